This design comes from an exercise in tuning for small area, a short achievable clock period and few clock cycles per item on the open sky130 flow, not from production work. Only simulation tests tie the RTL to the original design; equivalence was not proved. Runs are listed by start time; runs that overlapped did not see each other's results, and the first one shown may already differ from the original design. Some runs may be left out. An edit can pass the tests and still lose a function that they never use. Power figures rest on the tool's default switching activity, not on a simulated workload.

**design.v**
```verilog
package spq_pkg;
    localparam int DEF_PRIORITY_LEVELS = 8;
    localparam int DEF_QUEUE_DEPTH     = 16;
    localparam int DEF_TAG_WIDTH       = 16;
    localparam int DEF_MAX_SEND        = 32;
    localparam int PRIO_W = 3;
    localparam int SEND_W = 6;
    localparam int QLEN_W = 4;
    localparam logic [QLEN_W-1:0] QLEN_RESET = 4'd15;
    localparam logic ACT_RECEIVE = 1'b0;
    localparam logic ACT_SEND    = 1'b1;
endpackage
module spq_tag_ram #(
    parameter int DATA_W = 16,
    parameter int DEPTH  = 128
) (
    input  logic                       i_clk,
    input  logic                       i_wr_en,
    input  logic [$clog2(DEPTH)-1:0]   i_wr_addr,
    input  logic [DATA_W-1:0]          i_wr_data,
    input  logic                       i_rd_en,
    input  logic [$clog2(DEPTH)-1:0]   i_rd_addr,
    output logic [DATA_W-1:0]          o_rd_data
);
    logic [DATA_W-1:0] r_mem [DEPTH];
    logic [DATA_W-1:0] r_rd_data;
    always_ff @(posedge i_clk) begin
        if (i_wr_en) begin
            r_mem[i_wr_addr] <= i_wr_data;
        end
        if (i_rd_en) begin
            r_rd_data <= r_mem[i_rd_addr];
        end
    end
    assign o_rd_data = r_rd_data;
endmodule
module strict_priority_packet_queue #(
    parameter int PRIORITY_LEVELS = spq_pkg::DEF_PRIORITY_LEVELS,
    parameter int QUEUE_DEPTH     = spq_pkg::DEF_QUEUE_DEPTH,
    parameter int TAG_WIDTH       = spq_pkg::DEF_TAG_WIDTH,
    parameter int MAX_SEND        = spq_pkg::DEF_MAX_SEND
) (
    input  logic i_clk,
    input  logic i_rst_n,
    input  logic i_s_axis_tvalid,
    output logic o_s_axis_tready,
    input  logic [((spq_pkg::PRIO_W+TAG_WIDTH+spq_pkg::SEND_W+7)/8)*8-1:0] i_s_axis_tdata,
    input  logic i_s_axis_tuser,
    output logic o_m_axis_tvalid,
    input  logic i_m_axis_tready,
    output logic [((TAG_WIDTH+spq_pkg::PRIO_W+7)/8)*8-1:0] o_m_axis_tdata,
    output logic o_m_axis_tlast,
    input  logic                        i_cfg_wr_en,
    input  logic [spq_pkg::QLEN_W-1:0]  i_cfg_wr_data
);
    localparam int LVL_W      = (PRIORITY_LEVELS > 1) ? $clog2(PRIORITY_LEVELS) : 1;
    localparam int SLOT_W     = $clog2(QUEUE_DEPTH);
    localparam int CNT_W      = $clog2(QUEUE_DEPTH + 1);
    localparam int RAM_DEPTH  = PRIORITY_LEVELS * QUEUE_DEPTH;
    localparam int ADDR_W     = $clog2(RAM_DEPTH);
    localparam int REM_W      = $clog2(MAX_SEND + 1);
    localparam int OUT_DATA_W = ((TAG_WIDTH + spq_pkg::PRIO_W + 7) / 8) * 8;
    typedef enum logic [3:0] {
        ST_IDLE  = 4'b0001,
        ST_CMPCT = 4'b0010,
        ST_PICK  = 4'b0100,
        ST_DATA  = 4'b1000
    } t_state;
    function automatic logic [SLOT_W-1:0] slot_add(input logic [SLOT_W-1:0] base,
                                                   input logic [SLOT_W:0]   off);
        logic [SLOT_W+1:0] sum;
        sum = {2'b00, base} + {1'b0, off};
        if (sum >= (SLOT_W+2)'(QUEUE_DEPTH)) begin
            sum = sum - (SLOT_W+2)'(QUEUE_DEPTH);
        end
        slot_add = sum[SLOT_W-1:0];
    endfunction
    function automatic logic [ADDR_W-1:0] ram_addr(input logic [LVL_W-1:0]  lvl,
                                                   input logic [SLOT_W-1:0] slot);
        logic [ADDR_W-1:0] base;
        base = ADDR_W'(lvl) * ADDR_W'(QUEUE_DEPTH);
        ram_addr = base + ADDR_W'(slot);
    endfunction
    t_state                r_state, n_state;
    logic [spq_pkg::QLEN_W-1:0] r_max_len;
    logic [CNT_W-1:0]      r_count [PRIORITY_LEVELS];
    logic [SLOT_W-1:0]     r_head  [PRIORITY_LEVELS];
    logic [LVL_W-1:0]      r_clvl;
    logic [SLOT_W-1:0]     r_chead;
    logic [CNT_W-1:0]      r_keep;
    logic [CNT_W-1:0]      r_ci;
    logic                  r_cpend;
    logic [SLOT_W-1:0]     r_cwslot;
    logic [REM_W-1:0]      r_remain;
    logic [LVL_W-1:0]      r_pick_lvl;
    logic                  r_pick_last;
    logic                  r_out_valid;
    logic [TAG_WIDTH-1:0]  r_out_tag;
    logic [spq_pkg::PRIO_W-1:0]     r_out_prio;
    logic                  r_out_last;
    logic                  in_xfer;
    logic                  in_action;
    logic [spq_pkg::PRIO_W-1:0]     in_prio;
    logic [TAG_WIDTH-1:0]  in_tag;
    logic [spq_pkg::SEND_W-1:0]     in_want;
    logic [LVL_W-1:0]      in_lvl;
    logic [REM_W-1:0]      want_sat;
    assign o_s_axis_tready = (r_state == ST_IDLE);
    assign in_xfer   = i_s_axis_tvalid && o_s_axis_tready;
    assign in_action = i_s_axis_tuser;
    assign in_prio   = i_s_axis_tdata[spq_pkg::PRIO_W-1:0];
    assign in_tag    = i_s_axis_tdata[spq_pkg::PRIO_W +: TAG_WIDTH];
    assign in_want   = i_s_axis_tdata[spq_pkg::PRIO_W+TAG_WIDTH +: spq_pkg::SEND_W];
    assign in_lvl    = LVL_W'(in_prio);
    assign want_sat  = (32'(in_want) > MAX_SEND) ? REM_W'(MAX_SEND) : REM_W'(in_want);
    logic [PRIORITY_LEVELS-1:0] nonempty;
    logic [PRIORITY_LEVELS-1:0] nonempty_after;
    logic [LVL_W-1:0]           top_lvl;
    always_comb begin
        top_lvl = '0;
        for (int l = 0; l < PRIORITY_LEVELS; l++) begin
            nonempty[l] = (r_count[l] != '0);
            if (nonempty[l]) begin
                top_lvl = LVL_W'(l);
            end
        end
    end
    logic [LVL_W-1:0]  sel_lvl;
    logic [CNT_W-1:0]  cnt_sel;
    logic [SLOT_W-1:0] head_sel;
    assign sel_lvl  = (r_state == ST_PICK) ? top_lvl : in_lvl;
    assign cnt_sel  = r_count[sel_lvl];
    assign head_sel = r_head[sel_lvl];
    always_comb begin
        nonempty_after = nonempty;
        if (cnt_sel == CNT_W'(1)) begin
            nonempty_after[top_lvl] = 1'b0;
        end
    end
    logic             rcv_ok;
    logic [CNT_W:0]   rcv_cnt;
    logic             rcv_cmp;
    logic [CNT_W-1:0] rcv_keep;
    logic [CNT_W:0]   rcv_cnt_p1;
    assign rcv_ok     = in_xfer && (in_action == spq_pkg::ACT_RECEIVE)
                        && (32'(in_prio) < PRIORITY_LEVELS)
                        && (32'(cnt_sel) < QUEUE_DEPTH);
    assign rcv_cnt    = {1'b0, cnt_sel} + (CNT_W+1)'(1);
    assign rcv_cnt_p1 = rcv_cnt + (CNT_W+1)'(1);
    assign rcv_keep   = CNT_W'(rcv_cnt_p1 >> 1);
    assign rcv_cmp    = 32'(rcv_cnt) > 32'(r_max_len);
    logic out_free;
    logic pick_go;
    logic pick_last;
    assign out_free  = !r_out_valid || i_m_axis_tready;
    assign pick_go   = (r_state == ST_PICK) && out_free;
    assign pick_last = (r_remain == REM_W'(1)) || (nonempty_after == '0);
    logic c_step;
    assign c_step = (r_state == ST_CMPCT) && (r_ci < r_keep);
    logic                 ram_wr_en;
    logic [ADDR_W-1:0]    ram_wr_addr;
    logic [TAG_WIDTH-1:0] ram_wr_data;
    logic                 ram_rd_en;
    logic [ADDR_W-1:0]    ram_rd_addr;
    logic [TAG_WIDTH-1:0] ram_rd_data;
    always_comb begin
        ram_wr_en   = r_cpend || rcv_ok;
        ram_wr_addr = ram_addr(in_lvl, slot_add(head_sel, (SLOT_W+1)'(cnt_sel)));
        ram_wr_data = in_tag;
        if (r_cpend) begin
            ram_wr_addr = ram_addr(r_clvl, r_cwslot);
            ram_wr_data = ram_rd_data;
        end
        ram_rd_en   = c_step || pick_go;
        ram_rd_addr = ram_addr(top_lvl, head_sel);
        if (r_state == ST_CMPCT) begin
            ram_rd_addr = ram_addr(r_clvl,
                                   slot_add(r_chead, (SLOT_W+1)'({r_ci, 1'b0})));
        end
    end
    spq_tag_ram #(
        .DATA_W (TAG_WIDTH),
        .DEPTH  (RAM_DEPTH)
    ) u_tag_ram (
        .i_clk     (i_clk),
        .i_wr_en   (ram_wr_en),
        .i_wr_addr (ram_wr_addr),
        .i_wr_data (ram_wr_data),
        .i_rd_en   (ram_rd_en),
        .i_rd_addr (ram_rd_addr),
        .o_rd_data (ram_rd_data)
    );
    always_comb begin
        n_state = r_state;
        unique case (r_state)
            ST_IDLE: begin
                if (rcv_ok && rcv_cmp) begin
                    n_state = ST_CMPCT;
                end else if (in_xfer && (in_action == spq_pkg::ACT_SEND)
                             && (want_sat != '0) && (nonempty != '0)) begin
                    n_state = ST_PICK;
                end
            end
            ST_CMPCT: begin
                if (!c_step && !r_cpend) begin
                    n_state = ST_IDLE;
                end
            end
            ST_PICK: begin
                if (pick_go) begin
                    n_state = ST_DATA;
                end
            end
            ST_DATA: begin
                n_state = r_pick_last ? ST_IDLE : ST_PICK;
            end
            default: begin
                n_state = ST_IDLE;
            end
        endcase
    end
    always_ff @(posedge i_clk) begin
        if (!i_rst_n) begin
            r_state     <= ST_IDLE;
            r_max_len   <= spq_pkg::QLEN_RESET;
            r_cpend     <= 1'b0;
            r_out_valid <= 1'b0;
            for (int l = 0; l < PRIORITY_LEVELS; l++) begin
                r_count[l] <= '0;
                r_head[l]  <= '0;
            end
        end else begin
            r_state <= n_state;
            if (i_cfg_wr_en) begin
                r_max_len <= i_cfg_wr_data;
            end
            if (rcv_ok) begin
                r_count[in_lvl] <= rcv_cmp ? rcv_keep : CNT_W'(rcv_cnt);
                r_clvl          <= in_lvl;
                r_chead         <= head_sel;
                r_keep          <= rcv_keep;
                r_ci            <= CNT_W'(1);
            end
            if (in_xfer && (in_action == spq_pkg::ACT_SEND)) begin
                r_remain <= want_sat;
            end
            r_cpend <= c_step;
            if (c_step) begin
                r_cwslot <= slot_add(r_chead, (SLOT_W+1)'(r_ci));
                r_ci     <= r_ci + CNT_W'(1);
            end
            if (pick_go) begin
                r_head[top_lvl]  <= slot_add(head_sel, (SLOT_W+1)'(1));
                r_count[top_lvl] <= cnt_sel - CNT_W'(1);
                r_remain         <= r_remain - REM_W'(1);
                r_pick_lvl       <= top_lvl;
                r_pick_last      <= pick_last;
            end
            if (r_state == ST_DATA) begin
                r_out_valid <= 1'b1;
            end else if (i_m_axis_tready) begin
                r_out_valid <= 1'b0;
            end
        end
    end
    always_ff @(posedge i_clk) begin
        if (r_state == ST_DATA) begin
            r_out_tag  <= ram_rd_data;
            r_out_prio <= spq_pkg::PRIO_W'(r_pick_lvl);
            r_out_last <= r_pick_last;
        end
    end
    assign o_m_axis_tvalid = r_out_valid;
    assign o_m_axis_tdata  = OUT_DATA_W'({r_out_prio, r_out_tag});
    assign o_m_axis_tlast  = r_out_last;
endmodule
```
**run.sh**
```bash
#!/bin/bash
# synth_recipe.tcl (not shown) runs the flow's synth.tcl, then flattens the netlist and writes it again
# the make line also repeats each setting of config.mk as NAME=value (left out here)
make -C /OpenROAD-flow-scripts/flow DESIGN_CONFIG=/design/flow/config.mk WORK_HOME=/design/flow/orfs CLKGATE_MAP_FILE= SYNTH_SCRIPT=/design/flow/synth_recipe.tcl finish
```
**config.mk**
```make
export PLATFORM = sky130hd
export DESIGN_NAME = strict_priority_packet_queue
export DESIGN_NICKNAME = strict_priority_packet_queue
export VERILOG_FILES = /design/flow/design.v
export SDC_FILE = /design/flow/constraint.sdc
export NUM_CORES = 4
export LEC_CHECK = 0
export CAP_MARGIN = 20
export CORE_MARGIN = 2
export CORE_UTILIZATION = 40
export SLEW_MARGIN = 20
```
**constraint.sdc**
```tcl
create_clock -name core_clock -period 6.5 [get_ports {i_clk}]
set_input_delay 1.3000 -clock core_clock [delete_from_list [all_inputs] [get_ports {i_clk}]]
set_output_delay 1.3000 -clock core_clock [all_outputs]
set_load 0.01 [all_outputs]
```
==> flow_metrics.env, run 1 <==
export IMPL_clk_latency_ns=0.87
export IMPL_synth_cell_types=91
export IMPL_period_needed_ns=6.09
export IMPL_status="no timing/DRC/antenna violations"
export IMPL_place_port_buffers=56
export IMPL_ctsHoldBuffers=0
export IMPL_drtIter0Drc=7381
export IMPL_die_width_um=475
export IMPL_antenna_left=0
export IMPL_synth_mux_area_share_pct=2.45
export IMPL_worst_setup_path_type="reg2reg"
export IMPL_synth_compound_area_share_pct=6.29
export IMPL_grt_pass1_vias=54400
export IMPL_cp_cell_sequence="or4_1, or2_2, o31ai_4, inv_2, a21oi_4, buf_4, mux4_2, mux2_2, ha_1, a21oi_1, xor2_1, xnor2_1, o21ai_0, nor2_1, buf_4, nand2_1, nor2_1, buf_4"
export IMPL_grt_max_degree=79
export IMPL_ys_seq_area_share_pct=74.1
export IMPL_area_growth_pct=15.8
export IMPL_synth_edff_count=2187
export IMPL_worstMarginPinSlew_ns=1.16
export IMPL_numCtsBuffers=217
export IMPL_async_flop_share_pct=0
export IMPL_slew_headroom_pct=22.2
export IMPL_clk_path_buf_depth=3
export IMPL_grt_usage_pct=23.0
export IMPL_synthAdderAreaFrac_pct=0.490
export IMPL_critPathArrivalTime_ns=6.64
export IMPL_skew_ns=0.0443
export IMPL_yosysWarningCount=2
export IMPL_crit_path_max_incr_delay_ns=0.62
export IMPL_cts_reportedPaths_clkPinSlew_ns=0.06
export IMPL_start_util_pct=40.1
export IMPL_cts_tree="built"
export IMPL_netlist_area_um2=88900
export IMPL_firstDrtPassIters=6
export IMPL_path_max_fanout=14
export IMPL_cp_data_required_time_ns=7.04
export IMPL_synthTopCellsByCount="2,187 x edfxtp_1, 1,617 x nand2_1, 639 x nand3_1"
export IMPL_yosysTopAreaCellShare_pct=73.9
export IMPL_maxSlewViolCount=0
export IMPL_setup_viol=0
export IMPL_vias=57400
export IMPL_syn_inst=6573
export IMPL_r2r_cells=18
export IMPL_gp_congestion=0.896
export IMPL_ys_top_cells_by_area="edfxtp_1 74%, nand2_1 6.8%, nand3_1 3.6%, mux2i_1 2.0%, a21oi_1 1.3%"
export IMPL_peakVddDrop_v=0.000355
export IMPL_rsz0062_at_grt="false"
export IMPL_hold_class="reg2reg"
export IMPL_hold_depth=0
export IMPL_startpoint_type="flop"
export IMPL_fmax_ghz=0.164
export IMPL_synthSimpleGateAreaFrac_pct=14.0
export IMPL_cts_max_level=4
export IMPL_critPathBufInv=4
export IMPL_crit_family="simple AND/OR/NAND/NOR gates"
export IMPL_fin_crit_sh_pct=93.7
export IMPL_finalHoldViolCount=0
export IMPL_antenna_found_initial=9
export IMPL_dp_hpwl_um=163000
export IMPL_synthFlopType="edfxtp_1"
export IMPL_clock_sinks=2197
export IMPL_grt_pass1_wl_um=381000
export IMPL_cp_end_kind="flop"
export IMPL_cts_root_buffer="clkbuf_16"
export IMPL_ys_ff_latch=2197
export IMPL_worst_path_stages=18
export IMPL_yosysMostFrequentCell="edfxtp_1"
export IMPL_dieArea_um2=226000
export IMPL_synth_avg_cell_area_um2=13.5
export IMPL_cp_slowest_cell="or4_1"
export IMPL_fin_util_pct=46.5
export IMPL_post_cts_buffers=0
export IMPL_nets=6982
export IMPL_maxCapViolations=0
export IMPL_synth_comb_area_leader="simple AND/OR/NAND/NOR gates"
export IMPL_core_um2=222000
export IMPL_power_density_nw_per_um2=306
export IMPL_cp_common_cell="buf_4"
export IMPL_synth_top_area_cell="edfxtp_1"
export IMPL_io_pins=69
export IMPL_via_per_inst=5.71
export IMPL_p_leak_nw=35.1
export IMPL_routedWlPerCell_um=26.3
export IMPL_die_height_um=475
export IMPL_synth_xor_area_share_pct=0.266
export IMPL_drive_gt1_share_pct=12.4
export IMPL_rows=173
export IMPL_wl_um=265000
export IMPL_tns_ns=0
export IMPL_grt_overflow=0
export IMPL_drc_errors=0
==> cells by family (layout without fill, tap and decap cells) <==
family	count (synthesis)	after routing
and+or+nand+nor	2858	2858
muxes	205	205
AOI/OAI and AO/OA	822	822
DFF	2197	2197
adders and majority gates	33	33
xor gates and xnor gates	24	24
buffers and inverters	433	938
other	1	8
==> worst reg2reg max path: cells and delay by family, from the launching register on <==
kind                       cells  cell delay (ns)
AOI/OAI and AO/OA              4             1.05
xor gates and xnor gates       2             0.42
adders and majority gates      1             0.35
buffers and inverters          4             0.87
DFF                            1             0.41
muxes                          2             0.92
and+or+nand+nor                5             1.74
==> layer usage <==
layer | wire (µm) | part of all wire (%) | vias up | GRT usage (%)
met1 | 108000 | 41 | 29100 | 31.6
met2 | 123000 | 46 | 2680 | 36.4
met5 | 12 | 0.0045 | - | 0
li1 | - | - | 25200 | -
met4 | 10200 | 3.9 | 2 | 8.61
met3 | 24000 | 9.1 | 423 | 4.29
==> layout make-up <==
| cell class | count | area, µm² |
|---|---|---|
| Clock buffer | 272 | 5720 |
| Inverter | 32 | 120 |
| Fill cell | 19500 | 119000 |
| Tap cell | 2975 | 3720 |
| Clock inverter | 122 | 1280 |
| Antenna cell | 3 | 7.51 |
| Sequential cell | 2197 | 65900 |
| Multi-Input combinational cell | 3947 | 21100 |
| Timing Repair Buffer | 512 | 5170 |
==> state kept, by name (all words and copies together) (netlist names), 5 cells and up <==
name and cells:
r_keep 5, r_remain 6, u_tag_ram.r_mem 2048, r_ci 5
u_tag_ram.r_rd_data 16, r_count 40, r_head 32, r_out_tag 16
==> cell usage in the layout, fill, tap and decap left out, drive strengths merged, types with 10 or more instances in the layout <==
cell type / count
and3: 142
clkdlybuf4s50: 56
a311oi: 34
mux2: 22
o2111ai: 19
nor4: 40
nor2: 288
inv: 36
nand2: 1625
a32oi: 47
clkinv: 90
a21oi: 231
xnor2: 11
dfxtp: 10
o21ai: 54
nand4: 38
nor3: 31
o22ai: 48
bufinv: 22
a31oi: 117
a22oi: 31
nand3b: 11
a21o: 10
edfxtp: 2187
a211oi: 150
mux2i: 175
ha: 30
nand3: 642
o211ai: 17
xor2: 13
buf: 456
clkbuf: 272
==> power by group <==
part           internal, mW  leakage (nW)  switching, mW
Combinational         0.983          11.9           2.38
Clock                  7.09          3.42           5.36
Sequential             15.6          19.8         0.0281
==> what timing repair did <==
action                                  4_1_cts  5_1_grt
gates resized for setup                       0        1
endpoints found under the setup margin        0       14
hold endpoints to repair                      0        0
==> worst paths after layout <==
path	start	end	slack, ns
min reg2reg	r_pick_lvl[1]$_DFFE_PP_	r_out_prio[1]$_DFFE_PP_	0.42
max	r_count[4][0]$_SDFFCE_PN0P_	u_tag_ram.r_mem[84][3]$_DFFE_PP_	0.41
min	r_pick_lvl[1]$_DFFE_PP_	r_out_prio[1]$_DFFE_PP_	0.42
max reg2reg	r_count[4][0]$_SDFFCE_PN0P_	u_tag_ram.r_mem[84][3]$_DFFE_PP_	0.41
==> through the flow <==
stage | cell area, µm² | hold WS [ns] | instances | power (mW) | setup slack [ns]
2_1_floorplan | 88900 | 0.400 | 6577 | 17.9 | 0.963
3_3_place_gp | 95900 | 0.410 | 9662 | 19.3 | 0.216
3_5_place_dp | 95900 | 0.408 | 9663 | 19.3 | 0.168
4_1_cts | 103000 | 0.426 | 10100 | 31.6 | 0.312
5_1_grt | 103000 | 0.439 | 10100 | 32.4 | 0.0284
6_report | 103000 | 0.422 | 10100 | 31.5 | 0.406
Testbench counts, summed over its fixed seeds: cycles 10,775, items 4,800.
==> run 2: changes to the inputs <==
==> design.v (replaced) <==
package spq_pkg;
    localparam int DEF_PRIORITY_LEVELS = 8;
    localparam int DEF_QUEUE_DEPTH     = 16;
    localparam int DEF_TAG_WIDTH       = 16;
    localparam int DEF_MAX_SEND        = 32;
    localparam int PRIO_W = 3;
    localparam int SEND_W = 6;
    localparam int QLEN_W = 4;
    localparam logic [QLEN_W-1:0] QLEN_RESET = 4'd15;
    localparam logic ACT_RECEIVE = 1'b0;
    localparam logic ACT_SEND    = 1'b1;
endpackage
module spq_tag_ram #(
    parameter int DATA_W = 16,
    parameter int LEVELS = 8,
    parameter int SLOTS  = 15
) (
    input  logic                                  i_clk,
    input  logic                                  i_wr_en,
    input  logic [$clog2(LEVELS)-1:0]             i_wr_lvl,
    input  logic [$clog2(SLOTS)-1:0]              i_wr_slot,
    input  logic [DATA_W-1:0]                     i_wr_data,
    input  logic [LEVELS-1:0][$clog2(SLOTS)-1:0]  i_rd_slot,
    input  logic [LEVELS-1:0]                     i_rd_lvl_oh,
    output logic [DATA_W-1:0]                     o_rd_data
);
    logic [DATA_W-1:0] r_mem [LEVELS][SLOTS];
    always_ff @(posedge i_clk) begin
        for (int l = 0; l < LEVELS; l++) begin
            for (int s = 0; s < SLOTS; s++) begin
                if (i_wr_en && (i_wr_lvl == l) && (i_wr_slot == s)) begin
                    r_mem[l][s] <= i_wr_data;
                end
            end
        end
    end
    logic [DATA_W-1:0] lvl_data [LEVELS];
    always_comb begin
        o_rd_data = '0;
        for (int l = 0; l < LEVELS; l++) begin
            lvl_data[l] = '0;
            for (int s = 0; s < SLOTS; s++) begin
                lvl_data[l] = lvl_data[l] | (r_mem[l][s] & {DATA_W{i_rd_slot[l] == s}});
            end
            o_rd_data = o_rd_data | (lvl_data[l] & {DATA_W{i_rd_lvl_oh[l]}});
        end
    end
endmodule
module strict_priority_packet_queue #(
    parameter int PRIORITY_LEVELS = spq_pkg::DEF_PRIORITY_LEVELS,
    parameter int QUEUE_DEPTH     = spq_pkg::DEF_QUEUE_DEPTH,
    parameter int TAG_WIDTH       = spq_pkg::DEF_TAG_WIDTH,
    parameter int MAX_SEND        = spq_pkg::DEF_MAX_SEND
) (
    input  logic i_clk,
    input  logic i_rst_n,
    input  logic i_s_axis_tvalid,
    output logic o_s_axis_tready,
    input  logic [((spq_pkg::PRIO_W+TAG_WIDTH+spq_pkg::SEND_W+7)/8)*8-1:0] i_s_axis_tdata,
    input  logic i_s_axis_tuser,
    output logic o_m_axis_tvalid,
    input  logic i_m_axis_tready,
    output logic [((TAG_WIDTH+spq_pkg::PRIO_W+7)/8)*8-1:0] o_m_axis_tdata,
    output logic o_m_axis_tlast,
    input  logic                        i_cfg_wr_en,
    input  logic [spq_pkg::QLEN_W-1:0]  i_cfg_wr_data
);
    localparam int LEVELS     = PRIORITY_LEVELS;
    localparam int LVL_W      = (LEVELS > 1) ? $clog2(LEVELS) : 1;
    localparam int SLOTS      = QUEUE_DEPTH - 1;            
    localparam int SLOT_W     = $clog2(SLOTS);
    localparam int CNT_W      = $clog2(SLOTS + 1);
    localparam int TOT_W      = $clog2(SLOTS * LEVELS + 1);
    localparam int W_W        = $clog2(MAX_SEND + 1);
    localparam int OUT_DATA_W = ((TAG_WIDTH + spq_pkg::PRIO_W + 7) / 8) * 8;
    localparam int SENDS      = 4;                          
    function automatic logic [SLOT_W-1:0] ring_add(input logic [SLOT_W-1:0] a,
                                                   input logic [CNT_W-1:0]  b);
        logic [SLOT_W+1:0] sum;
        sum = {2'b00, a} + {1'b0, b};
        if (sum >= (SLOT_W+2)'(SLOTS)) begin
            sum = sum - (SLOT_W+2)'(SLOTS);
        end
        ring_add = sum[SLOT_W-1:0];
    endfunction
    function automatic logic [SLOT_W-1:0] ring_sub(input logic [SLOT_W-1:0] a,
                                                   input logic [CNT_W-1:0]  b);
        logic [SLOT_W+1:0] dif;
        dif = {2'b00, a} - {1'b0, b};
        if ({1'b0, a} < b) begin
            dif = dif + (SLOT_W+2)'(SLOTS);
        end
        ring_sub = dif[SLOT_W-1:0];
    endfunction
    function automatic logic [SLOT_W-1:0] ring_inc(input logic [SLOT_W-1:0] a);
        ring_inc = (a == SLOT_W'(SLOTS - 1)) ? '0 : a + SLOT_W'(1);
    endfunction
    logic [spq_pkg::QLEN_W-1:0] r_max_len;
    logic [CNT_W-1:0]      r_count [LEVELS];    
    logic [CNT_W-1:0]      r_used  [LEVELS];    
    logic [TOT_W-1:0]      r_above [LEVELS];    
    logic [SLOT_W-1:0]     r_rdp   [LEVELS];    
    logic [SLOT_W-1:0]     r_tail  [LEVELS];
    logic [CNT_W-1:0]      r_cur   [LEVELS];    
    logic                  r_it_v;
    logic                  r_it_send;
    logic [LVL_W-1:0]      r_it_lvl;
    logic [TAG_WIDTH-1:0]  r_it_tag;
    logic [W_W-1:0]        r_it_w;
    logic [spq_pkg::QLEN_W-1:0] r_it_lim;
    logic                  r_c_act;
    logic [SLOT_W-1:0]     r_c_src;
    logic [SLOT_W-1:0]     r_c_dst;
    logic [SLOT_W-1:0]     r_c_rd;        
    logic                  r_c_tag;       
    logic                  r_c_pend;
    logic [TAG_WIDTH-1:0]  r_c_data;
    logic [SENDS-1:0]      r_snd_v;
    logic [W_W-1:0]        r_snd_n [SENDS];
    logic                  r_out_valid;
    logic [TAG_WIDTH-1:0]  r_out_tag;
    logic [spq_pkg::PRIO_W-1:0] r_out_prio;
    logic                  r_out_last;
    logic [LEVELS-1:0] live;         
    logic [LEVELS-1:0] resv;         
    logic [LEVELS-1:0] curm;         
    logic [LEVELS-1:0] pend;         
    logic [LEVELS-1:0] rmask;        
    logic [CNT_W-1:0]  res_n [LEVELS];
    logic              cur_empty;
    logic [LEVELS-1:0] live_above;   
    logic [LVL_W-1:0]  rd_lvl;       
    logic [LEVELS-1:0] rd_oh;        
    always_comb begin
        rd_lvl = '0;
        for (int l = 0; l < LEVELS; l++) begin
            live[l]  = (r_count[l] != '0);
            res_n[l] = r_used[l] - r_count[l];
            resv[l]  = (r_used[l] != r_count[l]);
            curm[l]  = (r_cur[l] != '0);
            pend[l]  = (res_n[l] != r_cur[l]);
        end
        cur_empty = (curm == '0);
        rmask     = cur_empty ? resv : curm;
        for (int l = 0; l < LEVELS; l++) begin
            if (rmask[l]) begin
                rd_lvl = LVL_W'(l);
            end
        end
        rd_oh[LEVELS-1] = rmask[LEVELS-1];
        for (int l = LEVELS - 2; l >= 0; l--) begin
            rd_oh[l] = rmask[l] && !(rmask[LEVELS-1:0] >> (l + 1));
        end
        live_above[LEVELS-1] = 1'b0;
        for (int l = LEVELS - 2; l >= 0; l--) begin
            live_above[l] = live_above[l+1] || live[l+1];
        end
    end
    logic [CNT_W-1:0]  it_cnt;
    logic [CNT_W-1:0]  it_used;
    logic [SLOT_W-1:0] it_tail;
    assign it_cnt  = r_count[r_it_lvl];
    assign it_used = r_used[r_it_lvl];
    assign it_tail = r_tail[r_it_lvl];
    logic it_rcv, it_snd;
    assign it_rcv = r_it_v && !r_it_send && !r_c_act;
    assign it_snd = r_it_v &&  r_it_send && !r_c_act;
    logic             rcv_cmp;
    logic             rcv_app;
    logic             rcv_cmp_go;
    logic [CNT_W-1:0] rcv_keep;         
    logic [CNT_W-1:0] rcv_drop;         
    assign rcv_cmp    = (it_cnt != '0) && (it_cnt >= CNT_W'(r_it_lim));
    assign rcv_app    = it_rcv && !rcv_cmp && (it_used != CNT_W'(SLOTS));
    assign rcv_cmp_go = it_rcv && rcv_cmp;
    assign rcv_keep   = (it_cnt >> 1) + CNT_W'(1);
    assign rcv_drop   = it_cnt - rcv_keep;
    logic [W_W-1:0]  snd_n;             
    logic            snd_wait;
    logic            snd_go;
    logic            sfifo_full;
    assign snd_n      = (TOT_W'(r_it_w) <= r_above[0]) ? r_it_w : W_W'(r_above[0]);
    assign sfifo_full = r_snd_v[SENDS-1];
    assign snd_wait   = (!cur_empty && ((pend & live_above) != '0)) || sfifo_full;
    assign snd_go     = it_snd && (snd_n != '0) && !snd_wait;
    logic rd_go;
    logic rd_last;
    assign rd_go   = (rmask != '0) && !r_c_act && (!r_out_valid || i_m_axis_tready);
    assign rd_last = (r_snd_n[0] == W_W'(1));
    logic it_done;
    always_comb begin
        it_done = 1'b0;
        if (r_c_act) begin
            it_done = (r_c_rd == '0) && !(r_c_pend && r_c_tag);
        end else if (r_it_v && !r_it_send) begin
            it_done = rcv_app || (rcv_cmp && (it_cnt == CNT_W'(1)));
        end else if (r_it_v) begin
            it_done = (snd_n == '0) || !snd_wait;
        end
    end
    assign o_s_axis_tready = !r_it_v || it_done;
    logic                 ram_wr_en;
    logic [SLOT_W-1:0]    ram_wr_slot;
    logic [TAG_WIDTH-1:0] ram_wr_data;
    logic [LEVELS-1:0]    ram_rd_lvl_oh;
    logic [LEVELS-1:0][SLOT_W-1:0] ram_rd_slot;
    logic [TAG_WIDTH-1:0] ram_rd_data;
    always_comb begin
        ram_wr_en   = rcv_app;
        ram_wr_slot = it_tail;
        ram_wr_data = r_it_tag;
        if (r_c_act) begin
            ram_wr_en   = (r_c_pend || ((r_c_rd == '0) && r_c_tag));
            ram_wr_slot = r_c_dst;
            ram_wr_data = r_c_pend ? r_c_data : r_it_tag;
        end
        for (int l = 0; l < LEVELS; l++) begin
            ram_rd_slot[l]   = (r_c_act && (r_it_lvl == LVL_W'(l))) ? r_c_src : r_rdp[l];
            ram_rd_lvl_oh[l] = r_c_act ? (r_it_lvl == LVL_W'(l)) : rd_oh[l];
        end
    end
    spq_tag_ram #(
        .DATA_W (TAG_WIDTH),
        .LEVELS (LEVELS),
        .SLOTS  (SLOTS)
    ) u_tag_ram (
        .i_clk     (i_clk),
        .i_wr_en   (ram_wr_en),
        .i_wr_lvl  (r_it_lvl),
        .i_wr_slot (ram_wr_slot),
        .i_wr_data (ram_wr_data),
        .i_rd_lvl_oh (ram_rd_lvl_oh),
        .i_rd_slot (ram_rd_slot),
        .o_rd_data (ram_rd_data)
    );
    logic [CNT_W-1:0] n_count [LEVELS];
    logic [CNT_W-1:0] n_used  [LEVELS];
    logic [TOT_W-1:0] n_above [LEVELS];
    always_comb begin
        for (int l = 0; l < LEVELS; l++) begin
            n_count[l] = r_count[l];
            n_used[l]  = r_used[l] - CNT_W'(rd_go && (rd_lvl == LVL_W'(l)));
            n_above[l] = r_above[l];
            if (snd_go) begin
                n_above[l] = (r_above[l] > TOT_W'(r_it_w)) ? r_above[l] - TOT_W'(r_it_w) : '0;
                if (n_above[l] < TOT_W'(r_count[l])) begin
                    n_count[l] = CNT_W'(n_above[l]);
                end
            end
            if (rcv_app) begin
                if (r_it_lvl == LVL_W'(l)) begin
                    n_count[l] = r_count[l] + CNT_W'(1);
                    n_used[l]  = n_used[l] + CNT_W'(1);
                end
                if (r_it_lvl >= LVL_W'(l)) begin
                    n_above[l] = r_above[l] + TOT_W'(1);
                end
            end
            if (rcv_cmp_go) begin
                if (r_it_lvl == LVL_W'(l)) begin
                    n_count[l] = rcv_keep;
                    n_used[l]  = n_used[l] - rcv_drop;
                end
                if (r_it_lvl >= LVL_W'(l)) begin
                    n_above[l] = r_above[l] - TOT_W'(rcv_drop);
                end
            end
        end
    end
    logic [SLOT_W-1:0] c_head;
    assign c_head = ring_sub(it_tail, it_cnt);
    logic             snd_pop;
    logic [SENDS-1:0] after_pop;
    logic [SENDS-1:0] push_at;
    assign snd_pop   = rd_go && rd_last;
    assign after_pop = snd_pop ? (r_snd_v >> 1) : r_snd_v;
    assign push_at   = after_pop ^ {after_pop[SENDS-2:0], 1'b1};
    logic in_xfer;
    assign in_xfer = i_s_axis_tvalid && o_s_axis_tready;
    always_ff @(posedge i_clk) begin
        if (!i_rst_n) begin
            r_max_len   <= spq_pkg::QLEN_RESET;
            r_it_v      <= 1'b0;
            r_c_act     <= 1'b0;
            r_snd_v     <= '0;
            r_out_valid <= 1'b0;
            for (int l = 0; l < LEVELS; l++) begin
                r_count[l] <= '0;
                r_used[l]  <= '0;
                r_above[l] <= '0;
                r_rdp[l]   <= '0;
                r_cur[l]   <= '0;
                r_tail[l]  <= '0;
            end
        end else begin
            if (i_cfg_wr_en) begin
                r_max_len <= i_cfg_wr_data;
            end
            if (in_xfer) begin
                r_it_v    <= 1'b1;
                r_it_send <= (i_s_axis_tuser == spq_pkg::ACT_SEND);
                r_it_lvl  <= i_s_axis_tdata[LVL_W-1:0];
                r_it_tag  <= i_s_axis_tdata[spq_pkg::PRIO_W +: TAG_WIDTH];
                r_it_w    <= (i_s_axis_tdata[spq_pkg::PRIO_W+TAG_WIDTH +: spq_pkg::SEND_W]
                              > spq_pkg::SEND_W'(MAX_SEND))
                             ? W_W'(MAX_SEND)
                             : W_W'(i_s_axis_tdata[spq_pkg::PRIO_W+TAG_WIDTH +: spq_pkg::SEND_W]);
                r_it_lim  <= r_max_len;
            end else if (it_done) begin
                r_it_v    <= 1'b0;
            end
            for (int l = 0; l < LEVELS; l++) begin
                if (rd_go || cur_empty) begin
                    r_cur[l] <= (cur_empty ? res_n[l] : r_cur[l])
                                - CNT_W'(rd_go && (rd_lvl == LVL_W'(l)));
                end
                r_count[l] <= n_count[l];
                r_used[l]  <= n_used[l];
                r_above[l] <= n_above[l];
            end
            if (rcv_app) begin
                r_tail[r_it_lvl] <= ring_inc(it_tail);
            end
            if (rd_go) begin
                r_rdp[rd_lvl] <= ring_inc(r_rdp[rd_lvl]);
            end
            if (rcv_cmp_go) begin
                r_tail[r_it_lvl] <= ring_sub(it_tail, rcv_drop);
            end
            if (rcv_cmp_go && (it_cnt != CNT_W'(1))) begin
                r_c_act   <= 1'b1;
                r_c_src   <= ring_add(c_head, CNT_W'(2));
                r_c_dst   <= ring_inc(c_head);
                r_c_rd    <= SLOT_W'((it_cnt - CNT_W'(1)) >> 1);
                r_c_tag   <= !it_cnt[0];
                r_c_pend  <= 1'b0;
            end
            if (r_c_act) begin
                r_c_pend <= r_c_rd != '0;
                if (r_c_rd != '0) begin
                    r_c_data <= ram_rd_data;
                    r_c_src  <= ring_add(r_c_src, CNT_W'(2));
                    r_c_rd   <= r_c_rd - SLOT_W'(1);
                end
                if (ram_wr_en) begin
                    r_c_dst  <= ring_inc(r_c_dst);
                end
                if (it_done) begin
                    r_c_act  <= 1'b0;
                end
            end
            r_snd_v <= (snd_go) ? (after_pop | push_at) : after_pop;
            for (int k = 0; k < SENDS; k++) begin
                if (snd_pop) begin
                    if (k < SENDS - 1) begin
                        r_snd_n[k] <= r_snd_n[k+1];
                    end
                end else if (k == 0 && rd_go) begin
                    r_snd_n[0] <= r_snd_n[0] - W_W'(1);
                end
                if (snd_go && push_at[k]) begin
                    r_snd_n[k] <= snd_n;
                end
            end
            if (rd_go) begin
                r_out_valid <= 1'b1;
            end else if (i_m_axis_tready) begin
                r_out_valid <= 1'b0;
            end
        end
    end
    always_ff @(posedge i_clk) begin
        if (rd_go) begin
            r_out_tag  <= ram_rd_data;
            r_out_prio <= spq_pkg::PRIO_W'(rd_lvl);
            r_out_last <= rd_last;
        end
    end
    assign o_m_axis_tvalid = r_out_valid;
    assign o_m_axis_tdata  = OUT_DATA_W'({r_out_prio, r_out_tag});
    assign o_m_axis_tlast  = r_out_last;
endmodule
==> run 2 against run 1 <==
Against the previous run: sequential share of layout area shrank 4.6 points; first-iteration DRC count grew 27%; routed wire length grew 18%; die area grew 8.7%; via count grew 13%; still clean on timing, DRC and antenna; cell count grew 4.5%; non-clock buffer count shrank 70.
==> flow_metrics.env, run 2 <==
export IMPL_yosysWarningCount=13
export IMPL_cts_max_level=4
export IMPL_ys_seq_area_share_pct=68.3
export IMPL_skew_ns=0.0911
export IMPL_seqPwrFrac_pct=40.6
export IMPL_nets=7462
export IMPL_firstDrtPassIters=8
export IMPL_via_per_inst=6.19
export IMPL_core_um2=241000
export IMPL_antenna_left=0
export IMPL_async_flop_share_pct=0
export IMPL_grt_usage_pct=24.7
export IMPL_path_max_fanout=18
export IMPL_hold_start="r_max_len[3]$_SDFFE_PN1P_"
export IMPL_maxCapViolations=0
export IMPL_maxSlewViolCount=0
export IMPL_routedWlPerCell_um=29.6
export IMPL_power_density_nw_per_um2=376
export IMPL_place_port_buffers=56
export IMPL_ctsHoldBuffers=0
export IMPL_period_needed_ns=6.20
export IMPL_synth_top_area_cell="edfxtp_1"
export IMPL_cp_end_kind="primary output"
export IMPL_drtIter0Drc=9346
export IMPL_clk_latency_ns=0.89
export IMPL_netlist_area_um2=96700
export IMPL_top_layer_used="met5"
export IMPL_dp_hpwl_um=194000
export IMPL_r2r_setup_slack_ns=0.45
export IMPL_hold_class="reg2reg"
export IMPL_dieArea_um2=246000
export IMPL_drc_errors=0
export IMPL_setup_viol=0
export IMPL_synth_avg_cell_area_um2=14.3
export IMPL_cts_reportedPaths_clkPinSlew_ns=0.06
export IMPL_tns_ns=0
export IMPL_die_height_um=496
export IMPL_drive_gt1_share_pct=13.6
export IMPL_dr_wl_met2_um=143000
export IMPL_worstMarginPinSlew_ns=1.17
export IMPL_grt_overflow=0
export IMPL_rsz0062_at_grt="false"
export IMPL_clkPwrFrac_pct=31.2
export IMPL_hold_end="r_it_lim[3]$_DFFE_PP_"
export IMPL_dp_cells=10100
export IMPL_finalHoldViolCount=0
export IMPL_die_width_um=496
export IMPL_grt_pass1_wl_um=444000
export IMPL_yosysTopAreaCellShare_pct=64.8
export IMPL_switching_share_pct=33.6
export IMPL_p_comb_share_pct=28.2
export IMPL_yosysMostFrequentCell="edfxtp_1"
export IMPL_status="no timing/DRC/antenna violations"
export IMPL_hold_depth=0
export IMPL_regMostFlops="u_tag_ram.r_mem"
export IMPL_grt_max_degree=106
export IMPL_cts_root_buffer="clkbuf_16"
export IMPL_peakVddDrop_v=0.000313
export IMPL_reg2reg_to="r_used[4][3]$_SDFF_PN0_"
export IMPL_reg_largest_list="u_tag_ram.r_mem x1920, r_above x56"
export IMPL_rows=180
export IMPL_fin_crit_sh_pct=95.3
export IMPL_critPathArrivalTime_ns=4.90
export IMPL_startpoint_type="flop"
export IMPL_synthTopCellsByCount="2,088 x edfxtp_1, 561 x nor2_1, 432 x a22oi_1"
export IMPL_wl_met1_um=126000
export IMPL_start_util_pct=40.2
export IMPL_gp_congestion=0.915
export IMPL_power_total_mw=41.8
export IMPL_numCtsBuffers=226
export IMPL_syn_inst=6751
export IMPL_antenna_found_initial=6
export IMPL_vias=65100
export IMPL_crit_path_max_incr_delay_ns=0.48
export IMPL_largest_register_ffs=1920
export IMPL_internal_power_mw=27.8
export IMPL_worst_setup_path_type="reg2out"
export IMPL_clock_sinks=2254
export IMPL_final_cell_mix="2,088 x edfxtp_1, 455 x nor2_1, 431 x a22oi_1"
export IMPL_slew_headroom_pct=21.6
export IMPL_clk_path_buf_depth=3
export IMPL_fin_util_pct=46.2
export IMPL_final_common_cell="edfxtp_1"
export IMPL_ys_ff_latch=2254
export IMPL_synthFlopType="edfxtp_1"
export IMPL_io_pins=69
export IMPL_synth_edff_count=2088
export IMPL_route_met3_wl_um=30700
export IMPL_r2r_cells=25
export IMPL_area_growth_pct=15.0
export IMPL_ys_top_cells_by_area="edfxtp_1 65%, dfxtp_1 3.4%, a22oi_1 3.4%, ha_1 3.2%, nor2_1 2.2%"
export IMPL_fin_cells=10500
export IMPL_worstReg2RegStart="r_count[6][2]$_SDFF_PN0_"
export IMPL_cp_slowest_cell="o32a_2"
export IMPL_fmax_ghz=0.161
export IMPL_cp_cell_sequence="buf_4, buf_4, nor3b_1, buf_4, a22o_1, o32a_2, ha_1, a21o_1, a21o_1, a21o_1, a211o_1, o311a_1, or3_1, o211ai_4, dlygate4sd2_1"
export IMPL_grt_pass1_vias=62600
export IMPL_synth_cell_types=112
export IMPL_cts_tree="built"
export IMPL_p_leak_nw=36.9
export IMPL_switchingPower_mw=14.1
export IMPL_wl_um=312000
export IMPL_cp_data_required_time_ns=5.20
-- run 2: changes by cell type in the layout (fill, tap and decap cells not counted), moves of 99 or more --
cell,previous run,this run
nand2_1,1617,240
nand3_1,638,196
a22oi_1,31,431
ha_1,30,250
nor2_1,259,455
a221oi_1,0,181
a22o_1,1,179
dfxtp_1,9,165
inv_1,31,165
xnor2_1,11,145
a222oi_1,2,130
o21ai_0,44,151
a211oi_1,149,49
edfxtp_1,2187,2088
-- run 2: timing repair --
action	CTS	global route
resized for setup	7	0
setup endpoints to repair	1	0
setup buffers	5	0
-- run 2: cell families (layout without fill, tap and decap cells) --
logic type	count (synthesis)	in the layout	share of synthesized area, %
DFF	2254	2254	68.3
AOI/OAI and AO/OA	1787	1787	13.8
and+or+nand+nor	1553	1553	7.93
buffers and inverters	465	1033	1.89
adders and majority gates	284	284	3.94
xor gates and xnor gates	243	243	2.29
muxes	164	164	1.93
other	1	8	0.00388
-- run 2: power groups by stage --
| stage | clock [mW] | combinational [mW] | sequential, mW |
|---|---|---|---|
| 2_1_floorplan | 0 | 6.92 | 17.1 |
| 3_3_place_gp | 0 | 11.4 | 17.3 |
| 3_5_place_dp | 0 | 11.6 | 17.3 |
| 4_1_cts | 13.2 | 11.6 | 17.0 |
| 5_1_grt | 13.8 | 12.6 | 17.0 |
| 6_report | 13.1 | 11.8 | 17.0 |
-- run 2: area by class of cell --
type | count | area, µm²
Antenna cell | 3 | 7.51
Clock buffer | 260 | 5790
Clock inverter | 155 | 1630
Fill cell | 21100 | 129000
Inverter | 176 | 666
Multi-Input combinational cell | 4036 | 29600
Sequential cell | 2254 | 66000
Tap cell | 3185 | 3990
Timing Repair Buffer | 442 | 3520
-- run 2: per-stage QoR --
step	instance area (µm²)	hold slack [ns]	worst slack, ns
after floorplan	96700	0.408	1.09
after global placement	104000	0.414	0.435
after detailed placement	104000	0.425	0.387
after CTS	111000	0.440	0.282
after global routing	111000	0.454	0.131
final	111000	0.435	0.304
-- run 2: worst max-delay path by stage --
stage / start / endpoint / slack, ns / cells after the start
6_report: r_it_lvl[1]$_DFFE_PP_ / o_s_axis_tready / 0.30 / 15
5_1_grt: r_count[5][2]$_SDFF_PN0_ / r_used[4][3]$_SDFF_PN0_ / 0.13 / 25
4_1_cts: r_it_lvl[1]$_DFFE_PP_ / o_s_axis_tready / 0.28 / 15
3_5_place_dp: r_it_lvl[0]$_DFFE_PP_ / r_tail[2][2]$_SDFFCE_PN0P_ / 0.39 / 22
3_3_place_gp: r_it_lvl[0]$_DFFE_PP_ / r_tail[7][2]$_SDFFCE_PN0P_ / 0.43 / 22
2_1_floorplan: r_it_lvl[2]$_DFFE_PP_ / r_tail[0][2]$_SDFFCE_PN0P_ / 1.09 / 18
-- run 2: critical path: cells and delay by family (launching register included) --
kind	cells	cell delay [ns]
AND/OR/NAND/NOR	2	0.56
flip-flops	1	0.36
adder cells (fa/ha/maj)	1	0.31
buffers and inverters	4	0.88
AO/OA/AOI/OAI	8	1.95
-- run 2: per-layer routing --
layer | track usage [%] | vias up
met5 | 0 | -
met4 | 8.84 | 4
met2 | 39.0 | 3524
li1 | - | 27900
met1 | 34.0 | 33100
met3 | 4.90 | 591
Testbench counts for the RTL of run 2, summed over its fixed seeds: cycles 5,018, items 4,800.
==> run 3: changes to the inputs <==
--- a/design.v
+++ b/design.v
@@ -97,18 +97,26 @@
     endfunction
     logic [spq_pkg::QLEN_W-1:0] r_max_len;
     logic [CNT_W-1:0]      r_count [LEVELS];    
-    logic [CNT_W-1:0]      r_used  [LEVELS];    
+    logic [CNT_W-1:0]      r_cur   [LEVELS];    
+    logic [CNT_W-1:0]      r_pen   [LEVELS];    
     logic [TOT_W-1:0]      r_above [LEVELS];    
     logic [SLOT_W-1:0]     r_rdp   [LEVELS];    
     logic [SLOT_W-1:0]     r_tail  [LEVELS];
-    logic [CNT_W-1:0]      r_cur   [LEVELS];    
     logic                  r_it_v;
     logic                  r_it_send;
-    logic [LVL_W-1:0]      r_it_lvl;
+    logic [LEVELS-1:0]     r_it_lvl;      
     logic [TAG_WIDTH-1:0]  r_it_tag;
     logic [W_W-1:0]        r_it_w;
     logic [spq_pkg::QLEN_W-1:0] r_it_lim;
+    logic                  r_sk_v;
+    logic                  r_sk_send;
+    logic [LEVELS-1:0]     r_sk_lvl;
+    logic [TAG_WIDTH-1:0]  r_sk_tag;
+    logic [W_W-1:0]        r_sk_w;
+    logic [spq_pkg::QLEN_W-1:0] r_sk_lim;
     logic                  r_c_act;
+    logic                  r_c_setup;     
+    logic [CNT_W-1:0]      r_c_cnt;       
     logic [SLOT_W-1:0]     r_c_src;
     logic [SLOT_W-1:0]     r_c_dst;
     logic [SLOT_W-1:0]     r_c_rd;        
@@ -122,67 +130,74 @@
     logic [spq_pkg::PRIO_W-1:0] r_out_prio;
     logic                  r_out_last;
     logic [LEVELS-1:0] live;         
-    logic [LEVELS-1:0] resv;         
     logic [LEVELS-1:0] curm;         
-    logic [LEVELS-1:0] pend;         
-    logic [LEVELS-1:0] rmask;        
-    logic [CNT_W-1:0]  res_n [LEVELS];
-    logic              cur_empty;
+    logic [LEVELS-1:0] penm;         
     logic [LEVELS-1:0] live_above;   
-    logic [LVL_W-1:0]  rd_lvl;       
+    logic [LEVELS-1:0] full;         
+    logic [LEVELS-1:0] cmp;          
+    logic              cur_empty;
+    logic [LEVELS-1:0] rmask;        
     logic [LEVELS-1:0] rd_oh;        
+    logic [LVL_W-1:0]  rd_lvl;
     always_comb begin
-        rd_lvl = '0;
         for (int l = 0; l < LEVELS; l++) begin
-            live[l]  = (r_count[l] != '0);
-            res_n[l] = r_used[l] - r_count[l];
-            resv[l]  = (r_used[l] != r_count[l]);
-            curm[l]  = (r_cur[l] != '0);
-            pend[l]  = (res_n[l] != r_cur[l]);
+            live[l] = (r_count[l] != '0);
+            curm[l] = (r_cur[l] != '0);
+            penm[l] = (r_pen[l] != '0);
+            full[l] = (r_tail[l] == r_rdp[l]) && (live[l] || curm[l] || penm[l]);
+            cmp[l]  = live[l] && (r_count[l] >= CNT_W'(r_it_lim));
+        end
+        live_above[LEVELS-1] = 1'b0;
+        for (int l = LEVELS - 2; l >= 0; l--) begin
+            live_above[l] = live_above[l+1] || live[l+1];
         end
         cur_empty = (curm == '0);
-        rmask     = cur_empty ? resv : curm;
+        rmask     = cur_empty ? penm : curm;
+        rd_lvl    = '0;
         for (int l = 0; l < LEVELS; l++) begin
+            rd_oh[l] = rmask[l] && ((rmask >> (l + 1)) == '0);
             if (rmask[l]) begin
                 rd_lvl = LVL_W'(l);
             end
         end
-        rd_oh[LEVELS-1] = rmask[LEVELS-1];
-        for (int l = LEVELS - 2; l >= 0; l--) begin
-            rd_oh[l] = rmask[l] && !(rmask[LEVELS-1:0] >> (l + 1));
-        end
-        live_above[LEVELS-1] = 1'b0;
-        for (int l = LEVELS - 2; l >= 0; l--) begin
-            live_above[l] = live_above[l+1] || live[l+1];
-        end
     end
     logic [CNT_W-1:0]  it_cnt;
-    logic [CNT_W-1:0]  it_used;
     logic [SLOT_W-1:0] it_tail;
-    assign it_cnt  = r_count[r_it_lvl];
-    assign it_used = r_used[r_it_lvl];
-    assign it_tail = r_tail[r_it_lvl];
+    logic              it_full;
+    logic              it_cmp;
+    always_comb begin
+        it_cnt  = '0;
+        it_tail = '0;
+        it_full = 1'b0;
+        it_cmp  = 1'b0;
+        for (int l = 0; l < LEVELS; l++) begin
+            if (r_it_lvl[l]) begin
+                it_cnt  = it_cnt  | r_count[l];
+                it_tail = it_tail | r_tail[l];
+            end
+        end
+        it_full = (r_it_lvl & full) != '0;
+        it_cmp  = (r_it_lvl & cmp) != '0;
+    end
     logic it_rcv, it_snd;
     assign it_rcv = r_it_v && !r_it_send && !r_c_act;
     assign it_snd = r_it_v &&  r_it_send && !r_c_act;
-    logic             rcv_cmp;
     logic             rcv_app;
     logic             rcv_cmp_go;
-    logic [CNT_W-1:0] rcv_keep;         
-    logic [CNT_W-1:0] rcv_drop;         
-    assign rcv_cmp    = (it_cnt != '0) && (it_cnt >= CNT_W'(r_it_lim));
-    assign rcv_app    = it_rcv && !rcv_cmp && (it_used != CNT_W'(SLOTS));
-    assign rcv_cmp_go = it_rcv && rcv_cmp;
-    assign rcv_keep   = (it_cnt >> 1) + CNT_W'(1);
-    assign rcv_drop   = it_cnt - rcv_keep;
+    logic             c_setup;
+    logic [CNT_W-1:0] c_keep;           
+    logic [CNT_W-1:0] c_drop;           
+    assign rcv_app    = it_rcv && !it_cmp && !it_full;
+    assign rcv_cmp_go = it_rcv && it_cmp;
+    assign c_setup    = r_c_act && r_c_setup;
+    assign c_keep     = (r_c_cnt >> 1) + CNT_W'(1);
+    assign c_drop     = r_c_cnt - c_keep;
     logic [W_W-1:0]  snd_n;             
     logic            snd_wait;
     logic            snd_go;
-    logic            sfifo_full;
-    assign snd_n      = (TOT_W'(r_it_w) <= r_above[0]) ? r_it_w : W_W'(r_above[0]);
-    assign sfifo_full = r_snd_v[SENDS-1];
-    assign snd_wait   = (!cur_empty && ((pend & live_above) != '0)) || sfifo_full;
-    assign snd_go     = it_snd && (snd_n != '0) && !snd_wait;
+    assign snd_n    = (TOT_W'(r_it_w) <= r_above[0]) ? r_it_w : W_W'(r_above[0]);
+    assign snd_wait = (!cur_empty && ((penm & live_above) != '0)) || r_snd_v[SENDS-1];
+    assign snd_go   = it_snd && (snd_n != '0) && !snd_wait;
     logic rd_go;
     logic rd_last;
     assign rd_go   = (rmask != '0) && !r_c_act && (!r_out_valid || i_m_axis_tready);
@@ -191,32 +206,41 @@
     always_comb begin
         it_done = 1'b0;
         if (r_c_act) begin
-            it_done = (r_c_rd == '0) && !(r_c_pend && r_c_tag);
+            it_done = !r_c_setup && (r_c_rd == '0) && !(r_c_pend && r_c_tag);
         end else if (r_it_v && !r_it_send) begin
-            it_done = rcv_app || (rcv_cmp && (it_cnt == CNT_W'(1)));
+            it_done = rcv_app || (it_cmp && (it_cnt == CNT_W'(1)));
         end else if (r_it_v) begin
             it_done = (snd_n == '0) || !snd_wait;
         end
     end
-    assign o_s_axis_tready = !r_it_v || it_done;
+    logic it_free;                      
+    assign it_free         = !r_it_v || it_done;
+    assign o_s_axis_tready = !r_sk_v;
     logic                 ram_wr_en;
     logic [SLOT_W-1:0]    ram_wr_slot;
     logic [TAG_WIDTH-1:0] ram_wr_data;
     logic [LEVELS-1:0]    ram_rd_lvl_oh;
     logic [LEVELS-1:0][SLOT_W-1:0] ram_rd_slot;
     logic [TAG_WIDTH-1:0] ram_rd_data;
+    logic [LVL_W-1:0]     it_lvl_bin;
     always_comb begin
+        it_lvl_bin = '0;
+        for (int l = 0; l < LEVELS; l++) begin
+            if (r_it_lvl[l]) begin
+                it_lvl_bin = it_lvl_bin | LVL_W'(l);
+            end
+        end
         ram_wr_en   = rcv_app;
         ram_wr_slot = it_tail;
         ram_wr_data = r_it_tag;
         if (r_c_act) begin
-            ram_wr_en   = (r_c_pend || ((r_c_rd == '0) && r_c_tag));
+            ram_wr_en   = !r_c_setup && (r_c_pend || ((r_c_rd == '0) && r_c_tag));
             ram_wr_slot = r_c_dst;
             ram_wr_data = r_c_pend ? r_c_data : r_it_tag;
         end
         for (int l = 0; l < LEVELS; l++) begin
-            ram_rd_slot[l]   = (r_c_act && (r_it_lvl == LVL_W'(l))) ? r_c_src : r_rdp[l];
-            ram_rd_lvl_oh[l] = r_c_act ? (r_it_lvl == LVL_W'(l)) : rd_oh[l];
+            ram_rd_slot[l]   = (r_c_act && r_it_lvl[l]) ? r_c_src : r_rdp[l];
+            ram_rd_lvl_oh[l] = r_c_act ? r_it_lvl[l] : rd_oh[l];
         end
     end
     spq_tag_ram #(
@@ -224,51 +248,63 @@
         .LEVELS (LEVELS),
         .SLOTS  (SLOTS)
     ) u_tag_ram (
-        .i_clk     (i_clk),
-        .i_wr_en   (ram_wr_en),
-        .i_wr_lvl  (r_it_lvl),
-        .i_wr_slot (ram_wr_slot),
-        .i_wr_data (ram_wr_data),
+        .i_clk       (i_clk),
+        .i_wr_en     (ram_wr_en),
+        .i_wr_lvl    (it_lvl_bin),
+        .i_wr_slot   (ram_wr_slot),
+        .i_wr_data   (ram_wr_data),
+        .i_rd_slot   (ram_rd_slot),
         .i_rd_lvl_oh (ram_rd_lvl_oh),
-        .i_rd_slot (ram_rd_slot),
-        .o_rd_data (ram_rd_data)
+        .o_rd_data   (ram_rd_data)
     );
-    logic [CNT_W-1:0] n_count [LEVELS];
-    logic [CNT_W-1:0] n_used  [LEVELS];
-    logic [TOT_W-1:0] n_above [LEVELS];
+    logic [CNT_W-1:0]  n_count [LEVELS];
+    logic [CNT_W-1:0]  n_cur   [LEVELS];
+    logic [CNT_W-1:0]  n_pen   [LEVELS];
+    logic [TOT_W-1:0]  n_above [LEVELS];
+    logic [TOT_W-1:0]  left    [LEVELS];    
+    logic [W_W-1:0]    reach   [LEVELS];    
+    logic [CNT_W-1:0]  take    [LEVELS];
+    logic [CNT_W-1:0]  rd_dec  [LEVELS];
     always_comb begin
         for (int l = 0; l < LEVELS; l++) begin
+            left[l]   = (r_above[l] > TOT_W'(r_it_w)) ? r_above[l] - TOT_W'(r_it_w) : '0;
+            if (l == LEVELS - 1) begin
+                reach[l] = r_it_w;
+            end else begin
+                reach[l] = (TOT_W'(r_it_w) > r_above[l+1])
+                           ? W_W'(TOT_W'(r_it_w) - r_above[l+1]) : '0;
+            end
+            take[l]   = (W_W'(r_count[l]) < reach[l]) ? r_count[l] : CNT_W'(reach[l]);
+            rd_dec[l] = CNT_W'(rd_go && rd_oh[l]);
             n_count[l] = r_count[l];
-            n_used[l]  = r_used[l] - CNT_W'(rd_go && (rd_lvl == LVL_W'(l)));
             n_above[l] = r_above[l];
+            n_cur[l]   = (cur_empty ? r_pen[l] : r_cur[l]) - rd_dec[l];
+            n_pen[l]   = cur_empty ? '0 : r_pen[l];
             if (snd_go) begin
-                n_above[l] = (r_above[l] > TOT_W'(r_it_w)) ? r_above[l] - TOT_W'(r_it_w) : '0;
-                if (n_above[l] < TOT_W'(r_count[l])) begin
-                    n_count[l] = CNT_W'(n_above[l]);
-                end
+                n_above[l] = left[l];
+                n_count[l] = r_count[l] - take[l];
+                n_pen[l]   = n_pen[l] + take[l];
             end
             if (rcv_app) begin
-                if (r_it_lvl == LVL_W'(l)) begin
+                if (r_it_lvl[l]) begin
                     n_count[l] = r_count[l] + CNT_W'(1);
-                    n_used[l]  = n_used[l] + CNT_W'(1);
                 end
-                if (r_it_lvl >= LVL_W'(l)) begin
+                if ((r_it_lvl >> l) != '0) begin
                     n_above[l] = r_above[l] + TOT_W'(1);
                 end
             end
-            if (rcv_cmp_go) begin
-                if (r_it_lvl == LVL_W'(l)) begin
-                    n_count[l] = rcv_keep;
-                    n_used[l]  = n_used[l] - rcv_drop;
+            if (c_setup) begin
+                if (r_it_lvl[l]) begin
+                    n_count[l] = c_keep;
                 end
-                if (r_it_lvl >= LVL_W'(l)) begin
-                    n_above[l] = r_above[l] - TOT_W'(rcv_drop);
+                if ((r_it_lvl >> l) != '0) begin
+                    n_above[l] = r_above[l] - TOT_W'(c_drop);
                 end
             end
         end
     end
     logic [SLOT_W-1:0] c_head;
-    assign c_head = ring_sub(it_tail, it_cnt);
+    assign c_head = ring_sub(it_tail, r_c_cnt);
     logic             snd_pop;
     logic [SENDS-1:0] after_pop;
     logic [SENDS-1:0] push_at;
@@ -276,66 +312,87 @@
     assign after_pop = snd_pop ? (r_snd_v >> 1) : r_snd_v;
     assign push_at   = after_pop ^ {after_pop[SENDS-2:0], 1'b1};
     logic in_xfer;
-    assign in_xfer = i_s_axis_tvalid && o_s_axis_tready;
+    assign in_xfer = i_s_axis_tvalid && !r_sk_v;
+    logic [W_W-1:0] in_w;
+    assign in_w = (i_s_axis_tdata[spq_pkg::PRIO_W+TAG_WIDTH +: spq_pkg::SEND_W]
+                   > spq_pkg::SEND_W'(MAX_SEND))
+                  ? W_W'(MAX_SEND)
+                  : W_W'(i_s_axis_tdata[spq_pkg::PRIO_W+TAG_WIDTH +: spq_pkg::SEND_W]);
     always_ff @(posedge i_clk) begin
         if (!i_rst_n) begin
             r_max_len   <= spq_pkg::QLEN_RESET;
             r_it_v      <= 1'b0;
+            r_sk_v      <= 1'b0;
             r_c_act     <= 1'b0;
             r_snd_v     <= '0;
             r_out_valid <= 1'b0;
             for (int l = 0; l < LEVELS; l++) begin
                 r_count[l] <= '0;
-                r_used[l]  <= '0;
+                r_cur[l]   <= '0;
+                r_pen[l]   <= '0;
                 r_above[l] <= '0;
                 r_rdp[l]   <= '0;
-                r_cur[l]   <= '0;
                 r_tail[l]  <= '0;
             end
         end else begin
             if (i_cfg_wr_en) begin
                 r_max_len <= i_cfg_wr_data;
             end
-            if (in_xfer) begin
-                r_it_v    <= 1'b1;
-                r_it_send <= (i_s_axis_tuser == spq_pkg::ACT_SEND);
-                r_it_lvl  <= i_s_axis_tdata[LVL_W-1:0];
-                r_it_tag  <= i_s_axis_tdata[spq_pkg::PRIO_W +: TAG_WIDTH];
-                r_it_w    <= (i_s_axis_tdata[spq_pkg::PRIO_W+TAG_WIDTH +: spq_pkg::SEND_W]
-                              > spq_pkg::SEND_W'(MAX_SEND))
-                             ? W_W'(MAX_SEND)
-                             : W_W'(i_s_axis_tdata[spq_pkg::PRIO_W+TAG_WIDTH +: spq_pkg::SEND_W]);
-                r_it_lim  <= r_max_len;
-            end else if (it_done) begin
-                r_it_v    <= 1'b0;
+            if (it_free) begin
+                r_it_v <= r_sk_v || in_xfer;
+                if (r_sk_v) begin
+                    r_it_send <= r_sk_send;
+                    r_it_lvl  <= r_sk_lvl;
+                    r_it_tag  <= r_sk_tag;
+                    r_it_w    <= r_sk_w;
+                    r_it_lim  <= r_sk_lim;
+                end else begin
+                    r_it_send <= (i_s_axis_tuser == spq_pkg::ACT_SEND);
+                    r_it_lvl  <= LEVELS'(1) << i_s_axis_tdata[LVL_W-1:0];
+                    r_it_tag  <= i_s_axis_tdata[spq_pkg::PRIO_W +: TAG_WIDTH];
+                    r_it_w    <= in_w;
+                    r_it_lim  <= r_max_len;
+                end
+            end
+            if (it_free) begin
+                r_sk_v <= 1'b0;
+            end else if (in_xfer) begin
+                r_sk_v    <= 1'b1;
+                r_sk_send <= (i_s_axis_tuser == spq_pkg::ACT_SEND);
+                r_sk_lvl  <= LEVELS'(1) << i_s_axis_tdata[LVL_W-1:0];
+                r_sk_tag  <= i_s_axis_tdata[spq_pkg::PRIO_W +: TAG_WIDTH];
+                r_sk_w    <= in_w;
+                r_sk_lim  <= r_max_len;
             end
             for (int l = 0; l < LEVELS; l++) begin
-                if (rd_go || cur_empty) begin
-                    r_cur[l] <= (cur_empty ? res_n[l] : r_cur[l])
-                                - CNT_W'(rd_go && (rd_lvl == LVL_W'(l)));
-                end
                 r_count[l] <= n_count[l];
-                r_used[l]  <= n_used[l];
+                r_cur[l]   <= n_cur[l];
+                r_pen[l]   <= n_pen[l];
                 r_above[l] <= n_above[l];
-            end
-            if (rcv_app) begin
-                r_tail[r_it_lvl] <= ring_inc(it_tail);
-            end
-            if (rd_go) begin
-                r_rdp[rd_lvl] <= ring_inc(r_rdp[rd_lvl]);
-            end
-            if (rcv_cmp_go) begin
-                r_tail[r_it_lvl] <= ring_sub(it_tail, rcv_drop);
+                if (rcv_app && r_it_lvl[l]) begin
+                    r_tail[l] <= ring_inc(r_tail[l]);
+                end
+                if (c_setup && r_it_lvl[l]) begin
+                    r_tail[l] <= ring_sub(r_tail[l], c_drop);
+                end
+                if (rd_go && rd_oh[l]) begin
+                    r_rdp[l] <= ring_inc(r_rdp[l]);
+                end
             end
             if (rcv_cmp_go && (it_cnt != CNT_W'(1))) begin
                 r_c_act   <= 1'b1;
+                r_c_setup <= 1'b1;
+                r_c_cnt   <= it_cnt;
+                r_c_pend  <= 1'b0;
+            end
+            if (c_setup) begin
+                r_c_setup <= 1'b0;
                 r_c_src   <= ring_add(c_head, CNT_W'(2));
                 r_c_dst   <= ring_inc(c_head);
-                r_c_rd    <= SLOT_W'((it_cnt - CNT_W'(1)) >> 1);
-                r_c_tag   <= !it_cnt[0];
-                r_c_pend  <= 1'b0;
+                r_c_rd    <= SLOT_W'((r_c_cnt - CNT_W'(1)) >> 1);
+                r_c_tag   <= !r_c_cnt[0];
             end
-            if (r_c_act) begin
+            if (r_c_act && !r_c_setup) begin
                 r_c_pend <= r_c_rd != '0;
                 if (r_c_rd != '0) begin
                     r_c_data <= ram_rd_data;
--- a/config.mk
+++ b/config.mk
@@ -5,7 +5,9 @@
 export SDC_FILE = /design/flow/constraint.sdc
 export NUM_CORES = 4
 export LEC_CHECK = 0
+export ABC_AREA = 1
 export CAP_MARGIN = 20
 export CORE_MARGIN = 2
 export CORE_UTILIZATION = 40
+export SETUP_SLACK_MARGIN = 3.0
 export SLEW_MARGIN = 20
==> run 3 against run 2 <==
Against the previous run: still clean; fmax rose by 52%; die area increased by 8.8%; register-to-register slack improved by 2.0 ns; critical path depth grew 14; non-clock buffer count increased by 460; cell area grew 18%; hold slack gained 0.049 ns; synthesized cell count grew 46%; clock power up 7%; routed wire length rose by 15%; clock-buffer cell count increased by 35; global-route usage up 0.42 points; largest cell class unchanged; largest power group is now combinational cells.
==> flow_metrics.env, run 3 <==
export IMPL_vias=80500
export IMPL_setup_viol=0
export IMPL_final_cell_mix="2,504 x nand2_1, 2,069 x edfxtp_1, 653 x nand3_1"
export IMPL_grt_pass1_wl_um=499000
export IMPL_cp_data_required_time_ns=7.22
export IMPL_critPathBufInv=11
export IMPL_maxCapViolations=0
export IMPL_cp_slowest_cell="edfxtp_1"
export IMPL_skew_ns=0.154
export IMPL_cts_max_level=4
export IMPL_regArea_um2=66700
export IMPL_finalHoldViolCount=0
export IMPL_routedWlPerCell_um=24.9
export IMPL_place_port_buffers=56
export IMPL_async_flop_share_pct=0
export IMPL_switching_share_pct=42.4
export IMPL_path_max_fanout=8
export IMPL_reg_largest_list="u_tag_ram.r_mem x1920, r_above x56"
export IMPL_clk_path_buf_depth=4
export IMPL_cts_reportedPaths_clkPinSlew_ns=0.06
export IMPL_p_leak_nw=48.4
export IMPL_clock_sinks=2297
export IMPL_maxSlewViolCount=0
export IMPL_peakVddDrop_v=0.000385
export IMPL_firstDrtPassIters=6
export IMPL_crit_path_max_incr_delay_ns=0.36
export IMPL_ys_top_cells_by_area="edfxtp_1 59%, nand2_1 9.4%, dfxtp_1 4.3%, ha_1 3.8%, nand3_1 3.6%"
export IMPL_io_pins=69
export IMPL_netlist_area_um2=105000
export IMPL_drtIter0Drc=9827
export IMPL_drive_gt1_share_pct=21.4
export IMPL_dp_hpwl_um=216000
export IMPL_die_width_um=517
export IMPL_via_per_inst=5.60
export IMPL_rows=188
export IMPL_worst_path_stages=29
export IMPL_regMostFlops="u_tag_ram.r_mem"
export IMPL_switchingPower_mw=28.0
export IMPL_start_util_pct=40.2
export IMPL_ys_ff_latch=2297
export IMPL_core_um2=262000
export IMPL_cts_root_buffer="clkbuf_16"
export IMPL_yosysWarningCount=19
export IMPL_hold_depth=0
export IMPL_numCtsBuffers=243
export IMPL_multiInputGateArea_um2=39900
export IMPL_synth_top_area_cell="edfxtp_1"
export IMPL_antenna_left=0
export IMPL_crit_family="buffers and inverters"
export IMPL_internal_power_mw=38.1
export IMPL_whs_ns=0.484
export IMPL_p_comb_share_pct=50.2
export IMPL_yosysTopAreaCellShare_pct=59.0
export IMPL_ctsHoldBuffers=0
export IMPL_fin_crit_sh_pct=62.9
export IMPL_worst_setup_path_type="reg2reg"
export IMPL_seqPwrFrac_pct=28.6
export IMPL_worstMarginPinSlew_ns=1.16
export IMPL_tns_ns=0
export IMPL_area_growth_pct=24.5
export IMPL_grt_overflow=0
export IMPL_fin_util_pct=50.1
export IMPL_cts_tree="built"
export IMPL_antenna_found_initial=12
export IMPL_r2r_cells=29
export IMPL_status="no timing/DRC/antenna violations"
export IMPL_grt_pass1_vias=74600
export IMPL_synthTopCellsByCount="2,652 x nand2_1, 2,069 x edfxtp_1, 750 x nand3_1"
export IMPL_period_needed_ns=4.09
export IMPL_die_height_um=517
export IMPL_synth_cell_types=69
export IMPL_hold_class="reg2reg"
export IMPL_grt_usage_pct=25.1
export IMPL_dieArea_um2=267000
export IMPL_fmax_ghz=0.245
export IMPL_clkPwrFrac_pct=21.1
export IMPL_wl_um=358000
export IMPL_drc_errors=0
export IMPL_synth_edff_count=2069
export IMPL_grt_max_degree=84
export IMPL_finalInstanceArea_um2=131000
export IMPL_syn_inst=9855
export IMPL_ys_seq_area_share_pct=63.3
export IMPL_critPathArrivalTime_ns=4.80
export IMPL_fillers=22800
export IMPL_rsz0062_at_grt="true"
export IMPL_slew_headroom_pct=22.8
export IMPL_synthFlopType="edfxtp_1"
export IMPL_startpoint_type="flop"
export IMPL_power_density_nw_per_um2=504
export IMPL_gp_congestion=0.914
export IMPL_nets=11100
export IMPL_synth_avg_cell_area_um2=10.7
export IMPL_clk_latency_ns=0.97
export IMPL_largest_register_ffs=1920
export IMPL_place_area_um2=111000
export IMPL_cp_end_kind="flop"
export IMPL_final_common_cell="nand2_1"
export IMPL_yosysMostFrequentCell="nand2_1"
export IMPL_cp_common_cell="buf_6"
==> run 3: cell types whose count changed after synthesis, moves of 110 or more <==
cell	delta
a22oi_1	-426
xnor2_1	-116
inv_1	+547
o21ai_0	+185
nand2_1	+2410
clkbuf_1	-133
nand4_1	+212
buf_2	+165
a221oi_1	-147
a21oi_1	+207
and3_1	-110
nand3_1	+554
a222oi_1	-130
==> run 3: per-layer routing <==
layer	GRT usage, %	up-vias	wire length, µm
met3	3.86	718	31200
li1	-	36200	-
met5	0	-	39
met1	34.5	39800	145000
met4	10.3	4	16300
met2	39.9	3823	166000
==> run 3: power by group through the flow <==
stage	registers (mW)	clock network [mW]	logic (mW)
3_3_place_gp	19.1	0	22.0
5_1_grt	19.0	14.7	35.2
6_report	18.9	14.0	33.2
4_1_cts	18.8	14.1	27.6
3_5_place_dp	19.1	0	22.3
2_1_floorplan	18.8	0	14.5
==> run 3: kinds of logic after synthesis <==
kind of cell / Yosys count / synth area share [%]
xor gates and xnor gates: 159 / 1.32
muxes: 17 / 0.181
AOI/OAI and AO/OA: 1244 / 7.06
and+or+nand+nor: 4650 / 19.0
adders and majority gates: 371 / 4.75
buffers and inverters: 1116 / 4.41
other: 1 / 0.00356
DFF: 2297 / 63.3
==> run 3: timing repair <==
| item | CTS | global route |
|---|---|---|
| cloned | 16 | 42 |
| resized for setup | 825 | 717 |
| hold endpoints to repair | 0 | 0 |
| pin swaps | 244 | 359 |
| setup buffers | 322 | 207 |
| endpoints found under the setup margin | 2302 | 2133 |
==> run 3: through the flow <==
| step | std cells | total power, mW | worst slack [ns] |
|---|---|---|---|
| 2_1_floorplan | 9859 | 33.3 | 1.86 |
| 3_3_place_gp | 13300 | 41.1 | 1.18 |
| 3_5_place_dp | 13300 | 41.5 | 1.08 |
| 4_1_cts | 14100 | 60.5 | 2.58 |
| 5_1_grt | 14400 | 68.8 | 2.28 |
| 6_report | 14400 | 66.1 | 2.41 |
==> run 3: final cells by class <==
type                            instances  area share [%]
Inverter                              760            2.37
Antenna cell                            7          0.0134
Clock buffer                          295            4.82
Multi-Input combinational cell       6462            30.4
Timing Repair Buffer                  902            6.97
Sequential cell                      2297            50.9
Tap cell                             3515            3.35
Clock inverter                        143            1.18
==> run 3: final timing paths <==
kind | start | endpoint | slack (ns)
max | r_it_w[5]$_DFFE_PP_ | r_pen[4][3]$_SDFF_PN0_ | 2.41
min | r_max_len[0]$_SDFFE_PN1P_ | r_sk_lim[0]$_DFFE_PP_ | 0.48
max reg2reg | r_it_w[5]$_DFFE_PP_ | r_pen[4][3]$_SDFF_PN0_ | 2.41
min reg2reg | r_max_len[0]$_SDFFE_PN1P_ | r_sk_lim[0]$_DFFE_PP_ | 0.48
==> run 3: worst register-to-register path, delay by kind of cell (launching register included) <==
kind,cells,cell delay (ns)
DFF,1,0.36
adders and majority gates,3,0.64
buffers and inverters,11,1.14
and+or+nand+nor,9,0.88
AOI/OAI and AO/OA,6,0.91
Testbench counts for the RTL of run 3, summed over its fixed seeds: cycles 5,017, items 4,800.
==> run 4: changes to the inputs <==
--- a/design.v
+++ b/design.v
@@ -17,8 +17,8 @@
 ) (
     input  logic                                  i_clk,
     input  logic                                  i_wr_en,
-    input  logic [$clog2(LEVELS)-1:0]             i_wr_lvl,
-    input  logic [$clog2(SLOTS)-1:0]              i_wr_slot,
+    input  logic [LEVELS-1:0]                     i_wr_lvl_oh,
+    input  logic [LEVELS-1:0][$clog2(SLOTS)-1:0]  i_wr_slot,
     input  logic [DATA_W-1:0]                     i_wr_data,
     input  logic [LEVELS-1:0][$clog2(SLOTS)-1:0]  i_rd_slot,
     input  logic [LEVELS-1:0]                     i_rd_lvl_oh,
@@ -28,7 +28,7 @@
     always_ff @(posedge i_clk) begin
         for (int l = 0; l < LEVELS; l++) begin
             for (int s = 0; s < SLOTS; s++) begin
-                if (i_wr_en && (i_wr_lvl == l) && (i_wr_slot == s)) begin
+                if (i_wr_en && i_wr_lvl_oh[l] && (i_wr_slot[l] == s)) begin
                     r_mem[l][s] <= i_wr_data;
                 end
             end
@@ -74,6 +74,7 @@
     localparam int W_W        = $clog2(MAX_SEND + 1);
     localparam int OUT_DATA_W = ((TAG_WIDTH + spq_pkg::PRIO_W + 7) / 8) * 8;
     localparam int SENDS      = 4;                          
+    localparam int PAY_W      = spq_pkg::QLEN_W + TAG_WIDTH;
     function automatic logic [SLOT_W-1:0] ring_add(input logic [SLOT_W-1:0] a,
                                                    input logic [CNT_W-1:0]  b);
         logic [SLOT_W+1:0] sum;
@@ -98,25 +99,27 @@
     logic [spq_pkg::QLEN_W-1:0] r_max_len;
     logic [CNT_W-1:0]      r_count [LEVELS];    
     logic [CNT_W-1:0]      r_cur   [LEVELS];    
-    logic [CNT_W-1:0]      r_pen   [LEVELS];    
+    logic [CNT_W-1:0]      r_pc    [LEVELS];    
     logic [TOT_W-1:0]      r_above [LEVELS];    
     logic [SLOT_W-1:0]     r_rdp   [LEVELS];    
     logic [SLOT_W-1:0]     r_tail  [LEVELS];
     logic                  r_it_v;
     logic                  r_it_send;
     logic [LEVELS-1:0]     r_it_lvl;      
-    logic [TAG_WIDTH-1:0]  r_it_tag;
-    logic [W_W-1:0]        r_it_w;
-    logic [spq_pkg::QLEN_W-1:0] r_it_lim;
+    logic [PAY_W-1:0]      r_it_pay;      
+    logic [TAG_WIDTH-1:0]  it_tag;
+    logic [W_W-1:0]        it_w;
+    logic [spq_pkg::QLEN_W-1:0] it_lim;
     logic                  r_sk_v;
     logic                  r_sk_send;
-    logic [LEVELS-1:0]     r_sk_lvl;
-    logic [TAG_WIDTH-1:0]  r_sk_tag;
-    logic [W_W-1:0]        r_sk_w;
-    logic [spq_pkg::QLEN_W-1:0] r_sk_lim;
+    logic [LVL_W-1:0]      r_sk_lvl;
+    logic [PAY_W-1:0]      r_sk_pay;
     logic                  r_c_act;
     logic                  r_c_setup;     
+    logic                  r_c_setup2;    
+    logic [SLOT_W-1:0]     r_c_head;
     logic [CNT_W-1:0]      r_c_cnt;       
+    logic [CNT_W-1:0]      r_c_drop;      
     logic [SLOT_W-1:0]     r_c_src;
     logic [SLOT_W-1:0]     r_c_dst;
     logic [SLOT_W-1:0]     r_c_rd;        
@@ -143,9 +146,9 @@
         for (int l = 0; l < LEVELS; l++) begin
             live[l] = (r_count[l] != '0);
             curm[l] = (r_cur[l] != '0);
-            penm[l] = (r_pen[l] != '0);
-            full[l] = (r_tail[l] == r_rdp[l]) && (live[l] || curm[l] || penm[l]);
-            cmp[l]  = live[l] && (r_count[l] >= CNT_W'(r_it_lim));
+            penm[l] = (r_pc[l] != r_count[l]);
+            full[l] = (r_tail[l] == r_rdp[l]) && (curm[l] || (r_pc[l] != '0));
+            cmp[l]  = live[l] && (r_count[l] >= CNT_W'(it_lim));
         end
         live_above[LEVELS-1] = 1'b0;
         for (int l = LEVELS - 2; l >= 0; l--) begin
@@ -186,16 +189,14 @@
     logic             rcv_cmp_go;
     logic             c_setup;
     logic [CNT_W-1:0] c_keep;           
-    logic [CNT_W-1:0] c_drop;           
     assign rcv_app    = it_rcv && !it_cmp && !it_full;
     assign rcv_cmp_go = it_rcv && it_cmp;
     assign c_setup    = r_c_act && r_c_setup;
     assign c_keep     = (r_c_cnt >> 1) + CNT_W'(1);
-    assign c_drop     = r_c_cnt - c_keep;
     logic [W_W-1:0]  snd_n;             
     logic            snd_wait;
     logic            snd_go;
-    assign snd_n    = (TOT_W'(r_it_w) <= r_above[0]) ? r_it_w : W_W'(r_above[0]);
+    assign snd_n    = (TOT_W'(it_w) <= r_above[0]) ? it_w : W_W'(r_above[0]);
     assign snd_wait = (!cur_empty && ((penm & live_above) != '0)) || r_snd_v[SENDS-1];
     assign snd_go   = it_snd && (snd_n != '0) && !snd_wait;
     logic rd_go;
@@ -206,7 +207,7 @@
     always_comb begin
         it_done = 1'b0;
         if (r_c_act) begin
-            it_done = !r_c_setup && (r_c_rd == '0) && !(r_c_pend && r_c_tag);
+            it_done = !r_c_setup && !r_c_setup2 && (r_c_rd == '0) && !(r_c_pend && r_c_tag);
         end else if (r_it_v && !r_it_send) begin
             it_done = rcv_app || (it_cmp && (it_cnt == CNT_W'(1)));
         end else if (r_it_v) begin
@@ -217,28 +218,20 @@
     assign it_free         = !r_it_v || it_done;
     assign o_s_axis_tready = !r_sk_v;
     logic                 ram_wr_en;
-    logic [SLOT_W-1:0]    ram_wr_slot;
+    logic [LEVELS-1:0][SLOT_W-1:0] ram_wr_slot;
     logic [TAG_WIDTH-1:0] ram_wr_data;
     logic [LEVELS-1:0]    ram_rd_lvl_oh;
     logic [LEVELS-1:0][SLOT_W-1:0] ram_rd_slot;
     logic [TAG_WIDTH-1:0] ram_rd_data;
-    logic [LVL_W-1:0]     it_lvl_bin;
     always_comb begin
-        it_lvl_bin = '0;
-        for (int l = 0; l < LEVELS; l++) begin
-            if (r_it_lvl[l]) begin
-                it_lvl_bin = it_lvl_bin | LVL_W'(l);
-            end
-        end
-        ram_wr_en   = rcv_app;
-        ram_wr_slot = it_tail;
-        ram_wr_data = r_it_tag;
+        ram_wr_en   = it_rcv && !it_full;
+        ram_wr_data = it_tag;
         if (r_c_act) begin
-            ram_wr_en   = !r_c_setup && (r_c_pend || ((r_c_rd == '0) && r_c_tag));
-            ram_wr_slot = r_c_dst;
-            ram_wr_data = r_c_pend ? r_c_data : r_it_tag;
+            ram_wr_en   = !r_c_setup && !r_c_setup2 && (r_c_pend || ((r_c_rd == '0) && r_c_tag));
+            ram_wr_data = r_c_pend ? r_c_data : it_tag;
         end
         for (int l = 0; l < LEVELS; l++) begin
+            ram_wr_slot[l]   = r_c_act ? r_c_dst : r_tail[l];
             ram_rd_slot[l]   = (r_c_act && r_it_lvl[l]) ? r_c_src : r_rdp[l];
             ram_rd_lvl_oh[l] = r_c_act ? r_it_lvl[l] : rd_oh[l];
         end
@@ -250,7 +243,7 @@
     ) u_tag_ram (
         .i_clk       (i_clk),
         .i_wr_en     (ram_wr_en),
-        .i_wr_lvl    (it_lvl_bin),
+        .i_wr_lvl_oh (r_it_lvl),
         .i_wr_slot   (ram_wr_slot),
         .i_wr_data   (ram_wr_data),
         .i_rd_slot   (ram_rd_slot),
@@ -259,47 +252,44 @@
     );
     logic [CNT_W-1:0]  n_count [LEVELS];
     logic [CNT_W-1:0]  n_cur   [LEVELS];
-    logic [CNT_W-1:0]  n_pen   [LEVELS];
+    logic [CNT_W-1:0]  n_pc    [LEVELS];
     logic [TOT_W-1:0]  n_above [LEVELS];
     logic [TOT_W-1:0]  left    [LEVELS];    
-    logic [W_W-1:0]    reach   [LEVELS];    
-    logic [CNT_W-1:0]  take    [LEVELS];
+    logic [TOT_W-1:0]  diff    [LEVELS];
+    logic              borrow  [LEVELS];
+    logic [TOT_W-1:0]  above_sub;
+    assign above_sub = r_it_send ? TOT_W'(it_w) : (r_c_act ? TOT_W'(r_c_drop) : '1);
     logic [CNT_W-1:0]  rd_dec  [LEVELS];
+    logic [CNT_W-1:0]  cnt_rcv [LEVELS];
     always_comb begin
         for (int l = 0; l < LEVELS; l++) begin
-            left[l]   = (r_above[l] > TOT_W'(r_it_w)) ? r_above[l] - TOT_W'(r_it_w) : '0;
-            if (l == LEVELS - 1) begin
-                reach[l] = r_it_w;
-            end else begin
-                reach[l] = (TOT_W'(r_it_w) > r_above[l+1])
-                           ? W_W'(TOT_W'(r_it_w) - r_above[l+1]) : '0;
-            end
-            take[l]   = (W_W'(r_count[l]) < reach[l]) ? r_count[l] : CNT_W'(reach[l]);
+            {borrow[l], diff[l]} = {1'b0, r_above[l]} - {1'b0, above_sub};
+            left[l]   = (r_it_send && borrow[l]) ? '0 : diff[l];
             rd_dec[l] = CNT_W'(rd_go && rd_oh[l]);
-            n_count[l] = r_count[l];
+            cnt_rcv[l] = r_count[l];
+            n_pc[l]    = r_pc[l];
+            if (rcv_app && r_it_lvl[l]) begin
+                cnt_rcv[l] = r_count[l] + CNT_W'(1);
+                n_pc[l]    = r_pc[l] + CNT_W'(1);
+            end
+            if (c_setup && r_it_lvl[l]) begin
+                cnt_rcv[l] = c_keep;
+                n_pc[l]    = r_pc[l] - r_c_drop;
+            end
+            n_cur[l] = (cur_empty ? r_pc[l] - r_count[l] : r_cur[l]) - rd_dec[l];
+            if (cur_empty) begin
+                n_pc[l] = snd_go ? r_count[l] : cnt_rcv[l];
+            end
+            n_count[l] = cnt_rcv[l];
             n_above[l] = r_above[l];
-            n_cur[l]   = (cur_empty ? r_pen[l] : r_cur[l]) - rd_dec[l];
-            n_pen[l]   = cur_empty ? '0 : r_pen[l];
             if (snd_go) begin
                 n_above[l] = left[l];
-                n_count[l] = r_count[l] - take[l];
-                n_pen[l]   = n_pen[l] + take[l];
-            end
-            if (rcv_app) begin
-                if (r_it_lvl[l]) begin
-                    n_count[l] = r_count[l] + CNT_W'(1);
-                end
-                if ((r_it_lvl >> l) != '0) begin
-                    n_above[l] = r_above[l] + TOT_W'(1);
+                if (left[l] < TOT_W'(r_count[l])) begin
+                    n_count[l] = CNT_W'(left[l]);
                 end
             end
-            if (c_setup) begin
-                if (r_it_lvl[l]) begin
-                    n_count[l] = c_keep;
-                end
-                if ((r_it_lvl >> l) != '0) begin
-                    n_above[l] = r_above[l] - TOT_W'(c_drop);
-                end
+            if ((rcv_app || c_setup) && ((r_it_lvl >> l) != '0)) begin
+                n_above[l] = left[l];
             end
         end
     end
@@ -313,7 +303,14 @@
     assign push_at   = after_pop ^ {after_pop[SENDS-2:0], 1'b1};
     logic in_xfer;
     assign in_xfer = i_s_axis_tvalid && !r_sk_v;
-    logic [W_W-1:0] in_w;
+    assign it_tag = r_it_pay[TAG_WIDTH-1:0];
+    assign it_lim = r_it_pay[TAG_WIDTH +: spq_pkg::QLEN_W];
+    assign it_w   = r_it_pay[W_W-1:0];
+    logic [W_W-1:0]   in_w;
+    logic [PAY_W-1:0] in_pay;
+    assign in_pay = (i_s_axis_tuser == spq_pkg::ACT_SEND)
+                    ? PAY_W'(in_w)
+                    : {r_max_len, i_s_axis_tdata[spq_pkg::PRIO_W +: TAG_WIDTH]};
     assign in_w = (i_s_axis_tdata[spq_pkg::PRIO_W+TAG_WIDTH +: spq_pkg::SEND_W]
                    > spq_pkg::SEND_W'(MAX_SEND))
                   ? W_W'(MAX_SEND)
@@ -324,12 +321,14 @@
             r_it_v      <= 1'b0;
             r_sk_v      <= 1'b0;
             r_c_act     <= 1'b0;
+            r_c_setup   <= 1'b0;
+            r_c_setup2  <= 1'b0;
             r_snd_v     <= '0;
             r_out_valid <= 1'b0;
             for (int l = 0; l < LEVELS; l++) begin
                 r_count[l] <= '0;
                 r_cur[l]   <= '0;
-                r_pen[l]   <= '0;
+                r_pc[l]    <= '0;
                 r_above[l] <= '0;
                 r_rdp[l]   <= '0;
                 r_tail[l]  <= '0;
@@ -342,16 +341,12 @@
                 r_it_v <= r_sk_v || in_xfer;
                 if (r_sk_v) begin
                     r_it_send <= r_sk_send;
-                    r_it_lvl  <= r_sk_lvl;
-                    r_it_tag  <= r_sk_tag;
-                    r_it_w    <= r_sk_w;
-                    r_it_lim  <= r_sk_lim;
+                    r_it_lvl  <= LEVELS'(1) << r_sk_lvl;
+                    r_it_pay  <= r_sk_pay;
                 end else begin
                     r_it_send <= (i_s_axis_tuser == spq_pkg::ACT_SEND);
                     r_it_lvl  <= LEVELS'(1) << i_s_axis_tdata[LVL_W-1:0];
-                    r_it_tag  <= i_s_axis_tdata[spq_pkg::PRIO_W +: TAG_WIDTH];
-                    r_it_w    <= in_w;
-                    r_it_lim  <= r_max_len;
+                    r_it_pay  <= in_pay;
                 end
             end
             if (it_free) begin
@@ -359,21 +354,19 @@
             end else if (in_xfer) begin
                 r_sk_v    <= 1'b1;
                 r_sk_send <= (i_s_axis_tuser == spq_pkg::ACT_SEND);
-                r_sk_lvl  <= LEVELS'(1) << i_s_axis_tdata[LVL_W-1:0];
-                r_sk_tag  <= i_s_axis_tdata[spq_pkg::PRIO_W +: TAG_WIDTH];
-                r_sk_w    <= in_w;
-                r_sk_lim  <= r_max_len;
+                r_sk_lvl  <= i_s_axis_tdata[LVL_W-1:0];
+                r_sk_pay  <= in_pay;
             end
             for (int l = 0; l < LEVELS; l++) begin
                 r_count[l] <= n_count[l];
                 r_cur[l]   <= n_cur[l];
-                r_pen[l]   <= n_pen[l];
+                r_pc[l]    <= n_pc[l];
                 r_above[l] <= n_above[l];
                 if (rcv_app && r_it_lvl[l]) begin
                     r_tail[l] <= ring_inc(r_tail[l]);
                 end
                 if (c_setup && r_it_lvl[l]) begin
-                    r_tail[l] <= ring_sub(r_tail[l], c_drop);
+                    r_tail[l] <= ring_sub(r_tail[l], r_c_drop);
                 end
                 if (rd_go && rd_oh[l]) begin
                     r_rdp[l] <= ring_inc(r_rdp[l]);
@@ -383,16 +376,22 @@
                 r_c_act   <= 1'b1;
                 r_c_setup <= 1'b1;
                 r_c_cnt   <= it_cnt;
+                r_c_drop  <= (it_cnt - CNT_W'(1)) >> 1;
                 r_c_pend  <= 1'b0;
             end
             if (c_setup) begin
-                r_c_setup <= 1'b0;
-                r_c_src   <= ring_add(c_head, CNT_W'(2));
-                r_c_dst   <= ring_inc(c_head);
-                r_c_rd    <= SLOT_W'((r_c_cnt - CNT_W'(1)) >> 1);
-                r_c_tag   <= !r_c_cnt[0];
+                r_c_setup  <= 1'b0;
+                r_c_setup2 <= 1'b1;
+                r_c_head   <= c_head;
+                r_c_rd     <= SLOT_W'(r_c_drop);
+                r_c_tag    <= !r_c_cnt[0];
+            end
+            if (r_c_act && r_c_setup2) begin
+                r_c_setup2 <= 1'b0;
+                r_c_src    <= ring_add(r_c_head, CNT_W'(2));
+                r_c_dst    <= ring_inc(r_c_head);
             end
-            if (r_c_act && !r_c_setup) begin
+            if (r_c_act && !r_c_setup && !r_c_setup2) begin
                 r_c_pend <= r_c_rd != '0;
                 if (r_c_rd != '0) begin
                     r_c_data <= ram_rd_data;
--- a/config.mk
+++ b/config.mk
@@ -8,6 +8,8 @@
 export ABC_AREA = 1
 export CAP_MARGIN = 20
 export CORE_MARGIN = 2
-export CORE_UTILIZATION = 40
+export CORE_UTILIZATION = 60
+export CTS_CLUSTER_DIAMETER = 60
+export CTS_CLUSTER_SIZE = 30
 export SETUP_SLACK_MARGIN = 3.0
 export SLEW_MARGIN = 20
==> run 4 against run 3 <==
Against the previous run: clock skew shrank 0.087 ns; clock power shrank 24%; fmax grew 17%; sequential power grew 4%; flip-flop and latch count shrank 9; cell area shrank 13%; routed wire length shrank 14%; critical path type unchanged.
==> flow_metrics.env, run 4 <==
export IMPL_antenna_found_initial=7
export IMPL_rsz0062_at_grt="true"
export IMPL_slew_headroom_pct=18.6
export IMPL_async_flop_share_pct=0
export IMPL_ys_ff_latch=2288
export IMPL_start_util_pct=60.4
export IMPL_dp_hpwl_um=191000
export IMPL_vias=74400
export IMPL_power_density_nw_per_um2=454
export IMPL_reg_largest_list="u_tag_ram.r_mem x1920, r_above x56"
export IMPL_cts_root_buffer="clkbuf_16"
export IMPL_synth_avg_cell_area_um2=10.5
export IMPL_drc_errors=0
export IMPL_tns_ns=0
export IMPL_via_per_inst=6.01
export IMPL_period_needed_ns=3.48
export IMPL_r2r_setup_slack_ns=3.02
export IMPL_drive_gt1_share_pct=11.0
export IMPL_antenna_left=0
export IMPL_regArea_um2=66400
export IMPL_cts_reportedPaths_clkPinSlew_ns=0.09
export IMPL_clk_latency_ns=0.87
export IMPL_core_um2=169000
export IMPL_synth_top_area_cell="edfxtp_1"
export IMPL_grt_pass1_vias=68400
export IMPL_cts_max_level=4
export IMPL_grt_overflow=0
export IMPL_nets=10300
export IMPL_area_growth_pct=12.1
export IMPL_cts_tree="built"
export IMPL_hold_class="reg2reg"
export IMPL_synthFlopType="edfxtp_1"
export IMPL_routedWlPerCell_um=24.8
export IMPL_clk_path_buf_depth=3
export IMPL_place_port_buffers=56
export IMPL_die_height_um=417
export IMPL_maxCapViolations=0
export IMPL_grt_max_degree=121
export IMPL_worstReg2RegStart="r_it_lvl[1]$_SDFFCE_PP0P_"
export IMPL_setup_viol=0
export IMPL_syn_inst=9743
export IMPL_worst_setup_path_type="reg2reg"
export IMPL_r2r_cells=22
export IMPL_cp_data_required_time_ns=7.07
export IMPL_grt_usage_pct=34.7
export IMPL_maxSlewViolCount=0
export IMPL_multiInputGateArea_um2=33000
export IMPL_grt_pass1_wl_um=442000
export IMPL_die_width_um=417
export IMPL_hold_depth=2
export IMPL_peakVddDrop_v=0.000487
export IMPL_gp_congestion=0.961
export IMPL_wl_um=307000
export IMPL_yosysTopAreaCellShare_pct=60.4
export IMPL_netlist_area_um2=102000
export IMPL_startpoint_type="flop"
export IMPL_dieArea_um2=174000
export IMPL_synth_edff_count=2058
export IMPL_fmax_ghz=0.287
export IMPL_drtIter0Drc=9371
export IMPL_firstDrtPassIters=9
export IMPL_yosysWarningCount=20
export IMPL_final_common_cell="nand2_1"
export IMPL_hold_end="r_above[6][0]$_SDFFE_PN0P_"
export IMPL_fin_crit_sh_pct=53.5
export IMPL_clock_sinks=2288
export IMPL_yosysMostFrequentCell="nand2_1"
export IMPL_skew_ns=0.0670
export IMPL_critPathArrivalTime_ns=4.05
export IMPL_regMostFlops="u_tag_ram.r_mem"
export IMPL_ys_seq_area_share_pct=64.9
export IMPL_fin_util_pct=67.7
export IMPL_ys_top_cells_by_area="edfxtp_1 60%, nand2_1 11%, dfxtp_1 4.5%, nand3_1 3.5%, nor2_1 3.4%"
export IMPL_worstMarginPinSlew_ns=1.21
export IMPL_place_area_um2=106000
export IMPL_synthTopCellsByCount="2,868 x nand2_1, 2,058 x edfxtp_1, 930 x nor2_1"
export IMPL_final_cell_mix="2,832 x nand2_1, 2,058 x edfxtp_1, 887 x nor2_1"
export IMPL_hold_start="r_above[6][0]$_SDFFE_PN0P_"
export IMPL_reg2reg_to="r_sk_pay[7]$_DFFE_PP_"
export IMPL_fillers=12800
export IMPL_rows=151
export IMPL_cp_end_kind="flop"
export IMPL_synth_cell_types=66
export IMPL_numCtsBuffers=153
export IMPL_whs_ns=0.470
export IMPL_finalInstanceArea_um2=115000
export IMPL_path_max_fanout=6
export IMPL_io_pins=69
export IMPL_status="no timing/DRC/antenna violations"
export IMPL_power_total_mw=52.0
export IMPL_p_leak_nw=44.2
export IMPL_largest_register_ffs=1920
export IMPL_finalHoldViolCount=0
[run 4: cell types whose count changed after synthesis, moves of 30 or more]
cell and change:
nand3_1 -30, ha_1 -71, inv_1 -32, nand2_1 +216, xor2_1 -67, o21ai_0 -84
a21oi_1 -35, nor2_1 +316, nor3_1 -75
[run 4: report_power, final]
part           internal, mW  total, mW  switching [mW]
clock network          5.08       10.7            5.66
logic                  6.20       21.7            15.5
registers              18.8       19.6           0.811
total                  30.1       52.0            21.9
[run 4: stage by stage]
| stage | instances | setup WS [ns] |
|---|---|---|
| after floorplan | 9747 | 2.62 |
| after global placement | 11900 | 1.81 |
| after detailed placement | 11900 | 1.72 |
| after CTS | 12300 | 2.82 |
| after global routing | 12400 | 2.89 |
| final | 12400 | 3.02 |
[run 4: worst max-delay path by stage]
stage,endpoint,startpoint,slack (ns),cells past startpoint
2_1_floorplan,u_tag_ram.r_mem[0][0]$_DFFE_PP_,r_c_act$_SDFF_PN0_,2.62,6
3_3_place_gp,r_snd_n[1][5]$_DFFE_PP_,i_m_axis_tready,1.81,8
3_5_place_dp,r_snd_n[1][3]$_DFFE_PP_,i_m_axis_tready,1.72,8
4_1_cts,r_count[3][3]$_SDFF_PN0_,r_c_act$_SDFF_PN0_,2.82,18
5_1_grt,r_count[1][0]$_SDFF_PN0_,r_it_send$_DFFE_PP_,2.89,20
6_report,r_sk_pay[7]$_DFFE_PP_,r_it_lvl[1]$_SDFFCE_PP0P_,3.02,22
[run 4: logic make-up (layout without fill, tap and decap cells)]
family | after synthesis | in the layout | share of synthesized area [%]
fa+ha+maj | 285 | 285 | 3.73
mux | 15 | 15 | 0.164
xor+xnor | 95 | 95 | 0.813
flops | 2288 | 2288 | 64.9
compound gates | 946 | 947 | 5.30
other cells | 1 | 6 | 0.00367
simple gates | 5036 | 5039 | 20.7
buf+inv | 1077 | 1469 | 4.40
[run 4: worst max-delay path, cell delays in order (launching register included)]
cell	delay [ns]
edfxtp_1	0.43
buf_12	0.17
inv_4	0.06
buf_8	0.12
o22ai_2	0.09
a221oi_2	0.25
o21ai_1	0.18
a21oi_1	0.18
o21ai_1	0.14
a21oi_2	0.17
inv_1	0.08
ha_1	0.19
nand2_1	0.06
nor2_1	0.05
inv_2	0.07
o21ai_1	0.06
nand3_1	0.10
nand2_2	0.07
nand2_4	0.13
nand3_4	0.09
nor2_4	0.19
buf_6	0.15
clkbuf_16	0.14
[run 4: cell type report]
class | instances | share of cell area (%)
Clock buffer | 169 | 3.57
Tap cell | 2218 | 2.42
Multi-Input combinational cell | 6386 | 28.8
Timing Repair inverter | 1 | 0.00436
Clock inverter | 119 | 1.26
Antenna cell | 1 | 0.00218
Sequential cell | 2288 | 57.9
Timing Repair Buffer | 443 | 3.54
Inverter | 737 | 2.53
[run 4: routing by layer]
layer | GRT usage (%) | share of wire [%] | vias up
li1 | - | - | 34000
met1 | 49.4 | 41 | 36000
met2 | 53.2 | 45 | 3831
met3 | 6.49 | 11 | 568
met4 | 13.5 | 4.1 | 0
met5 | 0 | 0 | -
[run 4: what timing repair did]
action	in CTS	in global routing
gates resized for setup	197	244
pin swaps	20	43
setup endpoints to repair	886	761
gates cloned	4	5
setup buffers	89	88
hold buffers	0	0
Testbench counts for the RTL of run 4, summed over its fixed seeds: cycles 5,021, items 4,800.
==> run 5: changes to the inputs <==
--- a/design.v
+++ b/design.v
@@ -120,7 +120,7 @@
     logic [SLOT_W-1:0]     r_c_head;
     logic [CNT_W-1:0]      r_c_cnt;       
     logic [CNT_W-1:0]      r_c_drop;      
-    logic [SLOT_W-1:0]     r_c_src;
+    logic [SLOT_W-1:0]     r_c_save;      
     logic [SLOT_W-1:0]     r_c_dst;
     logic [SLOT_W-1:0]     r_c_rd;        
     logic                  r_c_tag;       
@@ -128,6 +128,8 @@
     logic [TAG_WIDTH-1:0]  r_c_data;
     logic [SENDS-1:0]      r_snd_v;
     logic [W_W-1:0]        r_snd_n [SENDS];
+    logic [SENDS-1:0]      r_snd_wp;
+    logic [SENDS-1:0]      r_snd_rp;
     logic                  r_out_valid;
     logic [TAG_WIDTH-1:0]  r_out_tag;
     logic [spq_pkg::PRIO_W-1:0] r_out_prio;
@@ -166,17 +168,23 @@
     end
     logic [CNT_W-1:0]  it_cnt;
     logic [SLOT_W-1:0] it_tail;
+    logic [SLOT_W-1:0] it_rdp;
+    logic [CNT_W-1:0]  it_pc;
     logic              it_full;
     logic              it_cmp;
     always_comb begin
         it_cnt  = '0;
         it_tail = '0;
+        it_rdp  = '0;
+        it_pc   = '0;
         it_full = 1'b0;
         it_cmp  = 1'b0;
         for (int l = 0; l < LEVELS; l++) begin
             if (r_it_lvl[l]) begin
                 it_cnt  = it_cnt  | r_count[l];
                 it_tail = it_tail | r_tail[l];
+                it_rdp  = it_rdp  | r_rdp[l];
+                it_pc   = it_pc   | r_pc[l];
             end
         end
         it_full = (r_it_lvl & full) != '0;
@@ -197,12 +205,17 @@
     logic            snd_wait;
     logic            snd_go;
     assign snd_n    = (TOT_W'(it_w) <= r_above[0]) ? it_w : W_W'(r_above[0]);
-    assign snd_wait = (!cur_empty && ((penm & live_above) != '0)) || r_snd_v[SENDS-1];
+    assign snd_wait = (!cur_empty && ((penm & live_above) != '0)) || (r_snd_v == '1);
     assign snd_go   = it_snd && (snd_n != '0) && !snd_wait;
     logic rd_go;
     logic rd_last;
     assign rd_go   = (rmask != '0) && !r_c_act && (!r_out_valid || i_m_axis_tready);
-    assign rd_last = (r_snd_n[0] == W_W'(1));
+    always_comb begin
+        rd_last = 1'b0;
+        for (int k = 0; k < SENDS; k++) begin
+            rd_last = rd_last || (r_snd_rp[k] && (r_snd_n[k] == W_W'(1)));
+        end
+    end
     logic it_done;
     always_comb begin
         it_done = 1'b0;
@@ -232,7 +245,7 @@
         end
         for (int l = 0; l < LEVELS; l++) begin
             ram_wr_slot[l]   = r_c_act ? r_c_dst : r_tail[l];
-            ram_rd_slot[l]   = (r_c_act && r_it_lvl[l]) ? r_c_src : r_rdp[l];
+            ram_rd_slot[l]   = r_rdp[l];
             ram_rd_lvl_oh[l] = r_c_act ? r_it_lvl[l] : rd_oh[l];
         end
     end
@@ -257,24 +270,38 @@
     logic [TOT_W-1:0]  left    [LEVELS];    
     logic [TOT_W-1:0]  diff    [LEVELS];
     logic              borrow  [LEVELS];
+    logic              reach   [LEVELS];
     logic [TOT_W-1:0]  above_sub;
     assign above_sub = r_it_send ? TOT_W'(it_w) : (r_c_act ? TOT_W'(r_c_drop) : '1);
     logic [CNT_W-1:0]  rd_dec  [LEVELS];
     logic [CNT_W-1:0]  cnt_rcv [LEVELS];
+    logic [CNT_W-1:0]  app_cnt, app_pc, c_pc;
+    logic [SLOT_W-1:0] app_tail, c_tail;
+    assign app_cnt  = it_cnt + CNT_W'(1);
+    assign app_pc   = it_pc + CNT_W'(1);
+    assign app_tail = ring_inc(it_tail);
+    assign c_pc     = it_pc - r_c_drop;
+    assign c_tail   = ring_sub(it_tail, r_c_drop);
+    logic [SLOT_W-1:0] c_src_next;
+    assign c_src_next = ring_add(it_rdp, CNT_W'(2));
     always_comb begin
         for (int l = 0; l < LEVELS; l++) begin
             {borrow[l], diff[l]} = {1'b0, r_above[l]} - {1'b0, above_sub};
+        end
+    end
+    always_comb begin
+        for (int l = 0; l < LEVELS; l++) begin
             left[l]   = (r_it_send && borrow[l]) ? '0 : diff[l];
             rd_dec[l] = CNT_W'(rd_go && rd_oh[l]);
             cnt_rcv[l] = r_count[l];
             n_pc[l]    = r_pc[l];
             if (rcv_app && r_it_lvl[l]) begin
-                cnt_rcv[l] = r_count[l] + CNT_W'(1);
-                n_pc[l]    = r_pc[l] + CNT_W'(1);
+                cnt_rcv[l] = app_cnt;
+                n_pc[l]    = app_pc;
             end
             if (c_setup && r_it_lvl[l]) begin
                 cnt_rcv[l] = c_keep;
-                n_pc[l]    = r_pc[l] - r_c_drop;
+                n_pc[l]    = c_pc;
             end
             n_cur[l] = (cur_empty ? r_pc[l] - r_count[l] : r_cur[l]) - rd_dec[l];
             if (cur_empty) begin
@@ -282,9 +309,14 @@
             end
             n_count[l] = cnt_rcv[l];
             n_above[l] = r_above[l];
+            if (l == LEVELS - 1) begin
+                reach[l] = (it_w != '0);
+            end else begin
+                reach[l] = borrow[l+1];
+            end
             if (snd_go) begin
                 n_above[l] = left[l];
-                if (left[l] < TOT_W'(r_count[l])) begin
+                if (reach[l]) begin
                     n_count[l] = CNT_W'(left[l]);
                 end
             end
@@ -295,12 +327,8 @@
     end
     logic [SLOT_W-1:0] c_head;
     assign c_head = ring_sub(it_tail, r_c_cnt);
-    logic             snd_pop;
-    logic [SENDS-1:0] after_pop;
-    logic [SENDS-1:0] push_at;
-    assign snd_pop   = rd_go && rd_last;
-    assign after_pop = snd_pop ? (r_snd_v >> 1) : r_snd_v;
-    assign push_at   = after_pop ^ {after_pop[SENDS-2:0], 1'b1};
+    logic snd_pop;
+    assign snd_pop = rd_go && rd_last;
     logic in_xfer;
     assign in_xfer = i_s_axis_tvalid && !r_sk_v;
     assign it_tag = r_it_pay[TAG_WIDTH-1:0];
@@ -324,6 +352,8 @@
             r_c_setup   <= 1'b0;
             r_c_setup2  <= 1'b0;
             r_snd_v     <= '0;
+            r_snd_wp    <= SENDS'(1);
+            r_snd_rp    <= SENDS'(1);
             r_out_valid <= 1'b0;
             for (int l = 0; l < LEVELS; l++) begin
                 r_count[l] <= '0;
@@ -363,14 +393,23 @@
                 r_pc[l]    <= n_pc[l];
                 r_above[l] <= n_above[l];
                 if (rcv_app && r_it_lvl[l]) begin
-                    r_tail[l] <= ring_inc(r_tail[l]);
+                    r_tail[l] <= app_tail;
                 end
                 if (c_setup && r_it_lvl[l]) begin
-                    r_tail[l] <= ring_sub(r_tail[l], r_c_drop);
+                    r_tail[l] <= c_tail;
                 end
                 if (rd_go && rd_oh[l]) begin
                     r_rdp[l] <= ring_inc(r_rdp[l]);
                 end
+                if (r_c_act && r_it_lvl[l]) begin
+                    if (r_c_setup2) begin
+                        r_rdp[l] <= ring_add(r_c_head, CNT_W'(2));
+                    end else if (it_done) begin
+                        r_rdp[l] <= r_c_save;
+                    end else if (!r_c_setup && (r_c_rd != '0)) begin
+                        r_rdp[l] <= c_src_next;
+                    end
+                end
             end
             if (rcv_cmp_go && (it_cnt != CNT_W'(1))) begin
                 r_c_act   <= 1'b1;
@@ -388,14 +427,13 @@
             end
             if (r_c_act && r_c_setup2) begin
                 r_c_setup2 <= 1'b0;
-                r_c_src    <= ring_add(r_c_head, CNT_W'(2));
+                r_c_save   <= it_rdp;
                 r_c_dst    <= ring_inc(r_c_head);
             end
             if (r_c_act && !r_c_setup && !r_c_setup2) begin
                 r_c_pend <= r_c_rd != '0;
                 if (r_c_rd != '0) begin
                     r_c_data <= ram_rd_data;
-                    r_c_src  <= ring_add(r_c_src, CNT_W'(2));
                     r_c_rd   <= r_c_rd - SLOT_W'(1);
                 end
                 if (ram_wr_en) begin
@@ -405,19 +443,24 @@
                     r_c_act  <= 1'b0;
                 end
             end
-            r_snd_v <= (snd_go) ? (after_pop | push_at) : after_pop;
             for (int k = 0; k < SENDS; k++) begin
-                if (snd_pop) begin
-                    if (k < SENDS - 1) begin
-                        r_snd_n[k] <= r_snd_n[k+1];
-                    end
-                end else if (k == 0 && rd_go) begin
-                    r_snd_n[0] <= r_snd_n[0] - W_W'(1);
-                end
-                if (snd_go && push_at[k]) begin
+                if (snd_go && r_snd_wp[k]) begin
+                    r_snd_v[k] <= 1'b1;
                     r_snd_n[k] <= snd_n;
+                end else if (rd_go && r_snd_rp[k]) begin
+                    if (rd_last) begin
+                        r_snd_v[k] <= 1'b0;
+                    end else begin
+                        r_snd_n[k] <= r_snd_n[k] - W_W'(1);
+                    end
                 end
             end
+            if (snd_go) begin
+                r_snd_wp <= {r_snd_wp[SENDS-2:0], r_snd_wp[SENDS-1]};
+            end
+            if (snd_pop) begin
+                r_snd_rp <= {r_snd_rp[SENDS-2:0], r_snd_rp[SENDS-1]};
+            end
             if (rd_go) begin
                 r_out_valid <= 1'b1;
             end else if (i_m_axis_tready) begin
==> run 5 against run 4 <==
Against the previous run: register-to-register slack worse by 0.07 ns; cell count is 9.0% lower; highest routed layer unchanged; sequential share of layout area grew 2.5 points; die area shrank 4.8%.
==> flow_metrics.env, run 5 <==
export IMPL_via_per_inst=6.26
export IMPL_path_max_fanout=16
export IMPL_synth_avg_cell_area_um2=11.3
export IMPL_ys_top_cells_by_area="edfxtp_1 63%, nand2_1 9.4%, dfxtp_1 4.9%, inv_1 2.7%, nor2_1 2.2%"
export IMPL_dp_cells=10800
export IMPL_maxCapViolations=0
export IMPL_yosysWarningCount=21
export IMPL_drive_gt1_share_pct=11.9
export IMPL_area_growth_pct=13.3
export IMPL_largest_register_ffs=1920
export IMPL_clock_sinks=2296
export IMPL_die_height_um=407
export IMPL_cp_slowest_cell="o41ai_2"
export IMPL_worst_setup_path_type="reg2reg"
export IMPL_cts_reportedPaths_clkPinSlew_ns=0.07
export IMPL_critPathArrivalTime_ns=4.05
export IMPL_netlist_area_um2=97300
export IMPL_drtIter0Drc=10000
export IMPL_synth_edff_count=2058
export IMPL_crit_path_max_incr_delay_ns=0.72
export IMPL_dpl_worst_slack_ns=1.76
export IMPL_cp_cell_sequence="inv_1, nor2_1, nand2_1, inv_1, a221oi_1, nand4_1, o41ai_2, nand2_1, nor2_4, nand3_1"
export IMPL_grt_overflow=0
export IMPL_dp_hpwl_um=191000
export IMPL_fin_util_pct=68.6
export IMPL_start_util_pct=60.6
export IMPL_yosysTopAreaCellShare_pct=63.5
export IMPL_cts_max_level=4
export IMPL_reg2reg_to="r_c_data[7]$_DFFE_PP_"
export IMPL_ctsHoldBuffers=0
export IMPL_fin_cells=11300
export IMPL_grt_usage_pct=36.7
export IMPL_slew_headroom_pct=21.0
export IMPL_tns_ns=0
export IMPL_vias=70500
export IMPL_r2r_cells=10
export IMPL_rows=147
export IMPL_status="no timing/DRC/antenna violations"
export IMPL_antenna_found_initial=3
export IMPL_place_port_buffers=56
export IMPL_wl_um=308000
export IMPL_setup_viol=0
export IMPL_skew_ns=0.0595
export IMPL_period_needed_ns=3.55
export IMPL_hold_end="r_snd_wp[2]$_SDFFE_PN0P_"
export IMPL_async_flop_share_pct=0
export IMPL_fin_ws_ns=2.95
export IMPL_hold_class="reg2reg"
export IMPL_clk_latency_ns=0.86
export IMPL_firstDrtPassIters=6
export IMPL_grt_max_degree=140
export IMPL_grt_pass1_wl_um=435000
export IMPL_yosysMostFrequentCell="nand2_1"
export IMPL_final_common_cell="nand2_1"
export IMPL_antenna_left=0
export IMPL_maxSlewViolCount=0
export IMPL_startpoint_type="flop"
export IMPL_hold_depth=2
export IMPL_synthFlopType="edfxtp_1"
export IMPL_peakVddDrop_v=0.000391
export IMPL_p_leak_nw=41.0
export IMPL_cts_tree="built"
export IMPL_cp_end_kind="flop"
export IMPL_nets=9193
export IMPL_core_um2=161000
export IMPL_r2r_setup_slack_ns=2.95
export IMPL_regMostFlops="u_tag_ram.r_mem"
export IMPL_rsz0062_at_grt="true"
export IMPL_synthTopCellsByCount="2,441 x nand2_1, 2,058 x edfxtp_1, 692 x inv_1"
export IMPL_grt_pass1_vias=64600
export IMPL_fmax_ghz=0.282
export IMPL_clk_path_buf_depth=3
export IMPL_gp_congestion=0.991
export IMPL_numCtsBuffers=148
export IMPL_synth_cell_types=67
export IMPL_hold_start="r_snd_wp[2]$_SDFFE_PN0P_"
export IMPL_routedWlPerCell_um=27.4
export IMPL_ys_seq_area_share_pct=68.4
export IMPL_finalHoldViolCount=0
export IMPL_cts_root_buffer="clkbuf_16"
export IMPL_synth_top_area_cell="edfxtp_1"
export IMPL_cp_data_required_time_ns=7.00
export IMPL_io_pins=69
export IMPL_final_cell_mix="2,389 x nand2_1, 2,058 x edfxtp_1, 654 x inv_1"
export IMPL_power_density_nw_per_um2=432
export IMPL_syn_inst=8588
export IMPL_drc_errors=0
export IMPL_fin_crit_sh_pct=54.6
export IMPL_die_width_um=407
export IMPL_ys_ff_latch=2296
export IMPL_worstMarginPinSlew_ns=1.18
export IMPL_reg_largest_list="u_tag_ram.r_mem x1920, r_above x56"
export IMPL_dieArea_um2=165000
export IMPL_worstReg2RegStart="r_rdp[3][2]$_SDFF_PN0_"
run 5: what timing repair did:
action,in CTS,in global routing
setup buffers,87,65
endpoints found under the setup margin,2278,923
gates cloned,3,7
gates resized for setup,235,175
pin swaps,29,37
run 5: logic make-up (layout without fill, tap and decap cells):
family | count (synthesis) | in the layout | synth area share [%]
and+or+nand+nor | 3755 | 3758 | 15.9
AOI/OAI and AO/OA | 1268 | 1268 | 8.24
DFF | 2296 | 2296 | 68.4
xor gates and xnor gates | 97 | 97 | 0.873
muxes | 14 | 14 | 0.161
buffers and inverters | 970 | 1466 | 3.84
adders and majority gates | 187 | 187 | 2.55
other | 1 | 6 | 0.00385
run 5: stage by stage:
step	hold WS [ns]	cell area (µm²)	power, mW
5_1_grt	0.488	110000	49.3
6_report	0.468	110000	47.7
4_1_cts	0.469	109000	46.1
2_1_floorplan	0.437	97400	27.9
3_3_place_gp	0.452	102000	34.3
3_5_place_dp	0.458	102000	34.7
run 5: layout make-up:
| cell class | instances | area [µm²] |
|---|---|---|
| flip-flops and latches | 2296 | 66600 |
| fillers | 11900 | 50500 |
| multi-input cells | 5329 | 28800 |
| repair buffers | 481 | 4200 |
| clock buffers | 167 | 3930 |
| inverters | 708 | 2770 |
| well taps | 2160 | 2700 |
| clock inverters | 110 | 1310 |
| diodes | 1 | 2.50 |
run 5: where the power goes:
group	internal, mW	total [mW]	switching [mW]
Sequential	18.2	18.8	0.556
Combinational	5.16	18.5	13.3
Clock	4.94	10.4	5.47
Total	28.3	47.7	19.3
run 5: routing by layer:
layer  GRT usage [%]  vias up  part of all wire [%]
li1                -    31200                     -
met1            51.7    34300                    39
met2            56.3     4278                    45
met3            7.17      727                    12
met4            15.5        0                   4.6
met5               0        -                     0
run 5: worst max path at each step:
stage | startpoint | endpoint | cells past startpoint | slack, ns
2_1_floorplan | r_c_act$_SDFF_PN0_ | u_tag_ram.r_mem[0][2]$_DFFE_PP_ | 6 | 2.73
3_3_place_gp | r_cur[1][3]$_SDFF_PN0_ | r_c_data[10]$_DFFE_PP_ | 16 | 1.78
6_report | r_rdp[3][2]$_SDFF_PN0_ | r_c_data[7]$_DFFE_PP_ | 10 | 2.95
4_1_cts | r_it_send$_DFFE_PP_ | r_count[2][1]$_SDFF_PN0_ | 18 | 2.91
3_5_place_dp | r_cur[1][3]$_SDFF_PN0_ | r_c_data[10]$_DFFE_PP_ | 16 | 1.76
5_1_grt | r_it_lvl[7]$_SDFFCE_PN0P_ | r_count[6][2]$_SDFF_PN0_ | 16 | 2.89
run 5: critical path, delay by kind of cell (launching register included):
| kind | cells | cell delay [ns] |
|---|---|---|
| AO/OA/AOI/OAI | 2 | 1.09 |
| buffers and inverters | 2 | 0.64 |
| flip-flops | 1 | 0.48 |
| AND/OR/NAND/NOR | 6 | 1.00 |
Testbench counts for the RTL of run 5, summed over its fixed seeds: cycles 5,021, items 4,800.
==> run 6: changes to the inputs <==
--- a/design.v
+++ b/design.v
@@ -93,6 +93,14 @@
         end
         ring_sub = dif[SLOT_W-1:0];
     endfunction
+    function automatic logic [TOT_W-1:0] above_mask(input int l);
+        above_mask = '0;
+        for (int b = 0; b < TOT_W; b++) begin
+            if ((SLOTS * (LEVELS - l)) >= (1 << b)) begin
+                above_mask[b] = 1'b1;
+            end
+        end
+    endfunction
     function automatic logic [SLOT_W-1:0] ring_inc(input logic [SLOT_W-1:0] a);
         ring_inc = (a == SLOT_W'(SLOTS - 1)) ? '0 : a + SLOT_W'(1);
     endfunction
@@ -138,8 +146,6 @@
     logic [LEVELS-1:0] curm;         
     logic [LEVELS-1:0] penm;         
     logic [LEVELS-1:0] live_above;   
-    logic [LEVELS-1:0] full;         
-    logic [LEVELS-1:0] cmp;          
     logic              cur_empty;
     logic [LEVELS-1:0] rmask;        
     logic [LEVELS-1:0] rd_oh;        
@@ -149,8 +155,6 @@
             live[l] = (r_count[l] != '0);
             curm[l] = (r_cur[l] != '0);
             penm[l] = (r_pc[l] != r_count[l]);
-            full[l] = (r_tail[l] == r_rdp[l]) && (curm[l] || (r_pc[l] != '0));
-            cmp[l]  = live[l] && (r_count[l] >= CNT_W'(it_lim));
         end
         live_above[LEVELS-1] = 1'b0;
         for (int l = LEVELS - 2; l >= 0; l--) begin
@@ -170,25 +174,26 @@
     logic [SLOT_W-1:0] it_tail;
     logic [SLOT_W-1:0] it_rdp;
     logic [CNT_W-1:0]  it_pc;
-    logic              it_full;
-    logic              it_cmp;
+    logic [CNT_W-1:0]  it_cur;
+    logic              it_full;         
+    logic              it_cmp;          
     always_comb begin
         it_cnt  = '0;
         it_tail = '0;
         it_rdp  = '0;
         it_pc   = '0;
-        it_full = 1'b0;
-        it_cmp  = 1'b0;
+        it_cur  = '0;
         for (int l = 0; l < LEVELS; l++) begin
             if (r_it_lvl[l]) begin
                 it_cnt  = it_cnt  | r_count[l];
                 it_tail = it_tail | r_tail[l];
                 it_rdp  = it_rdp  | r_rdp[l];
                 it_pc   = it_pc   | r_pc[l];
+                it_cur  = it_cur  | r_cur[l];
             end
         end
-        it_full = (r_it_lvl & full) != '0;
-        it_cmp  = (r_it_lvl & cmp) != '0;
+        it_full = (it_tail == it_rdp) && ((it_cur | it_pc) != '0);
+        it_cmp  = (it_cnt != '0) && (it_cnt >= CNT_W'(it_lim));
     end
     logic it_rcv, it_snd;
     assign it_rcv = r_it_v && !r_it_send && !r_c_act;
@@ -286,7 +291,7 @@
     assign c_src_next = ring_add(it_rdp, CNT_W'(2));
     always_comb begin
         for (int l = 0; l < LEVELS; l++) begin
-            {borrow[l], diff[l]} = {1'b0, r_above[l]} - {1'b0, above_sub};
+            {borrow[l], diff[l]} = {1'b0, r_above[l] & above_mask(l)} - {1'b0, above_sub};
         end
     end
     always_comb begin
@@ -391,7 +396,7 @@
                 r_count[l] <= n_count[l];
                 r_cur[l]   <= n_cur[l];
                 r_pc[l]    <= n_pc[l];
-                r_above[l] <= n_above[l];
+                r_above[l] <= n_above[l] & above_mask(l);
                 if (rcv_app && r_it_lvl[l]) begin
                     r_tail[l] <= app_tail;
                 end
==> run 6 against run 5 <==
Against the previous run: critical path depth fell by 1; critical path type unchanged; clock skew is 0.0033 ns lower; synthesized cell count is 4.0% lower; still clean; largest cell class unchanged.
==> flow_metrics.env, run 6 <==
export IMPL_status="no timing/DRC/antenna violations"
export IMPL_power_density_nw_per_um2=497
export IMPL_syn_inst=8244
export IMPL_ys_seq_area_share_pct=69.1
export IMPL_gp_congestion=0.966
export IMPL_p_leak_nw=40.4
export IMPL_grt_max_degree=108
export IMPL_antenna_left=0
export IMPL_whs_ns=0.467
export IMPL_fin_ws_ns=2.88
export IMPL_worstMarginPinSlew_ns=1.24
export IMPL_path_max_fanout=19
export IMPL_netlist_area_um2=96100
export IMPL_clkPwrFrac_pct=19.0
export IMPL_hold_start="r_above[1][0]$_SDFFE_PN0P_"
export IMPL_numCtsBuffers=146
export IMPL_grt_usage_pct=36.8
export IMPL_regMostFlops="u_tag_ram.r_mem"
export IMPL_async_flop_share_pct=0
export IMPL_final_cell_mix="2,125 x nand2_1, 2,058 x edfxtp_1, 645 x inv_1"
export IMPL_nets=8897
export IMPL_rsz0062_at_grt="true"
export IMPL_r2r_setup_slack_ns=2.88
export IMPL_cts_tree="built"
export IMPL_fillers=11400
export IMPL_startpoint_type="flop"
export IMPL_cts_max_level=4
export IMPL_fmax_ghz=0.276
export IMPL_dpl_worst_slack_ns=1.57
export IMPL_yosysTopAreaCellShare_pct=64.3
export IMPL_firstDrtPassIters=6
export IMPL_place_port_buffers=56
export IMPL_via_per_inst=6.32
export IMPL_critPathBufInv=3
export IMPL_final_common_cell="nand2_1"
export IMPL_synth_top_area_cell="edfxtp_1"
export IMPL_critPathArrivalTime_ns=4.32
export IMPL_drc_errors=0
export IMPL_ys_ff_latch=2289
export IMPL_largest_register_ffs=1920
export IMPL_seqPwrFrac_pct=36.4
export IMPL_grt_pass1_wl_um=432000
export IMPL_fin_cells=10900
export IMPL_clk_latency_ns=0.83
export IMPL_cts_reportedPaths_clkPinSlew_ns=0.08
export IMPL_clk_path_buf_depth=3
export IMPL_worst_setup_path_type="reg2reg"
export IMPL_reg_largest_list="u_tag_ram.r_mem x1920, r_above x49"
export IMPL_slew_headroom_pct=16.8
export IMPL_worstReg2RegStart="r_c_act$_SDFF_PN0_"
export IMPL_dieArea_um2=163000
export IMPL_fin_crit_sh_pct=55.7
export IMPL_dp_cells=10400
export IMPL_grt_overflow=0
export IMPL_period_needed_ns=3.62
export IMPL_hold_class="reg2reg"
export IMPL_ys_top_cells_by_area="edfxtp_1 64%, nand2_1 8.5%, dfxtp_1 4.8%, inv_1 2.6%, nor2_1 2.6%"
export IMPL_tns_ns=0
export IMPL_peakVddDrop_v=0.000438
export IMPL_synth_avg_cell_area_um2=11.7
export IMPL_setup_viol=0
export IMPL_finalHoldViolCount=0
export IMPL_synthTopCellsByCount="2,170 x nand2_1, 2,058 x edfxtp_1, 666 x inv_1, 666 x nor2_1, 348 x a21oi_1"
export IMPL_vias=68800
export IMPL_area_growth_pct=14.1
export IMPL_antenna_found_initial=9
export IMPL_internal_power_mw=30.9
export IMPL_yosysWarningCount=21
export IMPL_die_height_um=404
export IMPL_drtIter0Drc=9625
export IMPL_cp_end_kind="flop"
export IMPL_p_comb_share_pct=44.6
export IMPL_crit_path_max_incr_delay_ns=0.89
export IMPL_grt_pass1_vias=63400
export IMPL_wl_um=307000
export IMPL_switching_share_pct=43.2
export IMPL_cp_slowest_cell="nor2_2"
export IMPL_dp_hpwl_um=188000
export IMPL_r2r_cells=9
export IMPL_hold_depth=2
export IMPL_place_area_um2=101000
export IMPL_die_width_um=404
export IMPL_routedWlPerCell_um=28.2
export IMPL_switchingPower_mw=23.5
export IMPL_crit_family="simple AND/OR/NAND/NOR gates"
export IMPL_cp_cell_sequence="buf_6, nand2_1, nor2_2, inv_1, o21ai_0, o21ai_0, inv_1, nand2_1, a21oi_1"
export IMPL_cp_data_required_time_ns=7.20
export IMPL_reg2reg_to="r_pc[2][1]$_SDFFE_PN0P_"
export IMPL_drive_gt1_share_pct=12.8
export IMPL_synthFlopType="edfxtp_1"
export IMPL_maxCapViolations=0
export IMPL_cts_root_buffer="clkbuf_16"
export IMPL_maxSlewViolCount=0
export IMPL_clock_sinks=2289
export IMPL_synth_edff_count=2058
export IMPL_ctsHoldBuffers=0
export IMPL_rows=146
export IMPL_io_pins=69
export IMPL_start_util_pct=60.5
export IMPL_yosysMostFrequentCell="nand2_1"
export IMPL_core_um2=159000
export IMPL_synth_cell_types=70
export IMPL_finalInstanceArea_um2=110000
export IMPL_hold_end="r_above[1][0]$_SDFFE_PN0P_"
export IMPL_skew_ns=0.0562
## run 6: metal layers
| metal | vias up | routed length [µm] | track usage [%] |
|---|---|---|---|
| met5 | - | 53 | 0 |
| met4 | 8 | 14500 | 15.4 |
| met3 | 676 | 35600 | 7.13 |
| met2 | 4152 | 137000 | 56.1 |
| met1 | 33600 | 120000 | 52.4 |
| li1 | 30400 | - | - |
## run 6: area by class of cell
class,count,area (µm²),share of cell area (%)
Clock inverter,109,1400,1.27
Timing Repair inverter,4,30.0,0.0274
Sequential cell,2289,66400,60.6
Clock buffer,159,3770,3.44
Antenna cell,1,2.50,0.00228
Tap cell,2072,2590,2.36
Timing Repair Buffer,548,4950,4.52
Multi-Input combinational cell,5016,27700,25.3
Inverter,697,2740,2.50
## run 6: per-stage QoR
stage / total power [mW] / util [%]
finish: 54.4 / 69.1
global route: 56.5 / 69.1
CTS: 52.1 / 67.8
detailed placement: 40.7 / 63.4
global placement: 40.3 / 63.4
floorplan: 32.1 / -
## run 6: worst reg2reg max path, cell delays in order (launching register included)
cell	delay [ns]
dfxtp_1	0.37
buf_6	0.26
nand2_1	0.71
nor2_2	0.91
inv_1	0.54
o21ai_0	0.38
o21ai_0	0.11
inv_1	0.06
nand2_1	0.07
a21oi_1	0.13
## run 6: kinds of logic after synthesis
| group | count (synthesis) | share of synthesized area [%] |
|---|---|---|
| xor+xnor | 83 | 0.757 |
| other cells | 1 | 0.00390 |
| buf+inv | 946 | 3.84 |
| flops | 2289 | 69.1 |
| fa+ha+maj | 153 | 2.14 |
| compound gates | 1322 | 9.18 |
| simple gates | 3435 | 14.8 |
| mux | 15 | 0.172 |
## run 6: power groups by stage
stage / clock network (mW) / logic, mW / registers (mW)
2_1_floorplan: 0 / 12.3 / 19.8
3_3_place_gp: 0 / 20.2 / 20.1
3_5_place_dp: 0 / 20.6 / 20.2
4_1_cts: 10.4 / 22.0 / 19.7
5_1_grt: 10.9 / 25.7 / 19.9
6_report: 10.3 / 24.3 / 19.8
## run 6: worst max-delay path by stage
stage | depth (start not counted) | to | slack, ns | startpoint
after CTS | 7 | r_count[2][0]$_SDFF_PN0_ | 2.85 | r_c_act$_SDFF_PN0_
after global placement | 14 | u_tag_ram.r_mem[7][1]$_DFFE_PP_ | 1.61 | r_it_lvl[5]$_SDFFCE_PN0P_
after global routing | 10 | r_pc[2][1]$_SDFFE_PN0P_ | 2.76 | r_c_act$_SDFF_PN0_
final | 9 | r_pc[2][1]$_SDFFE_PN0P_ | 2.88 | r_c_act$_SDFF_PN0_
after detailed placement | 15 | u_tag_ram.r_mem[7][0]$_DFFE_PP_ | 1.57 | r_it_lvl[5]$_SDFFCE_PN0P_
after floorplan | 6 | u_tag_ram.r_mem[0][0]$_DFFE_PP_ | 2.92 | r_c_act$_SDFF_PN0_
## run 6: timing repair
action                                   CTS  global route
pin swaps                                 30            75
gates resized for setup                  238           253
endpoints found under the setup margin  2241          1869
setup buffers                             80           105
cloned                                    13            11
Testbench counts for the RTL of run 6, summed over its fixed seeds: cycles 5,021, items 4,800.
==> run 7: changes to the inputs <==
--- a/config.mk
+++ b/config.mk
@@ -11,5 +11,5 @@
 export CORE_UTILIZATION = 60
 export CTS_CLUSTER_DIAMETER = 60
 export CTS_CLUSTER_SIZE = 30
-export SETUP_SLACK_MARGIN = 3.0
+export SETUP_SLACK_MARGIN = 3.2
 export SLEW_MARGIN = 20
==> run 7 against run 6 <==
Against the previous run: hold slack got worse by 0.00094 ns; non-clock buffer count increased by 121; cell area grew 3.6%; combinational power is about 10% higher; first-iteration DRC count up 8.4%; core utilization is 2.5 points higher; routed wire length increased by 2.5%; sequential power barely moved; critical path type unchanged; critical endpoint is now u_tag_ram.r_mem[65][2]$_DFFE_PP_.
==> flow_metrics.env, run 7 <==
export IMPL_status="no timing/DRC/antenna violations"
export IMPL_core_um2=159000
export IMPL_clkPwrFrac_pct=18.4
export IMPL_skew_ns=0.0576
export IMPL_tns_ns=0
export IMPL_antenna_found_initial=9
export IMPL_critPathBufInv=6
export IMPL_r2r_setup_slack_ns=2.97
export IMPL_yosysTopAreaCellShare_pct=64.3
export IMPL_yosysMostFrequentCell="nand2_1"
export IMPL_synth_comb_area_leader="simple AND/OR/NAND/NOR gates"
export IMPL_ys_ff_latch=2289
export IMPL_final_cell_mix="2,058 x edfxtp_1, 2,057 x nand2_1, 620 x inv_1"
export IMPL_final_common_cell="edfxtp_1"
export IMPL_ys_seq_area_share_pct=69.1
export IMPL_critPathLaunch="r_it_lvl[1]$_SDFFCE_PP0P_"
export IMPL_grt_usage_pct=36.6
export IMPL_fin_crit_sh_pct=54.3
export IMPL_cp_common_cell="nand2_2"
export IMPL_fmax_ghz=0.284
export IMPL_synth_edff_count=2058
export IMPL_dp_hpwl_um=190000
export IMPL_ys_top_cells_by_area="edfxtp_1 64%, nand2_1 8.5%, dfxtp_1 4.8%, inv_1 2.6%, nor2_1 2.6%"
export IMPL_antenna_left=0
export IMPL_r2r_cells=18
export IMPL_peakVddDrop_v=0.000454
export IMPL_slew_headroom_pct=20.7
export IMPL_async_flop_share_pct=0
export IMPL_internal_power_mw=32.3
export IMPL_numCtsBuffers=145
export IMPL_crit_family="simple AND/OR/NAND/NOR gates"
export IMPL_grt_max_degree=121
export IMPL_die_height_um=404
export IMPL_cp_end_kind="flop"
export IMPL_fin_util_pct=71.5
export IMPL_p_leak_nw=41.6
export IMPL_diodes=0
export IMPL_crit_path_max_incr_delay_ns=0.47
export IMPL_synth_top_area_cell="edfxtp_1"
export IMPL_fillers=10900
export IMPL_cp_cell_sequence="buf_6, clkbuf_16, nand2_2, nand4_1, nor3_4, nand2_2, nor2_2, nand2_2, nand3_4, nand2_2, nand2_2, clkinvlp_4, buf_12, nor2_4, buf_4, nand3_2, nor2_1, buf_6"
export IMPL_worstReg2RegStart="r_it_lvl[1]$_SDFFCE_PP0P_"
export IMPL_synth_xor_area_share_pct=0.757
export IMPL_reg_largest_list="u_tag_ram.r_mem x1920, r_above x49"
export IMPL_cp_slowest_cell="edfxtp_1"
export IMPL_seqPwrFrac_pct=34.7
export IMPL_clock_sinks=2289
export IMPL_period_needed_ns=3.53
export IMPL_finalHoldViolCount=0
export IMPL_drtIter0Drc=10400
export IMPL_worstMarginPinSlew_ns=1.19
export IMPL_switchingPower_mw=24.9
export IMPL_setup_viol=0
export IMPL_largest_register_ffs=1920
export IMPL_synth_avg_cell_area_um2=11.7
export IMPL_rsz0062_at_grt="true"
export IMPL_gp_congestion=0.971
export IMPL_startpoint_type="flop"
export IMPL_yosysWarningCount=21
export IMPL_grt_pass1_wl_um=431000
export IMPL_cts_reportedPaths_clkPinSlew_ns=0.08
export IMPL_wl_um=315000
export IMPL_clk_latency_ns=0.84
export IMPL_drc_errors=0
export IMPL_switching_share_pct=43.6
export IMPL_place_port_buffers=56
export IMPL_hold_class="reg2reg"
export IMPL_endpoint="u_tag_ram.r_mem[65][2]$_DFFE_PP_"
export IMPL_cts_tree="built"
export IMPL_critPathArrivalTime_ns=4.05
export IMPL_synthSimpleGateAreaFrac_pct=14.8
export IMPL_grt_overflow=0
export IMPL_synth_compound_area_share_pct=9.18
export IMPL_cp_data_required_time_ns=7.02
export IMPL_synthTopCellsByCount="2,170 x nand2_1, 2,058 x edfxtp_1, 666 x inv_1, 666 x nor2_1, 348 x a21oi_1"
export IMPL_worst_path_stages=18
export IMPL_synth_cell_types=70
export IMPL_path_max_fanout=16
export IMPL_die_width_um=404
export IMPL_start_util_pct=60.5
export IMPL_vias=69900
export IMPL_syn_inst=8244
export IMPL_cts_max_level=4
export IMPL_cts_root_buffer="clkbuf_16"
export IMPL_maxCapViolations=0
export IMPL_power_density_nw_per_um2=503
export IMPL_drive_gt1_share_pct=17.3
export IMPL_dieArea_um2=163000
export IMPL_worst_setup_path_type="reg2reg"
export IMPL_firstDrtPassIters=8
export IMPL_synthFlopType="edfxtp_1"
export IMPL_nets=9020
export IMPL_regMostFlops="u_tag_ram.r_mem"
export IMPL_netlist_area_um2=96100
export IMPL_p_comb_share_pct=46.9
export IMPL_grt_pass1_vias=64000
export IMPL_rows=146
export IMPL_area_growth_pct=18.2
export IMPL_reg2reg_to="u_tag_ram.r_mem[65][2]$_DFFE_PP_"
export IMPL_maxSlewViolCount=0
export IMPL_via_per_inst=6.35
export IMPL_clk_path_buf_depth=3
export IMPL_synth_mux_area_share_pct=0.172
export IMPL_synthAdderAreaFrac_pct=2.14
export IMPL_ctsHoldBuffers=0
export IMPL_io_pins=69
export IMPL_routedWlPerCell_um=28.5
-- run 7: worst min path at each step --
stage,start,end,slack [ns],cells after the start
global route,r_above[1][0]$_SDFFE_PN0P_,r_above[1][0]$_SDFFE_PN0P_,0.49,2
finish,r_max_len[0]$_SDFFE_PN1P_,r_max_len[0]$_SDFFE_PN1P_,0.47,2
CTS,r_snd_v[1]$_SDFFE_PN0P_,r_snd_v[1]$_SDFFE_PN0P_,0.47,2
global placement,r_snd_wp[0]$_SDFFE_PN1P_,r_snd_wp[0]$_SDFFE_PN1P_,0.44,2
detailed placement,r_snd_wp[0]$_SDFFE_PN1P_,r_snd_wp[0]$_SDFFE_PN1P_,0.45,2
floorplan,r_snd_wp[0]$_SDFFE_PN1P_,r_snd_wp[0]$_SDFFE_PN1P_,0.43,2
-- run 7: worst register-to-register path, delay by kind of cell (launching register included) --
kind | cells | cell delay [ns]
and+or+nand+nor | 12 | 1.68
buffers and inverters | 6 | 1.08
DFF | 1 | 0.47
-- run 7: per-layer routing --
layer	track usage (%)	vias up	wire length [µm]
met5	0	-	28
met4	15.2	4	15000
li1	-	30700	-
met1	50.8	34300	119000
met3	7.77	698	36700
met2	56.5	4238	144000
-- run 7: metrics by stage --
stage / setup WS, ns / instances / cell area, µm² / power, mW / hold WS, ns
2_1_floorplan: 2.92 / 8248 / 96200 / 32.1 / 0.429
3_3_place_gp: 1.74 / 10400 / 101000 / 40.2 / 0.445
3_5_place_dp: 1.66 / 10400 / 101000 / 40.5 / 0.447
4_1_cts: 3.08 / 10800 / 109000 / 52.9 / 0.470
5_1_grt: 2.88 / 11000 / 114000 / 59.3 / 0.494
6_report: 2.97 / 11000 / 114000 / 57.2 / 0.467
-- run 7: repair_timing --
item	in CTS	in global routing
gates resized for setup	351	945
setup endpoints to repair	2267	2224
gates cloned	8	63
setup buffers	138	127
pin swaps	65	188
hold endpoints to repair	0	0
-- run 7: cells by family after synthesis --
| group | Yosys count |
|---|---|
| compound gates | 1322 |
| xor+xnor | 83 |
| simple gates | 3435 |
| flops | 2289 |
| fa+ha+maj | 153 |
| buf+inv | 946 |
| other cells | 1 |
| mux | 15 |
-- run 7: final cells by class --
cell class | count | area, µm² | share of cell area (%)
clock buffer | 152 | 3740 | 3.29
clock inverter | 120 | 1560 | 1.38
inverter | 697 | 2850 | 2.51
multi-input combinational | 5020 | 29300 | 25.8
sequential | 2289 | 66500 | 58.5
tap | 2072 | 2590 | 2.28
timing repair buffer | 669 | 7000 | 6.17
timing repair inverter | 3 | 36.3 | 0.0320
-- run 7: power by group through the flow --
| stage | clock [mW] | combinational (mW) | sequential [mW] |
|---|---|---|---|
| global route | 11.0 | 28.4 | 19.9 |
| global placement | 0 | 20.1 | 20.1 |
| detailed placement | 0 | 20.4 | 20.1 |
| CTS | 10.5 | 22.6 | 19.8 |
| finish | 10.5 | 26.8 | 19.8 |
| floorplan | 0 | 12.3 | 19.8 |
==> run 8: changes to the inputs <==
--- a/design.v
+++ b/design.v
@@ -148,6 +148,8 @@
     logic [LEVELS-1:0] live_above;   
     logic              cur_empty;
     logic [LEVELS-1:0] rmask;        
+    logic [LEVELS-1:0] full;         
+    logic [LEVELS-1:0] cmp;          
     logic [LEVELS-1:0] rd_oh;        
     logic [LVL_W-1:0]  rd_lvl;
     always_comb begin
@@ -155,6 +157,8 @@
             live[l] = (r_count[l] != '0);
             curm[l] = (r_cur[l] != '0);
             penm[l] = (r_pc[l] != r_count[l]);
+            full[l] = (r_tail[l] == r_rdp[l]) && (curm[l] || (r_pc[l] != '0));
+            cmp[l]  = live[l] && (r_count[l] >= CNT_W'(it_lim));
         end
         live_above[LEVELS-1] = 1'b0;
         for (int l = LEVELS - 2; l >= 0; l--) begin
@@ -174,26 +178,23 @@
     logic [SLOT_W-1:0] it_tail;
     logic [SLOT_W-1:0] it_rdp;
     logic [CNT_W-1:0]  it_pc;
-    logic [CNT_W-1:0]  it_cur;
-    logic              it_full;         
-    logic              it_cmp;          
+    logic              it_full;
+    logic              it_cmp;
     always_comb begin
         it_cnt  = '0;
         it_tail = '0;
         it_rdp  = '0;
         it_pc   = '0;
-        it_cur  = '0;
         for (int l = 0; l < LEVELS; l++) begin
             if (r_it_lvl[l]) begin
                 it_cnt  = it_cnt  | r_count[l];
                 it_tail = it_tail | r_tail[l];
                 it_rdp  = it_rdp  | r_rdp[l];
                 it_pc   = it_pc   | r_pc[l];
-                it_cur  = it_cur  | r_cur[l];
             end
         end
-        it_full = (it_tail == it_rdp) && ((it_cur | it_pc) != '0);
-        it_cmp  = (it_cnt != '0) && (it_cnt >= CNT_W'(it_lim));
+        it_full = (r_it_lvl & full) != '0;
+        it_cmp  = (r_it_lvl & cmp) != '0;
     end
     logic it_rcv, it_snd;
     assign it_rcv = r_it_v && !r_it_send && !r_c_act;
@@ -384,10 +385,8 @@
                     r_it_pay  <= in_pay;
                 end
             end
-            if (it_free) begin
-                r_sk_v <= 1'b0;
-            end else if (in_xfer) begin
-                r_sk_v    <= 1'b1;
+            r_sk_v <= !it_free && (r_sk_v || in_xfer);
+            if (!r_sk_v) begin
                 r_sk_send <= (i_s_axis_tuser == spq_pkg::ACT_SEND);
                 r_sk_lvl  <= i_s_axis_tdata[LVL_W-1:0];
                 r_sk_pay  <= in_pay;
==> run 8 against run 7 <==
Against the previous run: core utilization decreased by 2.0 points; fmax grew 1.8%; hold slack is essentially flat; combinational power down about 40%; clock skew grew 0.018 ns; worst setup slack better by 0.063 ns; critical path type unchanged; critical endpoint is now r_tail[6][1]$_SDFFE_PN0P_; largest power group is now sequential cells.
==> flow_metrics.env, run 8 <==
export IMPL_status="no timing/DRC/antenna violations"
export IMPL_syn_inst=8426
export IMPL_path_max_fanout=11
export IMPL_fin_cells=11200
export IMPL_drc_errors=0
export IMPL_via_per_inst=6.22
export IMPL_diodes=0
export IMPL_skew_ns=0.0760
export IMPL_fillers=11700
export IMPL_clock_sinks=2289
export IMPL_synth_cell_types=71
export IMPL_period_needed_ns=3.46
export IMPL_synth_edff_count=2058
export IMPL_use_met1_pct=52.2
export IMPL_regMostFlops="u_tag_ram.r_mem"
export IMPL_yosysMostFrequentCell="nand2_1"
export IMPL_regArea_um2=66500
export IMPL_async_flop_share_pct=0
export IMPL_slew_headroom_pct=14.9
export IMPL_maxSlewViolCount=0
export IMPL_synth_avg_cell_area_um2=11.5
export IMPL_netlist_area_um2=96700
export IMPL_synth_xor_area_share_pct=0.869
export IMPL_gp_congestion=0.960
export IMPL_firstDrtPassIters=6
export IMPL_nets=9134
export IMPL_grt_max_degree=94
export IMPL_p_comb_share_pct=36.1
export IMPL_clkPwrFrac_pct=23.6
export IMPL_final_cell_mix="2,220 x nand2_1, 2,058 x edfxtp_1, 611 x inv_1"
export IMPL_ys_ff_latch=2289
export IMPL_switching_share_pct=38.6
export IMPL_drtIter0Drc=10400
export IMPL_numCtsBuffers=150
export IMPL_cp_common_cell="a21oi_2"
export IMPL_ys_top_cells_by_area="edfxtp_1 64%, nand2_1 8.9%, dfxtp_1 4.8%, inv_1 2.6%, nor2_1 2.4%"
export IMPL_fin_crit_sh_pct=53.3
export IMPL_tns_ns=0
export IMPL_cts_tree="built"
export IMPL_final_common_cell="nand2_1"
export IMPL_synthTopCellsByCount="2,291 x nand2_1, 2,058 x edfxtp_1, 665 x inv_1"
export IMPL_synth_compound_area_share_pct=8.36
export IMPL_cp_end_kind="flop"
export IMPL_dp_cells=10700
export IMPL_routedWlPerCell_um=27.1
export IMPL_antenna_found_initial=7
export IMPL_synth_mux_area_share_pct=0.150
export IMPL_grt_overflow=0
export IMPL_use_met2_pct=56.0
export IMPL_wl_um=303000
export IMPL_reg_largest_list="u_tag_ram.r_mem x1920, r_above x49"
export IMPL_dp_hpwl_um=188000
export IMPL_yosysTopAreaCellShare_pct=63.9
export IMPL_rows=147
export IMPL_cts_root_buffer="clkbuf_16"
export IMPL_largest_register_ffs=1920
export IMPL_vias=69700
export IMPL_synth_comb_area_leader="simple AND/OR/NAND/NOR gates"
export IMPL_synth_top_area_cell="edfxtp_1"
export IMPL_die_height_um=406
export IMPL_grt_pass1_wl_um=430000
export IMPL_use_met3_pct=6.32
export IMPL_cp_cell_sequence="inv_1, o21ai_2, a21oi_2, o21ai_1, a21oi_2, o21ai_4, fa_2, inv_2, ha_4, o21ai_4, buf_6, buf_4, buf_6, a21oi_2, a21oi_1"
export IMPL_synthSimpleGateAreaFrac_pct=15.8
export IMPL_cp_slowest_cell="fa_2"
export IMPL_maxCapViolations=0
export IMPL_startpoint_type="flop"
export IMPL_synthFlopType="edfxtp_1"
export IMPL_rsz0062_at_grt="true"
export IMPL_switchingPower_mw=17.3
export IMPL_worst_setup_path_type="reg2reg"
export IMPL_setup_viol=0
export IMPL_dieArea_um2=164000
export IMPL_die_width_um=406
export IMPL_cts_reportedPaths_clkPinSlew_ns=0.07
export IMPL_crit_path_max_incr_delay_ns=0.58
export IMPL_cts_max_level=4
export IMPL_synthAdderAreaFrac_pct=2.48
export IMPL_p_leak_nw=41.1
export IMPL_ctsHoldBuffers=0
export IMPL_internal_power_mw=27.5
export IMPL_fmax_ghz=0.289
export IMPL_grt_usage_pct=36.3
export IMPL_busiest_layer="met2"
export IMPL_drive_gt1_share_pct=14.6
export IMPL_antenna_left=0
export IMPL_area_growth_pct=15.3
export IMPL_hold_class="reg2reg"
export IMPL_critPathArrivalTime_ns=4.13
export IMPL_place_port_buffers=56
export IMPL_clk_latency_ns=0.84
export IMPL_ys_seq_area_share_pct=68.7
export IMPL_io_pins=69
export IMPL_grt_pass1_vias=63900
export IMPL_seqPwrFrac_pct=40.3
export IMPL_cp_data_required_time_ns=7.16
export IMPL_multiInputGateArea_um2=29200
export IMPL_worstMarginPinSlew_ns=1.26
export IMPL_clk_path_buf_depth=3
export IMPL_start_util_pct=60.3
export IMPL_peakVddDrop_v=0.000411
export IMPL_core_um2=160000
export IMPL_power_density_nw_per_um2=402
export IMPL_finalHoldViolCount=0
export IMPL_yosysWarningCount=21
## run 8: changes by cell type after synthesis, moves of 18 or more
cell	delta
a21oi_1	+18
nand2_1	+121
a22o_1	-26
nand3_1	+59
a41oi_1	-31
o21ai_0	+23
nor2_1	-39
ha_1	+27
o41ai_1	+26
nand4_1	+58
a221oi_1	-76
## run 8: metrics by stage
stage | utilization [%] | hold slack (ns) | setup WS, ns | total power [mW] | cell area [µm²]
floorplan | - | 0.429 | 2.96 | 25.7 | 96800
global placement | 63.1 | 0.439 | 1.61 | 31.0 | 101000
detailed placement | 63.1 | 0.447 | 1.61 | 31.3 | 101000
CTS | 68.3 | 0.466 | 3.06 | 43.3 | 110000
global route | 69.5 | 0.485 | 2.93 | 46.3 | 112000
finish | 69.5 | 0.466 | 3.04 | 44.8 | 112000
## run 8: layout make-up
| type | count | area share (%) |
|---|---|---|
| Clock buffer | 162 | 3.51 |
| Clock inverter | 117 | 1.31 |
| Inverter | 684 | 2.46 |
| Multi-Input combinational cell | 5214 | 26.2 |
| Sequential cell | 2289 | 59.6 |
| Tap cell | 2160 | 2.42 |
| Timing Repair Buffer | 572 | 4.54 |
| Timing Repair inverter | 1 | 0.00449 |
## run 8: worst paths after layout
check                           slack [ns]                   endpoint  cells past startpoint                       from
worst max-delay path                  3.04  r_tail[6][1]$_SDFFE_PN0P_                     15  r_it_lvl[3]$_SDFFCE_PP0P_
worst max register to register        3.04  r_tail[6][1]$_SDFFE_PN0P_                     15  r_it_lvl[3]$_SDFFCE_PP0P_
worst min-delay path                  0.47  r_max_len[1]$_SDFFE_PN1P_                      2  r_max_len[1]$_SDFFE_PN1P_
worst min register to register        0.47  r_max_len[1]$_SDFFE_PN1P_                      2  r_max_len[1]$_SDFFE_PN1P_
## run 8: power groups by stage
| stage | logic [mW] | clock network, mW | registers [mW] |
|---|---|---|---|
| after floorplan | 7.50 | 0 | 18.2 |
| after global placement | 12.6 | 0 | 18.4 |
| after detailed placement | 12.9 | 0 | 18.4 |
| after CTS | 14.7 | 10.6 | 18.0 |
| after global routing | 17.1 | 11.1 | 18.1 |
| final | 16.2 | 10.6 | 18.1 |
## run 8: layer usage
layer / up-vias / share of wire, %
li1: 30900 / -
met3: 590 / 11
met2: 4040 / 45
met5: - / 0
met4: 0 / 4.0
met1: 34100 / 39
## run 8: timing repair
| item | 4_1_cts | 5_1_grt |
|---|---|---|
| cloned | 6 | 2 |
| pin swaps | 78 | 99 |
| setup endpoints to repair | 2275 | 1536 |
| setup buffers | 142 | 102 |
| gates resized for setup | 403 | 261 |
## run 8: cells by family after synthesis
group	Yosys count
xor+xnor	96
buf+inv	928
flops	2289
simple gates	3655
mux	13
fa+ha+maj	180
compound gates	1264
other cells	1
## run 8: worst max-delay path: cells and delay by family, from the launching register on
kind / cells / cell delay, ns
compound gates: 8 / 0.93
fa+ha+maj: 2 / 0.85
flops: 1 / 0.56
buf+inv: 5 / 1.00
Testbench counts for the RTL of run 8, summed over its fixed seeds: cycles 5,021, items 4,800.
==> run 9: changes to the inputs <==
==> design.v: back to that of run 5 <==
==> run 9 against run 8 <==
Against the previous run: sequential share of layout area decreased by 0.63 points; fmax grew 4.2%; still clean; worst setup slack gained 0.14 ns; largest power group is now combinational cells.
==> flow_metrics.env, run 9 <==
export IMPL_status="no timing/DRC/antenna violations"
export IMPL_synth_avg_cell_area_um2=11.3
export IMPL_path_max_fanout=8
export IMPL_antenna_found_initial=11
export IMPL_io_pins=69
export IMPL_core_um2=161000
export IMPL_skew_ns=0.0417
export IMPL_grt_pass1_vias=65700
export IMPL_finalHoldViolCount=0
export IMPL_final_cell_mix="2,346 x nand2_1, 2,058 x edfxtp_1, 613 x inv_1"
export IMPL_power_total_mw=49.1
export IMPL_firstDrtPassIters=12
export IMPL_grt_pass1_wl_um=442000
export IMPL_ys_seq_area_share_pct=68.4
export IMPL_clk_latency_ns=0.83
export IMPL_synth_top_area_cell="edfxtp_1"
export IMPL_cts_tree="built"
export IMPL_cp_cell_sequence="buf_12, clkinvlp_4, nand2_4, o22ai_4, buf_12, buf_12, ha_4, a21oi_2, nor2_1, nor2_1, nor2_1, nor2_1, inv_1, a21oi_2, nor2_1, inv_1, nand2_1, a21oi_2, inv_2, nor2_4, a21oi_2, a211oi_2"
export IMPL_area_growth_pct=16.1
export IMPL_cp_data_required_time_ns=7.23
export IMPL_start_util_pct=60.6
export IMPL_final_common_cell="nand2_1"
export IMPL_fin_util_pct=70.3
export IMPL_synthFlopType="edfxtp_1"
export IMPL_setup_viol=0
export IMPL_critPathBufInv=7
export IMPL_routedWlPerCell_um=27.5
export IMPL_crit_family="compound AO/OA/AOI/OAI gates"
export IMPL_maxCapViolations=0
export IMPL_r2r_setup_slack_ns=3.18
export IMPL_nets=9352
export IMPL_wl_um=314000
export IMPL_gp_congestion=1.00
export IMPL_grt_max_degree=121
export IMPL_critPathArrivalTime_ns=4.05
export IMPL_tns_ns=0
export IMPL_crit_path_max_incr_delay_ns=0.43
export IMPL_reg_largest_list="u_tag_ram.r_mem x1920, r_above x56"
export IMPL_p_leak_nw=42.0
export IMPL_fin_crit_sh_pct=51.1
export IMPL_via_per_inst=6.28
export IMPL_synthTopCellsByCount="2,441 x nand2_1, 2,058 x edfxtp_1, 692 x inv_1"
export IMPL_syn_inst=8588
export IMPL_dieArea_um2=165000
export IMPL_die_height_um=407
export IMPL_synth_edff_count=2058
export IMPL_grt_overflow=0
export IMPL_synth_cell_types=67
export IMPL_power_density_nw_per_um2=435
export IMPL_rows=147
export IMPL_yosysTopAreaCellShare_pct=63.5
export IMPL_yosysMostFrequentCell="nand2_1"
export IMPL_cts_max_level=4
export IMPL_cts_reportedPaths_clkPinSlew_ns=0.08
export IMPL_peakVddDrop_v=0.000370
export IMPL_async_flop_share_pct=0
export IMPL_cp_common_cell="nor2_1"
export IMPL_hold_depth=2
export IMPL_hold_class="reg2reg"
export IMPL_period_needed_ns=3.32
export IMPL_netlist_area_um2=97300
export IMPL_numCtsBuffers=151
export IMPL_startpoint_type="flop"
export IMPL_worst_path_stages=22
export IMPL_dp_hpwl_um=193000
export IMPL_antenna_left=0
export IMPL_vias=71700
export IMPL_regMostFlops="u_tag_ram.r_mem"
export IMPL_drive_gt1_share_pct=15.7
export IMPL_clock_sinks=2296
export IMPL_yosysWarningCount=21
export IMPL_maxSlewViolCount=0
export IMPL_cp_end_kind="flop"
export IMPL_ys_top_cells_by_area="edfxtp_1 63%, nand2_1 9.4%, dfxtp_1 4.9%, inv_1 2.7%, nor2_1 2.2%"
export IMPL_ctsHoldBuffers=0
export IMPL_drc_errors=0
export IMPL_cts_root_buffer="clkbuf_16"
export IMPL_fmax_ghz=0.301
export IMPL_worstMarginPinSlew_ns=1.26
export IMPL_slew_headroom_pct=15.6
export IMPL_largest_register_ffs=1920
export IMPL_die_width_um=407
export IMPL_clk_path_buf_depth=3
export IMPL_rsz0062_at_grt="true"
export IMPL_place_port_buffers=56
export IMPL_ys_ff_latch=2296
export IMPL_grt_usage_pct=37.2
export IMPL_drtIter0Drc=10400
export IMPL_cp_slowest_cell="edfxtp_1"
export IMPL_worst_setup_path_type="reg2reg"
export IMPL_r2r_cells=22
-- run 9: cell count changes after synthesis, sizes merged, moves of 18 or more --
cell,before,now
nand2,2306,2449
nor2,653,592
a22o,108,71
o21ai,364,384
nand4,315,296
inv,680,698
-- run 9: per-stage QoR --
stage	instances	hold WS, ns	cell area, µm²	worst slack [ns]
after floorplan	8592	0.437	97400	2.73
after global placement	10800	0.450	102000	1.96
after detailed placement	10800	0.456	102000	1.97
after CTS	11200	0.467	110000	3.16
after global routing	11400	0.478	113000	2.98
final	11400	0.467	113000	3.18
-- run 9: final cells by class --
type | instances | area (µm²)
Timing Repair inverter | 1 | 7.51
Clock buffer | 166 | 3960
Fill cell | 11600 | 47800
Multi-Input combinational cell | 5331 | 29900
Tap cell | 2160 | 2700
Sequential cell | 2296 | 66600
Clock inverter | 111 | 1230
Antenna cell | 1 | 2.50
Timing Repair Buffer | 634 | 5730
Inverter | 708 | 2860
-- run 9: cell families after synthesis --
family                     Yosys count  synth area share (%)
AOI/OAI and AO/OA                 1268                  8.24
xor gates and xnor gates            97                 0.873
adders and majority gates          187                  2.55
buffers and inverters              970                  3.84
DFF                               2296                  68.4
muxes                               14                 0.161
other                                1               0.00385
and+or+nand+nor                   3755                  15.9
-- run 9: worst paths after layout --
path                      startpoint                  endpoint
max              r_it_send$_DFFE_PP_  r_count[0][3]$_SDFF_PN0_
min          r_snd_v[1]$_SDFFE_PN0P_   r_snd_v[1]$_SDFFE_PN0P_
max reg2reg      r_it_send$_DFFE_PP_  r_count[0][3]$_SDFF_PN0_
min reg2reg  r_snd_v[1]$_SDFFE_PN0P_   r_snd_v[1]$_SDFFE_PN0P_
-- run 9: worst register-to-register path, delay by kind of cell, from the launching register on --
kind / cells / cell delay [ns]
compound gates: 6 / 0.97
simple gates: 8 / 0.85
buf+inv: 7 / 0.80
flops: 1 / 0.43
fa+ha+maj: 1 / 0.19
-- run 9: layer usage --
layer / wire, µm / part of all wire [%] / up-vias / GRT usage (%)
li1: - / - / 31500 / -
met1: 121000 / 39 / 34800 / 51.6
met2: 141000 / 45 / 4481 / 57.0
met3: 35300 / 11 / 886 / 7.80
met4: 16200 / 5.2 / 10 / 16.9
met5: 88 / 0.028 / - / 0
-- run 9: power breakdown --
group / switching (mW) / internal [mW] / total, mW
sequential: 0.615 / 18.2 / 18.9
combinational: 13.8 / 6.10 / 19.9
clock: 5.44 / 4.95 / 10.4
-- run 9: repair_timing --
| item | in CTS | in global routing |
|---|---|---|
| gates resized for setup | 332 | 413 |
| setup buffers | 116 | 174 |
| endpoints found under the setup margin | 2231 | 1470 |
| pin swaps | 42 | 145 |
| cloned | 3 | 10 |
Testbench counts for the RTL of run 9, summed over its fixed seeds: cycles 5,021, items 4,800.

static timing again, ports no longer ideal:
How much do the figures lean on ideal ports? The routed layouts below were timed once more, with nothing changed but the port constraints.
Step 1 (the two cells are an assumption about what drives the block):
set clk [get_ports {i_clk}]
set_driving_cell -lib_cell sky130_fd_sc_hd__clkbuf_16 $clk
set_driving_cell -lib_cell sky130_fd_sc_hd__buf_2 [delete_from_list [all_inputs] $clk]
Step 2 times the ports against the registers' clock, not the clock port: input delays grow and output delays shrink by t, the midpoint of the rising clock arrivals with the driver on.
Three values: ideal, step 1, step 2; two values: the first two.
run	t (ns)	slack for setup (ns)	hold WS [ns]	worst register clock-pin slew, ns
run 1	0.946	0.406 / 0.406 / 0.061	0.422 / 0.422 / 0.422	0.07 / 0.07
run 2	0.950	0.304 / 0.213 / 0.451	0.435 / 0.435 / 0.435	0.07 / 0.07
run 3	0.986	2.413 / 2.413 / 2.111	0.484 / 0.484 / 0.484	0.07 / 0.07
run 4	0.925	3.020 / 3.017 / 2.498	0.470 / 0.470 / 0.470	0.11 / 0.11
run 5	0.915	2.951 / 2.951 / 2.494	0.468 / 0.468 / 0.468	0.11 / 0.11
run 6	0.891	2.878 / 2.878 / 2.613	0.467 / 0.467 / 0.467	0.11 / 0.11
run 7	0.901	2.973 / 2.973 / 2.767	0.467 / 0.467 / 0.467	0.11 / 0.11
run 8	0.893	3.036 / 3.036 / 2.794	0.466 / 0.466 / 0.466	0.11 / 0.11
run 9	0.909	3.177 / 3.170 / 2.551	0.467 / 0.467 / 0.467	0.10 / 0.10
After both steps setup and hold are still met in every run listed. The setup slack of run 9, which loses most, moves by -0.007 ns with the drivers and by -0.626 ns with both steps.
